From an optimization exercise on the open Yosys and OpenROAD flow, aimed at small area; shortcuts taken in it are not production practice.
At most, simulation tests tie the RTL to the original design; equivalence was not proved.
The runs stand in the order in which they began. Some may have run side by side, so a run need not build on the results above it, and the first need not be the original design.
The series may have gaps, and a smaller design here may also do less where the tests do not look.
Only the layout flow was run in run 3; the RTL was not checked for function there.
No activity file was given, so power comes from the tool's default toggle rates.

### flow/run.sh
#!/bin/bash
# synth_recipe.tcl (not shown) runs the flow's synth.tcl, then flattens the netlist and writes it again
# the make line also repeats each setting of config.mk as NAME=value (left out here)
make -C /OpenROAD-flow-scripts/flow DESIGN_CONFIG=/design/flow/config.mk WORK_HOME=/design/flow/orfs CLKGATE_MAP_FILE= SYNTH_SCRIPT=/design/flow/synth_recipe.tcl finish
### flow/config.mk
export PLATFORM = sky130hd
export DESIGN_NAME = wb_dma_regs_top
export DESIGN_NICKNAME = wb_dma_regs_top
export VERILOG_FILES = /design/flow/design.v
export SDC_FILE = /design/flow/constraint.sdc
export NUM_CORES = 4
export LEC_CHECK = 0
export CAP_MARGIN = 20
export CORE_MARGIN = 2
export CORE_UTILIZATION = 40
export SLEW_MARGIN = 20
### flow/design.v
`timescale 1ns/1ns
`default_nettype none
module wb_cycle_decoder (
	input wire logic clk_i,
	input wire logic reset_i,
	input wire logic cyc_i,
	input wire logic stb_i,
	input wire logic we_i,
	input wire logic [31:0] adr_i,
	input wire logic [2:0] cti_i,
	input wire logic [3:0] sel_i,
	input wire logic [31:0] dat_i,
	output logic ack_o,
	output logic err_o,
	output logic wr_en_o,
	output logic [9:0] reg_idx_o,
	output logic [31:0] wdata_o,
	output logic [3:0] be_o
);
	localparam logic [2:0] CTI_CLASSIC = 3'b000;
	localparam logic [2:0] CTI_CONST = 3'b001;
	localparam logic [2:0] CTI_INCR = 3'b010;
	localparam logic [2:0] CTI_END = 3'b111;
	localparam logic [1:0] IDLE = 2'd0;
	localparam logic [1:0] SINGLE = 2'd1;
	localparam logic [1:0] BURST = 2'd2;
	localparam logic [1:0] ERROR = 2'd3;
	logic [1:0] state_q;
	logic [1:0] state_d;
	logic req;
	logic ack_q;
	logic we_q;
	logic [9:0] idx_q;
	logic [31:0] wdata_q;
	logic [3:0] be_q;
	assign req = cyc_i & stb_i;
	always_comb begin
		state_d = IDLE;
		if (req) begin
			if (state_q == BURST) begin
				case (cti_i)
					CTI_CONST, CTI_INCR: state_d = BURST;
					CTI_END: state_d = SINGLE;
					default: state_d = ERROR;
				endcase
			end else begin
				case (cti_i)
					CTI_CLASSIC, CTI_END: state_d = SINGLE;
					CTI_CONST, CTI_INCR: state_d = BURST;
					default: state_d = ERROR;
				endcase
			end
		end
	end
	always_ff @(posedge clk_i) begin
		if (reset_i) begin
			state_q <= IDLE;
			ack_q <= 1'b0;
		end else begin
			state_q <= state_d;
			ack_q <= req;
		end
	end
	always_ff @(posedge clk_i) begin
		if (reset_i) begin
			idx_q <= '1;
			we_q <= 1'b0;
		end else if (req) begin
			idx_q <= adr_i[11:2];
			we_q <= we_i;
		end else begin
			idx_q <= '1;
			we_q <= 1'b0;
		end
	end
	always_ff @(posedge clk_i) begin
		if (req) begin
			wdata_q <= dat_i;
			be_q <= sel_i;
		end
	end
	assign ack_o = ack_q;
	assign err_o = (state_q == ERROR);
	assign wr_en_o = we_q && (state_q == SINGLE || state_q == BURST);
	assign reg_idx_o = idx_q;
	assign wdata_o = wdata_q;
	assign be_o = be_q;
endmodule
`default_nettype wire
`timescale 1ns/1ns
`default_nettype none
module dma_ctrl_regs (
	input wire logic clk_i,
	input wire logic reset_i,
	input wire logic wr_en_i,
	input wire logic [9:0] reg_idx_i,
	input wire logic [31:0] wdata_i,
	input wire logic [3:0] be_i,
	input wire logic dma_in_use_i,
	input wire logic [31:0] transfer_size_i,
	input wire logic transfer_size_valid_i,
	input wire logic [7:0] stat_i,
	input wire logic stat_valid_i,
	output logic [31:0] rdata_o,
	output logic [15:0] ctrl_o,
	output logic [15:0] watch_dog_cnt_o,
	output logic [31:0] dmaadr_o,
	output logic [31:0] dmalen_o
);
	localparam logic [9:0] REG_CONTROL = 10'd1;
	localparam logic [9:0] REG_DMA_ADDR = 10'd2;
	localparam logic [9:0] REG_DMA_LEN = 10'd3;
	localparam logic [9:0] REG_XFER_SIZE = 10'd4;
	localparam logic [9:0] REG_STATUS = 10'd5;
	logic [31:0] control_q;
	logic [31:0] dmaadr_q;
	logic [31:0] dmalen_q;
	logic [31:0] xfer_size_q;
	logic [7:0] stat_q;
	always_ff @(posedge clk_i) begin
		if (reset_i) begin
			control_q <= '0;
			dmaadr_q <= '0;
			dmalen_q <= '0;
		end else if (wr_en_i) begin
			if (!dma_in_use_i) begin
				for (int i = 0; i < 4; i++) begin
					if (be_i[i]) begin
						case (reg_idx_i)
							REG_CONTROL: control_q[8*i +: 8] <= wdata_i[8*i +: 8];
							REG_DMA_ADDR: dmaadr_q[8*i +: 8] <= wdata_i[8*i +: 8];
							REG_DMA_LEN: dmalen_q[8*i +: 8] <= wdata_i[8*i +: 8];
							default: ;
						endcase
					end
				end
			end else if (reg_idx_i == REG_CONTROL && be_i[3]) begin
				control_q[31] <= wdata_i[31];
			end
		end
	end
	always_ff @(posedge clk_i) begin
		if (reset_i)
			xfer_size_q <= '0;
		else if (transfer_size_valid_i)
			xfer_size_q <= transfer_size_i;
	end
	always_ff @(posedge clk_i) begin
		if (reset_i)
			stat_q <= '0;
		else if (stat_valid_i)
			stat_q <= stat_i;
	end
	always_comb begin
		case (reg_idx_i)
			REG_CONTROL: rdata_o = control_q;
			REG_DMA_ADDR: rdata_o = dmaadr_q;
			REG_DMA_LEN: rdata_o = dmalen_q;
			REG_XFER_SIZE: rdata_o = xfer_size_q;
			REG_STATUS: rdata_o = {16'd0, dma_in_use_i, 7'd0, stat_q};
			default: rdata_o = '0;
		endcase
	end
	assign ctrl_o = control_q[31:16];
	assign watch_dog_cnt_o = control_q[15:0];
	assign dmaadr_o = dmaadr_q;
	assign dmalen_o = dmalen_q;
endmodule
`default_nettype wire
`timescale 1ns/1ns
`default_nettype none
module fifo_watch #(
	parameter bit KIND = 1'b0,             
	parameter logic [27:0] MARK = 28'd4083,
	parameter logic [27:0] LIMIT = 28'd4084,
	parameter logic [9:0] STATUS_ADDR = 10'd6,
	parameter logic [9:0] CTRL_ADDR = 10'd7
) (
	input wire logic clk_i,
	input wire logic reset_i,
	input wire logic wr_en_i,
	input wire logic [9:0] reg_idx_i,
	input wire logic [31:0] wdata_i,
	input wire logic [3:0] be_i,
	input wire logic [27:0] level_i,
	output logic [31:0] rdata_o,
	output logic int_o
);
	localparam int FIFO_CNT_W = 28;
	logic [31:0] ctrl_q;
	logic [31:0] status_q;
	logic [31:0] status_d;
	logic [27:0] slots;
	logic flag;
	assign slots = LIMIT - level_i;
	always_comb begin
		if (KIND == 1'b0) begin
			flag = (level_i > MARK);
			status_d = {flag, 3'b000, level_i[FIFO_CNT_W-3:0], 2'b00};
		end else begin
			flag = (level_i < MARK);
			if (level_i > LIMIT)
				status_d = {flag, 31'd0};
			else
				status_d = {flag, 3'b000, slots[FIFO_CNT_W-3:0], 2'b00};
		end
	end
	always_ff @(posedge clk_i) begin
		if (reset_i)
			status_q <= '0;
		else
			status_q <= status_d;
	end
	always_ff @(posedge clk_i) begin
		if (reset_i)
			ctrl_q <= '0;
		else if (wr_en_i && reg_idx_i == CTRL_ADDR) begin
			for (int i = 0; i < 4; i++)
				if (be_i[i])
					ctrl_q[8*i +: 8] <= wdata_i[8*i +: 8];
		end
	end
	always_comb begin
		if (reg_idx_i == STATUS_ADDR)
			rdata_o = status_q;
		else if (reg_idx_i == CTRL_ADDR)
			rdata_o = ctrl_q;
		else
			rdata_o = '0;
	end
	assign int_o = status_q[31] & ctrl_q[31];
endmodule
`default_nettype wire
`timescale 1ns/1ns
`default_nettype none
module wb_dma_regs_top #(
	parameter logic [27:0] DMA_FULL_MARK = 28'd4083,
	parameter logic [27:0] DMA_LIMIT = 28'd4084,
	parameter logic [27:0] RD_LIMIT = 28'd2040,
	parameter logic [27:0] RD_EMPTY_MARK = 28'd1
) (
	input wire logic clk_i,
	input wire logic reset_i,
	input wire logic cyc_i,
	input wire logic stb_i,
	input wire logic we_i,
	input wire logic [31:0] adr_i,
	input wire logic [2:0] cti_i,
	input wire logic [3:0] sel_i,
	input wire logic [31:0] dat_i,
	output logic [31:0] dat_o,
	output logic ack_o,
	output logic err_o,
	input wire logic dma_in_use_i,
	output logic [15:0] ctrl_o,
	output logic [15:0] watch_dog_cnt_o,
	output logic [31:0] dmaadr_o,
	output logic [31:0] dmalen_o,
	input wire logic [31:0] transfer_size_i,
	input wire logic transfer_size_valid_i,
	input wire logic [7:0] stat_i,
	input wire logic stat_valid_i,
	input wire logic [55:0] dma_fifo_cnt_i,
	output logic [1:0] dma_fifo_full_int_o,
	input wire logic [55:0] rd_fifo_length_i,
	output logic [1:0] rd_fifo_empty_int_o
);
	localparam int NUM_DMA_FIFO = 2;
	localparam int NUM_RD_FIFO = 2;
	logic wr_en;
	logic [9:0] reg_idx;
	logic [31:0] wdata;
	logic [3:0] be;
	logic [31:0] ctrl_rdata;
	logic [31:0] dma_rdata [NUM_DMA_FIFO];
	logic [31:0] rd_rdata [NUM_RD_FIFO];
	wb_cycle_decoder u_decoder (
		.clk_i(clk_i),
		.reset_i(reset_i),
		.cyc_i(cyc_i),
		.stb_i(stb_i),
		.we_i(we_i),
		.adr_i(adr_i),
		.cti_i(cti_i),
		.sel_i(sel_i),
		.dat_i(dat_i),
		.ack_o(ack_o),
		.err_o(err_o),
		.wr_en_o(wr_en),
		.reg_idx_o(reg_idx),
		.wdata_o(wdata),
		.be_o(be)
	);
	dma_ctrl_regs u_ctrl (
		.clk_i(clk_i),
		.reset_i(reset_i),
		.wr_en_i(wr_en),
		.reg_idx_i(reg_idx),
		.wdata_i(wdata),
		.be_i(be),
		.dma_in_use_i(dma_in_use_i),
		.transfer_size_i(transfer_size_i),
		.transfer_size_valid_i(transfer_size_valid_i),
		.stat_i(stat_i),
		.stat_valid_i(stat_valid_i),
		.rdata_o(ctrl_rdata),
		.ctrl_o(ctrl_o),
		.watch_dog_cnt_o(watch_dog_cnt_o),
		.dmaadr_o(dmaadr_o),
		.dmalen_o(dmalen_o)
	);
	for (genvar i = 0; i < NUM_DMA_FIFO; i++) begin : g_dma_fifo
		fifo_watch #(
			.KIND(1'b0),
			.MARK(DMA_FULL_MARK),
			.LIMIT(DMA_LIMIT),
			.STATUS_ADDR(i == 0 ? 10'd6 : 10'd16),
			.CTRL_ADDR(i == 0 ? 10'd7 : 10'd17)
		) u_watch (
			.clk_i(clk_i),
			.reset_i(reset_i),
			.wr_en_i(wr_en),
			.reg_idx_i(reg_idx),
			.wdata_i(wdata),
			.be_i(be),
			.level_i(dma_fifo_cnt_i[28*i +: 28]),
			.rdata_o(dma_rdata[i]),
			.int_o(dma_fifo_full_int_o[i])
		);
	end
	for (genvar i = 0; i < NUM_RD_FIFO; i++) begin : g_rd_fifo
		fifo_watch #(
			.KIND(1'b1),
			.MARK(RD_EMPTY_MARK),
			.LIMIT(RD_LIMIT),
			.STATUS_ADDR(i == 0 ? 10'd8 : 10'd10),
			.CTRL_ADDR(i == 0 ? 10'd9 : 10'd11)
		) u_watch (
			.clk_i(clk_i),
			.reset_i(reset_i),
			.wr_en_i(wr_en),
			.reg_idx_i(reg_idx),
			.wdata_i(wdata),
			.be_i(be),
			.level_i(rd_fifo_length_i[28*i +: 28]),
			.rdata_o(rd_rdata[i]),
			.int_o(rd_fifo_empty_int_o[i])
		);
	end
	always_comb begin
		dat_o = ctrl_rdata;
		for (int i = 0; i < NUM_DMA_FIFO; i++)
			dat_o = dat_o | dma_rdata[i];
		for (int i = 0; i < NUM_RD_FIFO; i++)
			dat_o = dat_o | rd_rdata[i];
	end
endmodule
`default_nettype wire
### flow/constraint.sdc
create_clock -name core_clock -period 8.0 [get_ports {clk_i}]
set_input_delay 1.6000 -clock core_clock [delete_from_list [all_inputs] [get_ports {clk_i}]]
set_output_delay 1.6000 -clock core_clock [all_outputs]
set_load 0.01 [all_outputs]
==> flow_summary_export.csv, run 1 <==
group,metric,value,unit
clocking,post-cts-setup-buffers,0,
logic_synthesis,synth_seq_area_share,49.9,%
cells_and_area,seq_area,8810,sq um
placed_design,dp_hpwl,46900,um
drt,viasPerCell,5.53,
cells_and_area,syn_to_final_growth,30.6,%
grt,grt_pass1_wl,97400,um
logic_synthesis,synth-compound-area-share,8.34,%
timing,rsz0062_at_grt,"no",
timing,period_needed,5.80,ns
clocking,clk_latency,0.59,ns
logic_synthesis,synth.top_cell.area_share,43.8,%
logic_synthesis,synth_simple_gate_area_share,17.7,%
setup_path,path_cells,"buf_4 > and2_1 > and2_1 > a22o_1 > a22oi_1 > o211ai_1 > clkdlybuf4s50_1",
drt,wl_per_cell,25.0,um
drt,drt_iter0_markers,1381,
clocking,clockBufferDepth,3,
timing,slew_violations,0,
drt,drtPass1Iterations,5,
placed_design,portBuffers,342,
logic_synthesis,synth_common_cells,"dfxtp_1 (386), mux2i_1 (329), nor2_1 (327)",
logic_synthesis,synth_seq_cells,422,
setup_path,end_kind,"primary output",
logic_synthesis,synthMostInstantiatedCell,"dfxtp_1",
floorplan,start_util,40.7,%
floorplan,coreArea,43400,sq um
timing,final-hold-violation-count,0,
timing,slew_headroom,25.0,%
clocking,clkTransAtPathRegs,0.06,ns
setup_path,crit_fanout,20,
drt,vias,14775,
floorplan,die_area,45800,sq um
timing,fin_crit_sh,72.5,%
floorplan,fp.dieH,214,um
setup_path,cp_num_buf_inv,2,
clocking,ctsResizeCount,0,
timing,totalNegativeSetupSlack,0,ns
cells_and_area,fin_nets,2291,
run_status,status,"no timing/DRC/antenna violations",
run,drv_cap,0,
floorplan,fp.dieW,214,um
grt,grt_max_degree,199,
logic_synthesis,yosysUniqueCellTypes,69,
power,vdd_ir_drop_max,120,uV
clocking,cts_max_level,2,
drt,wl,66800,um
logic_synthesis,synth_top_area_cell,"dfxtp_1",
logic_synthesis,synth_flop_cell,"dfxtp_1",
cells_and_area,antenna_cells,0,
grt,grt-ovfl-total,0,
power,power.total,4.52,mW
logic_synthesis,ys_async_sr_fraction,0,%
setup_path,critPathRequiredTime,6.40,ns
setup_path,max_stage_delay,0.87,ns
timing,skew,0.0245,ns
cells_and_area,nFillCells,3964,
grt,first_global_vias,14703,
clocking,clockRootBuffer,"clkbuf_16",
setup_path,cpMaxStageDelayCell,"and2_1",
setup_path,critPathArrivalTime,4.20,ns
drt,final_antenna_net_count,0,
clocking,cts_buffers,46,
grt,grt_usage,28.3,%
cells_and_area,final_area,23100,sq um
logic_synthesis,synth_area,17700,sq um
logic_synthesis,synth-xor-area-share,0.744,%
cells_and_area,multi_input_area,8420,sq um
setup_path,cp_common_cell,"and2_1",
logic_synthesis,synth_fa_ha_area_share,0.283,%
power,powerDensity,196,nW/um^2
timing,max_freq,0.172,GHz
logic_synthesis,syn_avg_cell_area,10.2,sq um
drt,drc,0,
timing,final.setup.worst_slack,2.20,ns
clocking,cts_tree,"done",
clocking,clock_sinks,422,
clocking,postCtsHoldBufs,0,
logic_synthesis,synth_comb_area_leader,"multiplexers",
power,p_leak,9.55,nW
placed_design,gp_congestion,0.909,
logic_synthesis,yosysWarnings,9,
hold_path,hp-class,"register to register",
logic_synthesis,yosys-top-cells-area,"dfxtp_1 (44%), mux2i_1 (19%), nor2_1 (7.0%)",
setup_path,critical_path.startpoint_type,"register",
placed_design,placed_area,21600,sq um
cells_and_area,drive_gt1_share,8.14,%
placed_design,post-place-ws,2.57,ns
logic_synthesis,syn_inst,1735,
logic_synthesis,synth_edf_count,36,
logic_synthesis,synth.area.mux_share,20.2,%
floorplan,io_pins,365,
floorplan,rows,76,
timing,setup_violations,0,
setup_path,crit_type,"register to primary output",
grt,antenna_found_initial,2,
setup_path,path_delay_family,"simple AND/OR/NAND/NOR gates",
timing,tightest_slew,1.13,ns
state kept, by name, summed over array words and instances, names as in the netlist:
register / cells
g_dma_fifo.u_watch.ctrl_q: 64
g_dma_fifo.u_watch.status_q: 54
g_rd_fifo.u_watch.ctrl_q: 64
g_rd_fifo.u_watch.status_q: 54
u_ctrl.control_q: 32
u_ctrl.dmaadr_q: 32
u_ctrl.dmalen_q: 32
u_ctrl.stat_q: 8
u_ctrl.xfer_size_q: 32
u_decoder.ack_q: 1
u_decoder.be_q: 4
u_decoder.idx_q: 10
u_decoder.state_q: 2
u_decoder.wdata_q: 32
u_decoder.we_q: 1
through the flow:
stage          utilization, %  instances  hold WS, ns
2_1_floorplan               -       1748        0.454
3_3_place_gp             49.9       2593        0.466
3_5_place_dp             49.9       2593        0.471
4_1_cts                  53.2       2674        0.479
5_1_grt                  53.2       2674        0.511
6_report                 53.2       2674        0.478
routing by layer:
layer	vias to the layer above	routed length, um	GRT usage [%]
met5	-	17	0
met4	4	2070	9.70
met3	123	6430	7.02
met2	737	29000	43.3
met1	7102	29300	39.0
li1	6809	-	-
layout make-up:
cell class / instances / area share [%]
clock inverters: 9 / 0.309
clock buffers: 72 / 5.85
multi-input cells: 1205 / 36.5
inverters: 10 / 0.163
well taps: 585 / 3.17
repair buffers: 371 / 15.8
flip-flops and latches: 422 / 38.2
worst reg2reg max path, delay by kind of cell (launching register included):
kind | cells | cell delay (ns)
multiplexers | 1 | 0.27
buffers and inverters | 1 | 0.47
flip-flops | 1 | 0.87
AND/OR/NAND/NOR | 4 | 1.42
path summary, 6_finish.rpt:
check	startpoint	cells past startpoint	end	slack (ns)
min	g_rd_fifo[0].u_watch.ctrl_q[26]	2	g_rd_fifo[0].u_watch.ctrl_q[26]	0.48
max	u_decoder.idx_q[1]	7	dat_o[1]	2.20
max reg2reg	u_decoder.idx_q[3]	6	g_rd_fifo[1].u_watch.ctrl_q[19]	4.84
min reg2reg	g_rd_fifo[0].u_watch.ctrl_q[26]	2	g_rd_fifo[0].u_watch.ctrl_q[26]	0.48
cell usage in the layout, fill, tap and decap left out, types with 6 or more instances in the layout:
cell | netlist | final
a22oi_1 | 63 | 63
o211ai_1 | 6 | 6
clkbuf_16 | 0 | 47
a221oi_1 | 9 | 9
nand3_4 | 8 | 8
a32oi_1 | 6 | 6
nor3_4 | 13 | 13
o32ai_1 | 9 | 9
clkbuf_8 | 0 | 8
dfxtp_1 | 386 | 384
mux2i_1 | 329 | 329
xnor2_1 | 11 | 11
o22ai_1 | 18 | 18
nand4_1 | 9 | 9
or2_2 | 12 | 12
or3_1 | 10 | 10
nor3_1 | 36 | 36
mux2_2 | 20 | 20
edfxtp_1 | 36 | 36
a222oi_1 | 6 | 6
nor4_1 | 20 | 19
nand2_1 | 44 | 44
conb_1 | 1 | 14
clkdlybuf4s50_1 | 0 | 340
and2_1 | 11 | 10
inv_1 | 10 | 10
o21ai_0 | 23 | 23
clkbuf_1 | 77 | 17
nand3_1 | 24 | 24
and3_1 | 7 | 7
buf_4 | 5 | 28
nor2_1 | 327 | 327
a21oi_1 | 41 | 41
nor2b_1 | 64 | 61
power breakdown:
| group | switching (mW) | internal (mW) | total [mW] | leakage (nW) |
|---|---|---|---|---|
| combinational | 0.107 | 0.134 | 0.241 | 5.38 |
| sequential | 0.0592 | 2.18 | 2.24 | 3.48 |
| clock | 0.860 | 1.18 | 2.04 | 0.698 |
kinds of logic after synthesis:
logic type / after synthesis
other cells: 1
fa+ha+maj: 4
compound gates: 211
flops: 422
mux: 351
simple gates: 610
xor+xnor: 15
buf+inv: 121
==> run 2: changes to the inputs <==
==> flow/design.v (replaced) <==
`timescale 1ns/1ns
`default_nettype none
module wb_cycle_decoder (
	input wire logic clk_i,
	input wire logic reset_i,
	input wire logic cyc_i,
	input wire logic stb_i,
	input wire logic we_i,
	input wire logic [31:0] adr_i,
	input wire logic [2:0] cti_i,
	input wire logic [3:0] sel_i,
	input wire logic [31:0] dat_i,
	output logic ack_o,
	output logic err_o,
	output logic we_o,
	output logic [3:0] code_o,
	output logic [31:0] wdata_o,
	output logic [3:0] be_o
);
	localparam logic [3:0] C_IDLE = 4'd0;
	localparam logic [3:0] C_UNMAPPED = 4'd14;
	localparam logic [3:0] C_ERROR = 4'd15;
	logic req;
	logic burst_q;
	logic [3:0] code_q;
	logic [3:0] code_d;
	logic [3:0] map;
	logic [9:0] idx;
	logic bad;
	assign req = cyc_i & stb_i;
	assign idx = adr_i[11:2];
	always_comb begin
		map = C_UNMAPPED;
		if (idx[9:5] == 5'd0) begin
			if (!idx[4] && idx[3:0] != 4'd0 && idx[3:0] <= 4'd11)
				map = idx[3:0];
			else if (idx[4:1] == 4'b1000)
				map = {3'b110, idx[0]};
		end
	end
	always_comb begin
		case (cti_i)
			3'b000: bad = burst_q;
			3'b001, 3'b010, 3'b111: bad = 1'b0;
			default: bad = 1'b1;
		endcase
	end
	always_comb begin
		if (!req)
			code_d = C_IDLE;
		else if (bad)
			code_d = C_ERROR;
		else
			code_d = map;
	end
	always_ff @(posedge clk_i) begin
		if (reset_i) begin
			code_q <= C_IDLE;
			burst_q <= 1'b0;
		end else begin
			code_q <= code_d;
			burst_q <= req & ~cti_i[2] & (cti_i[1] ^ cti_i[0]);
		end
	end
	always_ff @(posedge clk_i) begin
		we_o <= we_i;
		wdata_o <= dat_i;
		be_o <= sel_i;
	end
	assign ack_o = (code_q != C_IDLE);
	assign err_o = (code_q == C_ERROR);
	assign code_o = code_q;
endmodule
`default_nettype wire
`timescale 1ns/1ns
`default_nettype none
module dma_ctrl_regs (
	input wire logic clk_i,
	input wire logic reset_i,
	input wire logic we_i,
	input wire logic [3:0] code_i,
	input wire logic [31:0] wdata_i,
	input wire logic [3:0] be_i,
	input wire logic dma_in_use_i,
	input wire logic [31:0] transfer_size_i,
	input wire logic transfer_size_valid_i,
	input wire logic [7:0] stat_i,
	input wire logic stat_valid_i,
	output logic [31:0] rdata_o,
	output logic [15:0] ctrl_o,
	output logic [15:0] watch_dog_cnt_o,
	output logic [31:0] dmaadr_o,
	output logic [31:0] dmalen_o
);
	logic [31:0] control_q;
	logic [31:0] dmaadr_q;
	logic [31:0] dmalen_q;
	logic [31:0] xfer_size_q;
	logic [7:0] stat_q;
	logic wr_ctl, wr_adr, wr_len;
	logic [3:0] ld_ctl, ld_adr, ld_len, hd_ctl, hd_adr, hd_len;
	logic ld_c31, hd_c31, ld_x, hd_x, ld_s, hd_s;
	assign wr_ctl = we_i && code_i == 4'd1;
	assign wr_adr = we_i && code_i == 4'd2 && !dma_in_use_i;
	assign wr_len = we_i && code_i == 4'd3 && !dma_in_use_i;
	always_comb begin
		for (int i = 0; i < 4; i++) begin
			ld_ctl[i] = !reset_i && wr_ctl && !dma_in_use_i && be_i[i];
			ld_adr[i] = !reset_i && wr_adr && be_i[i];
			ld_len[i] = !reset_i && wr_len && be_i[i];
			hd_ctl[i] = !reset_i && !(wr_ctl && !dma_in_use_i && be_i[i]);
			hd_adr[i] = !reset_i && !(wr_adr && be_i[i]);
			hd_len[i] = !reset_i && !(wr_len && be_i[i]);
		end
	end
	assign ld_c31 = !reset_i && wr_ctl && be_i[3];
	assign hd_c31 = !reset_i && !(wr_ctl && be_i[3]);
	assign ld_x = !reset_i && transfer_size_valid_i;
	assign hd_x = !reset_i && !transfer_size_valid_i;
	assign ld_s = !reset_i && stat_valid_i;
	assign hd_s = !reset_i && !stat_valid_i;
	always_ff @(posedge clk_i) begin
		for (int i = 0; i < 4; i++) begin
			for (int b = 0; b < 8; b++) begin
				if (8*i + b == 31)
					control_q[31] <= (ld_c31 & wdata_i[31]) | (hd_c31 & control_q[31]);
				else
					control_q[8*i + b] <= (ld_ctl[i] & wdata_i[8*i + b]) | (hd_ctl[i] & control_q[8*i + b]);
				dmaadr_q[8*i + b] <= (ld_adr[i] & wdata_i[8*i + b]) | (hd_adr[i] & dmaadr_q[8*i + b]);
				dmalen_q[8*i + b] <= (ld_len[i] & wdata_i[8*i + b]) | (hd_len[i] & dmalen_q[8*i + b]);
			end
		end
		xfer_size_q <= ({32{ld_x}} & transfer_size_i) | ({32{hd_x}} & xfer_size_q);
		stat_q <= ({8{ld_s}} & stat_i) | ({8{hd_s}} & stat_q);
	end
	always_comb begin
		rdata_o = ({32{code_i == 4'd1}} & control_q)
			| ({32{code_i == 4'd2}} & dmaadr_q)
			| ({32{code_i == 4'd3}} & dmalen_q)
			| ({32{code_i == 4'd4}} & xfer_size_q)
			| ({32{code_i == 4'd5}} & {16'd0, dma_in_use_i, 7'd0, stat_q});
	end
	assign ctrl_o = control_q[31:16];
	assign watch_dog_cnt_o = control_q[15:0];
	assign dmaadr_o = dmaadr_q;
	assign dmalen_o = dmalen_q;
endmodule
`default_nettype wire
`timescale 1ns/1ns
`default_nettype none
module fifo_watch #(
	parameter bit KIND = 1'b0,             
	parameter logic [27:0] MARK = 28'd4083,
	parameter logic [27:0] LIMIT = 28'd4084,
	parameter logic [3:0] STATUS_CODE = 4'd6,
	parameter logic [3:0] CTRL_CODE = 4'd7
) (
	input wire logic clk_i,
	input wire logic reset_i,
	input wire logic we_i,
	input wire logic [3:0] code_i,
	input wire logic [31:0] wdata_i,
	input wire logic [3:0] be_i,
	input wire logic [27:0] level_i,
	output logic [31:0] rdata_o,
	output logic int_o
);
	logic [31:0] ctrl_q;
	logic [31:0] status;
	logic flag_q;
	logic [3:0] ld, hd;
	if (KIND == 1'b0) begin : g_fill
		logic [25:0] level_q;
		always_ff @(posedge clk_i) begin
			flag_q <= (level_i > MARK);
			level_q <= level_i[25:0];
		end
		assign status = {flag_q, 3'b000, level_q, 2'b00};
	end else begin : g_drain
		localparam int SW = 11;   
		logic [27:0] slots;
		logic [SW-1:0] slots_q;
		assign slots = LIMIT - level_i;
		always_ff @(posedge clk_i) begin
			flag_q <= (level_i < MARK);
			slots_q <= (level_i > LIMIT) ? '0 : slots[SW-1:0];
		end
		assign status = {flag_q, 3'b000, {(26-SW){1'b0}}, slots_q, 2'b00};
	end
	always_comb begin
		for (int i = 0; i < 4; i++) begin
			ld[i] = !reset_i && we_i && code_i == CTRL_CODE && be_i[i];
			hd[i] = !reset_i && !(we_i && code_i == CTRL_CODE && be_i[i]);
		end
	end
	always_ff @(posedge clk_i) begin
		for (int i = 0; i < 4; i++)
			ctrl_q[8*i +: 8] <= ({8{ld[i]}} & wdata_i[8*i +: 8]) | ({8{hd[i]}} & ctrl_q[8*i +: 8]);
	end
	assign rdata_o = ({32{code_i == STATUS_CODE}} & status) | ({32{code_i == CTRL_CODE}} & ctrl_q);
	assign int_o = flag_q & ctrl_q[31];
endmodule
`default_nettype wire
`timescale 1ns/1ns
`default_nettype none
module wb_dma_regs_top #(
	parameter logic [27:0] DMA_FULL_MARK = 28'd4083,
	parameter logic [27:0] DMA_LIMIT = 28'd4084,
	parameter logic [27:0] RD_LIMIT = 28'd2040,
	parameter logic [27:0] RD_EMPTY_MARK = 28'd1
) (
	input wire logic clk_i,
	input wire logic reset_i,
	input wire logic cyc_i,
	input wire logic stb_i,
	input wire logic we_i,
	input wire logic [31:0] adr_i,
	input wire logic [2:0] cti_i,
	input wire logic [3:0] sel_i,
	input wire logic [31:0] dat_i,
	output logic [31:0] dat_o,
	output logic ack_o,
	output logic err_o,
	input wire logic dma_in_use_i,
	output logic [15:0] ctrl_o,
	output logic [15:0] watch_dog_cnt_o,
	output logic [31:0] dmaadr_o,
	output logic [31:0] dmalen_o,
	input wire logic [31:0] transfer_size_i,
	input wire logic transfer_size_valid_i,
	input wire logic [7:0] stat_i,
	input wire logic stat_valid_i,
	input wire logic [55:0] dma_fifo_cnt_i,
	output logic [1:0] dma_fifo_full_int_o,
	input wire logic [55:0] rd_fifo_length_i,
	output logic [1:0] rd_fifo_empty_int_o
);
	localparam int NUM_DMA_FIFO = 2;
	localparam int NUM_RD_FIFO = 2;
	logic we;
	logic [3:0] code;
	logic [31:0] wdata;
	logic [3:0] be;
	logic [31:0] ctrl_rdata;
	logic [31:0] dma_rdata [NUM_DMA_FIFO];
	logic [31:0] rd_rdata [NUM_RD_FIFO];
	wb_cycle_decoder u_decoder (
		.clk_i(clk_i),
		.reset_i(reset_i),
		.cyc_i(cyc_i),
		.stb_i(stb_i),
		.we_i(we_i),
		.adr_i(adr_i),
		.cti_i(cti_i),
		.sel_i(sel_i),
		.dat_i(dat_i),
		.ack_o(ack_o),
		.err_o(err_o),
		.we_o(we),
		.code_o(code),
		.wdata_o(wdata),
		.be_o(be)
	);
	dma_ctrl_regs u_ctrl (
		.clk_i(clk_i),
		.reset_i(reset_i),
		.we_i(we),
		.code_i(code),
		.wdata_i(wdata),
		.be_i(be),
		.dma_in_use_i(dma_in_use_i),
		.transfer_size_i(transfer_size_i),
		.transfer_size_valid_i(transfer_size_valid_i),
		.stat_i(stat_i),
		.stat_valid_i(stat_valid_i),
		.rdata_o(ctrl_rdata),
		.ctrl_o(ctrl_o),
		.watch_dog_cnt_o(watch_dog_cnt_o),
		.dmaadr_o(dmaadr_o),
		.dmalen_o(dmalen_o)
	);
	for (genvar i = 0; i < NUM_DMA_FIFO; i++) begin : g_dma_fifo
		fifo_watch #(
			.KIND(1'b0),
			.MARK(DMA_FULL_MARK),
			.LIMIT(DMA_LIMIT),
			.STATUS_CODE(i == 0 ? 4'd6 : 4'd12),
			.CTRL_CODE(i == 0 ? 4'd7 : 4'd13)
		) u_watch (
			.clk_i(clk_i),
			.reset_i(reset_i),
			.we_i(we),
			.code_i(code),
			.wdata_i(wdata),
			.be_i(be),
			.level_i(dma_fifo_cnt_i[28*i +: 28]),
			.rdata_o(dma_rdata[i]),
			.int_o(dma_fifo_full_int_o[i])
		);
	end
	for (genvar i = 0; i < NUM_RD_FIFO; i++) begin : g_rd_fifo
		fifo_watch #(
			.KIND(1'b1),
			.MARK(RD_EMPTY_MARK),
			.LIMIT(RD_LIMIT),
			.STATUS_CODE(i == 0 ? 4'd8 : 4'd10),
			.CTRL_CODE(i == 0 ? 4'd9 : 4'd11)
		) u_watch (
			.clk_i(clk_i),
			.reset_i(reset_i),
			.we_i(we),
			.code_i(code),
			.wdata_i(wdata),
			.be_i(be),
			.level_i(rd_fifo_length_i[28*i +: 28]),
			.rdata_o(rd_rdata[i]),
			.int_o(rd_fifo_empty_int_o[i])
		);
	end
	always_comb begin
		dat_o = ctrl_rdata;
		for (int i = 0; i < NUM_DMA_FIFO; i++)
			dat_o = dat_o | dma_rdata[i];
		for (int i = 0; i < NUM_RD_FIFO; i++)
			dat_o = dat_o | rd_rdata[i];
	end
endmodule
`default_nettype wire
==> run 2 against run 1 <==
Global-route usage decreased by 1.7 points. Worst setup slack improved by 0.23 ns. Critical path type unchanged. Power decreased by 9.2%. Critical path depth decreased by 1. Utilization increased by 1.3 points. Highest routed layer unchanged. Die area decreased by 15%. Combinational power increased by 9.5%.
==> flow_summary_export.csv, run 2 <==
group,metric,value,unit
grt,grt-ovfl-total,0,
power,vdd_ir_drop_max,115,uV
timing,skew,0.0181,ns
placed_design,dp_hpwl,36400,um
setup_path,max_stage_delay,0.99,ns
drt,final_antenna_net_count,0,
floorplan,die_area,39000,sq um
cells_and_area,syn_to_final_growth,33.6,%
logic_synthesis,synth_seq_cells,384,
logic_synthesis,synthMostInstantiatedCell,"dfxtp_1",
logic_synthesis,synth.area.mux_share,14.5,%
floorplan,coreArea,36700,sq um
timing,period_needed,5.58,ns
logic_synthesis,synth_edf_count,0,
cells_and_area,finalNonFillerCells,2240,
clocking,cts_buffers,42,
cells_and_area,layout_commonest_cell,"dfxtp_1",
logic_synthesis,synth_fa_ha_area_share,0.501,%
clocking,clockRootBuffer,"clkbuf_16",
clocking,cts_max_level,2,
run_status,status,"no timing/DRC/antenna violations",
cells_and_area,nFillCells,3272,
drt,met2_length,25700,um
power,p_leak,8.46,nW
logic_synthesis,synth_comb_area_leader,"simple AND/OR/NAND/NOR gates",
setup_path,critPathArrivalTime,3.98,ns
hold_path,hp-class,"register to register",
grt,grt_usage,26.6,%
logic_synthesis,synth_common_cells,"dfxtp_1 (384), nor2_1 (239), mux2i_1 (216)",
timing,rsz0062_at_grt,"no",
cells_and_area,final_cell_mix,"dfxtp_1 (383), clkdlybuf4s50_1 (340), nor2_1 (239), mux2i_1 (216), a22oi_1 (65)",
timing,max_freq,0.179,GHz
drt,drc,0,
clocking,clk_latency,0.53,ns
drt,drt_iter0_markers,878,
drt,wl,52800,um
drt,drtPass1Iterations,9,
cells_and_area,seq_area,7690,sq um
timing,setup_violations,0,
clocking,ctsResizeCount,0,
setup_path,crit_fanout,39,
logic_synthesis,synth_seq_area_share,51.3,%
timing,final-hold-violation-count,0,
timing,slew_violations,0,
timing,fin_crit_sh,69.7,%
setup_path,end_kind,"primary output",
clocking,post-cts-setup-buffers,0,
logic_synthesis,synth_top_area_cell,"dfxtp_1",
setup_path,path_cells,"and4b_1 > buf_4 > a222oi_1 > and3_1 > nand4_1 > clkdlybuf4s50_1",
logic_synthesis,syn_avg_cell_area,10.4,sq um
logic_synthesis,synth-xor-area-share,0.643,%
clocking,clockBufferDepth,3,
drt,viasPerCell,5.61,
clocking,clock_sinks,384,
cells_and_area,fin_nets,1980,
logic_synthesis,yosysUniqueCellTypes,60,
timing,totalNegativeSetupSlack,0,ns
setup_path,critical_path.startpoint_type,"register",
timing,tightest_slew,1.01,ns
logic_synthesis,yosysWarnings,9,
logic_synthesis,syn_inst,1437,
logic_synthesis,synth_area,15000,sq um
run,drv_cap,0,
floorplan,fp.dieH,197,um
grt,first_global_vias,12678,
clocking,postCtsHoldBufs,0,
placed_design,gp_congestion,0.876,
grt,grt_max_degree,89,
drt,routed.top_layer,"met5",
drt,wl_per_cell,23.6,um
floorplan,start_util,40.8,%
cells_and_area,drive_gt1_share,7.11,%
logic_synthesis,synth_simple_gate_area_share,16.3,%
placed_design,portBuffers,342,
drt,wl_met1,22000,um
grt,antenna_found_initial,3,
logic_synthesis,synth.top_cell.area_share,51.3,%
setup_path,cp_num_buf_inv,2,
clocking,clkTransAtPathRegs,0.06,ns
clocking,cts_tree,"done",
floorplan,io_pins,365,
grt,grt_pass1_wl,78700,um
logic_synthesis,synth_flop_cell,"dfxtp_1",
setup_path,critPathRequiredTime,6.40,ns
cells_and_area,multi_input_area,6830,sq um
floorplan,rows,70,
logic_synthesis,ys_async_sr_fraction,0,%
setup_path,cpMaxStageDelayCell,"dfxtp_2",
setup_path,crit_type,"register to primary output",
timing,slew_headroom,32.6,%
placed_design,dpl.cell_count,2166,
power,powerDensity,205,nW/um^2
drt,vias,12558,
cells_and_area,top_regs,"g_dma_fifo.u_watch.ctrl_q (64), g_rd_fifo.u_watch.ctrl_q (64), g_dma_fifo.u_watch.g_fill.level_q (52)",
logic_synthesis,yosys-top-cells-area,"dfxtp_1 (51%), mux2i_1 (14%), nor2_1 (6.0%)",
setup_path,path_delay_family,"simple AND/OR/NAND/NOR gates",
logic_synthesis,synth-compound-area-share,13.3,%
drt,wl_met3,3920,um
floorplan,fp.dieW,197,um
## run 2: cell count changes after synthesis, sizes merged, moves of 14 or more
| cell | previous run | this run |
|---|---|---|
| a221oi | 9 | 42 |
| nand2 | 45 | 60 |
| mux2i | 329 | 216 |
| o22ai | 18 | 0 |
| nor2b | 64 | 11 |
| a22o | 5 | 64 |
| nor3 | 49 | 11 |
| edfxtp | 36 | 0 |
| o21ai | 24 | 4 |
| clkbuf | 77 | 49 |
| mux2 | 20 | 1 |
| buf | 34 | 48 |
| nor2 | 330 | 239 |
## run 2: where the power goes
| group | internal, mW | total [mW] | leakage [nW] | switching, mW |
|---|---|---|---|---|
| clock network | 1.10 | 1.85 | 0.655 | 0.753 |
| logic | 0.143 | 0.264 | 4.67 | 0.120 |
| registers | 1.95 | 2.00 | 3.14 | 0.0432 |
| total | 3.19 | 4.11 | 8.46 | 0.917 |
## run 2: path summary, 6_finish.rpt
check             depth (start not counted)                                to  slack (ns)                        startpoint
setup / recovery                          6                          dat_o[3]        2.42               u_decoder.code_q[3]
hold / removal                            2  g_dma_fifo[0].u_watch.ctrl_q[30]        0.46  g_dma_fifo[0].u_watch.ctrl_q[30]
setup reg to reg                          5  g_dma_fifo[1].u_watch.ctrl_q[30]        4.85               u_decoder.code_q[3]
hold reg to reg                           2  g_dma_fifo[0].u_watch.ctrl_q[30]        0.46  g_dma_fifo[0].u_watch.ctrl_q[30]
## run 2: logic make-up after synthesis
logic type	after synthesis
multiplexers	217
flip-flops	384
XOR/XNOR	11
AO/OA/AOI/OAI	250
AND/OR/NAND/NOR	462
buffers and inverters	107
adder cells (fa/ha/maj)	6
## run 2: worst reg2reg max path, stage by stage, from the launching register on
cell and delay (ns):
dfxtp_2 0.99, and4b_1 0.89, buf_4 0.47, nand3_1 0.39, nand2_1 0.18, a21oi_1 0.08
## run 2: through the flow
step	hold slack [ns]	instance area, sq um	setup WS, ns	total power, mW	util [%]
floorplan	0.433	15000	4.40	2.12	-
global placement	0.441	18700	3.06	2.30	50.9
detailed placement	0.452	18700	3.01	2.30	50.9
CTS	0.460	20000	2.44	4.14	54.5
global route	0.482	20000	2.31	4.24	54.5
finish	0.458	20000	2.42	4.11	54.5
## run 2: area by class of cell
cell class / instances / share of cell area, %
Clock inverter: 11 / 0.431
Tap cell: 468 / 2.93
Sequential cell: 384 / 38.4
Timing Repair Buffer: 359 / 17.7
Clock buffer: 61 / 6.17
Antenna cell: 1 / 0.0125
Inverter: 10 / 0.188
Multi-Input combinational cell: 946 / 34.1
## run 2: per-layer routing
metal | vias to the layer above | GRT usage [%]
li1 | 5859 | -
met1 | 6095 | 34.0
met2 | 514 | 46.6
met3 | 86 | 4.85
met4 | 4 | 6.29
met5 | - | 0
==> run 3: changes to the inputs <==
--- a/flow/design.v
+++ b/flow/design.v
@@ -10,6 +10,7 @@
 	input wire logic [2:0] cti_i,
 	input wire logic [3:0] sel_i,
 	input wire logic [31:0] dat_i,
+	input wire logic [25:0] status_i,     
 	output logic ack_o,
 	output logic err_o,
 	output logic we_o,
@@ -64,7 +65,7 @@
 	end
 	always_ff @(posedge clk_i) begin
 		we_o <= we_i;
-		wdata_o <= dat_i;
+		wdata_o <= we_i ? dat_i : {dat_i[31:28], status_i, dat_i[1:0]};
 		be_o <= sel_i;
 	end
 	assign ack_o = (code_q != C_IDLE);
@@ -98,40 +99,45 @@
 	logic [31:0] xfer_size_q;
 	logic [7:0] stat_q;
 	logic wr_ctl, wr_adr, wr_len;
-	logic [3:0] ld_ctl, ld_adr, ld_len, hd_ctl, hd_adr, hd_len;
-	logic ld_c31, hd_c31, ld_x, hd_x, ld_s, hd_s;
+	logic [31:0] wd;
+	logic [3:0] ld_ctl, ld_adr, ld_len;
+	logic ld_c31;
 	assign wr_ctl = we_i && code_i == 4'd1;
 	assign wr_adr = we_i && code_i == 4'd2 && !dma_in_use_i;
 	assign wr_len = we_i && code_i == 4'd3 && !dma_in_use_i;
+	assign wd = reset_i ? 32'd0 : wdata_i;
 	always_comb begin
 		for (int i = 0; i < 4; i++) begin
-			ld_ctl[i] = !reset_i && wr_ctl && !dma_in_use_i && be_i[i];
-			ld_adr[i] = !reset_i && wr_adr && be_i[i];
-			ld_len[i] = !reset_i && wr_len && be_i[i];
-			hd_ctl[i] = !reset_i && !(wr_ctl && !dma_in_use_i && be_i[i]);
-			hd_adr[i] = !reset_i && !(wr_adr && be_i[i]);
-			hd_len[i] = !reset_i && !(wr_len && be_i[i]);
+			ld_ctl[i] = reset_i || (wr_ctl && !dma_in_use_i && be_i[i]);
+			ld_adr[i] = reset_i || (wr_adr && be_i[i]);
+			ld_len[i] = reset_i || (wr_len && be_i[i]);
 		end
 	end
-	assign ld_c31 = !reset_i && wr_ctl && be_i[3];
-	assign hd_c31 = !reset_i && !(wr_ctl && be_i[3]);
-	assign ld_x = !reset_i && transfer_size_valid_i;
-	assign hd_x = !reset_i && !transfer_size_valid_i;
-	assign ld_s = !reset_i && stat_valid_i;
-	assign hd_s = !reset_i && !stat_valid_i;
+	assign ld_c31 = reset_i || (wr_ctl && be_i[3]);
 	always_ff @(posedge clk_i) begin
 		for (int i = 0; i < 4; i++) begin
 			for (int b = 0; b < 8; b++) begin
-				if (8*i + b == 31)
-					control_q[31] <= (ld_c31 & wdata_i[31]) | (hd_c31 & control_q[31]);
-				else
-					control_q[8*i + b] <= (ld_ctl[i] & wdata_i[8*i + b]) | (hd_ctl[i] & control_q[8*i + b]);
-				dmaadr_q[8*i + b] <= (ld_adr[i] & wdata_i[8*i + b]) | (hd_adr[i] & dmaadr_q[8*i + b]);
-				dmalen_q[8*i + b] <= (ld_len[i] & wdata_i[8*i + b]) | (hd_len[i] & dmalen_q[8*i + b]);
+				if (8*i + b == 31) begin
+					if (ld_c31) control_q[31] <= wd[31];
+				end else begin
+					if (ld_ctl[i]) control_q[8*i + b] <= wd[8*i + b];
+				end
+				if (ld_adr[i]) dmaadr_q[8*i + b] <= wd[8*i + b];
+				if (ld_len[i]) dmalen_q[8*i + b] <= wd[8*i + b];
 			end
 		end
-		xfer_size_q <= ({32{ld_x}} & transfer_size_i) | ({32{hd_x}} & xfer_size_q);
-		stat_q <= ({8{ld_s}} & stat_i) | ({8{hd_s}} & stat_q);
+	end
+	always_ff @(posedge clk_i) begin
+		if (reset_i)
+			xfer_size_q <= '0;
+		else if (transfer_size_valid_i)
+			xfer_size_q <= transfer_size_i;
+	end
+	always_ff @(posedge clk_i) begin
+		if (reset_i)
+			stat_q <= '0;
+		else if (stat_valid_i)
+			stat_q <= stat_i;
 	end
 	always_comb begin
 		rdata_o = ({32{code_i == 4'd1}} & control_q)
@@ -151,7 +157,6 @@
 module fifo_watch #(
 	parameter bit KIND = 1'b0,             
 	parameter logic [27:0] MARK = 28'd4083,
-	parameter logic [27:0] LIMIT = 28'd4084,
 	parameter logic [3:0] STATUS_CODE = 4'd6,
 	parameter logic [3:0] CTRL_CODE = 4'd7
 ) (
@@ -166,40 +171,50 @@
 	output logic int_o
 );
 	logic [31:0] ctrl_q;
-	logic [31:0] status;
 	logic flag_q;
-	logic [3:0] ld, hd;
-	if (KIND == 1'b0) begin : g_fill
-		logic [25:0] level_q;
-		always_ff @(posedge clk_i) begin
+	logic [3:0] ld;
+	always_ff @(posedge clk_i) begin
+		if (KIND == 1'b0)
 			flag_q <= (level_i > MARK);
-			level_q <= level_i[25:0];
-		end
-		assign status = {flag_q, 3'b000, level_q, 2'b00};
-	end else begin : g_drain
-		localparam int SW = 11;   
-		logic [27:0] slots;
-		logic [SW-1:0] slots_q;
-		assign slots = LIMIT - level_i;
-		always_ff @(posedge clk_i) begin
+		else
 			flag_q <= (level_i < MARK);
-			slots_q <= (level_i > LIMIT) ? '0 : slots[SW-1:0];
-		end
-		assign status = {flag_q, 3'b000, {(26-SW){1'b0}}, slots_q, 2'b00};
 	end
 	always_comb begin
-		for (int i = 0; i < 4; i++) begin
-			ld[i] = !reset_i && we_i && code_i == CTRL_CODE && be_i[i];
-			hd[i] = !reset_i && !(we_i && code_i == CTRL_CODE && be_i[i]);
-		end
+		for (int i = 0; i < 4; i++)
+			ld[i] = reset_i || (we_i && code_i == CTRL_CODE && be_i[i]);
 	end
 	always_ff @(posedge clk_i) begin
 		for (int i = 0; i < 4; i++)
-			ctrl_q[8*i +: 8] <= ({8{ld[i]}} & wdata_i[8*i +: 8]) | ({8{hd[i]}} & ctrl_q[8*i +: 8]);
+			if (ld[i])
+				ctrl_q[8*i +: 8] <= reset_i ? 8'd0 : wdata_i[8*i +: 8];
 	end
-	assign rdata_o = ({32{code_i == STATUS_CODE}} & status) | ({32{code_i == CTRL_CODE}} & ctrl_q);
+	assign rdata_o = ({32{code_i == STATUS_CODE}} & {flag_q, 31'd0}) | ({32{code_i == CTRL_CODE}} & ctrl_q);
 	assign int_o = flag_q & ctrl_q[31];
 endmodule
+module fifo_status_capture #(
+	parameter logic [27:0] RD_LIMIT = 28'd2040
+) (
+	input wire logic [9:0] idx_i,          
+	input wire logic [55:0] dma_level_i,
+	input wire logic [55:0] rd_level_i,
+	output logic [25:0] level_o            
+);
+	localparam int SW = 11;   
+	logic [27:0] rd_level;
+	logic [27:0] slots;
+	logic [25:0] level_d;
+	assign rd_level = idx_i[1] ? rd_level_i[55:28] : rd_level_i[27:0];
+	assign slots = RD_LIMIT - rd_level;
+	always_comb begin
+		if (idx_i[3])
+			level_d = (rd_level > RD_LIMIT) ? 26'd0 : {{(26-SW){1'b0}}, slots[SW-1:0]};
+		else if (idx_i[4])
+			level_d = dma_level_i[53:28];
+		else
+			level_d = dma_level_i[25:0];
+	end
+	assign level_o = level_d;
+endmodule
 `default_nettype wire
 `timescale 1ns/1ns
 `default_nettype none
@@ -244,6 +259,8 @@
 	logic [31:0] ctrl_rdata;
 	logic [31:0] dma_rdata [NUM_DMA_FIFO];
 	logic [31:0] rd_rdata [NUM_RD_FIFO];
+	logic [25:0] fifo_level_d;
+	logic [25:0] fifo_level;
 	wb_cycle_decoder u_decoder (
 		.clk_i(clk_i),
 		.reset_i(reset_i),
@@ -254,6 +271,7 @@
 		.cti_i(cti_i),
 		.sel_i(sel_i),
 		.dat_i(dat_i),
+		.status_i(fifo_level_d),
 		.ack_o(ack_o),
 		.err_o(err_o),
 		.we_o(we),
@@ -283,7 +301,6 @@
 		fifo_watch #(
 			.KIND(1'b0),
 			.MARK(DMA_FULL_MARK),
-			.LIMIT(DMA_LIMIT),
 			.STATUS_CODE(i == 0 ? 4'd6 : 4'd12),
 			.CTRL_CODE(i == 0 ? 4'd7 : 4'd13)
 		) u_watch (
@@ -302,7 +319,6 @@
 		fifo_watch #(
 			.KIND(1'b1),
 			.MARK(RD_EMPTY_MARK),
-			.LIMIT(RD_LIMIT),
 			.STATUS_CODE(i == 0 ? 4'd8 : 4'd10),
 			.CTRL_CODE(i == 0 ? 4'd9 : 4'd11)
 		) u_watch (
@@ -317,8 +333,21 @@
 			.int_o(rd_fifo_empty_int_o[i])
 		);
 	end
+	fifo_status_capture #(
+		.RD_LIMIT(RD_LIMIT)
+	) u_status (
+		.idx_i(adr_i[11:2]),
+		.dma_level_i(dma_fifo_cnt_i),
+		.rd_level_i(rd_fifo_length_i),
+		.level_o(fifo_level_d)
+	);
+	assign fifo_level = wdata[27:2];
 	always_comb begin
 		dat_o = ctrl_rdata;
+		if (code == 4'd6 || code == 4'd12)
+			dat_o[27:2] = dat_o[27:2] | fifo_level;
+		else if (code == 4'd8 || code == 4'd10)
+			dat_o[12:2] = dat_o[12:2] | fifo_level[10:0];
 		for (int i = 0; i < NUM_DMA_FIFO; i++)
 			dat_o = dat_o | dma_rdata[i];
 		for (int i = 0; i < NUM_RD_FIFO; i++)
--- a/flow/config.mk
+++ b/flow/config.mk
@@ -8,4 +8,6 @@
 export CAP_MARGIN = 20
 export CORE_MARGIN = 2
 export CORE_UTILIZATION = 40
+export CTS_BUF_LIST = sky130_fd_sc_hd__clkbuf_4
+export CTS_CLUSTER_SIZE = 24
 export SLEW_MARGIN = 20
==> run 3 against run 2 <==
Still clean on timing, DRC and antenna. Die area shrank 14%. Worst hold slack gained 0.038 ns. Non-clock buffer count shrank 3. Synthesized cell count shrank 33%. Register-to-register slack gained 0.42 ns.
==> flow_summary_export.csv, run 3 <==
group,metric,value,unit
logic_synthesis,yosysUniqueCellTypes,57,
logic_synthesis,syn_inst,957,
timing,skew,0.0441,ns
clocking,postCtsHoldBufs,0,
clocking,cts_max_level,3,
placed_design,dp_hpwl,28300,um
logic_synthesis,yosys-top-cells-area,"edfxtp_1 (53%), dfxtp_1 (13%), mux2i_1 (5.7%)",
drt,vias,9890,
grt,antenna_found_initial,3,
timing,fin_crit_sh,65.8,%
logic_synthesis,synth_seq_cells,310,
cells_and_area,layout_commonest_cell,"clkdlybuf4s50_1",
clocking,clkTransAtPathRegs,0.07,ns
grt,first_global_vias,9977,
cells_and_area,fin_nets,1560,
clocking,clk_latency,0.68,ns
power,power.share.switching,23.4,%
cells_and_area,final_cell_mix,"clkdlybuf4s50_1 (340), edfxtp_1 (224), clkbuf_4 (126), dfxtp_1 (86), mux2i_1 (73)",
logic_synthesis,synth_area,12800,sq um
power,p_leak,6.52,nW
clocking,clockBufferDepth,3,
grt,grt_max_degree,56,
drt,wl_per_cell,23.5,um
logic_synthesis,synth_seq_area_share,65.9,%
logic_synthesis,synth_common_cells,"edfxtp_1 (224), dfxtp_1 (86), mux2i_1 (73)",
drt,drt_iter0_markers,777,
timing,totalNegativeSetupSlack,0,ns
setup_path,critPathRequiredTime,6.40,ns
power,vdd_ir_drop_max,89.7,uV
floorplan,die_area,33500,sq um
cells_and_area,syn_to_final_growth,37.6,%
floorplan,io_pins,365,
clocking,ctsResizeCount,0,
setup_path,end_kind,"primary output",
floorplan,fp.dieH,183,um
placed_design,gp_congestion,0.886,
timing,final.setup.worst_slack,2.73,ns
power,p_int,2.82,mW
logic_synthesis,yosysWarnings,10,
logic_synthesis,synth_edf_count,224,
clocking,cts_buffers,77,
timing,slew_violations,0,
drt,drc,0,
power,sequentialPowerShare,51.1,%
drt,viasPerCell,5.52,
setup_path,crit_fanout,18,
floorplan,coreArea,31600,sq um
setup_path,path_delay_family,"buffers and inverters",
cells_and_area,drive_gt1_share,14.3,%
clocking,cts_tree,"done",
hold_path,hp-class,"register to register",
floorplan,start_util,40.6,%
cells_and_area,top_regs,"g_dma_fifo.u_watch.ctrl_q (64), g_rd_fifo.u_watch.ctrl_q (64)",
drt,final_antenna_net_count,0,
setup_path,path_cells,"nand2b_1 > nor2_4 > buf_4 > a22o_1 > a221oi_1 > nand3_1 > clkdlybuf4s50_1",
grt,grt_usage,24.8,%
drt,drtPass1Iterations,5,
floorplan,rows,65,
power,clkPwrFrac,37.8,%
run_status,status,"no timing/DRC/antenna violations",
setup_path,ff2ff_setup_slack,5.27,ns
setup_path,cp_num_buf_inv,2,
logic_synthesis,synth_flop_cell,"edfxtp_1",
setup_path,max_stage_delay,0.74,ns
logic_synthesis,synthMostInstantiatedCell,"edfxtp_1",
setup_path,critPathArrivalTime,3.67,ns
placed_design,portBuffers,342,
power,power.switching,0.859,mW
logic_synthesis,synth.top_cell.area_share,52.5,%
timing,setup_violations,0,
power,combinationalPowerShare,11.1,%
run,drv_cap,0,
timing,tightest_slew,1.05,ns
clocking,clockRootBuffer,"clkbuf_4",
timing,max_freq,0.190,GHz
timing,final-hold-violation-count,0,
grt,grt_pass1_wl,60800,um
setup_path,critical_path.startpoint_type,"register",
logic_synthesis,synth_top_area_cell,"edfxtp_1",
logic_synthesis,ys_async_sr_fraction,0,%
logic_synthesis,syn_avg_cell_area,13.4,sq um
grt,grt-ovfl-total,0,
clocking,post-cts-setup-buffers,0,
power,powerDensity,209,nW/um^2
clocking,clock_sinks,310,
timing,rsz0062_at_grt,"no",
timing,period_needed,5.27,ns
placed_design,post-place-ws,3.16,ns
floorplan,fp.dieW,183,um
setup_path,cpMaxStageDelayCell,"dfxtp_1",
setup_path,crit_type,"register to primary output",
drt,wl,42100,um
timing,slew_headroom,30.0,%
==> run 3: cell count changes after synthesis, moves of 9 or more <==
cell	before	now
nor2b_1	11	34
a221oi_1	42	24
clkbuf_1	49	33
nor2_1	239	69
a21oi_1	28	14
o21ai_0	4	26
nand3_2	9	0
a22o_1	64	26
a31o_2	0	29
nand4_1	14	28
dfxtp_1	384	86
and3_1	14	4
mux2i_1	216	73
edfxtp_1	0	224
==> run 3: path summary, 6_finish.rpt <==
path	startpoint	endpoint	cells past startpoint
min reg2reg	u_ctrl.xfer_size_q[22]	u_ctrl.xfer_size_q[22]	2
max reg2reg	u_decoder.code_q[3]	g_rd_fifo[1].u_watch.ctrl_q[1]	4
max	u_decoder.code_q[3]	dat_o[15]	7
min	u_ctrl.xfer_size_q[22]	u_ctrl.xfer_size_q[22]	2
==> run 3: routing by layer <==
layer	vias to the layer above	routed length [um]	GRT usage (%)
li1	4548	-	-
met1	4794	16900	31.3
met2	489	20500	41.5
met3	59	3860	6.69
met4	0	865	8.22
met5	-	0	0
==> run 3: worst reg2reg max path, stage by stage (launching register included) <==
cell,delay (ns)
dfxtp_1,0.74
nand2b_1,0.27
nor2_4,0.56
buf_4,0.42
a31o_2,0.40
==> run 3: layout make-up <==
| class | instances | area, sq um |
|---|---|---|
| clock inverter | 17 | 119 |
| tap | 402 | 503 |
| sequential | 310 | 8450 |
| clock buffer | 126 | 946 |
| inverter | 6 | 22.5 |
| multi-input combinational | 573 | 4050 |
| antenna | 2 | 5.00 |
| fill | 2673 | 13900 |
| timing repair buffer | 356 | 3530 |
==> run 3: logic make-up (layout without fill, tap and decap cells) <==
kind of cell	after synthesis	after routing	share of synthesized area, %
adders and majority gates	5	5	0.488
DFF	310	310	65.9
xor gates and xnor gates	11	11	0.752
buffers and inverters	74	505	2.74
other	0	2	0
and+or+nand+nor	262	262	10.7
muxes	77	77	6.14
AOI/OAI and AO/OA	218	218	13.2
==> run 3: metrics by stage <==
step	cell area [sq um]	util [%]	total power [mW]	cells	hold slack (ns)
3_5_place_dp	16500	52.4	2.32	1646	0.486
6_report	17600	55.9	3.68	1792	0.496
4_1_cts	17600	55.8	3.72	1789	0.502
3_3_place_gp	16500	52.4	2.32	1646	0.481
2_1_floorplan	12800	-	2.05	957	0.461
5_1_grt	17600	55.9	3.84	1792	0.529
==> run 3: power by group through the flow <==
stage / clock network (mW) / registers (mW) / logic, mW
6_report: 1.39 / 1.88 / 0.408
5_1_grt: 1.52 / 1.89 / 0.435
4_1_cts: 1.43 / 1.88 / 0.409
3_5_place_dp: 0 / 1.91 / 0.408
3_3_place_gp: 0 / 1.91 / 0.406
2_1_floorplan: 0 / 1.90 / 0.149
==> run 4: changes to the inputs <==
--- a/flow/design.v
+++ b/flow/design.v
@@ -98,6 +98,8 @@
 	logic [31:0] dmalen_q;
 	logic [31:0] xfer_size_q;
 	logic [7:0] stat_q;
+	logic xfer_seen_q;
+	logic stat_seen_q;
 	logic wr_ctl, wr_adr, wr_len;
 	logic [31:0] wd;
 	logic [3:0] ld_ctl, ld_adr, ld_len;
@@ -128,23 +130,27 @@
 		end
 	end
 	always_ff @(posedge clk_i) begin
-		if (reset_i)
-			xfer_size_q <= '0;
-		else if (transfer_size_valid_i)
-			xfer_size_q <= transfer_size_i;
+		if (reset_i) begin
+			xfer_seen_q <= 1'b0;
+			stat_seen_q <= 1'b0;
+		end else begin
+			xfer_seen_q <= xfer_seen_q | transfer_size_valid_i;
+			stat_seen_q <= stat_seen_q | stat_valid_i;
+		end
 	end
 	always_ff @(posedge clk_i) begin
-		if (reset_i)
-			stat_q <= '0;
-		else if (stat_valid_i)
+		if (transfer_size_valid_i)
+			xfer_size_q <= transfer_size_i;
+		if (stat_valid_i)
 			stat_q <= stat_i;
 	end
 	always_comb begin
 		rdata_o = ({32{code_i == 4'd1}} & control_q)
 			| ({32{code_i == 4'd2}} & dmaadr_q)
 			| ({32{code_i == 4'd3}} & dmalen_q)
-			| ({32{code_i == 4'd4}} & xfer_size_q)
-			| ({32{code_i == 4'd5}} & {16'd0, dma_in_use_i, 7'd0, stat_q});
+			| ({32{code_i == 4'd4 && xfer_seen_q}} & xfer_size_q)
+			| ({32{code_i == 4'd5}} & {16'd0, dma_in_use_i, 7'd0, 8'd0})
+			| ({32{code_i == 4'd5 && stat_seen_q}} & {24'd0, stat_q});
 	end
 	assign ctrl_o = control_q[31:16];
 	assign watch_dog_cnt_o = control_q[15:0];
--- a/flow/config.mk
+++ b/flow/config.mk
@@ -7,7 +7,8 @@
 export LEC_CHECK = 0
 export CAP_MARGIN = 20
 export CORE_MARGIN = 2
-export CORE_UTILIZATION = 40
-export CTS_BUF_LIST = sky130_fd_sc_hd__clkbuf_4
-export CTS_CLUSTER_SIZE = 24
+export CORE_UTILIZATION = 60
+export CTS_BUF_LIST = sky130_fd_sc_hd__clkbuf_8
+export CTS_CLUSTER_DIAMETER = 60
+export CTS_CLUSTER_SIZE = 12
 export SLEW_MARGIN = 20
==> run 4 against run 3 <==
Still clean. Fmax shrank 5.3%. Design area shrank 5.6%. Global-route usage grew 8.0 points. Final cell count shrank 19%. Critical path type unchanged.
==> flow_summary_export.csv, run 4 <==
group,metric,value,unit
setup_path,critical_path.startpoint_type,"register",
logic_synthesis,synth_seq_area_share,70.8,%
setup_path,cpMaxStageDelayCell,"nor3_4",
power,sequentialPowerShare,61.3,%
grt,grt_usage,32.8,%
setup_path,crit_fanout,21,
timing,period_needed,5.56,ns
clocking,clkTransAtPathRegs,0.08,ns
cells_and_area,fin_nets,1402,
clocking,cts_max_level,1,
cells_and_area,drive_gt1_share,7.06,%
setup_path,max_stage_delay,0.83,ns
clocking,clockRootBuffer,"clkbuf_8",
floorplan,io_pins,365,
drt,drc,0,
floorplan,start_util,61.7,%
floorplan,rows,52,
placed_design,gp_congestion,0.907,
timing,slew_headroom,24.8,%
cells_and_area,antenna_cells,0,
drt,final_antenna_net_count,0,
drt,drt_iter0_markers,1174,
timing,max_freq,0.180,GHz
clocking,postCtsHoldBufs,0,
grt,grt_pass1_wl,53700,um
setup_path,cp_num_buf_inv,2,
logic_synthesis,synth_flop_cell,"edfxtp_1",
power,p_int,2.42,mW
setup_path,critPathArrivalTime,3.96,ns
floorplan,fp.dieH,149,um
logic_synthesis,ys_async_sr_fraction,0,%
logic_synthesis,yosysWarnings,10,
hold_path,hp-class,"register to register",
drt,wl,36800,um
grt,first_global_vias,9242,
timing,final-hold-violation-count,0,
clocking,ctsResizeCount,0,
placed_design,dp_hpwl,25800,um
logic_synthesis,syn_avg_cell_area,14.9,sq um
logic_synthesis,synth_area,12600,sq um
floorplan,die_area,22100,sq um
clocking,clk_latency,0.59,ns
grt,grt-ovfl-total,0,
logic_synthesis,synth_top_area_cell,"edfxtp_1",
cells_and_area,syn_to_final_growth,32.5,%
logic_synthesis,synthMostInstantiatedCell,"edfxtp_1",
power,combinationalPowerShare,12.1,%
power,p_leak,5.97,nW
clocking,clock_sinks,312,
timing,slew_violations,0,
power,power.switching,0.727,mW
timing,skew,0.0206,ns
placed_design,portBuffers,342,
floorplan,fp.dieW,149,um
run,drv_cap,0,
setup_path,critPathRequiredTime,6.40,ns
logic_synthesis,syn_inst,845,
cells_and_area,top_regs,"g_dma_fifo.u_watch.ctrl_q (64), g_rd_fifo.u_watch.ctrl_q (64)",
power,clkPwrFrac,26.6,%
clocking,post-cts-setup-buffers,0,
timing,rsz0062_at_grt,"no",
clocking,clockBufferDepth,3,
drt,vias,9257,
cells_and_area,layout_commonest_cell,"clkdlybuf4s50_1",
power,powerDensity,189,nW/um^2
timing,fin_crit_sh,69.5,%
logic_synthesis,synth_seq_cells,312,
logic_synthesis,synth_edf_count,264,
logic_synthesis,synth_common_cells,"edfxtp_1 (264), nand2_1 (49), dfxtp_1 (48)",
grt,antenna_found_initial,0,
logic_synthesis,yosys-top-cells-area,"edfxtp_1 (63%), dfxtp_1 (7.7%), mux2i_1 (2.8%)",
run_status,status,"no timing/DRC/antenna violations",
clocking,cts_buffers,29,
timing,setup_violations,0,
power,power.total,3.14,mW
timing,totalNegativeSetupSlack,0,ns
drt,drtPass1Iterations,6,
drt,wl_per_cell,25.2,um
clocking,cts_tree,"done",
cells_and_area,nFillCells,1159,
setup_path,path_delay_family,"simple AND/OR/NAND/NOR gates",
setup_path,end_kind,"primary output",
floorplan,coreArea,20400,sq um
logic_synthesis,yosysUniqueCellTypes,50,
drt,viasPerCell,6.34,
setup_path,crit_type,"register to primary output",
timing,tightest_slew,1.13,ns
grt,grt_max_degree,66,
power,power.share.switching,23.1,%
power,vdd_ir_drop_max,105,uV
cells_and_area,final_cell_mix,"clkdlybuf4s50_1 (339), edfxtp_1 (264), nand2_1 (49), dfxtp_1 (48), a22oi_1 (44)",
logic_synthesis,synth.top_cell.area_share,63.1,%
setup_path,path_cells,"nand2_1 > nor3_4 > buf_4 > a222oi_1 > a21boi_0 > nand4_1 > clkdlybuf4s50_1",
[run 4: cell type report]
| cell class | count | area [sq um] | area share, % |
|---|---|---|---|
| clock buffers | 29 | 399 | 2.40 |
| clock inverters | 25 | 97.6 | 0.587 |
| inverters | 7 | 26.3 | 0.158 |
| multi-input cells | 466 | 3420 | 20.6 |
| flip-flops and latches | 312 | 8890 | 53.4 |
| well taps | 270 | 338 | 2.03 |
| repair buffers | 350 | 3470 | 20.8 |
[run 4: stage by stage]
stage	setup WS, ns	cell area [sq um]	cells	utilization (%)	hold WS [ns]
4_1_cts	2.52	16600	1459	81.7	0.498
5_1_grt	2.35	16600	1459	81.7	0.542
3_3_place_gp	3.22	16100	1405	79.3	0.444
6_report	2.44	16600	1459	81.7	0.500
2_1_floorplan	4.37	12600	845	-	0.430
3_5_place_dp	3.15	16100	1405	79.3	0.466
[run 4: per-layer routing]
layer / up-vias / wire (um) / share of wire (%) / track usage [%]
met5: - / 0 / 0 / 0
met4: 0 / 870 / 2.4 / 9.00
met3: 68 / 4260 / 12 / 6.75
met2: 647 / 18500 / 50 / 56.2
met1: 4467 / 13200 / 36 / 43.2
li1: 4075 / - / - / -
[run 4: path summary, 6_finish.rpt]
kind	end	slack, ns	startpoint	cells after the start
min reg2reg	u_ctrl.xfer_seen_q	0.50	u_ctrl.xfer_seen_q	2
max reg2reg	u_ctrl.dmalen_q[18]	4.98	u_decoder.code_q[0]	4
min	u_ctrl.xfer_seen_q	0.50	u_ctrl.xfer_seen_q	2
max	dat_o[3]	2.44	u_decoder.code_q[0]	7
[run 4: logic make-up (layout without fill, tap and decap cells)]
family                     Yosys count  in the layout  share of synthesized area [%]
AOI/OAI and AO/OA                  202            202                           13.2
xor gates and xnor gates            13             13                          0.907
adders and majority gates            5              5                          0.498
buffers and inverters               67            411                           2.36
DFF                                312            312                           70.8
muxes                               38             38                           3.15
and+or+nand+nor                    208            208                           9.10
[run 4: worst reg2reg max path, stage by stage, from the launching register on]
cell,delay (ns)
dfxtp_1,0.70
nand2_1,0.29
nor3_4,0.83
buf_4,0.46
a31o_2,0.43
[run 4: power by group through the flow]
| stage | combinational [mW] | clock [mW] | sequential [mW] |
|---|---|---|---|
| after detailed placement | 0.376 | 0 | 1.96 |
| after global placement | 0.370 | 0 | 1.96 |
| after CTS | 0.378 | 0.840 | 1.93 |
| after global routing | 0.402 | 0.900 | 1.94 |
| final | 0.380 | 0.835 | 1.93 |
| after floorplan | 0.124 | 0 | 1.95 |
==> run 5: changes to the inputs <==
--- a/flow/config.mk
+++ b/flow/config.mk
@@ -8,7 +8,7 @@
 export CAP_MARGIN = 20
 export CORE_MARGIN = 2
 export CORE_UTILIZATION = 60
-export CTS_BUF_LIST = sky130_fd_sc_hd__clkbuf_8
+export CTS_BUF_LIST = sky130_fd_sc_hd__clkbuf_16
 export CTS_CLUSTER_DIAMETER = 60
-export CTS_CLUSTER_SIZE = 12
+export CTS_CLUSTER_SIZE = 20
 export SLEW_MARGIN = 20
==> run 5 against run 4 <==
Register-to-register slack hardly changed. Critical path depth unchanged. Worst setup slack gained 0.077 ns. Sequential share of layout area shrank 0.11 points. Non-clock buffer count did not move. Synthesized area is the same. Largest power group unchanged. Global-route usage fell by 0.16 points. Worst hold slack barely moved. Critical path type unchanged. Still clean. Utilization up 0.17 points.
==> flow_summary_export.csv, run 5 <==
group,metric,value,unit
grt,grt_usage,32.6,%
logic_synthesis,synth_seq_area_share,70.8,%
power,power.share.switching,22.1,%
clocking,cts_buffers,19,
clocking,cts_max_level,1,
floorplan,fp.dieW,149,um
floorplan,io_pins,365,
logic_synthesis,syn_avg_cell_area,14.9,sq um
power,powerDensity,193,nW/um^2
clocking,ctsResizeCount,0,
setup_path,cp_num_buf_inv,2,
placed_design,gp_congestion,0.907,
power,power.switching,0.714,mW
drt,viasPerCell,6.37,
logic_synthesis,yosys-top-cells-area,"edfxtp_1 (63%), dfxtp_1 (7.7%), mux2i_1 (2.8%)",
run_status,status,"no timing/DRC/antenna violations",
floorplan,coreArea,20400,sq um
logic_synthesis,synth.top_cell.area_share,63.1,%
logic_synthesis,synth_edf_count,264,
logic_synthesis,synth-xor-area-share,0.907,%
setup_path,crit_type,"register to primary output",
drt,wl_per_cell,25.4,um
grt,busiest_layer,"met2",
drt,vias,9154,
clocking,clk_latency,0.50,ns
cells_and_area,final_util,81.9,%
setup_path,path_delay_family,"simple AND/OR/NAND/NOR gates",
drt,drc,0,
timing,final-hold-violation-count,0,
timing,setup_violations,0,
logic_synthesis,synth_fa_ha_area_share,0.498,%
grt,grtUsageMet3,6.87,%
clocking,clkTransAtPathRegs,0.08,ns
logic_synthesis,synth_flop_cell,"edfxtp_1",
power,clkPwrFrac,28.5,%
timing,fin_crit_sh,68.5,%
timing,tightest_slew,1.09,ns
timing,period_needed,5.48,ns
cells_and_area,drive_gt1_share,6.34,%
clocking,postCtsHoldBufs,0,
timing,slew_violations,0,
grt,grtUsageMet1,43.1,%
floorplan,die_area,22100,sq um
logic_synthesis,synth-compound-area-share,13.2,%
setup_path,end_kind,"primary output",
clocking,cts_tree,"done",
power,power.total,3.23,mW
cells_and_area,top_regs,"g_dma_fifo.u_watch.ctrl_q (64), g_rd_fifo.u_watch.ctrl_q (64)",
power,sequentialPowerShare,59.7,%
power,p_int,2.51,mW
logic_synthesis,synth.area.mux_share,3.15,%
drt,wl,36600,um
placed_design,dp_hpwl,25800,um
timing,skew,0.0167,ns
cells_and_area,fin_nets,1392,
logic_synthesis,yosysWarnings,10,
logic_synthesis,yosysUniqueCellTypes,50,
logic_synthesis,synthMostInstantiatedCell,"edfxtp_1",
clocking,clockBufferDepth,3,
grt,first_global_vias,9130,
cells_and_area,syn_to_final_growth,32.8,%
run,drv_cap,0,
logic_synthesis,synth_seq_cells,312,
cells_and_area,nFillCells,1160,
clocking,clockRootBuffer,"clkbuf_16",
logic_synthesis,syn_inst,845,
clocking,post-cts-setup-buffers,0,
setup_path,crit_fanout,21,
setup_path,max_stage_delay,0.85,ns
grt,grt_max_degree,66,
setup_path,critPathRequiredTime,6.40,ns
clocking,clock_sinks,312,
grt,antenna_found_initial,0,
cells_and_area,final_area,16700,sq um
logic_synthesis,synth_comb_area_leader,"compound AO/OA/AOI/OAI gates",
logic_synthesis,synth_common_cells,"edfxtp_1 (264), nand2_1 (49), dfxtp_1 (48)",
logic_synthesis,ys_async_sr_fraction,0,%
timing,rsz0062_at_grt,"no",
timing,max_freq,0.182,GHz
cells_and_area,final_cell_mix,"clkdlybuf4s50_1 (339), edfxtp_1 (264), nand2_1 (49), dfxtp_1 (48), a22oi_1 (44)",
logic_synthesis,synth_simple_gate_area_share,9.10,%
setup_path,path_cells,"nand2_1 > nor3_4 > buf_4 > a222oi_1 > a21boi_0 > nand4_1 > clkdlybuf4s50_1",
drt,final_antenna_net_count,0,
logic_synthesis,synth_area,12600,sq um
drt,drt_iter0_markers,1251,
power,combinationalPowerShare,11.8,%
grt,met2_usage,55.7,%
hold_path,hp-class,"register to register",
placed_design,dpl.cell_count,1405,
placed_design,placed_area,16100,sq um
setup_path,critPathArrivalTime,3.88,ns
power,p_leak,5.94,nW
floorplan,start_util,61.7,%
setup_path,critical_path.startpoint_type,"register",
grt,grt_pass1_wl,53400,um
floorplan,fp.dieH,149,um
placed_design,portBuffers,342,
grt,grt-ovfl-total,0,
cells_and_area,finalNonFillerCells,1438,
drt,drtPass1Iterations,8,
timing,slew_headroom,27.0,%
timing,totalNegativeSetupSlack,0,ns
cells_and_area,layout_commonest_cell,"clkdlybuf4s50_1",
power,vdd_ir_drop_max,127,uV
setup_path,cpMaxStageDelayCell,"nor3_4",
floorplan,rows,52,
logic_synthesis,synth_top_area_cell,"edfxtp_1",
==> run 5: logic make-up (layout without fill, tap and decap cells) <==
| logic type | Yosys count | in the layout |
|---|---|---|
| adders and majority gates | 5 | 5 |
| DFF | 312 | 312 |
| AOI/OAI and AO/OA | 202 | 202 |
| other | 0 | 1 |
| buffers and inverters | 67 | 389 |
| xor gates and xnor gates | 13 | 13 |
| and+or+nand+nor | 208 | 208 |
| muxes | 38 | 38 |
==> run 5: stage by stage <==
stage	setup slack [ns]	hold slack (ns)
6_report	2.52	0.500
3_5_place_dp	3.15	0.466
4_1_cts	2.60	0.498
3_3_place_gp	3.22	0.444
2_1_floorplan	4.37	0.430
5_1_grt	2.45	0.541
==> run 5: power by group through the flow <==
| stage | combinational, mW | clock, mW | sequential (mW) |
|---|---|---|---|
| finish | 0.381 | 0.918 | 1.93 |
| global route | 0.402 | 0.977 | 1.94 |
| CTS | 0.378 | 0.922 | 1.93 |
| detailed placement | 0.376 | 0 | 1.96 |
| global placement | 0.370 | 0 | 1.96 |
| floorplan | 0.124 | 0 | 1.95 |
==> run 5: layout make-up <==
type / count / area [sq um] / area share [%]
antenna: 1 / 2.50 / 0.0150
tap: 270 / 338 / 2.03
sequential: 312 / 8890 / 53.3
inverter: 7 / 26.3 / 0.158
multi-input combinational: 466 / 3420 / 20.5
timing repair buffer: 350 / 3470 / 20.8
clock buffer: 19 / 475 / 2.85
clock inverter: 13 / 53.8 / 0.323
==> run 5: per-layer routing <==
metal,share of wire (%),wire [um]
met2,50,18300
met3,12,4440
met4,2.4,877
met1,36,13000
met5,0,0
==> run 5: final timing paths <==
kind | start | to | slack (ns) | depth (start not counted)
setup / recovery | u_decoder.code_q[0] | dat_o[3] | 2.52 | 7
hold / removal | u_ctrl.xfer_seen_q | u_ctrl.xfer_seen_q | 0.50 | 2
setup reg to reg | u_decoder.code_q[0] | u_ctrl.dmalen_q[19] | 4.97 | 4
hold reg to reg | u_ctrl.xfer_seen_q | u_ctrl.xfer_seen_q | 0.50 | 2
==> run 5: tightest hold or removal path, stage by stage (launching register included) <==
cell and delay (ns):
dfxtp_1 0.34, nor2_1 0.05, nor2_1 0.08
==> run 6: changes to the inputs <==
==> flow/flow/run.sh (new file) <==
#!/bin/bash
# The standard layout (standard.sh: standard synthesis, floorplan, place, CTS,
# route), with two changes to how the layout is made:
#  - each port's buffer is the smallest buffer cell, sky130_fd_sc_hd__buf_1
#  - CTS clusters up to 20 flip-flops per clkbuf_16 and adds no dummy loads
set -euo pipefail
cat >> config.mk <<'EOC'
export BUFFER_PORTS_ARGS = -buffer_cell sky130_fd_sc_hd__buf_1
export CTS_ARGS = -sink_clustering_enable -repair_clock_nets -dont_use_dummy_load -buf_list sky130_fd_sc_hd__clkbuf_16 -sink_clustering_size 20 -sink_clustering_max_diameter 60
EOC
bash standard.sh > standard.log 2>&1
==> flow/standard.sh (new file) <==
#!/bin/bash
# synth_recipe.tcl (not shown) runs the flow's synth.tcl, then flattens the netlist and writes it again
# the make line also repeats each setting of config.mk as NAME=value (left out here)
make -C /OpenROAD-flow-scripts/flow DESIGN_CONFIG=/design/flow/config.mk WORK_HOME=/design/flow/orfs CLKGATE_MAP_FILE= SYNTH_SCRIPT=/design/flow/synth_recipe.tcl "${@:-finish}"
--- a/flow/config.mk
+++ b/flow/config.mk
@@ -8,7 +8,6 @@
 export CAP_MARGIN = 20
 export CORE_MARGIN = 2
 export CORE_UTILIZATION = 60
-export CTS_BUF_LIST = sky130_fd_sc_hd__clkbuf_16
-export CTS_CLUSTER_DIAMETER = 60
-export CTS_CLUSTER_SIZE = 20
 export SLEW_MARGIN = 20
+export BUFFER_PORTS_ARGS = -buffer_cell sky130_fd_sc_hd__buf_1
+export CTS_ARGS = -sink_clustering_enable -repair_clock_nets -dont_use_dummy_load -buf_list sky130_fd_sc_hd__clkbuf_16 -sink_clustering_size 20 -sink_clustering_max_diameter 60
removed: flow/run.sh
==> run 6 against run 5 <==
Clock skew grew 0.029 ns. Final cell count fell by 0.83%. Sequential share of layout area up 7.8 points. Sequential cell count did not move. Utilization shrank 10 points. Clock-buffer cell count rose by 1. Worst hold slack worse by 0.019 ns. Global-route usage down 2.1 points.
==> flow_summary_export.csv, run 6 <==
group,metric,value,unit
logic_synthesis,syn_avg_cell_area,14.9,sq um
hold_path,hp-class,"register to register",
run_status,status,"no timing/DRC/antenna violations",
timing,max_freq,0.199,GHz
clocking,ctsResizeCount,0,
drt,vias,8990,
cells_and_area,finalNonFillerCells,1426,
setup_path,ff2ff_setup_slack,5.05,ns
setup_path,r2r_end,"u_ctrl.dmalen_q[13]",
setup_path,crit_fanout,21,
setup_path,critPathArrivalTime,3.42,ns
power,clkPwrFrac,29.4,%
timing,skew,0.0452,ns
grt,antenna_found_initial,0,
clocking,cts_max_level,1,
clocking,postCtsHoldBufs,0,
logic_synthesis,synthMostInstantiatedCell,"edfxtp_1",
timing,period_needed,5.02,ns
clocking,clockRootBuffer,"clkbuf_16",
setup_path,critPathRequiredTime,6.40,ns
grt,first_global_vias,8316,
placed_design,gp_congestion,0.927,
logic_synthesis,yosysWarnings,10,
setup_path,reg2reg_depth,4,
floorplan,start_util,61.7,%
logic_synthesis,synth_area,12600,sq um
logic_synthesis,syn_inst,845,
setup_path,reg2reg_from,"u_decoder.code_q[0]",
logic_synthesis,synth_top_area_cell,"edfxtp_1",
setup_path,end_kind,"primary output",
grt,grt_usage,30.5,%
cells_and_area,syn_to_final_growth,15.8,%
logic_synthesis,synth.top_cell.area_share,63.1,%
logic_synthesis,synth_seq_area_share,70.8,%
cells_and_area,final_util,71.4,%
timing,tightest_slew,1.18,ns
grt,grt_pass1_wl,49700,um
power,power.total,3.10,mW
floorplan,rows,52,
cells_and_area,fin_nets,1394,
cells_and_area,drive_gt1_share,6.49,%
cells_and_area,top_regs,"g_dma_fifo.u_watch.ctrl_q (64), g_rd_fifo.u_watch.ctrl_q (64)",
placed_design,dpl.cell_count,1405,
setup_path,crit_type,"register to primary output",
logic_synthesis,ys_async_sr_fraction,0,%
timing,totalNegativeSetupSlack,0,ns
grt,grt_max_degree,66,
timing,slew_headroom,20.9,%
power,sequentialPowerShare,62.1,%
drt,viasPerCell,6.30,
drt,wl_per_cell,24.0,um
logic_synthesis,synth_common_cells,"edfxtp_1 (264), nand2_1 (49), dfxtp_1 (48)",
power,p_leak,4.99,nW
logic_synthesis,yosysUniqueCellTypes,50,
floorplan,io_pins,365,
hold_path,min_from,"u_ctrl.xfer_seen_q",
power,powerDensity,213,nW/um^2
clocking,clkTransAtPathRegs,0.08,ns
drt,drtPass1Iterations,6,
cells_and_area,layout_commonest_cell,"buf_1",
logic_synthesis,yosys-top-cells-area,"edfxtp_1 (63%), dfxtp_1 (7.7%), mux2i_1 (2.8%)",
timing,fin_crit_sh,62.7,%
setup_path,critical_path.startpoint_type,"register",
setup_path,critPathLaunch,"u_decoder.code_q[0]",
clocking,post-cts-setup-buffers,0,
timing,setup_violations,0,
clocking,clock_sinks,312,
logic_synthesis,synth_flop_cell,"edfxtp_1",
floorplan,fp.dieW,149,um
placed_design,portBuffers,342,
drt,final_antenna_net_count,0,
power,power.share.switching,22.3,%
drt,drt_iter0_markers,1220,
drt,drc,0,
clocking,cts_tree,"done",
logic_synthesis,synth_edf_count,264,
timing,rsz0062_at_grt,"no",
power,power.switching,0.693,mW
run,drv_cap,0,
power,combinationalPowerShare,8.5,%
logic_synthesis,synth_seq_cells,312,
placed_design,dp_hpwl,23800,um
power,vdd_ir_drop_max,139,uV
drt,wl,34300,um
cells_and_area,nFillCells,1441,
clocking,clockBufferDepth,3,
floorplan,die_area,22100,sq um
clocking,clk_latency,0.51,ns
timing,holdWs,0.481,ns
timing,slew_violations,0,
setup_path,crit_path_end,"dat_o[3]",
floorplan,coreArea,20400,sq um
power,p_int,2.41,mW
grt,grt-ovfl-total,0,
cells_and_area,final_cell_mix,"buf_1 (339), edfxtp_1 (264), nand2_1 (49), dfxtp_1 (48), a22oi_1 (44)",
floorplan,fp.dieH,149,um
timing,final-hold-violation-count,0,
clocking,cts_buffers,20,
cells_and_area,antenna_cells,0,
==> run 6: cell types whose count changed in the layout (fill, tap and decap cells not counted), sizes merged <==
| cell | before | now |
|---|---|---|
| diode | 1 | 0 |
| clkbuf | 19 | 23 |
| clkdlybuf4s50 | 339 | 0 |
| buf | 11 | 348 |
| inv | 20 | 7 |
==> run 6: area by class of cell <==
cell class / instances / area (sq um) / area share (%)
Multi-Input combinational cell: 466 / 3420 / 23.5
Tap cell: 270 / 338 / 2.32
Clock buffer: 20 / 500 / 3.44
Sequential cell: 312 / 8890 / 61.1
Inverter: 7 / 26.3 / 0.181
Timing Repair Buffer: 351 / 1370 / 9.41
==> run 6: logic make-up after synthesis <==
logic type | Yosys count | synth area share [%]
and+or+nand+nor | 208 | 9.10
DFF | 312 | 70.8
buffers and inverters | 67 | 2.36
AOI/OAI and AO/OA | 202 | 13.2
muxes | 38 | 3.15
xor gates and xnor gates | 13 | 0.907
adders and majority gates | 5 | 0.498
==> run 6: power groups by stage <==
| stage | Clock, mW | Combinational, mW | Sequential (mW) |
|---|---|---|---|
| finish | 0.912 | 0.263 | 1.93 |
| floorplan | 0 | 0.124 | 1.95 |
| detailed placement | 0 | 0.260 | 1.96 |
| CTS | 0.918 | 0.261 | 1.93 |
| global placement | 0 | 0.258 | 1.96 |
| global route | 0.977 | 0.286 | 1.94 |
==> run 6: worst max-delay path, stage by stage, from the launching register on <==
cell      delay (ns)
dfxtp_1         0.66
nand2_1         0.27
nor3_4          0.80
buf_4           0.46
a222oi_1        0.17
a21boi_0        0.19
nand4_1         0.18
buf_1           0.16
==> run 6: per-stage QoR <==
stage | instance area, sq um | setup WS [ns]
floorplan | 12600 | 4.37
global placement | 14000 | 3.59
detailed placement | 14000 | 3.58
CTS | 14500 | 3.03
global route | 14500 | 2.82
finish | 14500 | 2.98
==> run 6: worst min path at each step <==
stage,endpoint,slack (ns),depth (start not counted)
floorplan,u_ctrl.xfer_seen_q,0.43,2
global placement,u_ctrl.xfer_seen_q,0.45,2
detailed placement,u_ctrl.xfer_seen_q,0.46,2
CTS,u_ctrl.xfer_seen_q,0.48,2
global route,u_ctrl.xfer_seen_q,0.50,2
finish,u_ctrl.xfer_seen_q,0.48,2
==> run 6: routing by layer <==
layer,vias to the layer above,global-route usage (%),wire length [um],share of wire (%)
li1,4053,-,-,-
met1,4301,44.5,13400,39
met2,598,49.7,16600,48
met3,38,4.66,3690,11
met4,0,6.62,611,1.8
met5,-,0,0,0
==> run 7: changes to the inputs <==
==> flow/flow/run.sh (replaced) <==
#!/bin/bash
# The standard layout (standard.sh: standard synthesis, floorplan, place, CTS,
# route), with two changes to how the layout is made:
#  - each port's buffer is the smallest buffer cell, sky130_fd_sc_hd__buf_1
#  - after placement's repair_design, cells with slack to spare are downsized
#  - CTS clusters up to 20 flip-flops per clkbuf_16 and adds no dummy loads
set -euo pipefail
cat >> config.mk <<EOC
export BUFFER_PORTS_ARGS = -buffer_cell sky130_fd_sc_hd__buf_1
export CTS_ARGS = -sink_clustering_enable -repair_clock_nets -dont_use_dummy_load -buf_list sky130_fd_sc_hd__clkbuf_16 -sink_clustering_size 20 -sink_clustering_max_diameter 60
export POST_RESIZE_TCL = $(pwd)/flow/recover_area.tcl
EOC
bash standard.sh > standard.log 2>&1
==> flow/flow/recover_area.tcl (new file) <==
# After repair_design: downsize cells on paths with timing slack to spare
log_cmd repair_timing -recover_power 100
--- a/flow/config.mk
+++ b/flow/config.mk
@@ -11,3 +11,4 @@
 export SLEW_MARGIN = 20
 export BUFFER_PORTS_ARGS = -buffer_cell sky130_fd_sc_hd__buf_1
 export CTS_ARGS = -sink_clustering_enable -repair_clock_nets -dont_use_dummy_load -buf_list sky130_fd_sc_hd__clkbuf_16 -sink_clustering_size 20 -sink_clustering_max_diameter 60
+export POST_RESIZE_TCL = /design/flow/flow/recover_area.tcl
==> run 7 against run 6 <==
Still clean on timing, DRC and antenna. First-iteration DRC count is 0.41% lower. Wire length is 0.46% higher. Sequential power hardly changed. Power is 1.6% higher. Fmax is 0.42% lower. Sequential share of layout area is 0.53 points lower. Synthesized cell count stayed put. Critical endpoint unchanged. Largest power group unchanged. Highest routed layer unchanged.
==> flow_summary_export.csv, run 7 <==
group,metric,value,unit
drt,drc,0,
run_status,status,"no timing/DRC/antenna violations",
grt,first_global_vias,8436,
floorplan,start_util,61.7,%
clocking,clk_latency,0.51,ns
floorplan,rows,52,
logic_synthesis,yosys-top-cells-area,"edfxtp_1 (63%), dfxtp_1 (7.7%), mux2i_1 (2.8%)",
hold_path,min_from,"u_ctrl.xfer_seen_q",
placed_design,placed_area,14000,sq um
setup_path,critical_path.startpoint_type,"register",
timing,skew,0.0426,ns
clocking,postCtsHoldBufs,0,
cells_and_area,top_regs,"g_dma_fifo.u_watch.ctrl_q (64), g_rd_fifo.u_watch.ctrl_q (64)",
setup_path,end_kind,"primary output",
power,power.switching,0.701,mW
setup_path,reg2reg_depth,4,
cells_and_area,drive_gt1_share,4.39,%
placed_design,dpl.cell_count,1405,
drt,wl,34400,um
floorplan,coreArea,20400,sq um
clocking,cts_tree,"done",
setup_path,reg2reg_from,"u_decoder.code_q[0]",
logic_synthesis,synth_area,12600,sq um
timing,totalNegativeSetupSlack,0,ns
floorplan,fp.dieW,149,um
clocking,cts_max_level,1,
power,power.total,3.15,mW
power,clkPwrFrac,30.5,%
clocking,clkTransAtPathRegs,0.08,ns
timing,setup_violations,0,
timing,holdWs,0.491,ns
logic_synthesis,synth_seq_cells,312,
timing,tightest_slew,1.13,ns
cells_and_area,syn_to_final_growth,16.8,%
logic_synthesis,synth_flop_cell,"edfxtp_1",
cells_and_area,final_cell_mix,"buf_1 (336), edfxtp_1 (264), nand2_1 (49), dfxtp_1 (48), a22oi_1 (44)",
drt,wl_per_cell,24.1,um
cells_and_area,fin_nets,1399,
setup_path,crit_fanout,21,
run,drv_cap,0,
grt,grt_usage,30.7,%
drt,drt_iter0_markers,1215,
logic_synthesis,synth_top_area_cell,"edfxtp_1",
power,vdd_ir_drop_max,149,uV
timing,period_needed,5.04,ns
timing,final-hold-violation-count,0,
floorplan,io_pins,365,
setup_path,crit_type,"register to primary output",
grt,antenna_found_initial,0,
setup_path,critPathRequiredTime,6.40,ns
setup_path,ff2ff_setup_slack,4.85,ns
power,sequentialPowerShare,61.1,%
floorplan,die_area,22100,sq um
logic_synthesis,syn_avg_cell_area,14.9,sq um
cells_and_area,final_area,14700,sq um
clocking,post-cts-setup-buffers,0,
setup_path,r2r_end,"u_ctrl.dmalen_q[8]",
clocking,clockBufferDepth,3,
logic_synthesis,synthMostInstantiatedCell,"edfxtp_1",
cells_and_area,layout_commonest_cell,"buf_1",
setup_path,critPathLaunch,"u_decoder.code_q[0]",
floorplan,fp.dieH,149,um
logic_synthesis,ys_async_sr_fraction,0,%
drt,final_antenna_net_count,0,
logic_synthesis,yosysWarnings,10,
timing,fin_crit_sh,63.0,%
grt,grt-ovfl-total,0,
logic_synthesis,synth.top_cell.area_share,63.1,%
hold_path,hp-class,"register to register",
drt,vias,9000,
logic_synthesis,synth_edf_count,264,
grt,grt_max_degree,66,
clocking,clock_sinks,312,
clocking,cts_buffers,22,
timing,slew_headroom,24.2,%
timing,rsz0062_at_grt,"no",
clocking,ctsResizeCount,0,
timing,slew_violations,0,
power,combinationalPowerShare,8.4,%
setup_path,critPathArrivalTime,3.44,ns
grt,grt_pass1_wl,50100,um
setup_path,crit_path_end,"dat_o[3]",
placed_design,dp_hpwl,23800,um
drt,viasPerCell,6.29,
cells_and_area,finalNonFillerCells,1431,
power,power.share.switching,22.2,%
logic_synthesis,synth_seq_area_share,70.8,%
placed_design,portBuffers,342,
power,powerDensity,215,nW/um^2
logic_synthesis,yosysUniqueCellTypes,50,
power,p_int,2.45,mW
placed_design,gp_congestion,0.927,
timing,max_freq,0.198,GHz
drt,drtPass1Iterations,6,
power,p_leak,5.03,nW
cells_and_area,antenna_cells,0,
logic_synthesis,synth_common_cells,"edfxtp_1 (264), nand2_1 (49), dfxtp_1 (48)",
clocking,clockRootBuffer,"clkbuf_16",
logic_synthesis,syn_inst,845,
[run 7: layout make-up]
| class | instances | area, sq um |
|---|---|---|
| Sequential cell | 312 | 8890 |
| Fill cell | 1441 | 5700 |
| Multi-Input combinational cell | 466 | 3420 |
| Timing Repair Buffer | 354 | 1450 |
| Clock buffer | 22 | 551 |
| Tap cell | 270 | 338 |
| Inverter | 7 | 26.3 |
[run 7: critical path, cell delays in order (launching register included)]
cell and delay [ns]:
dfxtp_1 0.67, nand2_1 0.28, nor3_4 0.80, buf_4 0.46, a222oi_1 0.16, a21boi_0 0.20, nand4_1 0.18, buf_1 0.17
[run 7: stage by stage]
stage | setup WS [ns] | utilization, %
after CTS | 1.67 | 71.4
final | 2.96 | 72.0
after floorplan | 4.37 | -
after global routing | 2.86 | 72.0
after detailed placement | 2.24 | 68.7
after global placement | 3.59 | 68.8
[run 7: metal layers]
layer / vias up / wire length (um) / GRT usage, %
met1: 4329 / 13600 / 44.1
met2: 562 / 16500 / 49.5
met5: - / 0 / 0
li1: 4061 / - / -
met3: 48 / 3600 / 5.34
met4: 0 / 739 / 7.95
[run 7: worst min-delay path by stage]
stage	to	slack (ns)	cells past startpoint
after global placement	u_ctrl.xfer_seen_q	0.45	2
after global routing	u_ctrl.xfer_seen_q	0.51	2
after floorplan	u_ctrl.xfer_seen_q	0.43	2
after detailed placement	u_ctrl.xfer_seen_q	0.46	2
after CTS	u_ctrl.xfer_seen_q	0.49	2
final	u_ctrl.xfer_seen_q	0.49	2
[run 7: cell families (layout without fill, tap and decap cells)]
group,after synthesis,count (layout),share of synthesized area [%]
buffers and inverters,67,383,2.36
DFF,312,312,70.8
muxes,38,38,3.15
adders and majority gates,5,5,0.498
and+or+nand+nor,208,208,9.10
AOI/OAI and AO/OA,202,202,13.2
xor gates and xnor gates,13,13,0.907
[run 7: power by group through the flow]
stage / registers (mW) / clock network, mW / logic (mW)
2_1_floorplan: 1.95 / 0 / 0.124
3_3_place_gp: 1.96 / 0 / 0.258
3_5_place_dp: 1.96 / 0 / 0.259
4_1_cts: 1.93 / 0.972 / 0.261
5_1_grt: 1.94 / 1.03 / 0.287
6_report: 1.93 / 0.962 / 0.263
==> run 8: changes to the inputs <==
==> flow/flow/run.sh (replaced) <==
#!/bin/bash
# The standard layout (standard.sh: standard synthesis, floorplan, place, CTS,
# route), with two changes to how the layout is made:
#  - each port's buffer is the smallest buffer cell, sky130_fd_sc_hd__buf_1
#  - CTS clusters up to 28 flip-flops per clkbuf_16 and adds no dummy loads
set -euo pipefail
cat >> config.mk <<'EOC'
export BUFFER_PORTS_ARGS = -buffer_cell sky130_fd_sc_hd__buf_1
export CTS_ARGS = -sink_clustering_enable -repair_clock_nets -dont_use_dummy_load -buf_list sky130_fd_sc_hd__clkbuf_16 -sink_clustering_size 28 -sink_clustering_max_diameter 80
EOC
bash standard.sh > standard.log 2>&1
==> flow/config.mk (replaced) <==
export PLATFORM = sky130hd
export DESIGN_NAME = wb_dma_regs_top
export DESIGN_NICKNAME = wb_dma_regs_top
export VERILOG_FILES = /design/flow/design.v
export SDC_FILE = /design/flow/constraint.sdc
export NUM_CORES = 4
export LEC_CHECK = 0
export CAP_MARGIN = 20
export CORE_MARGIN = 2
export CORE_UTILIZATION = 60
export SLEW_MARGIN = 20
export BUFFER_PORTS_ARGS = -buffer_cell sky130_fd_sc_hd__buf_1
export CTS_ARGS = -sink_clustering_enable -repair_clock_nets -dont_use_dummy_load -buf_list sky130_fd_sc_hd__clkbuf_16 -sink_clustering_size 28 -sink_clustering_max_diameter 80
removed: flow/flow/recover_area.tcl
==> run 8 against run 7 <==
Sequential power barely moved. Final cell count is 0.70% lower. Non-clock buffer count shrank 3. Combinational power is essentially flat. Global-route usage down 0.49 points. Clock power down 19%. First-iteration DRC count shrank 4.2%. Wire length decreased by 0.89%. Worst setup slack improved by 0.075 ns. Power shrank 5.9%.
==> flow_summary_export.csv, run 8 <==
group,metric,value,unit
logic_synthesis,synth_flop_cell,"edfxtp_1",
floorplan,io_pins,365,
setup_path,r2r_end,"u_ctrl.dmaadr_q[12]",
setup_path,path_cells,"nand2_1 > nor3_4 > buf_4 > a222oi_1 > a21boi_0 > nand4_1 > buf_1",
timing,period_needed,4.97,ns
floorplan,fp.dieW,149,um
floorplan,coreArea,20400,sq um
setup_path,crit_type,"register to primary output",
grt,grtUsageMet1,44.5,%
cells_and_area,final_area,14400,sq um
setup_path,critical_path.startpoint_type,"register",
drt,wl,34100,um
grt,grtUsageMet3,3.74,%
logic_synthesis,synth_seq_area_share,70.8,%
setup_path,reg2reg_from,"u_decoder.code_q[1]",
drt,wl_per_cell,24.0,um
timing,slew_headroom,21.3,%
logic_synthesis,synthMostInstantiatedCell,"edfxtp_1",
hold_path,whs_path_depth,2,
timing,final-hold-violation-count,0,
clocking,cts_max_level,1,
drt,final_antenna_net_count,0,
power,p_leak,4.94,nW
clocking,post-cts-setup-buffers,0,
logic_synthesis,ys_async_sr_fraction,0,%
logic_synthesis,synth.area.mux_share,3.15,%
placed_design,dpl.cell_count,1405,
floorplan,rows,52,
placed_design,placed_area,14000,sq um
grt,busiest_layer,"met2",
logic_synthesis,synth_common_cells,"edfxtp_1 (264), nand2_1 (49), dfxtp_1 (48)",
logic_synthesis,yosysUniqueCellTypes,50,
timing,final.setup.worst_slack,3.04,ns
placed_design,portBuffers,342,
logic_synthesis,synth-xor-area-share,0.907,%
drt,viasPerCell,6.34,
drt,drtPass1Iterations,9,
grt,first_global_vias,8314,
grt,grt_pass1_wl,49300,um
clocking,clockBufferDepth,3,
logic_synthesis,syn_avg_cell_area,14.9,sq um
cells_and_area,final_cell_mix,"buf_1 (339), edfxtp_1 (264), nand2_1 (49), dfxtp_1 (48), a22oi_1 (44)",
cells_and_area,antenna_cells,0,
power,vdd_ir_drop_max,126,uV
clocking,ctsResizeCount,0,
grt,antenna_found_initial,0,
grt,grt-ovfl-total,0,
timing,fin_crit_sh,62.1,%
floorplan,fp.dieH,149,um
timing,setup_violations,0,
setup_path,end_kind,"primary output",
cells_and_area,top_regs,"g_dma_fifo.u_watch.ctrl_q (64), g_rd_fifo.u_watch.ctrl_q (64)",
clocking,postCtsHoldBufs,0,
clocking,clock_sinks,312,
run_status,status,"no timing/DRC/antenna violations",
cells_and_area,finalNonFillerCells,1421,
logic_synthesis,syn_inst,845,
logic_synthesis,synth_simple_gate_area_share,9.10,%
drt,drt_iter0_markers,1164,
grt,grt_usage,30.2,%
logic_synthesis,synth_seq_cells,312,
setup_path,critPathArrivalTime,3.36,ns
power,power.total,2.97,mW
timing,slew_violations,0,
clocking,clk_latency,0.48,ns
clocking,cts_tree,"done",
logic_synthesis,synth-compound-area-share,13.2,%
hold_path,min_from,"u_ctrl.xfer_seen_q",
timing,max_freq,0.201,GHz
timing,holdWs,0.504,ns
timing,rsz0062_at_grt,"no",
timing,skew,0.0419,ns
hold_path,min_to,"u_ctrl.xfer_seen_q",
setup_path,max_stage_delay,0.79,ns
timing,tightest_slew,1.18,ns
placed_design,gp_congestion,0.927,
setup_path,cpMaxStageDelayCell,"nor3_4",
run,drv_cap,0,
logic_synthesis,synth.top_cell.area_share,63.1,%
hold_path,hp-class,"register to register",
logic_synthesis,yosysWarnings,10,
cells_and_area,fin_nets,1389,
setup_path,crit_fanout,21,
logic_synthesis,synth_fa_ha_area_share,0.498,%
drt,vias,9013,
cells_and_area,final_util,70.8,%
floorplan,die_area,22100,sq um
cells_and_area,layout_commonest_cell,"buf_1",
floorplan,start_util,61.7,%
logic_synthesis,synth_area,12600,sq um
setup_path,critPathRequiredTime,6.40,ns
logic_synthesis,yosys-top-cells-area,"edfxtp_1 (63%), dfxtp_1 (7.7%), mux2i_1 (2.8%)",
cells_and_area,drive_gt1_share,6.08,%
setup_path,reg2reg_depth,3,
setup_path,ff2ff_setup_slack,5.06,ns
cells_and_area,syn_to_final_growth,14.9,%
placed_design,post-place-ws,3.58,ns
placed_design,dp_hpwl,23800,um
logic_synthesis,synth_top_area_cell,"edfxtp_1",
timing,totalNegativeSetupSlack,0,ns
drt,drc,0,
clocking,cts_buffers,15,
logic_synthesis,synth_comb_area_leader,"compound AO/OA/AOI/OAI gates",
clocking,clockRootBuffer,"clkbuf_16",
clocking,clkTransAtPathRegs,0.10,ns
power,powerDensity,206,nW/um^2
grt,grt_max_degree,66,
grt,met2_usage,49.2,%
logic_synthesis,synth_edf_count,264,
run 8: kinds of logic after synthesis:
| family | Yosys count |
|---|---|
| DFF | 312 |
| and+or+nand+nor | 208 |
| AOI/OAI and AO/OA | 202 |
| buffers and inverters | 67 |
| muxes | 38 |
| xor gates and xnor gates | 13 |
| adders and majority gates | 5 |
run 8: area by class of cell:
cell class | count | area, sq um
Clock buffer | 15 | 375
Fill cell | 1457 | 5940
Inverter | 7 | 26.3
Multi-Input combinational cell | 466 | 3420
Sequential cell | 312 | 8890
Tap cell | 270 | 338
Timing Repair Buffer | 351 | 1380
run 8: how the worst max path moves through the flow:
stage	slack (ns)	to	start
6_report	3.04	dat_o[3]	u_decoder.code_q[1]
5_1_grt	2.82	dat_o[3]	u_decoder.code_q[1]
4_1_cts	3.07	dat_o[3]	u_decoder.code_q[1]
3_5_place_dp	3.58	dat_o[3]	u_decoder.code_q[0]
3_3_place_gp	3.59	dat_o[3]	u_decoder.code_q[0]
2_1_floorplan	4.37	dat_o[15]	dma_in_use_i
run 8: report_power, final:
part	leakage [nW]	internal, mW	switching [mW]	total, mW
combinational	1.62	0.0894	0.173	0.263
clock	0.185	0.338	0.440	0.778
sequential	3.13	1.88	0.0511	1.93
run 8: critical path: cells and delay by family, from the launching register on:
family / cells / cell delay (ns)
compound gates: 2 / 0.36
buf+inv: 2 / 0.61
flops: 1 / 0.64
simple gates: 3 / 1.24
run 8: layer usage:
metal / wire length, um / up-vias
li1: - / 4045
met1: 13600 / 4371
met2: 16400 / 555
met3: 3420 / 42
met4: 658 / 0
met5: 0 / -
==> run 9: changes to the inputs <==
==> flow/flow/run.sh (replaced) <==
#!/bin/bash
# The standard layout (standard.sh), with three changes to how the layout is made:
#  - synthesis maps the logic with flow/area.abc, an area-oriented ABC script, in
#    place of ORFS's speed script; every other synthesis step is the standard flow's own
#    (synth_recipe.tcl), so the registers are the standard synthesis's
#  - each port's buffer is the smallest buffer cell, sky130_fd_sc_hd__buf_1
#  - CTS clusters up to 28 flip-flops per clkbuf_16 and adds no dummy loads
set -euo pipefail
here=$(pwd)
cat >> config.mk <<'EOC'
export BUFFER_PORTS_ARGS = -buffer_cell sky130_fd_sc_hd__buf_1
export CTS_ARGS = -sink_clustering_enable -repair_clock_nets -dont_use_dummy_load -buf_list sky130_fd_sc_hd__clkbuf_16 -sink_clustering_size 28 -sink_clustering_max_diameter 80
EOC
# synth_recipe.tcl with the ABC script swapped
{
  head -n 1 synth_recipe.tcl
  cat <<EOT
proc abc {args} {
  set i [lsearch -exact \$args -script]
  if { \$i >= 0 } { lset args [expr {\$i + 1}] $here/flow/area.abc }
  yosys abc {*}\$args
}
EOT
  tail -n +2 synth_recipe.tcl
} > area_synth.tcl
sed "s#SYNTH_SCRIPT=[^ ]*synth_recipe.tcl#SYNTH_SCRIPT=$here/area_synth.tcl#" standard.sh > area_standard.sh
grep -q "SYNTH_SCRIPT=$here/area_synth.tcl" area_standard.sh
bash area_standard.sh > standard.log 2>&1
==> flow/flow/area.abc (new file) <==
&get -n
&st
&dch -f
&nf -R 1000
&put
topo
stime -c
--- a/flow/config.mk
+++ b/flow/config.mk
@@ -7,7 +7,7 @@
 export LEC_CHECK = 0
 export CAP_MARGIN = 20
 export CORE_MARGIN = 2
-export CORE_UTILIZATION = 60
+export CORE_UTILIZATION = 40
 export SLEW_MARGIN = 20
 export BUFFER_PORTS_ARGS = -buffer_cell sky130_fd_sc_hd__buf_1
 export CTS_ARGS = -sink_clustering_enable -repair_clock_nets -dont_use_dummy_load -buf_list sky130_fd_sc_hd__clkbuf_16 -sink_clustering_size 28 -sink_clustering_max_diameter 80
==> run 9 against run 8 <==
Global-route usage decreased by 5.7 points. Clock power is 7.2% higher. Wire length up 18%. Die area rose by 44%. Sequential cell count did not move. Worst hold slack worse by 0.027 ns. Utilization shrank 22 points. Critical path depth did not move. Highest routed layer is now met5.
==> flow_summary_export.csv, run 9 <==
group,metric,value,unit
run,drv_cap,0,
cells_and_area,layout_commonest_cell,"buf_1",
drt,wl,40400,um
clocking,cts_tree,"done",
drt,vias,9169,
timing,slew_violations,0,
cells_and_area,top_regs,"g_dma_fifo.u_watch.ctrl_q (64), g_rd_fifo.u_watch.ctrl_q (64)",
logic_synthesis,yosysWarnings,10,
grt,first_global_vias,8740,
logic_synthesis,synth_flop_cell,"edfxtp_1",
cells_and_area,syn_to_final_growth,19.1,%
logic_synthesis,yosys-top-cells-area,"edfxtp_1 (65%), dfxtp_1 (7.9%), a222oi_1 (5.4%)",
floorplan,coreArea,29700,sq um
timing,tightest_slew,1.11,ns
hold_path,whs_path_depth,2,
power,p_leak,4.96,nW
setup_path,crit_fanout,32,
clocking,cts_buffers,16,
floorplan,fp.dieH,178,um
timing,period_needed,4.69,ns
logic_synthesis,synth.area.mux_share,1.69,%
timing,skew,0.0519,ns
setup_path,reg2reg_from,"u_decoder.code_q[0]",
cells_and_area,drive_gt1_share,3.66,%
placed_design,gp_congestion,0.841,
cells_and_area,final_cell_mix,"buf_1 (338), edfxtp_1 (264), a222oi_1 (66), nand2_1 (63), dfxtp_1 (48)",
logic_synthesis,synth_common_cells,"edfxtp_1 (264), a222oi_1 (66), nand2_1 (63)",
cells_and_area,finalNonFillerCells,1568,
setup_path,crit_type,"register to primary output",
logic_synthesis,yosysUniqueCellTypes,41,
grt,grt_usage,24.5,%
logic_synthesis,synth_comb_area_leader,"compound AO/OA/AOI/OAI gates",
drt,drc,0,
drt,wl_met3,3780,um
logic_synthesis,ys_async_sr_fraction,0,%
clocking,clk_latency,0.51,ns
placed_design,dpl.cell_count,1549,
grt,grt_pass1_wl,55600,um
timing,max_freq,0.213,GHz
timing,totalNegativeSetupSlack,0,ns
drt,drtPass1Iterations,6,
clocking,cts_max_level,1,
grt,grt-ovfl-total,0,
logic_synthesis,syn_inst,808,
placed_design,post-place-ws,3.53,ns
placed_design,portBuffers,342,
placed_design,dp_hpwl,27900,um
timing,rsz0062_at_grt,"no",
timing,final-hold-violation-count,0,
setup_path,r2r_end,"u_ctrl.dmalen_q[20]",
setup_path,critPathRequiredTime,6.40,ns
timing,fin_crit_sh,58.6,%
timing,final.setup.worst_slack,3.31,ns
setup_path,critPathArrivalTime,3.09,ns
power,powerDensity,209,nW/um^2
clocking,clockBufferDepth,3,
logic_synthesis,synth_edf_count,264,
logic_synthesis,synth_seq_area_share,73.3,%
floorplan,io_pins,365,
floorplan,fp.dieW,178,um
drt,routed.top_layer,"met5",
clocking,postCtsHoldBufs,0,
logic_synthesis,synth.top_cell.area_share,65.4,%
drt,viasPerCell,5.85,
clocking,clockRootBuffer,"clkbuf_16",
clocking,post-cts-setup-buffers,0,
grt,antenna_found_initial,3,
logic_synthesis,synth_simple_gate_area_share,9.70,%
timing,setup_violations,0,
drt,met2_length,19100,um
floorplan,die_area,31700,sq um
timing,slew_headroom,25.1,%
run_status,status,"no timing/DRC/antenna violations",
power,vdd_ir_drop_max,114,uV
grt,grt_max_degree,65,
logic_synthesis,synth_top_area_cell,"edfxtp_1",
logic_synthesis,synth_seq_cells,312,
logic_synthesis,synth_area,12100,sq um
drt,wl_met1,16700,um
setup_path,critical_path.startpoint_type,"register",
logic_synthesis,synth_fa_ha_area_share,0.516,%
hold_path,min_from,"u_ctrl.stat_seen_q",
hold_path,min_to,"u_ctrl.stat_seen_q",
floorplan,start_util,40.8,%
clocking,ctsResizeCount,0,
setup_path,reg2reg_depth,6,
drt,final_antenna_net_count,0,
logic_synthesis,synth-compound-area-share,13.7,%
floorplan,rows,63,
cells_and_area,fin_nets,1414,
timing,holdWs,0.478,ns
logic_synthesis,syn_avg_cell_area,15.0,sq um
clocking,clock_sinks,312,
logic_synthesis,synthMostInstantiatedCell,"edfxtp_1",
logic_synthesis,synth-xor-area-share,0.650,%
drt,drt_iter0_markers,1098,
hold_path,hp-class,"register to register",
clocking,clkTransAtPathRegs,0.10,ns
setup_path,end_kind,"primary output",
drt,wl_per_cell,25.7,um
setup_path,ff2ff_setup_slack,5.13,ns
## run 9: cell types whose count changed after synthesis, moves of 13 or more
cell,change
a21oi_1,+13
a221oi_1,-15
a222oi_1,+34
a22o_1,-21
a31o_1,+17
a31o_2,-30
buf_2,-18
clkbuf_1,-34
mux2i_1,-19
nand2_1,+14
nor2_1,+31
o21ai_0,+18
## run 9: layout make-up
cell class                 count  area (sq um)
inverter                       7          26.3
multi-input combinational    485          3230
tap                          390           488
timing repair buffer         356          1410
sequential                   312          8890
fill                        2663         15300
antenna                        2          5.00
clock buffer                  16           400
## run 9: report_power, final
| part | switching [mW] | leakage, nW | internal (mW) |
|---|---|---|---|
| sequential | 0.0441 | 3.13 | 1.87 |
| combinational | 0.187 | 1.63 | 0.0829 |
| clock | 0.473 | 0.197 | 0.360 |
| total | 0.705 | 4.96 | 2.32 |
## run 9: per-stage QoR
stage	cell area (sq um)	power, mW	util [%]
CTS	14400	3.04	48.5
floorplan	12100	2.06	-
finish	14400	3.02	48.6
detailed placement	14000	2.23	47.2
global route	14400	3.12	48.6
global placement	14000	2.22	47.2
## run 9: layer usage
metal,track usage [%],up-vias
li1,-,4082
met1,33.4,4513
met2,41.2,525
met3,4.22,47
met4,5.50,2
met5,0,-
## run 9: worst max-delay path, cell delays in order, from the launching register on
cell	delay (ns)
dfxtp_1	0.52
nor2b_1	0.41
and3_2	0.94
a22oi_1	0.29
nand3_1	0.13
a21oi_1	0.05
nand2_1	0.08
buf_1	0.19
## run 9: cells by family after synthesis
group           count (synthesis)
fa+ha+maj                       5
mux                            20
simple gates                  238
xor+xnor                        9
flops                         312
compound gates                213
buf+inv                        11
## run 9: worst max path at each step
stage | from | endpoint | cells past startpoint | slack (ns)
floorplan | u_decoder.code_q[1] | dat_o[15] | 6 | 3.45
global placement | adr_i[3] | u_decoder.wdata_o[2] | 10 | 3.56
detailed placement | adr_i[3] | u_decoder.wdata_o[2] | 10 | 3.53
CTS | u_decoder.code_q[2] | dat_o[6] | 7 | 3.31
global route | u_decoder.code_q[2] | dat_o[6] | 7 | 3.13
finish | u_decoder.code_q[2] | dat_o[6] | 7 | 3.31
==> run 10: changes to the inputs <==
--- a/flow/flow/run.sh
+++ b/flow/flow/run.sh
@@ -4,12 +4,12 @@
 #    place of ORFS's speed script; every other synthesis step is the standard flow's own
 #    (synth_recipe.tcl), so the registers are the standard synthesis's
 #  - each port's buffer is the smallest buffer cell, sky130_fd_sc_hd__buf_1
-#  - CTS clusters up to 28 flip-flops per clkbuf_16 and adds no dummy loads
+#  - CTS clusters up to 34 flip-flops per clkbuf_16 and adds no dummy loads
 set -euo pipefail
 here=$(pwd)
 cat >> config.mk <<'EOC'
 export BUFFER_PORTS_ARGS = -buffer_cell sky130_fd_sc_hd__buf_1
-export CTS_ARGS = -sink_clustering_enable -repair_clock_nets -dont_use_dummy_load -buf_list sky130_fd_sc_hd__clkbuf_16 -sink_clustering_size 28 -sink_clustering_max_diameter 80
+export CTS_ARGS = -sink_clustering_enable -repair_clock_nets -dont_use_dummy_load -buf_list sky130_fd_sc_hd__clkbuf_16 -sink_clustering_size 34 -sink_clustering_max_diameter 100
 EOC
 # synth_recipe.tcl with the ABC script swapped
 {
==> flow/config.mk (replaced) <==
export PLATFORM = sky130hd
export DESIGN_NAME = wb_dma_regs_top
export DESIGN_NICKNAME = wb_dma_regs_top
export VERILOG_FILES = /design/flow/design.v
export SDC_FILE = /design/flow/constraint.sdc
export NUM_CORES = 4
export LEC_CHECK = 0
export CAP_MARGIN = 20
export CORE_MARGIN = 2
export CORE_UTILIZATION = 70
export SLEW_MARGIN = 20
export BUFFER_PORTS_ARGS = -buffer_cell sky130_fd_sc_hd__buf_1
export CTS_ARGS = -sink_clustering_enable -repair_clock_nets -dont_use_dummy_load -buf_list sky130_fd_sc_hd__clkbuf_16 -sink_clustering_size 34 -sink_clustering_max_diameter 100
==> run 10 against run 9 <==
Global-route usage up 14 points. Final cell count down 11%. Design area down 1.9%. Clock-buffer cell count down 3. Clock skew up 0.014 ns. Largest cell class unchanged. Wire length down 9.3%. Sequential cell count unchanged. Sequential share of layout area up 1.2 points. Utilization up 34 points. Clock power down 11%. Critical path depth unchanged. Fmax down 3.9%.
==> flow_summary_export.csv, run 10 <==
group,metric,value,unit
run_status,status,"no timing/DRC/antenna violations",
power,powerDensity,207,nW/um^2
grt,grt-ovfl-total,0,
timing,skew,0.0661,ns
timing,tightest_slew,1.19,ns
power,power.total,2.93,mW
setup_path,crit_fanout,23,
clocking,ctsResizeCount,0,
logic_synthesis,syn_inst,808,
cells_and_area,drive_gt1_share,3.24,%
cells_and_area,layout_commonest_cell,"buf_1",
drt,final_antenna_net_count,0,
run,drv_cap,0,
floorplan,fp.dieH,136,um
setup_path,end_kind,"primary output",
logic_synthesis,synth_flop_cell,"edfxtp_1",
clocking,clkTransAtPathRegs,0.12,ns
clocking,clock_sinks,312,
clocking,cts_max_level,1,
logic_synthesis,synth_edf_count,264,
timing,holdWs,0.494,ns
setup_path,crit_type,"register to primary output",
cells_and_area,final_cell_mix,"buf_1 (338), edfxtp_1 (264), a222oi_1 (66), nand2_1 (63), dfxtp_1 (48)",
timing,period_needed,4.88,ns
cells_and_area,multi_input_area,3230,sq um
logic_synthesis,yosysUniqueCellTypes,41,
timing,setup_violations,0,
logic_synthesis,yosys-top-cells-area,"edfxtp_1 (65%), dfxtp_1 (7.9%), a222oi_1 (5.4%)",
grt,grt_max_degree,65,
logic_synthesis,synth_top_area_cell,"edfxtp_1",
grt,grt_pass1_wl,52400,um
clocking,cts_tree,"done",
setup_path,critPathRequiredTime,6.40,ns
logic_synthesis,ys_async_sr_fraction,0,%
logic_synthesis,synth.top_cell.area_share,65.4,%
drt,wl_per_cell,26.1,um
logic_synthesis,synth_seq_cells,312,
floorplan,coreArea,17100,sq um
drt,viasPerCell,6.87,
floorplan,rows,48,
placed_design,gp_congestion,0.923,
clocking,cts_buffers,13,
grt,antenna_found_initial,3,
setup_path,critical_path.startpoint_type,"register",
logic_synthesis,yosysWarnings,10,
timing,final-hold-violation-count,0,
placed_design,dp_hpwl,24800,um
floorplan,die_area,18400,sq um
timing,totalNegativeSetupSlack,0,ns
clocking,post-cts-setup-buffers,0,
timing,slew_headroom,21.0,%
drt,drt_iter0_markers,1604,
placed_design,portBuffers,342,
cells_and_area,syn_to_final_growth,16.9,%
clocking,clk_latency,0.52,ns
drt,drc,0,
logic_synthesis,synth_area,12100,sq um
logic_synthesis,synthMostInstantiatedCell,"edfxtp_1",
logic_synthesis,synth_common_cells,"edfxtp_1 (264), a222oi_1 (66), nand2_1 (63)",
floorplan,io_pins,365,
clocking,postCtsHoldBufs,0,
clocking,clockBufferDepth,3,
drt,wl,36600,um
grt,first_global_vias,9153,
grt,grt_usage,38.9,%
timing,rsz0062_at_grt,"no",
setup_path,critPathArrivalTime,3.28,ns
power,p_leak,4.92,nW
drt,drtPass1Iterations,7,
timing,max_freq,0.205,GHz
power,vdd_ir_drop_max,228,uV
hold_path,hp-class,"register to register",
logic_synthesis,synth_seq_area_share,73.3,%
cells_and_area,nFillCells,962,
timing,fin_crit_sh,61.0,%
cells_and_area,fin_nets,1411,
floorplan,start_util,70.9,%
cells_and_area,top_regs,"g_dma_fifo.u_watch.ctrl_q (64), g_rd_fifo.u_watch.ctrl_q (64)",
drt,vias,9638,
logic_synthesis,syn_avg_cell_area,15.0,sq um
timing,slew_violations,0,
cells_and_area,seq_area,8890,sq um
floorplan,fp.dieW,136,um
clocking,clockRootBuffer,"clkbuf_16",
run 10: metal layers:
layer  up-vias  GRT usage [%]  wire length (um)
met2       859           65.6             18300
met5         -              0                 0
met1      4597           49.9             12300
met3       107           8.16              4690
li1       4075              -                 -
met4         0           16.0              1290
run 10: area by class of cell:
| class | instances | area share [%] |
|---|---|---|
| Inverter | 7 | 0.185 |
| Clock buffer | 13 | 2.30 |
| Tap cell | 225 | 1.99 |
| Timing Repair Buffer | 356 | 9.97 |
| Sequential cell | 312 | 62.7 |
| Multi-Input combinational cell | 485 | 22.8 |
| Antenna cell | 4 | 0.0706 |
run 10: worst max-delay path, cell delays in order, from the launching register on:
cell	delay, ns
dfxtp_1	0.49
nand2_1	0.24
nor3_2	0.86
buf_4	0.48
a222oi_1	0.16
and2_0	0.21
nand3_1	0.10
buf_1	0.19
run 10: logic make-up (layout without fill, tap and decap cells):
logic type                 Yosys count  count (layout)  synth area share, %
muxes                               20              20                 1.69
DFF                                312             312                 73.3
adders and majority gates            5               5                0.516
buffers and inverters               11             376                0.464
AOI/OAI and AO/OA                  213             213                 13.7
other                                0               4                    0
and+or+nand+nor                    238             238                 9.70
xor gates and xnor gates             9               9                0.650
run 10: final timing paths:
| kind | from | to | slack [ns] | depth (start not counted) |
|---|---|---|---|---|
| max | u_decoder.code_q[1] | dat_o[3] | 3.12 | 7 |
| min | u_ctrl.stat_seen_q | u_ctrl.stat_seen_q | 0.49 | 2 |
| max reg2reg | u_decoder.code_q[1] | u_ctrl.dmalen_q[25] | 4.62 | 6 |
| min reg2reg | u_ctrl.stat_seen_q | u_ctrl.stat_seen_q | 0.49 | 2 |
run 10: power breakdown:
part	total (mW)	internal (mW)	switching [mW]
clock	0.740	0.296	0.444
sequential	1.92	1.87	0.0464
combinational	0.267	0.0834	0.184
run 10: per-stage QoR:
step	util (%)	setup WS (ns)	cell area, sq um	cells
floorplan	-	3.45	12100	808
global placement	80.7	3.45	13800	1384
detailed placement	80.7	3.37	13800	1384
CTS	82.6	3.22	14100	1397
global route	82.8	3.05	14200	1401
finish	82.8	3.12	14200	1402
==> run 11: changes to the inputs <==
--- a/flow/flow/run.sh
+++ b/flow/flow/run.sh
@@ -4,12 +4,12 @@
 #    place of ORFS's speed script; every other synthesis step is the standard flow's own
 #    (synth_recipe.tcl), so the registers are the standard synthesis's
 #  - each port's buffer is the smallest buffer cell, sky130_fd_sc_hd__buf_1
-#  - CTS clusters up to 34 flip-flops per clkbuf_16 and adds no dummy loads
+#  - CTS clusters up to 30 flip-flops per clkbuf_16 and adds no dummy loads
 set -euo pipefail
 here=$(pwd)
 cat >> config.mk <<'EOC'
 export BUFFER_PORTS_ARGS = -buffer_cell sky130_fd_sc_hd__buf_1
-export CTS_ARGS = -sink_clustering_enable -repair_clock_nets -dont_use_dummy_load -buf_list sky130_fd_sc_hd__clkbuf_16 -sink_clustering_size 34 -sink_clustering_max_diameter 100
+export CTS_ARGS = -sink_clustering_enable -repair_clock_nets -dont_use_dummy_load -buf_list sky130_fd_sc_hd__clkbuf_16 -sink_clustering_size 30 -sink_clustering_max_diameter 80
 EOC
 # synth_recipe.tcl with the ABC script swapped
 {
==> flow/config.mk (replaced) <==
export PLATFORM = sky130hd
export DESIGN_NAME = wb_dma_regs_top
export DESIGN_NICKNAME = wb_dma_regs_top
export VERILOG_FILES = /design/flow/design.v
export SDC_FILE = /design/flow/constraint.sdc
export NUM_CORES = 4
export LEC_CHECK = 0
export CAP_MARGIN = 20
export CORE_MARGIN = 2
export CORE_UTILIZATION = 60
export SLEW_MARGIN = 20
export BUFFER_PORTS_ARGS = -buffer_cell sky130_fd_sc_hd__buf_1
export CTS_ARGS = -sink_clustering_enable -repair_clock_nets -dont_use_dummy_load -buf_list sky130_fd_sc_hd__clkbuf_16 -sink_clustering_size 30 -sink_clustering_max_diameter 80
==> run 11 against run 10 <==
Still clean on timing, DRC and antenna. Clock power is 2.8% higher. Synthesized area did not move. Via count fell by 4.8%. Sequential cell count did not move. Critical path depth up 1. Register-to-register slack improved by 0.77 ns. Critical path type unchanged. Largest cell class unchanged.
==> flow_summary_export.csv, run 11 <==
group,metric,value,unit
clocking,clk_latency,0.49,ns
logic_synthesis,synth_edf_count,264,
cells_and_area,drive_gt1_share,3.49,%
power,p_leak,4.95,nW
drt,viasPerCell,6.33,
power,p_int,2.27,mW
drt,wl,35800,um
hold_path,hp-class,"register to register",
timing,skew,0.0244,ns
drt,drt_iter0_markers,1253,
drt,wl_met1,13800,um
logic_synthesis,yosysUniqueCellTypes,41,
logic_synthesis,synth_flop_cell,"edfxtp_1",
cells_and_area,fin_nets,1414,
power,powerDensity,206,nW/um^2
power,clkPwrFrac,25.8,%
logic_synthesis,synthMostInstantiatedCell,"edfxtp_1",
cells_and_area,layout_commonest_cell,"buf_1",
timing,slew_violations,0,
drt,met2_length,17200,um
setup_path,reg2reg_depth,6,
power,power.switching,0.669,mW
drt,wl_per_cell,24.7,um
grt,grt-ovfl-total,0,
grt,grt_max_degree,65,
clocking,postCtsHoldBufs,0,
logic_synthesis,syn_avg_cell_area,15.0,sq um
logic_synthesis,ys_async_sr_fraction,0,%
floorplan,io_pins,365,
cells_and_area,top_regs,"g_dma_fifo.u_watch.ctrl_q (64), g_rd_fifo.u_watch.ctrl_q (64)",
clocking,clockBufferDepth,3,
timing,setup_violations,0,
cells_and_area,final_cell_mix,"buf_1 (338), edfxtp_1 (264), a222oi_1 (66), nand2_1 (63), dfxtp_1 (48)",
setup_path,crit_type,"register to primary output",
run_status,status,"no timing/DRC/antenna violations",
setup_path,r2r_end,"u_ctrl.dmalen_q[18]",
setup_path,reg2reg_from,"u_decoder.code_q[0]",
logic_synthesis,synth.top_cell.area_share,65.4,%
setup_path,ff2ff_setup_slack,5.39,ns
setup_path,end_kind,"primary output",
clocking,clockRootBuffer,"clkbuf_16",
cells_and_area,final_area,14300,sq um
grt,grt_usage,32.9,%
timing,period_needed,4.77,ns
grt,grt_pass1_wl,52600,um
timing,slew_headroom,26.8,%
power,sequentialPowerShare,65.2,%
timing,tightest_slew,1.10,ns
cells_and_area,syn_to_final_growth,17.8,%
clocking,post-cts-setup-buffers,0,
power,combinationalPowerShare,9.0,%
setup_path,path_cells,"nor2b_1 > and3_1 > buf_4 > a22oi_1 > nand3_1 > a21oi_1 > nand2_1 > buf_1",
logic_synthesis,yosysWarnings,10,
logic_synthesis,synth_seq_area_share,73.3,%
grt,antenna_found_initial,2,
floorplan,coreArea,20000,sq um
clocking,cts_buffers,14,
drt,drc,0,
placed_design,placed_area,13900,sq um
placed_design,dp_hpwl,24500,um
drt,wl_met3,4070,um
setup_path,critPathLaunch,"u_decoder.code_q[2]",
power,power.total,2.94,mW
floorplan,start_util,60.5,%
logic_synthesis,yosys-top-cells-area,"edfxtp_1 (65%), dfxtp_1 (7.9%), a222oi_1 (5.4%)",
clocking,clock_sinks,312,
power,power.share.switching,22.7,%
setup_path,critPathRequiredTime,6.40,ns
clocking,cts_max_level,1,
setup_path,max_stage_delay,0.74,ns
floorplan,fp.dieH,146,um
logic_synthesis,synth_seq_cells,312,
logic_synthesis,syn_inst,808,
logic_synthesis,synth_common_cells,"edfxtp_1 (264), a222oi_1 (66), nand2_1 (63)",
setup_path,crit_fanout,20,
drt,vias,9172,
logic_synthesis,synth_top_area_cell,"edfxtp_1",
drt,final_antenna_net_count,0,
setup_path,cpMaxStageDelayCell,"and3_1",
floorplan,fp.dieW,146,um
floorplan,die_area,21400,sq um
timing,rsz0062_at_grt,"no",
drt,routed.top_layer,"met4",
setup_path,crit_path_end,"dat_o[6]",
setup_path,critPathArrivalTime,3.17,ns
timing,totalNegativeSetupSlack,0,ns
placed_design,portBuffers,342,
clocking,cts_tree,"done",
logic_synthesis,synth_area,12100,sq um
timing,max_freq,0.210,GHz
floorplan,rows,52,
grt,first_global_vias,8822,
clocking,ctsResizeCount,0,
timing,final-hold-violation-count,0,
drt,drtPass1Iterations,9,
power,vdd_ir_drop_max,118,uV
timing,fin_crit_sh,59.7,%
placed_design,gp_congestion,0.920,
clocking,clkTransAtPathRegs,0.10,ns
setup_path,critical_path.startpoint_type,"register",
run,drv_cap,0,
-- run 11: kinds of logic (layout without fill, tap and decap cells) --
kind of cell | Yosys count | in the layout | share of synthesized area, %
buffers and inverters | 11 | 379 | 0.464
and+or+nand+nor | 238 | 238 | 9.70
adders and majority gates | 5 | 5 | 0.516
other | 0 | 2 | 0
AOI/OAI and AO/OA | 213 | 213 | 13.7
DFF | 312 | 312 | 73.3
muxes | 20 | 20 | 1.69
xor gates and xnor gates | 9 | 9 | 0.650
-- run 11: worst min-delay path by stage --
stage,startpoint,end,slack (ns),cells after the start
final,u_ctrl.xfer_seen_q,u_ctrl.xfer_seen_q,0.49,2
after global routing,u_ctrl.xfer_seen_q,u_ctrl.xfer_seen_q,0.50,2
after CTS,u_ctrl.xfer_seen_q,u_ctrl.xfer_seen_q,0.48,2
after detailed placement,u_ctrl.xfer_seen_q,u_ctrl.xfer_seen_q,0.46,2
after global placement,u_ctrl.xfer_seen_q,u_ctrl.xfer_seen_q,0.44,2
after floorplan,u_ctrl.stat_seen_q,u_ctrl.stat_seen_q,0.43,2
-- run 11: area by class of cell --
type                            instances  area, sq um
Sequential cell                       312         8890
Fill cell                            1477         5750
Multi-Input combinational cell        485         3230
Timing Repair Buffer                  358         1450
Clock buffer                           14          350
Tap cell                              270          338
Inverter                                7         26.3
Antenna cell                            2         5.00
-- run 11: critical path, delay by kind of cell, from the launching register on --
family	cells	cell delay, ns
compound gates	2	0.25
simple gates	4	1.28
buf+inv	2	0.61
flops	1	0.53
-- run 11: metal layers --
| layer | global-route usage (%) | vias to the layer above |
|---|---|---|
| met5 | 0 | - |
| met4 | 8.01 | 0 |
| met3 | 5.13 | 52 |
| met2 | 53.9 | 617 |
| met1 | 47.4 | 4422 |
| li1 | - | 4081 |
-- run 11: power by group through the flow --
stage / Combinational (mW) / Sequential, mW / Clock (mW)
6_report: 0.264 / 1.92 / 0.761
5_1_grt: 0.285 / 1.93 / 0.810
3_3_place_gp: 0.257 / 1.95 / 0
2_1_floorplan: 0.102 / 1.95 / 0
4_1_cts: 0.261 / 1.92 / 0.765
3_5_place_dp: 0.259 / 1.95 / 0
-- run 11: stage by stage --
stage	util [%]	setup WS [ns]	hold WS, ns	instances
6_report	71.3	3.23	0.493	1448
5_1_grt	71.3	3.07	0.495	1448
4_1_cts	71.1	3.25	0.483	1445
3_5_place_dp	69.4	3.77	0.459	1431
3_3_place_gp	69.2	3.81	0.444	1430
2_1_floorplan	-	3.45	0.430	808
==> run 12: changes to the inputs <==
==> flow/run.sh (new file) <==
#!/bin/bash
# synth_recipe.tcl (not shown) runs the flow's synth.tcl, then flattens the netlist and writes it again
# the make line also repeats each setting of config.mk as NAME=value (left out here)
make -C /OpenROAD-flow-scripts/flow DESIGN_CONFIG=/design/flow/config.mk WORK_HOME=/design/flow/orfs CLKGATE_MAP_FILE= SYNTH_SCRIPT=/design/flow/synth_recipe.tcl finish
==> flow/config.mk (replaced) <==
export PLATFORM = sky130hd
export DESIGN_NAME = wb_dma_regs_top
export DESIGN_NICKNAME = wb_dma_regs_top
export VERILOG_FILES = /design/flow/design.v
export SDC_FILE = /design/flow/constraint.sdc
export NUM_CORES = 4
export LEC_CHECK = 0
export CAP_MARGIN = 20
export CORE_MARGIN = 2
export CORE_UTILIZATION = 60
export CTS_BUF_LIST = sky130_fd_sc_hd__clkbuf_16
export CTS_CLUSTER_DIAMETER = 80
export CTS_CLUSTER_SIZE = 28
export SLEW_MARGIN = 20
removed: flow/flow/run.sh
removed: flow/flow/area.abc
removed: flow/standard.sh
==> run 12 against run 11 <==
Utilization grew 10 points. Non-clock buffer count shrank 8. Largest power group unchanged. Largest cell class unchanged. Highest routed layer unchanged. Power increased by 7.0%. Wire length is 2.2% higher.
==> flow_summary_export.csv, run 12 <==
group,metric,value,unit
run_status,status,"no timing/DRC/antenna violations",
logic_synthesis,synth.top_cell.area_share,63.1,%
drt,drtPass1Iterations,7,
cells_and_area,finalNonFillerCells,1432,
logic_synthesis,synth_fa_ha_area_share,0.498,%
logic_synthesis,synthMostInstantiatedCell,"edfxtp_1",
drt,viasPerCell,6.38,
grt,antenna_found_initial,0,
drt,wl,36600,um
cells_and_area,syn_to_final_growth,32.1,%
setup_path,ff2ff_setup_slack,4.90,ns
clocking,clockRootBuffer,"clkbuf_16",
drt,wl_per_cell,25.6,um
timing,holdWs,0.499,ns
timing,skew,0.0405,ns
placed_design,placed_area,16100,sq um
logic_synthesis,synth_comb_area_leader,"compound AO/OA/AOI/OAI gates",
setup_path,cpMaxStageDelayCell,"nor3_4",
logic_synthesis,synth_area,12600,sq um
floorplan,fp.dieH,149,um
floorplan,start_util,61.7,%
hold_path,hp-class,"register to register",
logic_synthesis,synth_simple_gate_area_share,9.10,%
floorplan,io_pins,365,
setup_path,end_kind,"primary output",
setup_path,reg2reg_depth,4,
drt,final_antenna_net_count,0,
setup_path,cp_num_buf_inv,2,
logic_synthesis,yosys-top-cells-area,"edfxtp_1 (63%), dfxtp_1 (7.7%), mux2i_1 (2.8%)",
cells_and_area,final_util,81.4,%
drt,drt_iter0_markers,1305,
power,vdd_ir_drop_max,130,uV
logic_synthesis,synth_common_cells,"edfxtp_1 (264), nand2_1 (49), dfxtp_1 (48)",
clocking,cts_buffers,15,
run,drv_cap,0,
logic_synthesis,synth_flop_cell,"edfxtp_1",
clocking,clock_sinks,312,
grt,grt_usage,32.7,%
floorplan,rows,52,
timing,setup_violations,0,
setup_path,path_cells,"nand2_1 > nor3_4 > buf_4 > a222oi_1 > a21boi_0 > nand4_1 > clkdlybuf4s50_1",
logic_synthesis,synth_seq_area_share,70.8,%
setup_path,reg2reg_from,"u_decoder.code_q[0]",
logic_synthesis,synth_seq_cells,312,
power,powerDensity,190,nW/um^2
hold_path,whs_path_depth,2,
timing,period_needed,5.52,ns
clocking,postCtsHoldBufs,0,
hold_path,min_from,"u_ctrl.xfer_seen_q",
cells_and_area,final_cell_mix,"clkdlybuf4s50_1 (339), edfxtp_1 (264), nand2_1 (49), dfxtp_1 (48), a22oi_1 (44)",
clocking,cts_max_level,1,
drt,vias,9140,
setup_path,max_stage_delay,0.82,ns
timing,slew_headroom,24.4,%
logic_synthesis,ys_async_sr_fraction,0,%
setup_path,r2r_end,"u_ctrl.control_q[10]",
grt,grt_pass1_wl,53600,um
cells_and_area,drive_gt1_share,6.20,%
grt,grt-ovfl-total,0,
placed_design,portBuffers,342,
logic_synthesis,syn_avg_cell_area,14.9,sq um
drt,drc,0,
timing,totalNegativeSetupSlack,0,ns
timing,final.setup.worst_slack,2.48,ns
setup_path,crit_type,"register to primary output",
timing,fin_crit_sh,69.0,%
floorplan,die_area,22100,sq um
cells_and_area,layout_commonest_cell,"clkdlybuf4s50_1",
timing,slew_violations,0,
placed_design,dpl.cell_count,1405,
cells_and_area,final_area,16600,sq um
clocking,clk_latency,0.52,ns
clocking,cts_tree,"done",
cells_and_area,fin_nets,1388,
placed_design,post-place-ws,3.15,ns
floorplan,fp.dieW,149,um
grt,grt_max_degree,66,
hold_path,min_to,"u_ctrl.xfer_seen_q",
logic_synthesis,synth_edf_count,264,
logic_synthesis,synth_top_area_cell,"edfxtp_1",
logic_synthesis,synth.area.mux_share,3.15,%
clocking,clkTransAtPathRegs,0.10,ns
clocking,post-cts-setup-buffers,0,
timing,rsz0062_at_grt,"no",
logic_synthesis,synth-xor-area-share,0.907,%
cells_and_area,top_regs,"g_dma_fifo.u_watch.ctrl_q (64), g_rd_fifo.u_watch.ctrl_q (64)",
logic_synthesis,syn_inst,845,
clocking,ctsResizeCount,0,
power,power.total,3.15,mW
placed_design,gp_congestion,0.907,
setup_path,path_delay_family,"simple AND/OR/NAND/NOR gates",
clocking,clockBufferDepth,3,
cells_and_area,nFillCells,1183,
setup_path,critPathRequiredTime,6.40,ns
setup_path,critical_path.startpoint_type,"register",
placed_design,dp_hpwl,25800,um
setup_path,critPathArrivalTime,3.92,ns
timing,tightest_slew,1.13,ns
logic_synthesis,synth-compound-area-share,13.2,%
timing,final-hold-violation-count,0,
logic_synthesis,yosysWarnings,10,
logic_synthesis,yosysUniqueCellTypes,50,
power,p_leak,5.88,nW
grt,first_global_vias,9105,
floorplan,coreArea,20400,sq um
timing,max_freq,0.181,GHz
setup_path,crit_fanout,21,
## run 12: cell types whose count changed in the layout (fill, tap and decap cells not counted), sizes merged, moves of 14 or more
cell,before,now
a221oi,8,23
a222oi,66,32
a22o,3,24
buf,354,11
clkdlybuf4s50,0,339
inv,0,18
mux2i,16,35
nand2,63,49
nor2,50,19
o21ai,39,21
## run 12: how the worst max path moves through the flow
stage | startpoint | endpoint | slack, ns | depth (start not counted)
after floorplan | dma_in_use_i | dat_o[15] | 4.37 | 4
after global placement | dma_in_use_i | dat_o[15] | 3.22 | 6
after detailed placement | u_decoder.code_q[0] | dat_o[3] | 3.15 | 7
after CTS | u_decoder.code_q[1] | dat_o[3] | 2.54 | 7
after global routing | u_decoder.code_q[0] | dat_o[3] | 2.40 | 7
final | u_decoder.code_q[0] | dat_o[3] | 2.48 | 7
## run 12: power breakdown
group,internal [mW],switching (mW),leakage (nW)
Combinational,0.202,0.179,2.51
Clock,0.357,0.485,0.246
Sequential,1.88,0.0511,3.13
Total,2.43,0.715,5.88
## run 12: per-layer routing
metal	GRT usage, %	vias up	part of all wire (%)
met5	0	-	0
met1	43.9	4392	36
met4	8.05	0	2.3
met3	6.38	59	12
li1	-	4039	-
met2	55.9	650	50
## run 12: cell type report
type / instances / area [sq um] / area share, %
antenna: 1 / 2.50 / 0.0151
clock buffer: 15 / 375 / 2.26
clock inverter: 11 / 67.6 / 0.407
inverter: 7 / 26.3 / 0.158
multi-input combinational: 466 / 3420 / 20.6
sequential: 312 / 8890 / 53.6
tap: 270 / 338 / 2.04
timing repair buffer: 350 / 3470 / 20.9
## run 12: tightest hold or removal path: stages, from the launching register on
cell and delay, ns:
dfxtp_1 0.35, nor2_1 0.05, nor2_1 0.07
## run 12: cells by family after synthesis
kind of cell	count (synthesis)
xor gates and xnor gates	13
adders and majority gates	5
AOI/OAI and AO/OA	202
buffers and inverters	67
muxes	38
and+or+nand+nor	208
DFF	312
==> run 13: changes to the inputs <==
==> flow/flow/run.sh (new file) <==
#!/bin/bash
# The standard layout (standard.sh), with three changes to how the layout is made:
#  - synthesis maps the logic with flow/area.abc, an area-oriented ABC script, in
#    place of ORFS's speed script; every other synthesis step is the standard flow's own
#    (synth_recipe.tcl), so the registers are the standard synthesis's
#  - each port's buffer is the smallest buffer cell, sky130_fd_sc_hd__buf_1
#  - CTS clusters up to 30 flip-flops per clkbuf_16 and adds no dummy loads
set -euo pipefail
here=$(pwd)
cat >> config.mk <<'EOC'
export BUFFER_PORTS_ARGS = -buffer_cell sky130_fd_sc_hd__buf_1
export CTS_ARGS = -sink_clustering_enable -repair_clock_nets -dont_use_dummy_load -buf_list sky130_fd_sc_hd__clkbuf_16 -sink_clustering_size 30 -sink_clustering_max_diameter 80
EOC
# synth_recipe.tcl with the ABC script swapped
{
  head -n 1 synth_recipe.tcl
  cat <<EOT
proc abc {args} {
  set i [lsearch -exact \$args -script]
  if { \$i >= 0 } { lset args [expr {\$i + 1}] $here/flow/area.abc }
  yosys abc {*}\$args
}
EOT
  tail -n +2 synth_recipe.tcl
} > area_synth.tcl
sed "s#SYNTH_SCRIPT=[^ ]*synth_recipe.tcl#SYNTH_SCRIPT=$here/area_synth.tcl#" standard.sh > area_standard.sh
grep -q "SYNTH_SCRIPT=$here/area_synth.tcl" area_standard.sh
bash area_standard.sh > standard.log 2>&1
==> flow/flow/area.abc (new file) <==
&get -n
&st
&dch -f
&nf -R 1000
&put
topo
stime -c
==> flow/standard.sh (new file) <==
#!/bin/bash
# synth_recipe.tcl (not shown) runs the flow's synth.tcl, then flattens the netlist and writes it again
# the make line also repeats each setting of config.mk as NAME=value (left out here)
make -C /OpenROAD-flow-scripts/flow DESIGN_CONFIG=/design/flow/config.mk WORK_HOME=/design/flow/orfs CLKGATE_MAP_FILE= SYNTH_SCRIPT=/design/flow/synth_recipe.tcl "${@:-finish}"
==> flow/config.mk (replaced) <==
export PLATFORM = sky130hd
export DESIGN_NAME = wb_dma_regs_top
export DESIGN_NICKNAME = wb_dma_regs_top
export VERILOG_FILES = /design/flow/design.v
export SDC_FILE = /design/flow/constraint.sdc
export NUM_CORES = 4
export LEC_CHECK = 0
export CAP_MARGIN = 0
export CORE_MARGIN = 2
export CORE_UTILIZATION = 60
export SLEW_MARGIN = 0
export BUFFER_PORTS_ARGS = -buffer_cell sky130_fd_sc_hd__buf_1
export CTS_ARGS = -sink_clustering_enable -repair_clock_nets -dont_use_dummy_load -buf_list sky130_fd_sc_hd__clkbuf_16 -sink_clustering_size 30 -sink_clustering_max_diameter 80
removed: flow/run.sh
==> run 13 against run 12 <==
First-iteration DRC count decreased by 4.9%. Register-to-register slack improved by 0.46 ns. Synthesized cell count decreased by 4.4%. Design area is 14% lower. Sequential share of layout area grew 8.9 points. Sequential cell count unchanged. Largest cell class unchanged.
==> flow_summary_export.csv, run 13 <==
group,metric,value,unit
power,p_leak,4.93,nW
hold_path,hp-class,"register to register",
drt,drt_iter0_markers,1241,
cells_and_area,layout_commonest_cell,"buf_1",
cells_and_area,top_regs,"g_dma_fifo.u_watch.ctrl_q (64), g_rd_fifo.u_watch.ctrl_q (64)",
logic_synthesis,synth_common_cells,"edfxtp_1 (264), a222oi_1 (66), nand2_1 (63)",
logic_synthesis,yosysWarnings,10,
logic_synthesis,yosysUniqueCellTypes,41,
cells_and_area,seq_area,8890,sq um
timing,fin_crit_sh,60.1,%
cells_and_area,fin_nets,1412,
clocking,cts_buffers,14,
timing,slew_headroom,18.8,%
placed_design,portBuffers,342,
placed_design,dp_hpwl,24400,um
logic_synthesis,synth.top_cell.area_share,65.4,%
timing,final-hold-violation-count,0,
logic_synthesis,synth_seq_area_share,73.3,%
clocking,cts_max_level,1,
grt,grt_pass1_wl,52800,um
cells_and_area,multi_input_area,3230,sq um
clocking,clock_sinks,312,
logic_synthesis,synthMostInstantiatedCell,"edfxtp_1",
timing,skew,0.0559,ns
floorplan,start_util,60.5,%
clocking,clockRootBuffer,"clkbuf_16",
setup_path,reg2reg_from,"u_decoder.code_q[3]",
logic_synthesis,syn_avg_cell_area,15.0,sq um
drt,wl_per_cell,24.8,um
logic_synthesis,ys_async_sr_fraction,0,%
logic_synthesis,synth_edf_count,264,
floorplan,fp.dieW,146,um
setup_path,crit_type,"register to primary output",
cells_and_area,final_util,71.0,%
setup_path,r2r_end,"g_dma_fifo[1].u_watch.ctrl_q[11]",
logic_synthesis,synth_seq_cells,312,
grt,first_global_vias,8959,
drt,drc,0,
clocking,clkTransAtPathRegs,0.11,ns
logic_synthesis,syn_inst,808,
run,drv_cap,0,
drt,drtPass1Iterations,9,
timing,slew_violations,0,
grt,grt-ovfl-total,0,
clocking,ctsResizeCount,0,
setup_path,critical_path.startpoint_type,"register",
drt,viasPerCell,6.38,
logic_synthesis,synth_area,12100,sq um
cells_and_area,drive_gt1_share,3.32,%
placed_design,gp_congestion,0.920,
timing,max_freq,0.208,GHz
grt,grt_usage,33.0,%
setup_path,critPathRequiredTime,6.40,ns
setup_path,critPathLaunch,"u_decoder.code_q[2]",
setup_path,crit_path_end,"dat_o[2]",
power,vdd_ir_drop_max,167,uV
run_status,status,"no timing/DRC/antenna violations",
clocking,clockBufferDepth,3,
clocking,clk_latency,0.50,ns
floorplan,io_pins,365,
logic_synthesis,synth_top_area_cell,"edfxtp_1",
timing,tightest_slew,1.22,ns
clocking,cts_tree,"done",
timing,totalNegativeSetupSlack,0,ns
timing,rsz0062_at_grt,"no",
setup_path,critPathArrivalTime,3.21,ns
timing,period_needed,4.81,ns
setup_path,crit_fanout,20,
grt,antenna_found_initial,1,
cells_and_area,syn_to_final_growth,17.3,%
cells_and_area,final_cell_mix,"buf_1 (338), edfxtp_1 (264), a222oi_1 (66), nand2_1 (63), dfxtp_1 (48)",
floorplan,die_area,21400,sq um
floorplan,coreArea,20000,sq um
drt,vias,9226,
drt,final_antenna_net_count,0,
power,powerDensity,207,nW/um^2
drt,wl,35900,um
setup_path,reg2reg_depth,3,
setup_path,end_kind,"primary output",
grt,grt_max_degree,65,
cells_and_area,nFillCells,1455,
clocking,post-cts-setup-buffers,0,
clocking,postCtsHoldBufs,0,
timing,setup_violations,0,
floorplan,rows,52,
logic_synthesis,synth_flop_cell,"edfxtp_1",
floorplan,fp.dieH,146,um
logic_synthesis,yosys-top-cells-area,"edfxtp_1 (65%), dfxtp_1 (7.9%), a222oi_1 (5.4%)",
setup_path,ff2ff_setup_slack,5.36,ns
[run 13: cell count changes after synthesis, sizes merged, moves of 13 or more]
cell    delta
a21oi     +13
a221oi    -15
a222oi    +34
a22o      -21
a31o      -13
buf       -22
clkbuf    -34
mux2i     -19
nand2     +14
nor2      +31
o21ai     +18
[run 13: cell families after synthesis]
kind of cell / share of synthesized area [%]
AO/OA/AOI/OAI: 13.7
flip-flops: 73.3
buffers and inverters: 0.464
XOR/XNOR: 0.650
adder cells (fa/ha/maj): 0.516
multiplexers: 1.69
AND/OR/NAND/NOR: 9.70
[run 13: worst max-delay path: stages, from the launching register on]
cell	delay (ns)
dfxtp_1	0.53
nor2b_1	0.36
and3_1	0.74
buf_4	0.43
a22oi_1	0.20
nand3_1	0.13
a21oi_1	0.06
nand2_1	0.08
buf_1	0.16
[run 13: final cells by class]
cell class / instances / share of cell area, %
timing repair buffer: 356 / 9.79
inverter: 7 / 0.185
antenna: 2 / 0.0352
clock buffer: 14 / 2.46
multi-input combinational: 485 / 22.7
tap: 270 / 2.37
sequential: 312 / 62.5
[run 13: worst min-delay path by stage]
| stage | from | slack (ns) | depth (start not counted) | endpoint |
|---|---|---|---|---|
| CTS | u_ctrl.xfer_seen_q | 0.49 | 2 | u_ctrl.xfer_seen_q |
| global placement | u_ctrl.xfer_seen_q | 0.44 | 2 | u_ctrl.xfer_seen_q |
| floorplan | u_ctrl.stat_seen_q | 0.43 | 2 | u_ctrl.stat_seen_q |
| finish | u_ctrl.xfer_seen_q | 0.48 | 2 | u_ctrl.xfer_seen_q |
| global route | u_ctrl.xfer_seen_q | 0.50 | 2 | u_ctrl.xfer_seen_q |
| detailed placement | u_ctrl.xfer_seen_q | 0.46 | 2 | u_ctrl.xfer_seen_q |
[run 13: power by group]
part	internal [mW]	total [mW]	switching (mW)
registers	1.87	1.92	0.0447
clock network	0.317	0.762	0.445
logic	0.0829	0.263	0.180
[run 13: through the flow]
stage	hold slack (ns)	setup WS (ns)	power, mW	cell area [sq um]	std cells
2_1_floorplan	0.430	3.45	2.06	12100	808
3_3_place_gp	0.444	3.81	2.21	13900	1430
3_5_place_dp	0.461	3.77	2.21	13900	1430
4_1_cts	0.487	3.21	2.94	14200	1444
5_1_grt	0.498	3.02	3.02	14200	1445
6_report	0.485	3.19	2.94	14200	1446
[run 13: per-layer routing]
layer  wire, um  vias up  track usage, %
met2      17200      622            53.5
met5          0        -               0
met4       1080        0            10.5
li1           -     4074               -
met1      13500     4457            46.4
met3       4110       73            6.00
==> run 14: changes to the inputs <==
==> flow/flow/area.abc (replaced) <==
&get -n
&st
&dch -f
&nf -R 1000
&put
mfs3 -ae
topo
stime -c
==> run 14 against run 13 <==
Worst setup slack improved by 0.15 ns. Register-to-register slack improved by 0.04 ns. Final cell count decreased by 0.62%. Fmax grew 3.3%. Via count barely moved. Sequential power about the same. Die area decreased by 0.33%. Worst hold slack improved by 0.0078 ns. Clock skew decreased by 0.025 ns. Critical path type unchanged.
==> flow_summary_export.csv, run 14 <==
group,metric,value,unit
cells_and_area,final_area,14200,sq um
grt,grt-ovfl-total,0,
floorplan,fp.dieW,146,um
setup_path,ff2ff_setup_slack,5.40,ns
floorplan,fp.dieH,146,um
timing,totalNegativeSetupSlack,0,ns
setup_path,crit_type,"register to primary output",
clocking,cts_buffers,14,
logic_synthesis,yosysUniqueCellTypes,37,
setup_path,reg2reg_depth,6,
hold_path,hp-class,"register to register",
clocking,clk_latency,0.50,ns
setup_path,crit_path_end,"dat_o[23]",
cells_and_area,drive_gt1_share,3.42,%
power,powerDensity,208,nW/um^2
logic_synthesis,yosysWarnings,10,
grt,first_global_vias,8775,
drt,drtPass1Iterations,8,
floorplan,rows,51,
setup_path,critPathArrivalTime,3.05,ns
cells_and_area,nFillCells,1410,
timing,final-hold-violation-count,0,
cells_and_area,top_regs,"g_dma_fifo.u_watch.ctrl_q (64), g_rd_fifo.u_watch.ctrl_q (64)",
logic_synthesis,synth_flop_cell,"edfxtp_1",
grt,grt_max_degree,65,
setup_path,crit_fanout,18,
clocking,clockBufferDepth,3,
drt,drc,0,
timing,rsz0062_at_grt,"no",
setup_path,critPathLaunch,"u_decoder.code_q[2]",
drt,drt_iter0_markers,1251,
cells_and_area,fin_nets,1409,
logic_synthesis,yosys-top-cells-area,"edfxtp_1 (66%), dfxtp_1 (7.9%), a222oi_1 (5.5%)",
timing,fin_crit_sh,58.2,%
power,p_leak,4.91,nW
drt,vias,9235,
setup_path,reg2reg_from,"u_decoder.code_q[0]",
floorplan,io_pins,365,
drt,final_antenna_net_count,0,
logic_synthesis,synth_common_cells,"edfxtp_1 (264), a222oi_1 (66), nand2_1 (63)",
clocking,clockRootBuffer,"clkbuf_16",
clocking,clock_sinks,312,
placed_design,dp_hpwl,24700,um
timing,skew,0.0306,ns
run,drv_cap,0,
logic_synthesis,synth_area,12100,sq um
logic_synthesis,synth.top_cell.area_share,65.6,%
cells_and_area,final_cell_mix,"buf_1 (338), edfxtp_1 (264), a222oi_1 (66), nand2_1 (63), dfxtp_1 (48)",
clocking,cts_tree,"done",
logic_synthesis,ys_async_sr_fraction,0,%
logic_synthesis,syn_avg_cell_area,15.0,sq um
power,power.total,2.95,mW
setup_path,end_kind,"primary output",
setup_path,critical_path.startpoint_type,"register",
logic_synthesis,synth_seq_cells,312,
grt,grt_usage,32.9,%
floorplan,die_area,21300,sq um
logic_synthesis,synth_edf_count,264,
grt,grt_pass1_wl,52600,um
drt,wl,36200,um
timing,period_needed,4.65,ns
timing,final.setup.worst_slack,3.35,ns
power,vdd_ir_drop_max,241,uV
clocking,postCtsHoldBufs,0,
timing,slew_violations,0,
timing,max_freq,0.215,GHz
setup_path,critPathRequiredTime,6.40,ns
run_status,status,"no timing/DRC/antenna violations",
clocking,clkTransAtPathRegs,0.11,ns
placed_design,gp_congestion,0.928,
placed_design,placed_area,13800,sq um
logic_synthesis,syn_inst,804,
cells_and_area,seq_area,8890,sq um
drt,wl_per_cell,25.2,um
placed_design,post-place-ws,3.49,ns
setup_path,r2r_end,"u_ctrl.control_q[3]",
grt,antenna_found_initial,1,
timing,slew_headroom,21.8,%
cells_and_area,multi_input_area,3180,sq um
logic_synthesis,synthMostInstantiatedCell,"edfxtp_1",
drt,viasPerCell,6.43,
logic_synthesis,synth_seq_area_share,73.5,%
clocking,post-cts-setup-buffers,0,
cells_and_area,layout_commonest_cell,"buf_1",
logic_synthesis,synth_top_area_cell,"edfxtp_1",
floorplan,start_util,61.7,%
timing,tightest_slew,1.17,ns
placed_design,portBuffers,342,
cells_and_area,syn_to_final_growth,17.4,%
floorplan,coreArea,19600,sq um
timing,setup_violations,0,
clocking,cts_max_level,1,
clocking,ctsResizeCount,0,
[run 14: cell count changes after synthesis, moves of 2 or more]
cell      delta
nor4_1       +2
nor2_1       -2
nor2b_1      -3
clkinv_1     +3
[run 14: logic make-up (layout without fill, tap and decap cells)]
family / Yosys count / in the layout / synth area share [%]
muxes: 20 / 20 / 1.70
and+or+nand+nor: 232 / 232 / 9.38
buffers and inverters: 14 / 381 / 0.559
adders and majority gates: 5 / 5 / 0.518
AOI/OAI and AO/OA: 213 / 213 / 13.7
other: 0 / 1 / 0
xor gates and xnor gates: 8 / 8 / 0.580
DFF: 312 / 312 / 73.5
[run 14: worst min path at each step]
| stage | end | cells after the start | from | slack [ns] |
|---|---|---|---|---|
| floorplan | u_ctrl.stat_seen_q | 2 | u_ctrl.stat_seen_q | 0.43 |
| global placement | u_ctrl.xfer_seen_q | 2 | u_ctrl.xfer_seen_q | 0.44 |
| detailed placement | u_ctrl.stat_seen_q | 2 | u_ctrl.stat_seen_q | 0.46 |
| CTS | u_ctrl.stat_seen_q | 2 | u_ctrl.stat_seen_q | 0.49 |
| global route | u_ctrl.xfer_seen_q | 2 | u_ctrl.xfer_seen_q | 0.53 |
| finish | u_ctrl.stat_seen_q | 2 | u_ctrl.stat_seen_q | 0.49 |
[run 14: through the flow]
step / cells / util [%] / hold slack (ns)
after floorplan: 804 / - / 0.430
final: 1437 / 72.4 / 0.492
after global placement: 1422 / 70.6 / 0.445
after detailed placement: 1422 / 70.6 / 0.460
after global routing: 1437 / 72.4 / 0.530
after CTS: 1436 / 72.4 / 0.489
[run 14: cell type report]
| cell class | count | share of cell area, % |
|---|---|---|
| Sequential cell | 312 | 62.6 |
| Multi-Input combinational cell | 478 | 22.4 |
| Timing Repair Buffer | 357 | 9.88 |
| Clock buffer | 14 | 2.47 |
| Tap cell | 265 | 2.34 |
| Inverter | 10 | 0.265 |
| Antenna cell | 1 | 0.0176 |
[run 14: per-layer routing]
layer / up-vias / routed length, um / GRT usage, %
met5: - / 0 / 0
met4: 0 / 1050 / 9.51
met3: 65 / 3780 / 5.99
met2: 582 / 17400 / 54.5
met1: 4530 / 14000 / 45.4
li1: 4058 / - / -
[run 14: where the power goes]
group	internal, mW	leakage [nW]	switching [mW]
Combinational	0.0823	1.61	0.180
Clock	0.317	0.173	0.449
Sequential	1.87	3.13	0.0436
[run 14: critical path, stage by stage (launching register included)]
cell and delay [ns]:
dfxtp_1 0.52, nand2b_1 0.19, clkinv_1 0.13, and3_1 0.76
buf_4 0.42, a222oi_1 0.16, nand3_1 0.20, buf_1 0.16
==> run 15: changes to the inputs <==
--- a/flow/design.v
+++ b/flow/design.v
@@ -10,7 +10,7 @@
 	input wire logic [2:0] cti_i,
 	input wire logic [3:0] sel_i,
 	input wire logic [31:0] dat_i,
-	input wire logic [25:0] status_i,     
+	input wire logic [31:0] data_i,       
 	output logic ack_o,
 	output logic err_o,
 	output logic we_o,
@@ -65,7 +65,7 @@
 	end
 	always_ff @(posedge clk_i) begin
 		we_o <= we_i;
-		wdata_o <= we_i ? dat_i : {dat_i[31:28], status_i, dat_i[1:0]};
+		wdata_o <= data_i;
 		be_o <= sel_i;
 	end
 	assign ack_o = (code_q != C_IDLE);
@@ -200,26 +200,35 @@
 module fifo_status_capture #(
 	parameter logic [27:0] RD_LIMIT = 28'd2040
 ) (
+	input wire logic we_i,
+	input wire logic [31:0] dat_i,
 	input wire logic [9:0] idx_i,          
 	input wire logic [55:0] dma_level_i,
 	input wire logic [55:0] rd_level_i,
-	output logic [25:0] level_o            
+	output logic [31:0] data_o
 );
 	localparam int SW = 11;   
 	logic [27:0] rd_level;
 	logic [27:0] slots;
-	logic [25:0] level_d;
+	logic [SW-1:0] rd_status;
+	logic sel_dat, sel_dma0, sel_dma1, sel_rd;
 	assign rd_level = idx_i[1] ? rd_level_i[55:28] : rd_level_i[27:0];
 	assign slots = RD_LIMIT - rd_level;
+	assign rd_status = (rd_level > RD_LIMIT) ? '0 : slots[SW-1:0];
+	assign sel_dat = we_i;
+	assign sel_dma1 = !we_i && idx_i[4];
+	assign sel_dma0 = !we_i && !idx_i[4] && !idx_i[3];
+	assign sel_rd = !we_i && !idx_i[4] && idx_i[3];
 	always_comb begin
-		if (idx_i[3])
-			level_d = (rd_level > RD_LIMIT) ? 26'd0 : {{(26-SW){1'b0}}, slots[SW-1:0]};
-		else if (idx_i[4])
-			level_d = dma_level_i[53:28];
-		else
-			level_d = dma_level_i[25:0];
+		data_o = dat_i;
+		data_o[27:2+SW] = ({(26-SW){sel_dat}} & dat_i[27:2+SW])
+			| ({(26-SW){sel_dma0 | sel_rd}} & dma_level_i[25:SW])
+			| ({(26-SW){sel_dma1}} & dma_level_i[53:28+SW]);
+		data_o[1+SW:2] = ({SW{sel_dat}} & dat_i[1+SW:2])
+			| ({SW{sel_dma0}} & dma_level_i[SW-1:0])
+			| ({SW{sel_dma1}} & dma_level_i[28+SW-1:28])
+			| ({SW{sel_rd}} & rd_status);
 	end
-	assign level_o = level_d;
 endmodule
 `default_nettype wire
 `timescale 1ns/1ns
@@ -265,7 +274,7 @@
 	logic [31:0] ctrl_rdata;
 	logic [31:0] dma_rdata [NUM_DMA_FIFO];
 	logic [31:0] rd_rdata [NUM_RD_FIFO];
-	logic [25:0] fifo_level_d;
+	logic [31:0] data_d;
 	logic [25:0] fifo_level;
 	wb_cycle_decoder u_decoder (
 		.clk_i(clk_i),
@@ -277,7 +286,7 @@
 		.cti_i(cti_i),
 		.sel_i(sel_i),
 		.dat_i(dat_i),
-		.status_i(fifo_level_d),
+		.data_i(data_d),
 		.ack_o(ack_o),
 		.err_o(err_o),
 		.we_o(we),
@@ -342,10 +351,12 @@
 	fifo_status_capture #(
 		.RD_LIMIT(RD_LIMIT)
 	) u_status (
+		.we_i(we_i),
+		.dat_i(dat_i),
 		.idx_i(adr_i[11:2]),
 		.dma_level_i(dma_fifo_cnt_i),
 		.rd_level_i(rd_fifo_length_i),
-		.level_o(fifo_level_d)
+		.data_o(data_d)
 	);
 	assign fifo_level = wdata[27:2];
 	always_comb begin
==> run 15 against run 14 <==
First-iteration DRC count down 9.7%. Register-to-register slack worse by 0.04 ns. Global-route usage down 0.80 points. Sequential power about the same. Largest power group unchanged. Highest routed layer unchanged.
==> flow_summary_export.csv, run 15 <==
group,metric,value,unit
run_status,status,"no timing/DRC/antenna violations",
logic_synthesis,synth_seq_cells,312,
timing,totalNegativeSetupSlack,0,ns
cells_and_area,drive_gt1_share,3.19,%
clocking,cts_max_level,1,
logic_synthesis,ys_async_sr_fraction,0,%
grt,antenna_found_initial,3,
grt,grt_pass1_wl,50800,um
floorplan,coreArea,19500,sq um
floorplan,io_pins,365,
grt,grt_max_degree,65,
setup_path,end_kind,"primary output",
floorplan,fp.dieH,145,um
logic_synthesis,synth_common_cells,"edfxtp_1 (264), a222oi_1 (85), nand2_1 (51)",
logic_synthesis,yosys-top-cells-area,"edfxtp_1 (66%), dfxtp_1 (8.0%), a222oi_1 (7.1%)",
setup_path,critPathRequiredTime,6.40,ns
power,power.switching,0.683,mW
power,clkPwrFrac,26.5,%
logic_synthesis,synth_flop_cell,"edfxtp_1",
hold_path,hp-class,"register to register",
logic_synthesis,synth_edf_count,264,
timing,rsz0062_at_grt,"no",
power,p_leak,4.82,nW
timing,period_needed,4.63,ns
drt,viasPerCell,6.44,
clocking,clk_latency,0.50,ns
cells_and_area,finalNonFillerCells,1396,
power,powerDensity,213,nW/um^2
timing,setup_violations,0,
setup_path,critPathArrivalTime,3.03,ns
grt,first_global_vias,8533,
clocking,postCtsHoldBufs,0,
run,drv_cap,0,
placed_design,portBuffers,342,
clocking,cts_buffers,15,
clocking,cts_tree,"done",
setup_path,critical_path.startpoint_type,"register",
logic_synthesis,synthMostInstantiatedCell,"edfxtp_1",
power,p_int,2.31,mW
placed_design,dp_hpwl,24300,um
cells_and_area,layout_commonest_cell,"buf_1",
cells_and_area,top_regs,"g_dma_fifo.u_watch.ctrl_q (64), g_rd_fifo.u_watch.ctrl_q (64)",
power,power.share.switching,22.9,%
floorplan,die_area,21000,sq um
drt,wl,35300,um
logic_synthesis,yosysUniqueCellTypes,37,
power,sequentialPowerShare,64.6,%
cells_and_area,syn_to_final_growth,17.6,%
grt,grt_usage,32.1,%
setup_path,crit_type,"register to primary output",
logic_synthesis,syn_inst,763,
clocking,clockBufferDepth,3,
clocking,ctsResizeCount,0,
floorplan,start_util,61.1,%
logic_synthesis,synth_top_area_cell,"edfxtp_1",
logic_synthesis,synth_area,11900,sq um
setup_path,crit_fanout,11,
floorplan,rows,51,
timing,slew_headroom,12.1,%
drt,drt_iter0_markers,1130,
drt,final_antenna_net_count,0,
timing,max_freq,0.216,GHz
drt,drc,0,
timing,fin_crit_sh,57.9,%
placed_design,dpl.cell_count,1377,
logic_synthesis,synth.top_cell.area_share,66.4,%
logic_synthesis,yosysWarnings,10,
drt,drtPass1Iterations,9,
cells_and_area,nFillCells,1387,
power,vdd_ir_drop_max,119,uV
clocking,clkTransAtPathRegs,0.11,ns
power,combinationalPowerShare,8.9,%
floorplan,fp.dieW,145,um
setup_path,max_stage_delay,0.67,ns
placed_design,gp_congestion,0.949,
logic_synthesis,syn_avg_cell_area,15.6,sq um
setup_path,path_cells,"nand2b_1 > nor2_1 > or2_0 > or3_1 > a222oi_1 > and2_0 > nand3_1 > buf_1",
clocking,post-cts-setup-buffers,0,
timing,final-hold-violation-count,0,
timing,tightest_slew,1.31,ns
logic_synthesis,synth_seq_area_share,74.4,%
drt,vias,8987,
setup_path,cpMaxStageDelayCell,"or3_1",
clocking,clock_sinks,312,
clocking,clockRootBuffer,"clkbuf_16",
timing,skew,0.0700,ns
cells_and_area,fin_nets,1365,
grt,grt-ovfl-total,0,
drt,wl_per_cell,25.3,um
timing,slew_violations,0,
cells_and_area,final_cell_mix,"buf_1 (340), edfxtp_1 (264), a222oi_1 (85), nand2_1 (51), dfxtp_1 (48)",
## run 15: per-layer routing
| layer | track usage [%] | routed length [um] | vias to the layer above |
|---|---|---|---|
| met5 | 0 | 0 | - |
| met4 | 11.2 | 1030 | 0 |
| met3 | 5.00 | 3950 | 64 |
| met2 | 52.7 | 17000 | 640 |
| met1 | 44.6 | 13400 | 4334 |
| li1 | - | - | 3949 |
## run 15: kinds of logic (layout without fill, tap and decap cells)
| logic type | Yosys count | count (layout) | share of synthesized area [%] |
|---|---|---|---|
| AND/OR/NAND/NOR | 199 | 199 | 8.41 |
| XOR/XNOR | 7 | 7 | 0.513 |
| buffers and inverters | 24 | 388 | 0.880 |
| multiplexers | 11 | 11 | 0.922 |
| adder cells (fa/ha/maj) | 5 | 5 | 0.524 |
| other | 0 | 4 | 0 |
| AO/OA/AOI/OAI | 205 | 205 | 14.3 |
| flip-flops | 312 | 312 | 74.4 |
## run 15: area by class of cell
| type | instances | area [sq um] | area share, % |
|---|---|---|---|
| tap | 265 | 332 | 2.36 |
| antenna | 4 | 10.0 | 0.0713 |
| sequential | 312 | 8890 | 63.3 |
| multi-input combinational | 427 | 2990 | 21.3 |
| clock buffer | 15 | 375 | 2.67 |
| inverter | 20 | 75.1 | 0.535 |
| timing repair buffer | 353 | 1370 | 9.75 |
## run 15: worst paths after layout
check / startpoint / end / slack (ns) / cells past startpoint
worst max-delay path: u_decoder.code_q[3] / dat_o[4] / 3.37 / 8
worst min-delay path: u_ctrl.xfer_seen_q / u_ctrl.xfer_seen_q / 0.49 / 2
worst max register to register: u_decoder.code_q[3] / g_dma_fifo[1].u_watch.ctrl_q[8] / 5.36 / 3
worst min register to register: u_ctrl.xfer_seen_q / u_ctrl.xfer_seen_q / 0.49 / 2
## run 15: power groups by stage
stage | sequential, mW | clock [mW] | combinational, mW
3_5_place_dp | 1.97 | 0 | 0.263
2_1_floorplan | 1.96 | 0 | 0.106
5_1_grt | 1.94 | 0.851 | 0.285
4_1_cts | 1.93 | 0.797 | 0.264
6_report | 1.93 | 0.792 | 0.267
3_3_place_gp | 1.96 | 0 | 0.259
## run 15: through the flow
| step | area [sq um] | hold slack [ns] | power, mW | worst slack, ns | util, % |
|---|---|---|---|---|---|
| 2_1_floorplan | 11900 | 0.430 | 2.07 | 3.41 | - |
| 3_3_place_gp | 13700 | 0.442 | 2.22 | 3.80 | 69.9 |
| 3_5_place_dp | 13700 | 0.451 | 2.23 | 3.71 | 69.9 |
| 4_1_cts | 14000 | 0.477 | 2.99 | 3.41 | 71.9 |
| 5_1_grt | 14000 | 0.501 | 3.08 | 3.23 | 71.9 |
| 6_report | 14000 | 0.487 | 2.99 | 3.37 | 71.9 |
## run 15: worst max-delay path: cells and delay by family (launching register included)
kind	cells	cell delay, ns
and+or+nand+nor	6	1.55
DFF	1	0.50
AOI/OAI and AO/OA	1	0.32
buffers and inverters	1	0.15
==> run 16: changes to the inputs <==
==> flow/run.sh (new file) <==
#!/bin/bash
# synth_recipe.tcl (not shown) runs the flow's synth.tcl, then flattens the netlist and writes it again
# the make line also repeats each setting of config.mk as NAME=value (left out here)
make -C /OpenROAD-flow-scripts/flow DESIGN_CONFIG=/design/flow/config.mk WORK_HOME=/design/flow/orfs CLKGATE_MAP_FILE= SYNTH_SCRIPT=/design/flow/synth_recipe.tcl finish
==> flow/config.mk (replaced) <==
export PLATFORM = sky130hd
export DESIGN_NAME = wb_dma_regs_top
export DESIGN_NICKNAME = wb_dma_regs_top
export VERILOG_FILES = /design/flow/design.v
export SDC_FILE = /design/flow/constraint.sdc
export NUM_CORES = 4
export LEC_CHECK = 0
export CAP_MARGIN = 0
export CORE_MARGIN = 2
export CORE_UTILIZATION = 60
export CTS_BUF_LIST = sky130_fd_sc_hd__clkbuf_16
export CTS_CLUSTER_DIAMETER = 80
export CTS_CLUSTER_SIZE = 28
export SLEW_MARGIN = 0
removed: flow/flow/run.sh
removed: flow/flow/area.abc
removed: flow/standard.sh
==> run 16 against run 15 <==
Non-clock buffer count fell by 3. Design area increased by 18%. Clock power is 4.5% higher. Worst hold slack improved by 0.015 ns. Largest cell class unchanged.
==> flow_summary_export.csv, run 16 <==
group,metric,value,unit
clocking,post-cts-setup-buffers,0,
clocking,clkTransAtPathRegs,0.10,ns
logic_synthesis,synthMostInstantiatedCell,"edfxtp_1",
timing,skew,0.0218,ns
drt,wl,36100,um
timing,setup_violations,0,
placed_design,placed_area,16200,sq um
run,drv_cap,0,
placed_design,post-place-ws,3.22,ns
timing,totalNegativeSetupSlack,0,ns
drt,wl_per_cell,24.7,um
grt,antenna_found_initial,1,
power,vdd_ir_drop_max,130,uV
logic_synthesis,syn_avg_cell_area,14.5,sq um
timing,fin_crit_sh,66.0,%
placed_design,dpl.cell_count,1432,
setup_path,crit_fanout,22,
hold_path,hp-class,"register to register",
cells_and_area,finalNonFillerCells,1458,
setup_path,cp_num_buf_inv,2,
cells_and_area,syn_to_final_growth,31.8,%
cells_and_area,layout_commonest_cell,"clkdlybuf4s50_1",
drt,vias,9207,
clocking,clock_sinks,312,
timing,max_freq,0.189,GHz
timing,tightest_slew,1.12,ns
timing,slew_headroom,25.2,%
floorplan,io_pins,365,
placed_design,dp_hpwl,25000,um
floorplan,coreArea,20800,sq um
timing,final.setup.worst_slack,2.72,ns
drt,drtPass1Iterations,5,
grt,grt_max_degree,66,
logic_synthesis,ys_async_sr_fraction,0,%
setup_path,crit_type,"register to primary output",
logic_synthesis,synth_edf_count,264,
logic_synthesis,yosys-top-cells-area,"edfxtp_1 (63%), dfxtp_1 (7.6%), a22oi_1 (2.5%)",
clocking,cts_max_level,1,
setup_path,end_kind,"primary output",
grt,grt_usage,32.0,%
cells_and_area,nFillCells,1266,
clocking,ctsResizeCount,0,
grt,grt_pass1_wl,52900,um
power,power.total,3.14,mW
power,powerDensity,189,nW/um^2
logic_synthesis,synth_flop_cell,"edfxtp_1",
timing,holdWs,0.502,ns
logic_synthesis,syn_inst,869,
cells_and_area,top_regs,"g_dma_fifo.u_watch.ctrl_q (64), g_rd_fifo.u_watch.ctrl_q (64)",
logic_synthesis,synth.top_cell.area_share,62.9,%
cells_and_area,final_util,79.8,%
clocking,clk_latency,0.49,ns
clocking,cts_tree,"done",
logic_synthesis,synth_seq_area_share,70.6,%
floorplan,die_area,22200,sq um
grt,grt-ovfl-total,0,
logic_synthesis,yosysUniqueCellTypes,48,
timing,slew_violations,0,
timing,period_needed,5.28,ns
drt,viasPerCell,6.31,
setup_path,path_cells,"nand2b_1 > nor3_4 > buf_4 > a22oi_1 > and3_1 > nand3_1 > clkdlybuf4s50_1",
clocking,cts_buffers,15,
run_status,status,"no timing/DRC/antenna violations",
timing,rsz0062_at_grt,"no",
floorplan,fp.dieW,149,um
drt,final_antenna_net_count,0,
clocking,clockRootBuffer,"clkbuf_16",
cells_and_area,final_area,16600,sq um
setup_path,critical_path.startpoint_type,"register",
placed_design,portBuffers,342,
logic_synthesis,yosysWarnings,10,
power,p_leak,5.81,nW
logic_synthesis,synth_seq_cells,312,
logic_synthesis,synth_common_cells,"edfxtp_1 (264), dfxtp_1 (48), a22oi_1 (42)",
cells_and_area,fin_nets,1410,
floorplan,fp.dieH,149,um
clocking,clockBufferDepth,3,
setup_path,path_delay_family,"simple AND/OR/NAND/NOR gates",
grt,first_global_vias,9095,
setup_path,critPathArrivalTime,3.68,ns
floorplan,start_util,60.5,%
logic_synthesis,synth_area,12600,sq um
setup_path,cpMaxStageDelayCell,"nor3_4",
cells_and_area,final_cell_mix,"clkdlybuf4s50_1 (338), edfxtp_1 (264), dfxtp_1 (48), a22oi_1 (42), nand2_1 (40)",
setup_path,max_stage_delay,0.74,ns
clocking,postCtsHoldBufs,0,
drt,drt_iter0_markers,1058,
placed_design,gp_congestion,0.894,
floorplan,rows,53,
timing,final-hold-violation-count,0,
logic_synthesis,synth_top_area_cell,"edfxtp_1",
cells_and_area,drive_gt1_share,5.75,%
drt,drc,0,
setup_path,critPathRequiredTime,6.40,ns
run 16: cell count changes after synthesis, sizes merged, moves of 11 or more:
cell / delta
a22o: +16
clkbuf: +32
buf: +26
nor3b: +13
clkinv: -20
a31o: +12
o21ai: +16
nand2: -11
a22oi: +17
mux2i: +13
a221oi: +18
a222oi: -57
a21o: -12
run 16: final timing paths:
| path | start | to | slack, ns | cells past startpoint |
|---|---|---|---|---|
| setup / recovery | u_decoder.code_q[0] | dat_o[4] | 2.72 | 7 |
| hold / removal | u_ctrl.xfer_seen_q | u_ctrl.xfer_seen_q | 0.50 | 2 |
| setup reg to reg | u_decoder.code_q[0] | u_ctrl.control_q[14] | 5.09 | 4 |
| hold reg to reg | u_ctrl.xfer_seen_q | u_ctrl.xfer_seen_q | 0.50 | 2 |
run 16: layout make-up:
cell class | instances | area (sq um) | area share [%]
sequential | 312 | 8890 | 53.5
timing repair buffer | 350 | 3460 | 20.9
multi-input combinational | 490 | 3450 | 20.8
clock buffer | 15 | 375 | 2.26
tap | 275 | 344 | 2.07
clock inverter | 10 | 65.1 | 0.392
inverter | 5 | 18.8 | 0.113
antenna | 1 | 2.50 | 0.0151
run 16: metal layers:
layer	GRT usage, %	vias to the layer above	wire length (um)
met4	9.67	0	991
met1	41.9	4440	13000
li1	-	4110	-
met2	54.6	594	18200
met3	6.54	63	3950
met5	0	-	0
run 16: report_power, final:
part | leakage, nW | internal [mW] | switching [mW]
clock | 0.243 | 0.353 | 0.474
combinational | 2.45 | 0.202 | 0.179
sequential | 3.12 | 1.88 | 0.0529
run 16: cells by family (layout without fill, tap and decap cells):
kind of cell               Yosys count  count (layout)  synth area share, %
AOI/OAI and AO/OA                  231             231                 14.2
xor gates and xnor gates            11              11                0.765
adders and majority gates            5               5                0.497
buffers and inverters               67             380                 2.36
DFF                                312             312                 70.6
muxes                               25              25                 2.09
other                                0               1                    0
and+or+nand+nor                    218             218                 9.57
run 16: worst reg2reg max path, delay by kind of cell, from the launching register on:
| kind | cells | cell delay, ns |
|---|---|---|
| DFF | 1 | 0.64 |
| AOI/OAI and AO/OA | 1 | 0.43 |
| buffers and inverters | 1 | 0.49 |
| and+or+nand+nor | 2 | 1.04 |
==> run 17: changes to the inputs <==
==> flow/flow/run.sh (new file) <==
#!/bin/bash
# The standard layout (standard.sh), with three changes to how the layout is made:
#  - synthesis maps the logic with flow/area.abc, an area-oriented ABC script, in
#    place of ORFS's speed script; every other synthesis step is the standard flow's own
#    (synth_recipe.tcl), so the registers are the standard synthesis's
#  - each port's buffer is the smallest buffer cell, sky130_fd_sc_hd__buf_1
#  - CTS clusters up to 16 flip-flops per clkbuf_8 and adds no dummy loads
set -euo pipefail
here=$(pwd)
cat >> config.mk <<'EOC'
export BUFFER_PORTS_ARGS = -buffer_cell sky130_fd_sc_hd__buf_1
export CTS_ARGS = -sink_clustering_enable -repair_clock_nets -dont_use_dummy_load -buf_list sky130_fd_sc_hd__clkbuf_8 -sink_clustering_size 16 -sink_clustering_max_diameter 60
EOC
# synth_recipe.tcl with the ABC script swapped
{
  head -n 1 synth_recipe.tcl
  cat <<EOT
proc abc {args} {
  set i [lsearch -exact \$args -script]
  if { \$i >= 0 } { lset args [expr {\$i + 1}] $here/flow/area.abc }
  yosys abc {*}\$args
}
EOT
  tail -n +2 synth_recipe.tcl
} > area_synth.tcl
sed "s#SYNTH_SCRIPT=[^ ]*synth_recipe.tcl#SYNTH_SCRIPT=$here/area_synth.tcl#" standard.sh > area_standard.sh
grep -q "SYNTH_SCRIPT=$here/area_synth.tcl" area_standard.sh
bash area_standard.sh > standard.log 2>&1
==> flow/flow/area.abc (new file) <==
&get -n
&st
&dch -f
&nf -R 1000
&put
mfs3 -ae
topo
stime -c
==> flow/standard.sh (new file) <==
#!/bin/bash
# synth_recipe.tcl (not shown) runs the flow's synth.tcl, then flattens the netlist and writes it again
# the make line also repeats each setting of config.mk as NAME=value (left out here)
make -C /OpenROAD-flow-scripts/flow DESIGN_CONFIG=/design/flow/config.mk WORK_HOME=/design/flow/orfs CLKGATE_MAP_FILE= SYNTH_SCRIPT=/design/flow/synth_recipe.tcl "${@:-finish}"
--- a/flow/config.mk
+++ b/flow/config.mk
@@ -8,7 +8,6 @@
 export CAP_MARGIN = 0
 export CORE_MARGIN = 2
 export CORE_UTILIZATION = 60
-export CTS_BUF_LIST = sky130_fd_sc_hd__clkbuf_16
-export CTS_CLUSTER_DIAMETER = 80
-export CTS_CLUSTER_SIZE = 28
 export SLEW_MARGIN = 0
+export BUFFER_PORTS_ARGS = -buffer_cell sky130_fd_sc_hd__buf_1
+export CTS_ARGS = -sink_clustering_enable -repair_clock_nets -dont_use_dummy_load -buf_list sky130_fd_sc_hd__clkbuf_8 -sink_clustering_size 16 -sink_clustering_max_diameter 60
removed: flow/run.sh
==> run 17 against run 16 <==
Wire length fell by 2.4%. Synthesized area fell by 5.2%. Still clean on timing, DRC and antenna. Design area fell by 16%. Critical path depth rose by 1. Clock power fell by 12%. Highest routed layer unchanged. Non-clock buffer count rose by 3. Synthesized cell count fell by 12%.
==> flow_summary_export.csv, run 17 <==
group,metric,value,unit
setup_path,critical_path.startpoint_type,"register",
clocking,post-cts-setup-buffers,0,
clocking,postCtsHoldBufs,0,
clocking,clock_sinks,312,
timing,totalNegativeSetupSlack,0,ns
placed_design,dpl.cell_count,1377,
power,p_leak,4.81,nW
clocking,clk_latency,0.56,ns
logic_synthesis,synth_common_cells,"edfxtp_1 (264), a222oi_1 (85), nand2_1 (51)",
timing,slew_violations,0,
setup_path,crit_type,"register to primary output",
placed_design,gp_congestion,0.949,
run,drv_cap,0,
timing,final-hold-violation-count,0,
timing,setup_violations,0,
placed_design,placed_area,13700,sq um
cells_and_area,syn_to_final_growth,17.2,%
clocking,cts_buffers,24,
grt,grt_max_degree,65,
grt,antenna_found_initial,1,
logic_synthesis,ys_async_sr_fraction,0,%
timing,rsz0062_at_grt,"no",
logic_synthesis,yosysWarnings,10,
timing,period_needed,4.68,ns
placed_design,dp_hpwl,24300,um
power,vdd_ir_drop_max,119,uV
timing,skew,0.0330,ns
cells_and_area,final_area,14000,sq um
logic_synthesis,synth_seq_cells,312,
grt,grt-ovfl-total,0,
cells_and_area,fin_nets,1374,
drt,drc,0,
drt,viasPerCell,6.46,
timing,slew_headroom,12.9,%
logic_synthesis,synth_flop_cell,"edfxtp_1",
hold_path,hp-class,"register to register",
timing,max_freq,0.214,GHz
clocking,cts_max_level,1,
floorplan,rows,51,
clocking,clockRootBuffer,"clkbuf_8",
floorplan,start_util,61.1,%
placed_design,post-place-ws,3.71,ns
drt,drt_iter0_markers,1162,
cells_and_area,finalNonFillerCells,1402,
logic_synthesis,synth_area,11900,sq um
cells_and_area,layout_commonest_cell,"buf_1",
placed_design,portBuffers,342,
floorplan,coreArea,19500,sq um
logic_synthesis,syn_inst,763,
drt,wl,35200,um
grt,grt_pass1_wl,51100,um
logic_synthesis,synth_top_area_cell,"edfxtp_1",
logic_synthesis,yosysUniqueCellTypes,37,
clocking,clkTransAtPathRegs,0.10,ns
floorplan,fp.dieH,145,um
clocking,ctsResizeCount,0,
setup_path,critPathRequiredTime,6.40,ns
drt,wl_per_cell,25.1,um
floorplan,fp.dieW,145,um
clocking,clockBufferDepth,3,
timing,final.setup.worst_slack,3.32,ns
setup_path,critPathArrivalTime,3.08,ns
grt,first_global_vias,8552,
drt,vias,9061,
floorplan,die_area,21000,sq um
grt,grt_usage,32.2,%
power,powerDensity,209,nW/um^2
run_status,status,"no timing/DRC/antenna violations",
setup_path,end_kind,"primary output",
setup_path,crit_fanout,11,
logic_synthesis,synth_seq_area_share,74.4,%
drt,final_antenna_net_count,0,
logic_synthesis,synth.top_cell.area_share,66.4,%
floorplan,io_pins,365,
logic_synthesis,yosys-top-cells-area,"edfxtp_1 (66%), dfxtp_1 (8.0%), a222oi_1 (7.1%)",
cells_and_area,drive_gt1_share,3.96,%
timing,tightest_slew,1.30,ns
cells_and_area,final_cell_mix,"buf_1 (340), edfxtp_1 (264), a222oi_1 (85), nand2_1 (51), dfxtp_1 (48)",
drt,drtPass1Iterations,9,
cells_and_area,top_regs,"g_dma_fifo.u_watch.ctrl_q (64), g_rd_fifo.u_watch.ctrl_q (64)",
logic_synthesis,synthMostInstantiatedCell,"edfxtp_1",
timing,fin_crit_sh,58.5,%
clocking,cts_tree,"done",
logic_synthesis,syn_avg_cell_area,15.6,sq um
logic_synthesis,synth_edf_count,264,
timing,holdWs,0.486,ns
==> run 17: per-layer routing <==
metal / share of wire (%) / track usage (%) / up-vias / wire length [um]
met2: 49 / 54.2 / 639 / 17300
met4: 1.8 / 8.04 / 0 / 630
met1: 38 / 44.9 / 4410 / 13300
met3: 11 / 5.00 / 54 / 3930
met5: 0 / 0 / - / 0
li1: - / - / 3958 / -
==> run 17: kinds of logic after synthesis <==
| logic type | synth area share (%) |
|---|---|
| DFF | 74.4 |
| AOI/OAI and AO/OA | 14.3 |
| and+or+nand+nor | 8.41 |
| buffers and inverters | 0.880 |
| muxes | 0.922 |
| xor gates and xnor gates | 0.513 |
| adders and majority gates | 0.524 |
==> run 17: final timing paths <==
check / depth (start not counted) / endpoint / slack, ns / from
max: 8 / dat_o[4] / 3.32 / u_decoder.code_q[3]
min: 2 / u_ctrl.xfer_seen_q / 0.49 / u_ctrl.xfer_seen_q
max reg2reg: 3 / g_dma_fifo[1].u_watch.ctrl_q[15] / 5.42 / u_decoder.code_q[1]
min reg2reg: 2 / u_ctrl.xfer_seen_q / 0.49 / u_ctrl.xfer_seen_q
==> run 17: worst max-delay path, cell delays in order (launching register included) <==
cell and delay, ns:
dfxtp_1 0.50, nand2b_1 0.26, nor2_1 0.10, or2_0 0.24, or3_1 0.68, a222oi_1 0.32, and2_0 0.17, nand3_1 0.11
buf_1 0.15
==> run 17: stage by stage <==
stage | power (mW) | utilization (%)
detailed placement | 2.23 | 69.9
CTS | 2.92 | 71.6
finish | 2.93 | 71.7
floorplan | 2.07 | -
global route | 3.01 | 71.6
global placement | 2.22 | 69.9
==> run 17: power by group <==
group | total, mW | internal (mW) | switching (mW) | leakage [nW]
sequential | 1.93 | 1.88 | 0.0475 | 3.12
clock | 0.731 | 0.269 | 0.462 | 0.173
combinational | 0.266 | 0.0850 | 0.181 | 1.52
==> run 17: area by class of cell <==
cell class              instances  area [sq um]
flip-flops and latches        312          8890
well taps                     265           332
diodes                          1          2.50
fillers                      1394          5540
multi-input cells             427          2990
clock buffers                  24           330
repair buffers                353          1370
inverters                      20          75.1
==> run 18: changes to the inputs <==
--- a/flow/flow/run.sh
+++ b/flow/flow/run.sh
@@ -4,12 +4,12 @@
 #    place of ORFS's speed script; every other synthesis step is the standard flow's own
 #    (synth_recipe.tcl), so the registers are the standard synthesis's
 #  - each port's buffer is the smallest buffer cell, sky130_fd_sc_hd__buf_1
-#  - CTS clusters up to 16 flip-flops per clkbuf_8 and adds no dummy loads
+#  - CTS clusters up to 20 flip-flops per clkbuf_8 and adds no dummy loads
 set -euo pipefail
 here=$(pwd)
 cat >> config.mk <<'EOC'
 export BUFFER_PORTS_ARGS = -buffer_cell sky130_fd_sc_hd__buf_1
-export CTS_ARGS = -sink_clustering_enable -repair_clock_nets -dont_use_dummy_load -buf_list sky130_fd_sc_hd__clkbuf_8 -sink_clustering_size 16 -sink_clustering_max_diameter 60
+export CTS_ARGS = -sink_clustering_enable -repair_clock_nets -dont_use_dummy_load -buf_list sky130_fd_sc_hd__clkbuf_8 -sink_clustering_size 20 -sink_clustering_max_diameter 60
 EOC
 # synth_recipe.tcl with the ABC script swapped
 {
--- a/flow/config.mk
+++ b/flow/config.mk
@@ -10,4 +10,4 @@
 export CORE_UTILIZATION = 60
 export SLEW_MARGIN = 0
 export BUFFER_PORTS_ARGS = -buffer_cell sky130_fd_sc_hd__buf_1
-export CTS_ARGS = -sink_clustering_enable -repair_clock_nets -dont_use_dummy_load -buf_list sky130_fd_sc_hd__clkbuf_8 -sink_clustering_size 16 -sink_clustering_max_diameter 60
+export CTS_ARGS = -sink_clustering_enable -repair_clock_nets -dont_use_dummy_load -buf_list sky130_fd_sc_hd__clkbuf_8 -sink_clustering_size 20 -sink_clustering_max_diameter 60
==> run 18 against run 17 <==
Still clean. Synthesized cell count did not move. Power fell by 1.9%. Utilization fell by 0.28 points. Largest power group unchanged. Largest cell class unchanged. Non-clock buffer count did not move. Critical path depth did not move. Sequential share of layout area rose by 0.25 points. Fmax fell by 0.39%.
==> flow_summary_export.csv, run 18 <==
group,metric,value,unit
setup_path,r2r_end,"g_rd_fifo[0].u_watch.ctrl_q[10]",
cells_and_area,syn_to_final_growth,16.7,%
floorplan,io_pins,365,
setup_path,cp_num_buf_inv,1,
timing,period_needed,4.70,ns
placed_design,dp_hpwl,24300,um
drt,drtPass1Iterations,9,
placed_design,portBuffers,342,
clocking,postCtsHoldBufs,0,
placed_design,gp_congestion,0.949,
drt,wl_per_cell,25.1,um
clocking,post-cts-setup-buffers,0,
grt,grt_pass1_wl,50700,um
logic_synthesis,yosysUniqueCellTypes,37,
grt,grt_usage,32.0,%
clocking,clock_sinks,312,
logic_synthesis,synth_seq_cells,312,
setup_path,max_stage_delay,0.68,ns
clocking,clk_latency,0.56,ns
logic_synthesis,syn_inst,763,
clocking,cts_buffers,20,
power,power.share.switching,23.5,%
setup_path,critical_path.startpoint_type,"register",
grt,grt-ovfl-total,0,
clocking,clkTransAtPathRegs,0.11,ns
cells_and_area,top_regs,"g_dma_fifo.u_watch.ctrl_q (64), g_rd_fifo.u_watch.ctrl_q (64)",
logic_synthesis,synth_common_cells,"edfxtp_1 (264), a222oi_1 (85), nand2_1 (51)",
timing,slew_headroom,14.7,%
logic_synthesis,synth_flop_cell,"edfxtp_1",
setup_path,reg2reg_depth,3,
floorplan,fp.dieH,145,um
cells_and_area,final_cell_mix,"buf_1 (340), edfxtp_1 (264), a222oi_1 (85), nand2_1 (51), dfxtp_1 (48)",
setup_path,crit_fanout,11,
clocking,cts_max_level,1,
setup_path,critPathArrivalTime,3.10,ns
logic_synthesis,synth_seq_area_share,74.4,%
logic_synthesis,synth_area,11900,sq um
timing,fin_crit_sh,58.7,%
logic_synthesis,synth_top_area_cell,"edfxtp_1",
setup_path,ff2ff_setup_slack,5.42,ns
logic_synthesis,synthMostInstantiatedCell,"edfxtp_1",
power,p_int,2.19,mW
placed_design,placed_area,13700,sq um
floorplan,start_util,61.1,%
power,sequentialPowerShare,67.2,%
clocking,ctsResizeCount,0,
logic_synthesis,syn_avg_cell_area,15.6,sq um
timing,skew,0.0712,ns
grt,first_global_vias,8468,
run_status,status,"no timing/DRC/antenna violations",
logic_synthesis,yosys-top-cells-area,"edfxtp_1 (66%), dfxtp_1 (8.0%), a222oi_1 (7.1%)",
power,vdd_ir_drop_max,131,uV
cells_and_area,fin_nets,1370,
setup_path,crit_path_end,"dat_o[6]",
timing,rsz0062_at_grt,"no",
placed_design,dpl.cell_count,1377,
cells_and_area,finalNonFillerCells,1398,
drt,wl,35200,um
drt,drc,0,
setup_path,end_kind,"primary output",
clocking,clockRootBuffer,"clkbuf_8",
hold_path,hp-class,"register to register",
logic_synthesis,synth.top_cell.area_share,66.4,%
drt,viasPerCell,6.42,
floorplan,coreArea,19500,sq um
cells_and_area,drive_gt1_share,3.62,%
power,combinationalPowerShare,9.3,%
setup_path,cpMaxStageDelayCell,"or3_1",
power,clkPwrFrac,23.5,%
cells_and_area,final_area,13900,sq um
clocking,cts_tree,"done",
drt,drt_iter0_markers,1120,
drt,final_antenna_net_count,0,
clocking,clockBufferDepth,3,
setup_path,cp_num_cells,8,
floorplan,fp.dieW,145,um
run,drv_cap,0,
setup_path,critPathLaunch,"u_decoder.code_q[3]",
timing,tightest_slew,1.28,ns
logic_synthesis,yosysWarnings,10,
power,powerDensity,206,nW/um^2
drt,vias,8979,
timing,final-hold-violation-count,0,
setup_path,critPathRequiredTime,6.40,ns
setup_path,path_cells,"nand2b_1 > nor2_1 > or2_0 > or3_1 > a222oi_1 > and2_0 > nand3_1 > buf_1",
setup_path,path_delay_family,"simple AND/OR/NAND/NOR gates",
timing,slew_violations,0,
power,p_leak,4.78,nW
floorplan,die_area,21000,sq um
power,power.switching,0.676,mW
floorplan,rows,51,
setup_path,crit_type,"register to primary output",
cells_and_area,layout_commonest_cell,"buf_1",
grt,grt_max_degree,65,
timing,totalNegativeSetupSlack,0,ns
grt,antenna_found_initial,1,
logic_synthesis,synth_edf_count,264,
timing,setup_violations,0,
logic_synthesis,ys_async_sr_fraction,0,%
setup_path,reg2reg_from,"u_decoder.code_q[3]",
timing,max_freq,0.213,GHz
==> run 18: cell types whose count changed in the layout (fill, tap and decap cells not counted), sizes merged <==
cell and change:
clkbuf -4
==> run 18: kinds of logic (layout without fill, tap and decap cells) <==
logic type,after synthesis,count (layout),synth area share (%)
DFF,312,312,74.4
AOI/OAI and AO/OA,205,205,14.3
and+or+nand+nor,199,199,8.41
buffers and inverters,24,393,0.880
muxes,11,11,0.922
xor gates and xnor gates,7,7,0.513
adders and majority gates,5,5,0.524
other,0,1,0
==> run 18: cell type report <==
class | instances | area [sq um]
sequential | 312 | 8890
clock buffer | 20 | 275
multi-input combinational | 427 | 2990
antenna | 1 | 2.50
tap | 265 | 332
inverter | 20 | 75.1
timing repair buffer | 353 | 1370
fill | 1397 | 5590
==> run 18: power by group through the flow <==
stage,clock network (mW),logic (mW),registers (mW)
2_1_floorplan,0,0.106,1.96
3_5_place_dp,0,0.263,1.97
3_3_place_gp,0,0.259,1.96
5_1_grt,0.729,0.284,1.94
6_report,0.674,0.266,1.93
4_1_cts,0.677,0.264,1.93
==> run 18: worst register-to-register path: stages, from the launching register on <==
cell and delay (ns):
dfxtp_1 0.49, nand2b_1 0.23, nor2_4 0.87, a31o_1 0.57
==> run 18: worst min path at each step <==
stage	start	cells after the start	slack (ns)	end
2_1_floorplan	u_ctrl.stat_seen_q	2	0.43	u_ctrl.stat_seen_q
3_3_place_gp	u_ctrl.xfer_seen_q	2	0.44	u_ctrl.xfer_seen_q
3_5_place_dp	u_ctrl.xfer_seen_q	2	0.45	u_ctrl.xfer_seen_q
4_1_cts	u_ctrl.xfer_seen_q	2	0.49	u_ctrl.xfer_seen_q
5_1_grt	u_ctrl.xfer_seen_q	2	0.52	u_ctrl.xfer_seen_q
6_report	u_ctrl.xfer_seen_q	2	0.48	u_ctrl.xfer_seen_q
==> run 18: per-stage QoR <==
step           utilization, %  worst slack, ns  hold WS (ns)  total power, mW
4_1_cts                  71.4             3.35         0.486             2.87
3_3_place_gp             69.9             3.80         0.442             2.22
6_report                 71.4             3.30         0.483             2.87
2_1_floorplan               -             3.41         0.430             2.07
3_5_place_dp             69.9             3.71         0.451             2.23
5_1_grt                  71.4             3.17         0.523             2.95
==> run 18: routing by layer <==
metal / vias to the layer above / part of all wire, % / GRT usage [%]
met1: 4366 / 38 / 45.1
met3: 45 / 11 / 4.25
met2: 615 / 49 / 54.1
li1: 3953 / - / -
met5: - / 0 / 0
met4: 0 / 1.8 / 7.65

-- port drivers added, routing unchanged --
Ports are ideal in the flow. The routed layouts listed here were re-timed in OpenROAD.
Step 1 assumes that a clkbuf_16 drives the clock port and a buf_2 every other input.
Step 2 also shifts input and output timing later by t, the mid clock arrival at the registers, as if the neighbouring blocks saw the same clock.
Three values: ideal, step 1, step 2; two values: the first two.
run	t (ns)	setup WS [ns]	worst hold slack (ns)	worst data-port slew with drivers (ns)
run 1	0.627	2.197 / 2.145 / 2.771	0.478 / 0.478 / 0.478	0.09
run 2	0.575	2.425 / 2.368 / 2.944	0.458 / 0.458 / 0.458	0.10
run 3	0.707	2.733 / 2.686 / 3.264	0.496 / 0.496 / 0.496	0.10
run 4	0.619	2.441 / 2.394 / 3.013	0.500 / 0.500 / 0.500	0.08
run 5	0.541	2.517 / 2.467 / 3.008	0.500 / 0.500 / 0.500	0.08
run 6	0.536	2.981 / 2.932 / 3.468	0.481 / 0.481 / 0.481	0.07
run 7	0.542	2.960 / 2.908 / 3.450	0.491 / 0.491 / 0.491	0.08
run 8	0.514	3.035 / 2.985 / 3.499	0.504 / 0.504 / 0.504	0.08
run 9	0.534	3.308 / 3.258 / 3.392	0.478 / 0.478 / 0.478	0.07
run 10	0.529	3.120 / 3.074 / 3.241	0.494 / 0.494 / 0.494	0.10
run 11	0.525	3.228 / 3.181 / 3.706	0.493 / 0.493 / 0.493	0.08
run 12	0.548	2.479 / 2.429 / 2.977	0.499 / 0.499 / 0.499	0.08
run 13	0.524	3.194 / 3.142 / 3.665	0.485 / 0.485 / 0.485	0.08
run 14	0.528	3.348 / 3.301 / 3.408	0.492 / 0.492 / 0.492	0.08
run 15	0.512	3.367 / 3.322 / 3.662	0.487 / 0.487 / 0.487	0.11
run 16	0.528	2.719 / 2.673 / 3.135	0.502 / 0.502 / 0.502	0.08
run 17	0.590	3.321 / 3.279 / 3.643	0.486 / 0.486 / 0.486	0.08
run 18	0.570	3.303 / 3.257 / 3.648	0.483 / 0.483 / 0.483	0.08
After both steps every run listed still meets setup and hold.
